Context: an optimization exercise on an open-source flow, tuned for small area and a short achievable clock period. The choices shown serve that exercise and are no tape-out recipe.
RTL that was checked went through simulation tests only; none was proved equivalent to the original.
Runs are listed by start time; runs that overlapped did not see each other's results, and the first one shown may already differ from the original design.
Not every run is shown, and edits may drop behaviour that the tests do not exercise.
Function not checked in runs 4 to 7: the RTL went through the layout flow alone.
Power and IR drop assume default switching activity.

===== design/flow/config.mk =====
export PLATFORM = sky130hd
export DESIGN_NAME = rs_cluster
export DESIGN_NICKNAME = rs_cluster
export VERILOG_FILES = /design/flow/design.v
export SDC_FILE = /design/flow/constraint.sdc
export NUM_CORES = 4
export LEC_CHECK = 0
export CAP_MARGIN = 20
export CORE_MARGIN = 2
export CORE_UTILIZATION = 40
export SLEW_MARGIN = 20

===== design/flow/constraint.sdc =====
create_clock -name core_clock -period 9.0 [get_ports {clk}]
set_input_delay 1.8000 -clock core_clock [delete_from_list [all_inputs] [get_ports {clk}]]
set_output_delay 1.8000 -clock core_clock [all_outputs]
set_load 0.01 [all_outputs]

===== design/flow/design.v =====
package rs_pkg;
    localparam int PR_WIDTH  = 6;
    localparam int ROB_WIDTH = 5;
    localparam int OP_WIDTH  = 4;
    localparam int AGE_WIDTH = 8;
    localparam int ALU_DEPTH = 4;
    localparam int MUL_DEPTH = 2;
    localparam int DIV_DEPTH = 2;
    localparam int NUM_CDB = 4;
    typedef enum logic [1:0] {
        unit_alu,
        unit_mul,
        unit_div
    } rs_unit_e;
    typedef struct packed {
        rs_unit_e              unit;
        logic [PR_WIDTH-1:0]   ps1;
        logic                  ps1_valid;
        logic [PR_WIDTH-1:0]   ps2;
        logic                  ps2_valid;
        logic [PR_WIDTH-1:0]   pd;
        logic [ROB_WIDTH-1:0]  rob_id;
        logic [OP_WIDTH-1:0]   op;
        logic [AGE_WIDTH-1:0]  age;
    } rs_dispatch_t;
    typedef struct packed {
        logic                  busy;
        logic [PR_WIDTH-1:0]   ps1;
        logic                  ps1_valid;
        logic [PR_WIDTH-1:0]   ps2;
        logic                  ps2_valid;
        logic [PR_WIDTH-1:0]   pd;
        logic [ROB_WIDTH-1:0]  rob_id;
        logic [OP_WIDTH-1:0]   op;
        logic [AGE_WIDTH-1:0]  age;
    } rs_entry_t;
    typedef struct packed {
        logic [PR_WIDTH-1:0]   ps1;
        logic [PR_WIDTH-1:0]   ps2;
        logic [PR_WIDTH-1:0]   pd;
        logic [ROB_WIDTH-1:0]  rob_id;
        logic [OP_WIDTH-1:0]   op;
    } rs_issue_t;
    typedef struct packed {
        logic                  valid;
        logic [PR_WIDTH-1:0]   pd;
    } cdb_t;
endpackage
module rs_wakeup #(
    parameter int DEPTH = 4
) (
    input  logic [DEPTH-1:0]                    entry_busy,
    input  logic [DEPTH*rs_pkg::PR_WIDTH-1:0]   entry_ps1,
    input  logic [DEPTH*rs_pkg::PR_WIDTH-1:0]   entry_ps2,
    input  logic [rs_pkg::PR_WIDTH-1:0]         incoming_ps1,
    input  logic [rs_pkg::PR_WIDTH-1:0]         incoming_ps2,
    input  logic [rs_pkg::NUM_CDB-1:0]          cdb_valid,
    input  logic [rs_pkg::NUM_CDB*rs_pkg::PR_WIDTH-1:0] cdb_pd,
    output logic [DEPTH-1:0]                    src1_hit,
    output logic [DEPTH-1:0]                    src2_hit,
    output logic                                incoming_src1_hit,
    output logic                                incoming_src2_hit
);
    localparam int PW = rs_pkg::PR_WIDTH;
    always_comb begin
        src1_hit = '0;
        src2_hit = '0;
        for (int b = 0; b < rs_pkg::NUM_CDB; b++) begin
            if (cdb_valid[b]) begin
                for (int i = 0; i < DEPTH; i++) begin
                    if (entry_busy[i]) begin
                        if (entry_ps1[PW*i +: PW] == cdb_pd[PW*b +: PW]) begin
                            src1_hit[i] = 1'b1;
                        end
                        if (entry_ps2[PW*i +: PW] == cdb_pd[PW*b +: PW]) begin
                            src2_hit[i] = 1'b1;
                        end
                    end
                end
            end
        end
    end
    always_comb begin
        incoming_src1_hit = 1'b0;
        incoming_src2_hit = 1'b0;
        for (int b = 0; b < rs_pkg::NUM_CDB; b++) begin
            if (cdb_valid[b] && incoming_ps1 == cdb_pd[PW*b +: PW]) begin
                incoming_src1_hit = 1'b1;
            end
            if (cdb_valid[b] && incoming_ps2 == cdb_pd[PW*b +: PW]) begin
                incoming_src2_hit = 1'b1;
            end
        end
    end
endmodule
module rs_issue_select #(
    parameter int DEPTH        = 4,
    parameter bit OLDEST_FIRST = 1'b1
) (
    input  logic [DEPTH-1:0]                     entry_busy,
    input  logic [DEPTH-1:0]                     entry_ps1_valid,
    input  logic [DEPTH-1:0]                     entry_ps2_valid,
    input  logic [DEPTH*rs_pkg::AGE_WIDTH-1:0]   entry_age,
    input  logic                                 ready,
    input  logic                                 flush,
    output logic                                 issue_valid,
    output logic [$clog2(DEPTH)-1:0]             issue_index
);
    localparam int IDX_W = $clog2(DEPTH);
    localparam int AW    = rs_pkg::AGE_WIDTH;
    logic [DEPTH-1:0]  entry_ready;
    logic              any_ready;
    logic [AW-1:0]     best_age;
    always_comb begin
        for (int i = 0; i < DEPTH; i++) begin
            entry_ready[i] = entry_busy[i] && entry_ps1_valid[i] && entry_ps2_valid[i];
        end
    end
    always_comb begin
        any_ready   = 1'b0;
        best_age    = '1;
        issue_index = '0;
        for (int i = 0; i < DEPTH; i++) begin
            if (entry_ready[i]) begin
                if (OLDEST_FIRST) begin
                    if (!any_ready || entry_age[AW*i +: AW] < best_age) begin
                        best_age    = entry_age[AW*i +: AW];
                        issue_index = IDX_W'(i);
                    end
                end else if (!any_ready) begin
                    issue_index = IDX_W'(i);
                end
                any_ready = 1'b1;
            end
        end
    end
    assign issue_valid = any_ready && ready && !flush;
endmodule
module rs_station #(
    parameter int DEPTH        = 4,
    parameter bit OLDEST_FIRST = 1'b1
) (
    input  logic                  clk,
    input  logic                  reset,
    input  logic                  flush,
    input  logic                  write,
    input  rs_pkg::rs_dispatch_t  dispatch,
    input  logic [rs_pkg::NUM_CDB-1:0]                  cdb_valid,
    input  logic [rs_pkg::NUM_CDB*rs_pkg::PR_WIDTH-1:0] cdb_pd,
    input  logic                  ready,
    output logic                  issue_valid,
    output rs_pkg::rs_issue_t     issue,
    output logic                  full
);
    localparam int IDX_W = $clog2(DEPTH);
    logic [DEPTH-1:0]                              busy;
    logic [DEPTH-1:0][rs_pkg::PR_WIDTH-1:0]        ps1;
    logic [DEPTH-1:0]                              ps1_valid;
    logic [DEPTH-1:0][rs_pkg::PR_WIDTH-1:0]        ps2;
    logic [DEPTH-1:0]                              ps2_valid;
    logic [DEPTH-1:0][rs_pkg::PR_WIDTH-1:0]        pd;
    logic [DEPTH-1:0][rs_pkg::ROB_WIDTH-1:0]       rob_id;
    logic [DEPTH-1:0][rs_pkg::OP_WIDTH-1:0]        op;
    logic [DEPTH-1:0][rs_pkg::AGE_WIDTH-1:0]       age;
    logic [DEPTH-1:0]  src1_hit;
    logic [DEPTH-1:0]  src2_hit;
    logic              incoming_src1_hit;
    logic              incoming_src2_hit;
    logic [IDX_W-1:0]  alloc_index;
    logic [IDX_W-1:0]  issue_index;
    logic              alloc_found;
    rs_wakeup #(
        .DEPTH (DEPTH)
    ) i_wakeup (
        .entry_busy        (busy),
        .entry_ps1         (ps1),
        .entry_ps2         (ps2),
        .incoming_ps1      (dispatch.ps1),
        .incoming_ps2      (dispatch.ps2),
        .cdb_valid         (cdb_valid),
        .cdb_pd            (cdb_pd),
        .src1_hit          (src1_hit),
        .src2_hit          (src2_hit),
        .incoming_src1_hit (incoming_src1_hit),
        .incoming_src2_hit (incoming_src2_hit)
    );
    rs_issue_select #(
        .DEPTH        (DEPTH),
        .OLDEST_FIRST (OLDEST_FIRST)
    ) i_select (
        .entry_busy      (busy),
        .entry_ps1_valid (ps1_valid),
        .entry_ps2_valid (ps2_valid),
        .entry_age       (age),
        .ready           (ready),
        .flush           (flush),
        .issue_valid     (issue_valid),
        .issue_index     (issue_index)
    );
    assign full = &busy;
    always_comb begin
        alloc_found = 1'b0;
        alloc_index = '0;
        for (int i = 0; i < DEPTH; i++) begin
            if (!busy[i] && !alloc_found) begin
                alloc_found = 1'b1;
                alloc_index = IDX_W'(i);
            end
        end
    end
    always_ff @(posedge clk) begin
        if (reset || flush) begin
            busy <= '0;
        end else begin
            for (int i = 0; i < DEPTH; i++) begin
                if (src1_hit[i]) begin
                    ps1_valid[i] <= 1'b1;
                end
                if (src2_hit[i]) begin
                    ps2_valid[i] <= 1'b1;
                end
            end
            if (issue_valid) begin
                busy[issue_index] <= 1'b0;
            end
            if (write && alloc_found) begin
                busy[alloc_index]      <= 1'b1;
                ps1[alloc_index]       <= dispatch.ps1;
                ps1_valid[alloc_index] <= dispatch.ps1_valid || incoming_src1_hit;
                ps2[alloc_index]       <= dispatch.ps2;
                ps2_valid[alloc_index] <= dispatch.ps2_valid || incoming_src2_hit;
                pd[alloc_index]        <= dispatch.pd;
                rob_id[alloc_index]    <= dispatch.rob_id;
                op[alloc_index]        <= dispatch.op;
                age[alloc_index]       <= dispatch.age;
            end
        end
    end
    always_comb begin
        issue.ps1    = ps1[issue_index];
        issue.ps2    = ps2[issue_index];
        issue.pd     = pd[issue_index];
        issue.rob_id = rob_id[issue_index];
        issue.op     = op[issue_index];
    end
endmodule
module rs_cluster (
    input  logic         clk,
    input  logic         reset,
    input  logic         flush,
    input  logic         dispatch_valid,
    input  logic [1:0]   dispatch_unit,
    input  logic [5:0]   dispatch_ps1,
    input  logic         dispatch_ps1_valid,
    input  logic [5:0]   dispatch_ps2,
    input  logic         dispatch_ps2_valid,
    input  logic [5:0]   dispatch_pd,
    input  logic [4:0]   dispatch_rob_id,
    input  logic [3:0]   dispatch_op,
    input  logic [7:0]   dispatch_age,
    input  logic [3:0]   cdb_valid,
    input  logic [23:0]  cdb_pd,
    input  logic         alu_ready,
    input  logic         mul_ready,
    input  logic         div_ready,
    output logic         alu_issue_valid,
    output logic         mul_issue_valid,
    output logic         div_issue_valid,
    output logic [26:0]  alu_issue,
    output logic [26:0]  mul_issue,
    output logic [26:0]  div_issue,
    output logic         alu_full,
    output logic         mul_full,
    output logic         div_full
);
    rs_pkg::rs_dispatch_t  dispatch;
    rs_pkg::rs_issue_t     alu_issue_s;
    rs_pkg::rs_issue_t     mul_issue_s;
    rs_pkg::rs_issue_t     div_issue_s;
    always_comb begin
        dispatch.unit      = rs_pkg::rs_unit_e'(dispatch_unit);
        dispatch.ps1       = dispatch_ps1;
        dispatch.ps1_valid = dispatch_ps1_valid;
        dispatch.ps2       = dispatch_ps2;
        dispatch.ps2_valid = dispatch_ps2_valid;
        dispatch.pd        = dispatch_pd;
        dispatch.rob_id    = dispatch_rob_id;
        dispatch.op        = dispatch_op;
        dispatch.age       = dispatch_age;
    end
    assign alu_issue = alu_issue_s;
    assign mul_issue = mul_issue_s;
    assign div_issue = div_issue_s;
    logic alu_write;
    logic mul_write;
    logic div_write;
    assign alu_write = dispatch_valid && (dispatch.unit == rs_pkg::unit_alu);
    assign mul_write = dispatch_valid && (dispatch.unit == rs_pkg::unit_mul);
    assign div_write = dispatch_valid && (dispatch.unit == rs_pkg::unit_div);
    rs_station #(
        .DEPTH        (rs_pkg::ALU_DEPTH),
        .OLDEST_FIRST (1'b1)
    ) i_alu_station (
        .clk         (clk),
        .reset       (reset),
        .flush       (flush),
        .write       (alu_write),
        .dispatch    (dispatch),
        .cdb_valid   (cdb_valid),
        .cdb_pd      (cdb_pd),
        .ready       (alu_ready),
        .issue_valid (alu_issue_valid),
        .issue       (alu_issue_s),
        .full        (alu_full)
    );
    rs_station #(
        .DEPTH        (rs_pkg::MUL_DEPTH),
        .OLDEST_FIRST (1'b0)
    ) i_mul_station (
        .clk         (clk),
        .reset       (reset),
        .flush       (flush),
        .write       (mul_write),
        .dispatch    (dispatch),
        .cdb_valid   (cdb_valid),
        .cdb_pd      (cdb_pd),
        .ready       (mul_ready),
        .issue_valid (mul_issue_valid),
        .issue       (mul_issue_s),
        .full        (mul_full)
    );
    rs_station #(
        .DEPTH        (rs_pkg::DIV_DEPTH),
        .OLDEST_FIRST (1'b0)
    ) i_div_station (
        .clk         (clk),
        .reset       (reset),
        .flush       (flush),
        .write       (div_write),
        .dispatch    (dispatch),
        .cdb_valid   (cdb_valid),
        .cdb_pd      (cdb_pd),
        .ready       (div_ready),
        .issue_valid (div_issue_valid),
        .issue       (div_issue_s),
        .full        (div_full)
    );
endmodule

===== design/flow/run.sh =====
#!/bin/bash
# synth_recipe.tcl (not shown) runs the flow's synth.tcl, then flattens the netlist and writes it again
# the make line also repeats each setting of config.mk as NAME=value (left out here)
make -C /OpenROAD-flow-scripts/flow DESIGN_CONFIG=/design/flow/config.mk WORK_HOME=/design/flow/orfs CLKGATE_MAP_FILE= SYNTH_SCRIPT=/design/flow/synth_recipe.tcl finish

==> results of run 1 <==
==> final timing paths <==
check / startpoint / to / slack, ps / cells past startpoint
max reg2reg: i_alu_station.ps2_valid[0]$_DFFE_PN_ / i_alu_station.busy[1]$_SDFF_PP0_ / 3230 / 23
min: i_mul_station.busy[0]$_SDFF_PP0_ / i_mul_station.busy[0]$_SDFF_PP0_ / 590 / 2
max: i_alu_station.ps2_valid[0]$_DFFE_PN_ / alu_issue[20] / 220 / 23
min reg2reg: i_mul_station.busy[0]$_SDFF_PP0_ / i_mul_station.busy[0]$_SDFF_PP0_ / 590 / 2
==> metrics by stage <==
stage	total power [mW]	cells	area [sq um]	hold slack (ps)
2_1_floorplan	1.63	1905	18800	505
3_3_place_gp	1.76	2506	20600	574
3_5_place_dp	1.77	2506	20600	582
4_1_cts	3.09	2565	21700	590
5_1_grt	3.17	2565	21800	631
6_report	3.08	2565	21800	595
==> worst min-delay path, cell delays in order (launching register included) <==
cell	delay (ps)
dfxtp_1	380
o21ai_0	100
a21oi_1	70
==> cells in the final DEF (no fill, tap or decap), types with 5 or more instances in the layout <==
cell type and n:
clkbuf_16 31, nand2_1 126, nand3_1 15, a22oi_1 19, nor2b_1 25, mux2i_1 7
clkdlybuf4s50_1 154, o221ai_2 10, mux2_2 54, nor4_1 53, nand4_1 74, dfxtp_1 8
inv_1 122, nand2b_1 8, buf_4 55, edfxtp_1 264, clkbuf_1 6, nor2_1 56
a221oi_1 15, or3_1 8, o21ai_0 90, o22ai_1 57, a221o_1 18, xnor2_1 222
xor2_1 210, o41ai_1 9, buf_2 5, clkinv_1 11, o31a_1 6, a21oi_1 73
bufinv_16 6, ha_1 23, and2_1 10, o2bb2ai_1 11, or4_1 16, nor3_1 10
==> cell usage after synthesis (all sizes together), types with 19 or more instances <==
library cell	instances
edfxtp	264
xnor2	222
xor2	210
nand2	126
inv	123
clkbuf	117
buf	104
o21ai	91
a21oi	77
nand4	74
nor2	59
o22ai	57
mux2	54
nor4	54
nor2b	27
ha	24
a22oi	19
==> where the power goes <==
| group | total, mW | switching, mW | internal (mW) | leakage (nW) |
|---|---|---|---|---|
| clock | 1.33 | 0.534 | 0.799 | 0.502 |
| combinational | 0.335 | 0.204 | 0.131 | 4.51 |
| sequential | 1.41 | 0.0142 | 1.40 | 2.45 |
| total | 3.08 | 0.752 | 2.33 | 7.46 |
==> area by class of cell <==
type	instances	area, sq um	area share [%]
multi-input cells	1288	9430	43.3
flip-flops and latches	272	8090	37.1
repair buffers	217	2010	9.22
clock buffers	37	798	3.66
well taps	607	759	3.48
inverters	124	465	2.13
clock inverters	20	248	1.14
==> routing by layer <==
metal | wire (um) | share of wire [%] | vias up | global-route usage, %
li1 | - | - | 6763 | -
met1 | 27300 | 41 | 7532 | 35.5
met2 | 30300 | 46 | 824 | 41.5
met3 | 5980 | 9.1 | 156 | 3.81
met4 | 2270 | 3.4 | 2 | 9.81
met5 | 16 | 0.024 | - | 0
==> repair_timing <==
action / in CTS / in global routing
setup buffers: 2 / 0
setup endpoints to repair: 27 / 27
gates resized for setup: 7 / 13
pin swaps: 1 / 1
==> logic make-up (layout without fill, tap and decap cells) <==
| family | count (synthesis) | after routing | share of synthesized area [%] |
|---|---|---|---|
| multiplexers | 61 | 61 | 3.60 |
| AO/OA/AOI/OAI | 353 | 353 | 12.6 |
| XOR/XNOR | 432 | 432 | 20.1 |
| AND/OR/NAND/NOR | 418 | 418 | 11.6 |
| adder cells (fa/ha/maj) | 24 | 24 | 1.60 |
| flip-flops | 272 | 272 | 43.0 |
| buffers and inverters | 345 | 398 | 7.58 |
==> results.ini, run 1 <==
[grt]
grt_max_degree=76
grt_first_pass_wirelength_um=97500
antenna_found_initial=1
grt_overflow=0
track_usage_pct=25.9
grt_pass1_vias=15046

[timing]
tightest_slew_ps=1060
finalWorstSetupSlack_ps=220
fin_crit_ps=8780
grt_setup_unrepaired=true
finalHoldViolCount=0
setup_tns_ps=0
relSlewSlack_pct=28.4
slew_viol_final=0
skew_ps=17.3
fin_crit_sh_pct=97.6
fmax_mhz=114
setup_viol=0

[routing]
drc=0
drt_wl_total_um=65900
drt_pre_antenna_iters=5
drt_iter0_markers=1755
postRouteAntennaNets=0
viasPerCell=5.96
post_drt_wl_per_cell_um=25.7
vias=15277

[die]
io_pins=161
rows=79
initial_core_util_pct=40.5
die_y_um=221
die_area_sq_um=48800
die_w_um=221
core_area_sq_um=46500

[logic_synthesis]
synth_cell_type_count=62
synth.avg_cell_area_sq_um=9.88
yosysSeqAreaShare_pct=43.0
async_reset_ff_share_pct=0
synth_area_leaders=edfxtp_1 42%, xnor2_1 10%, xor2_1 9.8%
yosysWarnings=7
synth_top_area_share_pct=42.1
synth_area_sq_um=18800
syn_inst=1905
yosys.area.top_type=edfxtp_1
synth-edff-count=264
synth_fp_nets=2003
ys_seq_elements=272
synthFlopType=edfxtp_1

[critical_path]
cp-end-kind=output pin
crit_required_ps=7200
worstSetupStartpointType=flop
arrival_ps=6980
worst_path_max_delay_cell=clkdlybuf4s50_1
critPathMaxFanout=18
crit_type=reg -> out
worstPathCellList=nand3_4, nor2_1, ha_1, a211oi_2, nor2_1, a2111o_1, o21a_2, o21ai_0, ha_1, o21ai_0, a211oi_4, o21ai_0, o21a_4, nor2_1, a21oi_1, ha_1, nand4_1, a211o_1, a21oi_1, a21o_1, nand3_4, o221ai_1, clkdlybuf4s50_1
cp.buffers_inverters=1
slowest_delay_ps=610
crit_family=compound AO/OA/AOI/OAI gates

[clock_network]
cts.sinks=272
cts_root_buf=clkbuf_16
clk_pin_slew_ps=60
cts_tree=built
worstSkewPairLatency_ps=590
numCtsBuffers=31
htree_levels=1
clk_path_buf_depth=3
cts_hold_buf=0

[placed_design]
place_ws_ps=-11.0
port_buffers=160
gp_congestion=0.922
post-dp-hpwl_um=43100

[final_layout]
nFillCells=4307
area_growth_pct=15.8
nets=2032
final_util_pct=46.9
drive_gt1_share_pct=10.1
antenna_cells=0

[status]
outcome=finished clean

[power_and_ir_drop]
vdd_drop_max_mv=0.133
p_leak_nw=7.46
p_per_area_nw_per_um2=141

[hold_path]
hold_class=reg -> reg

[flow_run]
drv_cap=0

==> run 2: changes to the inputs <==
==> design/flow/design.v (replaced) <==
package rs_pkg;
    localparam int PR_WIDTH  = 6;
    localparam int ROB_WIDTH = 5;
    localparam int OP_WIDTH  = 4;
    localparam int AGE_WIDTH = 8;
    localparam int ALU_DEPTH = 4;
    localparam int MUL_DEPTH = 2;
    localparam int DIV_DEPTH = 2;
    localparam int NUM_CDB = 4;
    typedef enum logic [1:0] {
        unit_alu,
        unit_mul,
        unit_div
    } rs_unit_e;
    typedef struct packed {
        rs_unit_e              unit;
        logic [PR_WIDTH-1:0]   ps1;
        logic                  ps1_valid;
        logic [PR_WIDTH-1:0]   ps2;
        logic                  ps2_valid;
        logic [PR_WIDTH-1:0]   pd;
        logic [ROB_WIDTH-1:0]  rob_id;
        logic [OP_WIDTH-1:0]   op;
        logic [AGE_WIDTH-1:0]  age;
    } rs_dispatch_t;
    typedef struct packed {
        logic                  busy;
        logic [PR_WIDTH-1:0]   ps1;
        logic                  ps1_valid;
        logic [PR_WIDTH-1:0]   ps2;
        logic                  ps2_valid;
        logic [PR_WIDTH-1:0]   pd;
        logic [ROB_WIDTH-1:0]  rob_id;
        logic [OP_WIDTH-1:0]   op;
        logic [AGE_WIDTH-1:0]  age;
    } rs_entry_t;
    typedef struct packed {
        logic [PR_WIDTH-1:0]   ps1;
        logic [PR_WIDTH-1:0]   ps2;
        logic [PR_WIDTH-1:0]   pd;
        logic [ROB_WIDTH-1:0]  rob_id;
        logic [OP_WIDTH-1:0]   op;
    } rs_issue_t;
    typedef struct packed {
        logic                  valid;
        logic [PR_WIDTH-1:0]   pd;
    } cdb_t;
endpackage
module rs_wakeup (
    input  logic [5:0]  tag,
    input  logic [3:0]  cdb_valid,
    input  logic [23:0] cdb_pd,
    output logic        hit
);
    always_comb begin
        hit = 1'b0;
        for (int b = 0; b < 4; b++) begin
            hit = hit | (cdb_valid[b] && tag == cdb_pd[6*b +: 6]);
        end
    end
endmodule
module rs_station #(
    parameter int DEPTH        = 4,
    parameter bit OLDEST_FIRST = 1'b1
) (
    input  logic         clk,
    input  logic         kill,         
    input  logic         flush,
    input  logic         write,
    input  logic [5:0]   d_ps1,
    input  logic         d_ps1_rdy,    
    input  logic [5:0]   d_ps2,
    input  logic         d_ps2_rdy,
    input  logic [14:0]  d_rest,       
    input  logic [7:0]   d_age,
    input  logic [3:0]   cdb_valid,
    input  logic [23:0]  cdb_pd,
    input  logic         ready,
    output logic         issue_valid,
    output logic [26:0]  issue,
    output logic         full
);
    logic [DEPTH-1:0]        busy;
    logic [DEPTH-1:0][5:0]   ps1;
    logic [DEPTH-1:0][5:0]   ps2;
    logic [DEPTH-1:0]        v1;
    logic [DEPTH-1:0]        v2;
    logic [DEPTH-1:0][14:0]  rest;
    logic [DEPTH-1:0]        hit1;
    logic [DEPTH-1:0]        hit2;
    logic [DEPTH-1:0]        rdy;
    logic [DEPTH-1:0]        sel;
    logic [DEPTH-1:0]        alloc;
    logic [DEPTH*8-1:0]      age;
    logic [DEPTH*DEPTH-1:0]  older;
    for (genvar i = 0; i < DEPTH; i++) begin : g_wake
        rs_wakeup i_w1 (.tag(ps1[i]), .cdb_valid(cdb_valid), .cdb_pd(cdb_pd), .hit(hit1[i]));
        rs_wakeup i_w2 (.tag(ps2[i]), .cdb_valid(cdb_valid), .cdb_pd(cdb_pd), .hit(hit2[i]));
    end
    assign rdy  = busy & v1 & v2;
    assign full = &busy;
    for (genvar i = 0; i < DEPTH; i++) begin : g_alloc
        if (i == 0) begin : g_first
            assign alloc[i] = !busy[i];
        end else begin : g_rest
            assign alloc[i] = !busy[i] & (&busy[i-1:0]);
        end
    end
    if (OLDEST_FIRST) begin : g_age
        for (genvar i = 0; i < DEPTH; i++) begin : g_row
            always_ff @(posedge clk) begin
                if (!busy[i]) begin
                    age[8*i +: 8] <= d_age;
                end
            end
            for (genvar j = i + 1; j < DEPTH; j++) begin : g_pair
                always_ff @(posedge clk) begin
                    if (!busy[i]) begin
                        older[i*DEPTH+j] <= d_age <= age[8*j +: 8];
                    end else if (!busy[j]) begin
                        older[i*DEPTH+j] <= age[8*i +: 8] <= d_age;
                    end
                end
            end
        end
        for (genvar i = 0; i < DEPTH; i++) begin : g_sel
            logic [DEPTH-1:0] wins;
            for (genvar j = 0; j < DEPTH; j++) begin : g_cmp
                if (j < i) begin : g_lo
                    assign wins[j] = !rdy[j] | !older[j*DEPTH+i];
                end else if (j > i) begin : g_hi
                    assign wins[j] = !rdy[j] | older[i*DEPTH+j];
                end else begin : g_self
                    assign wins[j] = rdy[i];
                end
            end
            assign sel[i] = &wins;
        end
    end else begin : g_index
        for (genvar i = 0; i < DEPTH; i++) begin : g_sel
            if (i == 0) begin : g_first
                assign sel[i] = rdy[i];
            end else begin : g_rest
                assign sel[i] = rdy[i] & ~|rdy[i-1:0];
            end
        end
    end
    assign issue_valid = (|rdy) && ready && !flush;
    always_comb begin
        issue = '0;
        for (int i = 0; i < DEPTH; i++) begin
            issue = issue | ({27{sel[i]}} & {ps1[i], ps2[i], rest[i]});
        end
    end
    always_ff @(posedge clk) begin
        for (int i = 0; i < DEPTH; i++) begin
            if (!busy[i]) begin
                ps1[i]  <= d_ps1;
                ps2[i]  <= d_ps2;
                rest[i] <= d_rest;
                v1[i]   <= d_ps1_rdy;
                v2[i]   <= d_ps2_rdy;
            end else begin
                v1[i]   <= v1[i] | hit1[i];
                v2[i]   <= v2[i] | hit2[i];
            end
        end
    end
    always_ff @(posedge clk) begin
        if (kill) begin
            busy <= '0;
        end else begin
            busy <= (busy & ~(sel & {DEPTH{issue_valid}})) | (alloc & {DEPTH{write}});
        end
    end
endmodule
module rs_cluster (
    input  logic         clk,
    input  logic         reset,
    input  logic         flush,
    input  logic         dispatch_valid,
    input  logic [1:0]   dispatch_unit,
    input  logic [5:0]   dispatch_ps1,
    input  logic         dispatch_ps1_valid,
    input  logic [5:0]   dispatch_ps2,
    input  logic         dispatch_ps2_valid,
    input  logic [5:0]   dispatch_pd,
    input  logic [4:0]   dispatch_rob_id,
    input  logic [3:0]   dispatch_op,
    input  logic [7:0]   dispatch_age,
    input  logic [3:0]   cdb_valid,
    input  logic [23:0]  cdb_pd,
    input  logic         alu_ready,
    input  logic         mul_ready,
    input  logic         div_ready,
    output logic         alu_issue_valid,
    output logic         mul_issue_valid,
    output logic         div_issue_valid,
    output logic [26:0]  alu_issue,
    output logic [26:0]  mul_issue,
    output logic [26:0]  div_issue,
    output logic         alu_full,
    output logic         mul_full,
    output logic         div_full
);
    logic        kill;
    logic        in_hit1;
    logic        in_hit2;
    logic        d_ps1_rdy;
    logic        d_ps2_rdy;
    logic [14:0] d_rest;
    assign kill   = reset | flush;
    assign d_rest = {dispatch_pd, dispatch_rob_id, dispatch_op};
    rs_wakeup i_in1 (.tag(dispatch_ps1), .cdb_valid(cdb_valid), .cdb_pd(cdb_pd), .hit(in_hit1));
    rs_wakeup i_in2 (.tag(dispatch_ps2), .cdb_valid(cdb_valid), .cdb_pd(cdb_pd), .hit(in_hit2));
    assign d_ps1_rdy = dispatch_ps1_valid | in_hit1;
    assign d_ps2_rdy = dispatch_ps2_valid | in_hit2;
    rs_station #(.DEPTH(4), .OLDEST_FIRST(1'b1)) i_alu_station (
        .clk(clk), .kill(kill), .flush(flush),
        .write(dispatch_valid && dispatch_unit == 2'd0),
        .d_ps1(dispatch_ps1), .d_ps1_rdy(d_ps1_rdy),
        .d_ps2(dispatch_ps2), .d_ps2_rdy(d_ps2_rdy),
        .d_rest(d_rest), .d_age(dispatch_age),
        .cdb_valid(cdb_valid), .cdb_pd(cdb_pd),
        .ready(alu_ready),
        .issue_valid(alu_issue_valid), .issue(alu_issue), .full(alu_full)
    );
    rs_station #(.DEPTH(2), .OLDEST_FIRST(1'b0)) i_mul_station (
        .clk(clk), .kill(kill), .flush(flush),
        .write(dispatch_valid && dispatch_unit == 2'd1),
        .d_ps1(dispatch_ps1), .d_ps1_rdy(d_ps1_rdy),
        .d_ps2(dispatch_ps2), .d_ps2_rdy(d_ps2_rdy),
        .d_rest(d_rest), .d_age(dispatch_age),
        .cdb_valid(cdb_valid), .cdb_pd(cdb_pd),
        .ready(mul_ready),
        .issue_valid(mul_issue_valid), .issue(mul_issue), .full(mul_full)
    );
    rs_station #(.DEPTH(2), .OLDEST_FIRST(1'b0)) i_div_station (
        .clk(clk), .kill(kill), .flush(flush),
        .write(dispatch_valid && dispatch_unit == 2'd2),
        .d_ps1(dispatch_ps1), .d_ps1_rdy(d_ps1_rdy),
        .d_ps2(dispatch_ps2), .d_ps2_rdy(d_ps2_rdy),
        .d_rest(d_rest), .d_age(dispatch_age),
        .cdb_valid(cdb_valid), .cdb_pd(cdb_pd),
        .ready(div_ready),
        .issue_valid(div_issue_valid), .issue(div_issue), .full(div_full)
    );
endmodule
==> run 2 against run 1 <==
Net effect:
- critical endpoint is now alu_issue_valid
- clock skew is 10 ps higher
- sequential power is 11% higher
- via count is 25% lower
- final cell count is 22% lower
==> results.ini, run 2 <==
[power_and_ir_drop]
vdd_drop_max_mv=0.171  ; +29%
p_per_area_nw_per_um2=170  ; +21%
p_leak_nw=6.73  ; -9.8%

[final_layout]
antenna_cells=0  ; unchanged
drive_gt1_share_pct=6.70  ; -3.4 points
area_growth_pct=17.1
nets=1558  ; -23%
final_common_cell=edfxtp_1
fin_cells=2002  ; -22%
largest_reg_flops=60
layout_common_cells=254 x edfxtp_1, 218 x xor2_1, 214 x xnor2_1, 160 x clkdlybuf4s50_1, 81 x a22o_1
regMostFlops=i_alu_station.rest
nFillCells=3578  ; -17%
final_util_pct=47.7  ; +0.75 points
reg_top3=i_alu_station.rest (60), i_alu_station.age (32)

[critical_path]
worst_path_max_delay_cell=clkdlybuf4s50_1
arrival_ps=3630  ; -3350 ps
crit_required_ps=7200  ; about the same
cp-end-kind=output pin
critPathMaxFanout=5  ; -13
cp_common_cell=clkdlybuf4s50_1
crit_type=in -> out
rr_startpoint=i_alu_station.age[17]$_DFFE_PN_
reg2reg_to=i_alu_station.older[11]$_DFFE_PP_
ff2ff_path_depth=8  ; -65%
worstPathCellList=clkdlybuf4s50_1, a311oi_1, clkdlybuf4s50_1
worstSetupStartpointType=input port
slowest_delay_ps=670  ; +60 ps
r2r_setup_slack_ps=6810  ; +3580 ps

[clock_network]
worstSkewPairLatency_ps=600  ; about the same
cts_root_buf=clkbuf_16
cts.sinks=278  ; +2.2%
cts_tree=built
clk_pin_slew_ps=60  ; about the same
post_cts_buffers=0  ; -2
clk_path_buf_depth=3  ; unchanged
cts_hold_buf=0  ; unchanged
ctsResizeCount=0  ; -7
numCtsBuffers=31  ; unchanged
htree_levels=1  ; unchanged

[routing]
drt_iter0_markers=990  ; -44%
drc=0  ; unchanged
post_drt_wl_per_cell_um=25.0  ; -2.7%
drt_pre_antenna_iters=5  ; unchanged
postRouteAntennaNets=0  ; unchanged
viasPerCell=5.74  ; -3.6%
drt_wl_total_um=50000  ; -24%
vias=11490  ; -25%

[hold_path]
min_path_cells=2  ; unchanged
hold_path_end=i_mul_station.v2[1]$_DFF_P_
min-delay-start=i_mul_station.v2[1]$_DFF_P_
hold_class=reg -> reg

[grt]
grt_pass1_vias=11568  ; -23%
grt_max_degree=30  ; -61%
grt_first_pass_wirelength_um=73400  ; -25%
track_usage_pct=23.5  ; -2.4 points
grt_overflow=0  ; unchanged
antenna_found_initial=0  ; -1

[logic_synthesis]
syn_inst=1398  ; -27%
synth_area_leaders=edfxtp_1 47%, xor2_1 12%, xnor2_1 12%
yosysSeqAreaShare_pct=50.0  ; +7.1 points
yosysWarnings=3  ; -4
synthFlopType=edfxtp_1
async_reset_ff_share_pct=0  ; unchanged
synth_cell_type_count=52  ; -16%
yosysMostFrequentCell=edfxtp_1
synth_area_sq_um=16200  ; -14%
synth_commonest_cells=254 x edfxtp_1, 218 x xor2_1, 214 x xnor2_1
synth.avg_cell_area_sq_um=11.6  ; +17%
synth-edff-count=254  ; -3.8%
synth_fp_nets=1504  ; -25%
ys_seq_elements=278  ; +2.2%
synth_top_area_share_pct=47.1  ; +4.9 points
yosys.area.top_type=edfxtp_1

[die]
die_y_um=205  ; -7.1%
io_pins=161  ; unchanged
die_area_sq_um=42100  ; -14%
initial_core_util_pct=40.7  ; +0.19 points
rows=73  ; -7.6%
core_area_sq_um=39800  ; -14%
die_w_um=205  ; -7.1%

[status]
outcome=finished clean

[timing]
slew_viol_final=0  ; unchanged
fin_crit_ps=5430  ; -3350 ps
fin_crit_sh_pct=60.3  ; -37 points
tightest_slew_ps=1030  ; -29.5 ps
grt_setup_unrepaired=false
finalWorstSetupSlack_ps=3570  ; +3350 ps
setup_viol=0  ; unchanged
finalHoldViolCount=0  ; unchanged
fmax_mhz=184  ; +62%
setup_tns_ps=0  ; unchanged
relSlewSlack_pct=30.4  ; +2.0 points
skew_ps=27.5  ; +10.2 ps

[placed_design]
place_ws_ps=3550  ; +3560 ps
placedCellCount=1944  ; -22%
port_buffers=160  ; unchanged
post-dp-hpwl_um=30900  ; -28%
gp_congestion=0.859  ; -6.7%

[flow_run]
drv_cap=0  ; unchanged

==> run 2: cell types whose count changed after synthesis, sizes merged, moves of 55 or more <==
cell   previous run  this run
nand2           126         8
o22ai            57         2
a21oi            77        15
a22o              0        81
o21ai            91        11
inv             123        39
==> run 2: worst max-delay path: cells and delay by family <==
family          cells  cell delay, ps
compound gates      1             560
buf+inv             2            1260
==> run 2: worst max-delay path by stage <==
stage / from / endpoint / depth (start not counted)
detailed placement: flush / alu_issue_valid / 3
global placement: flush / alu_issue_valid / 3
global route: flush / alu_issue_valid / 3
finish: flush / alu_issue_valid / 3
CTS: flush / alu_issue_valid / 3
floorplan: alu_ready / alu_issue_valid / 2
==> run 2: logic make-up (layout without fill, tap and decap cells) <==
group	after synthesis	after routing	share of synthesized area, %
AOI/OAI and AO/OA	179	179	9.00
xor gates and xnor gates	432	432	23.3
adders and majority gates	32	32	2.47
buffers and inverters	222	301	6.16
DFF	278	278	50.0
muxes	1	1	0.0695
and+or+nand+nor	254	254	8.93
==> run 2: metrics by stage <==
stage               total power [mW]  cell area (sq um)  hold slack (ps)
finish                          3.24              19000              533
global route                    3.34              19000              559
CTS                             3.25              19000              529
detailed placement              1.97              18000              521
global placement                1.95              18000              516
floorplan                       1.83              16200              488
==> run 2: layout make-up <==
| type | instances | area (sq um) | area share, % |
|---|---|---|---|
| Timing Repair Buffer | 204 | 1930 | 10.2 |
| Inverter | 39 | 146 | 0.771 |
| Clock buffer | 35 | 791 | 4.16 |
| Multi-Input combinational cell | 898 | 7120 | 37.5 |
| Clock inverter | 23 | 229 | 1.21 |
| Sequential cell | 278 | 8110 | 42.7 |
| Tap cell | 525 | 657 | 3.46 |
==> run 2: per-layer routing <==
metal / share of wire, % / vias to the layer above / GRT usage [%]
met1: 42 / 5709 / 31.1
met2: 46 / 524 / 37.5
met5: 0 / - / 0
met4: 4.2 / 0 / 9.99
li1: - / 5117 / -
met3: 7.7 / 140 / 4.75
==> run 2: where the power goes <==
part	switching [mW]	internal [mW]
Sequential	0.0736	1.49
Clock	0.544	0.747
Combinational	0.211	0.175
Total	0.829	2.41
==> run 3: changes to the inputs <==
==> design/flow/flow/run.sh (new file) <==
#!/bin/bash
# The standard layout, with plain buf_1 cells as the port buffers.
set -euo pipefail
export BUFFER_PORTS_ARGS="-buffer_cell sky130_fd_sc_hd__buf_1"
bash standard.sh > standard_flow.log 2>&1
==> design/flow/standard.sh (new file) <==
#!/bin/bash
# synth_recipe.tcl (not shown) runs the flow's synth.tcl, then flattens the netlist and writes it again
# the make line also repeats each setting of config.mk as NAME=value (left out here)
make -C /OpenROAD-flow-scripts/flow DESIGN_CONFIG=/design/flow/config.mk WORK_HOME=/design/flow/orfs CLKGATE_MAP_FILE= SYNTH_SCRIPT=/design/flow/synth_recipe.tcl "${@:-finish}"
removed: design/flow/run.sh
==> run 3 against run 2 <==
Net effect:
- setup slack gained 650 ps
- global-route usage grew 0.19 points
- largest cell class unchanged
- area after synthesis is the same
- still clean on timing, DRC and antenna
- register-to-register slack lost 30 ps
==> results.ini, run 3 <==
[status]
outcome=finished clean

[logic_synthesis]
synth_fp_nets=1504  ; unchanged
syn_inst=1398  ; unchanged
synth-edff-count=254  ; unchanged
synthFlopType=edfxtp_1
synth.avg_cell_area_sq_um=11.6  ; unchanged
synth_area_sq_um=16200  ; unchanged
yosys.area.top_type=edfxtp_1
synth_cell_type_count=52  ; unchanged
ys_seq_elements=278  ; unchanged
synth_commonest_cells=254 x edfxtp_1, 218 x xor2_1, 214 x xnor2_1
yosysSeqAreaShare_pct=50.0  ; unchanged
yosysMostFrequentCell=edfxtp_1
yosysWarnings=3  ; unchanged
async_reset_ff_share_pct=0  ; unchanged
synth_area_leaders=edfxtp_1 47%, xor2_1 12%, xnor2_1 12%
synth_top_area_share_pct=47.1  ; unchanged

[clock_network]
worstSkewPairLatency_ps=560  ; -40 ps
cts.sinks=278  ; unchanged
htree_levels=2  ; +1
numCtsBuffers=34  ; +9.7%
clk_path_buf_depth=3  ; unchanged
cts_root_buf=clkbuf_16
ctsResizeCount=0  ; unchanged
clk_pin_slew_ps=60  ; about the same
post_cts_buffers=0  ; unchanged
cts_hold_buf=0  ; unchanged
cts_tree=built

[timing]
slew_viol_final=0  ; unchanged
tightest_slew_ps=1180  ; +143 ps
fin_crit_sh_pct=53.0  ; -7.3 points
skew_ps=15.8  ; -11.7 ps
finalHoldViolCount=0  ; unchanged
setup_tns_ps=0  ; unchanged
fmax_mhz=209  ; +14%
setup_viol=0  ; unchanged
fin_crit_ps=4770  ; -653 ps
grt_setup_unrepaired=false
relSlewSlack_pct=21.5  ; -8.9 points

[final_layout]
nets=1562  ; +0.26%
area_growth_pct=11.3
layout_common_cells=254 x edfxtp_1, 218 x xor2_1, 214 x xnor2_1, 160 x buf_1, 81 x a22o_1
largest_reg_flops=60  ; unchanged
fin_cells=2007  ; +0.25%
regMostFlops=i_alu_station.rest
reg_top3=i_alu_station.rest (60), i_alu_station.age (32)
antenna_cells=0  ; unchanged
final_common_cell=edfxtp_1
drive_gt1_share_pct=6.75  ; +0.045 points

[die]
initial_core_util_pct=40.7  ; unchanged
io_pins=161  ; unchanged
die_w_um=205  ; unchanged
core_area_sq_um=39800  ; unchanged
rows=73  ; unchanged
die_y_um=205  ; unchanged
die_area_sq_um=42100  ; unchanged

[critical_path]
worst_path_max_delay_cell=dfxtp_1
r2r_setup_slack_ps=6780  ; -30 ps
critPathMaxFanout=22  ; +17
worstPathCellList=and3_1, o21ai_0, nor2_2, buf_4, a22o_1, a221o_1, buf_1
crit_path_start=i_alu_station.busy[0]$_SDFF_PP0_
cp.buffers_inverters=2  ; unchanged
rr_startpoint=i_alu_station.age[17]$_DFFE_PN_
crit_family=simple AND/OR/NAND/NOR gates
crit_required_ps=7200  ; about the same
arrival_ps=2970  ; -660 ps
cp-end-kind=output pin
worstSetupStartpointType=flop
slowest_delay_ps=620  ; -50 ps
crit_type=reg -> out

[routing]
viasPerCell=5.72  ; -0.37%
vias=11476  ; -0.12%
drt_iter0_markers=1061  ; +7.2%
drt_pre_antenna_iters=5  ; unchanged
post_drt_wl_per_cell_um=24.8  ; -0.68%
postRouteAntennaNets=0  ; unchanged
drt_wl_total_um=49800  ; -0.44%
drc=0  ; unchanged

[power_and_ir_drop]
power_frac_seq_pct=48.3  ; about the same
vdd_drop_max_mv=0.159  ; -7.0%
power.switching_mw=0.840  ; +1.4%
combinationalPowerShare_pct=11.2  ; -0.7 points
p_leak_nw=6.36  ; -5.5%
p_per_area_nw_per_um2=179  ; +5.2%
p_clk_share_pct=40.6  ; +0.7 points
p_sw_share_pct=26.0  ; +0.37 points
p_int_mw=2.39  ; -0.56%

[flow_run]
drv_cap=0  ; unchanged

[placed_design]
port_buffers=160  ; unchanged
post-dp-hpwl_um=30900  ; about the same
placedCellCount=1945  ; +0.051%
gp_congestion=0.855  ; -0.48%

[grt]
grt_first_pass_wirelength_um=73600  ; +0.31%
antenna_found_initial=0  ; unchanged
track_usage_pct=23.7  ; +0.19 points
grt_overflow=0  ; unchanged
grt_max_degree=36  ; +20%
grt_pass1_vias=11534  ; -0.29%

[hold_path]
hold_class=reg -> reg
min-delay-start=i_mul_station.v2[1]$_DFF_P_

==> run 3: final timing paths <==
kind	to	cells after the start
setup reg to reg	i_alu_station.older[11]$_DFFE_PP_	8
setup / recovery	alu_issue[15]	7
hold / removal	i_mul_station.v2[1]$_DFF_P_	2
hold reg to reg	i_mul_station.v2[1]$_DFF_P_	2
==> run 3: cell families after synthesis <==
logic type      Yosys count  share of synthesized area, %
flops                   278                          50.0
fa+ha+maj                32                          2.47
buf+inv                 222                          6.16
compound gates          179                          9.00
xor+xnor                432                          23.3
mux                       1                        0.0695
simple gates            254                          8.93
==> run 3: per-layer routing <==
layer	track usage (%)	up-vias	wire, um
met5	0	-	0
met3	4.36	136	3740
li1	-	5125	-
met1	31.2	5699	21000
met2	38.1	516	23000
met4	10.7	0	2060
==> run 3: final cells by class <==
class | instances | area [sq um]
Clock inverter | 15 | 148
Multi-Input combinational cell | 898 | 7120
Fill cell | 3698 | 21800
Sequential cell | 278 | 8110
Tap cell | 525 | 657
Clock buffer | 47 | 920
Inverter | 39 | 146
Timing Repair Buffer | 205 | 938
==> run 3: worst min-delay path: stages (launching register included) <==
cell	delay, ps
dfxtp_1	310
nor2_1	90
a31oi_1	80
==> run 3: power groups by stage <==
stage | clock (mW) | combinational [mW] | sequential, mW
after floorplan | 0 | 0.303 | 1.53
after global placement | 0 | 0.346 | 1.58
after detailed placement | 0 | 0.356 | 1.59
after CTS | 1.34 | 0.358 | 1.56
after global routing | 1.38 | 0.390 | 1.57
final | 1.31 | 0.361 | 1.56
==> run 3: per-stage QoR <==
stage | hold slack [ps] | cell area, sq um | power, mW | setup slack (ps) | util [%]
2_1_floorplan | 488 | 16200 | 1.83 | 4790 | -
3_3_place_gp | 515 | 17000 | 1.93 | 4430 | 42.6
3_5_place_dp | 522 | 17000 | 1.94 | 4390 | 42.6
4_1_cts | 532 | 18000 | 3.26 | 4180 | 45.3
5_1_grt | 551 | 18000 | 3.34 | 4010 | 45.3
6_report | 529 | 18000 | 3.23 | 4230 | 45.3
==> run 4: changes to the inputs <==
--- a/design/flow/design.v
+++ b/design/flow/design.v
@@ -88,9 +88,15 @@
     logic [DEPTH-1:0][14:0]  rest;
+    logic [DEPTH-1:0]        sel;
+    logic                    any_rdy;
     logic [DEPTH-1:0]        hit1;
     logic [DEPTH-1:0]        hit2;
-    logic [DEPTH-1:0]        rdy;
-    logic [DEPTH-1:0]        sel;
     logic [DEPTH-1:0]        alloc;
+    logic [DEPTH-1:0]        busy_n;
+    logic [DEPTH-1:0]        v1_n;
+    logic [DEPTH-1:0]        v2_n;
+    logic [DEPTH-1:0]        rdy_n;
+    logic [DEPTH-1:0]        sel_n;
     logic [DEPTH*8-1:0]      age;
     logic [DEPTH*DEPTH-1:0]  older;
+    logic [DEPTH*DEPTH-1:0]  older_n;
     for (genvar i = 0; i < DEPTH; i++) begin : g_wake
@@ -99,4 +105,4 @@
     end
-    assign rdy  = busy & v1 & v2;
-    assign full = &busy;
+    assign full        = &busy;
+    assign issue_valid = any_rdy && ready && !flush;
     for (genvar i = 0; i < DEPTH; i++) begin : g_alloc
@@ -108,3 +114,20 @@
     end
+    always_comb begin
+        if (kill) begin
+            busy_n = '0;
+        end else begin
+            busy_n = (busy & ~(sel & {DEPTH{issue_valid}})) | (alloc & {DEPTH{write}});
+        end
+        for (int i = 0; i < DEPTH; i++) begin
+            v1_n[i] = busy[i] ? (v1[i] | hit1[i]) : d_ps1_rdy;
+            v2_n[i] = busy[i] ? (v2[i] | hit2[i]) : d_ps2_rdy;
+        end
+        rdy_n = busy_n & v1_n & v2_n;
+    end
     if (OLDEST_FIRST) begin : g_age
+        logic [DEPTH-1:0] a_lt;
+        logic [DEPTH-1:0] a_gt;
+        for (genvar k = 0; k < DEPTH; k++) begin : g_cmp
+            rs_age_cmp i_cmp (.a(d_age), .b(age[8*k +: 8]), .lt(a_lt[k]), .gt(a_gt[k]));
+        end
         for (genvar i = 0; i < DEPTH; i++) begin : g_row
@@ -116,8 +139,6 @@
             for (genvar j = i + 1; j < DEPTH; j++) begin : g_pair
+                assign older_n[i*DEPTH+j] = !busy[i] ? !a_gt[j] :
+                                            !busy[j] ? !a_lt[i] : older[i*DEPTH+j];
                 always_ff @(posedge clk) begin
-                    if (!busy[i]) begin
-                        older[i*DEPTH+j] <= d_age <= age[8*j +: 8];
-                    end else if (!busy[j]) begin
-                        older[i*DEPTH+j] <= age[8*i +: 8] <= d_age;
-                    end
+                    older[i*DEPTH+j] <= older_n[i*DEPTH+j];
                 end
@@ -127,12 +148,12 @@
             logic [DEPTH-1:0] wins;
-            for (genvar j = 0; j < DEPTH; j++) begin : g_cmp
+            for (genvar j = 0; j < DEPTH; j++) begin : g_w
                 if (j < i) begin : g_lo
-                    assign wins[j] = !rdy[j] | !older[j*DEPTH+i];
+                    assign wins[j] = !rdy_n[j] | !older_n[j*DEPTH+i];
                 end else if (j > i) begin : g_hi
-                    assign wins[j] = !rdy[j] | older[i*DEPTH+j];
+                    assign wins[j] = !rdy_n[j] | older_n[i*DEPTH+j];
                 end else begin : g_self
-                    assign wins[j] = rdy[i];
+                    assign wins[j] = rdy_n[i];
                 end
             end
-            assign sel[i] = &wins;
+            assign sel_n[i] = &wins;
         end
@@ -141,9 +162,8 @@
             if (i == 0) begin : g_first
-                assign sel[i] = rdy[i];
+                assign sel_n[i] = rdy_n[i];
             end else begin : g_rest
-                assign sel[i] = rdy[i] & ~|rdy[i-1:0];
-            end
-        end
-    end
-    assign issue_valid = (|rdy) && ready && !flush;
+                assign sel_n[i] = rdy_n[i] & ~|rdy_n[i-1:0];
+            end
+        end
+    end
     always_comb begin
@@ -160,15 +180,23 @@
                 rest[i] <= d_rest;
-                v1[i]   <= d_ps1_rdy;
-                v2[i]   <= d_ps2_rdy;
-            end else begin
-                v1[i]   <= v1[i] | hit1[i];
-                v2[i]   <= v2[i] | hit2[i];
-            end
-        end
-    end
-    always_ff @(posedge clk) begin
-        if (kill) begin
-            busy <= '0;
-        end else begin
-            busy <= (busy & ~(sel & {DEPTH{issue_valid}})) | (alloc & {DEPTH{write}});
+            end
+        end
+        v1      <= v1_n;
+        v2      <= v2_n;
+        busy    <= busy_n;
+        sel     <= sel_n;
+        any_rdy <= |rdy_n;
+    end
+endmodule
+module rs_age_cmp (
+    input  logic [7:0] a,
+    input  logic [7:0] b,
+    output logic       lt,
+    output logic       gt
+);
+    always_comb begin
+        lt = 1'b0;
+        gt = 1'b0;
+        for (int i = 0; i < 8; i++) begin
+            lt = (!a[i] & b[i]) | (!(a[i] ^ b[i]) & lt);
+            gt = (a[i] & !b[i]) | (!(a[i] ^ b[i]) & gt);
         end
--- a/design/flow/config.mk
+++ b/design/flow/config.mk
@@ -10,2 +10,4 @@
 export CORE_UTILIZATION = 40
+export CTS_BUF_LIST = sky130_fd_sc_hd__clkbuf_4 sky130_fd_sc_hd__clkbuf_8
+export SETUP_SLACK_MARGIN = 4.6
 export SLEW_MARGIN = 20
==> run 4 against run 3 <==
Net effect:
- still clean
- total power up 2.0%
- routed wire length up 6.0%
- fmax up 12%
- cell area up 3.5%
- via count up 4.2%
- synthesized cell count up 4.7%
- critical path depth down 4
- critical endpoint is now alu_issue_valid
- largest cell class unchanged
- highest routed layer is now met5
==> results.ini, run 4 <==
[logic_synthesis]
synth.avg_cell_area_sq_um=11.7  ; +0.68%
synth_comb_area_leader=XOR/XNOR gates
synth_commonest_cells=248 x edfxtp_1, 217 x xnor2_1, 215 x xor2_1
synth_mux_area_share_pct=0  ; -0.069 points
synth_fp_nets=1580  ; +5.1%
synth_compound_area_share_pct=8.95  ; -0.047 points
async_reset_ff_share_pct=0  ; unchanged
synth-adder-area-share_pct=3.08  ; +0.60 points
synth-xor-area-share_pct=22.1  ; -1.2 points
synth_area_leaders=edfxtp_1 44%, xnor2_1 11%, xor2_1 11%
synth_cell_type_count=63  ; +21%
yosysSeqAreaShare_pct=48.4  ; -1.6 points
yosysWarnings=4  ; +1
synth-simple-area-share_pct=9.72  ; +0.79 points
yosys.area.top_type=edfxtp_1
synth_area_sq_um=17100  ; +5.4%
synth-edff-count=248  ; -2.4%
ys_seq_elements=289  ; +4.0%
yosysMostFrequentCell=edfxtp_1
synth_top_area_share_pct=43.6  ; -3.5 points
synthFlopType=edfxtp_1
syn_inst=1464  ; +4.7%

[timing]
grt_setup_unrepaired=false
finalHoldViolCount=0  ; unchanged
tightest_slew_ps=1090  ; -87.4 ps
worst_hold_slack_ps=584  ; +55.0 ps
fin_crit_ps=4280  ; -496 ps
skew_ps=25.1  ; +9.36 ps
relSlewSlack_pct=26.7  ; +5.2 points
setup_viol=0  ; unchanged
slew_viol_final=0  ; unchanged
fmax_mhz=234  ; +12%
setup_tns_ps=0  ; unchanged
fin_crit_sh_pct=47.5  ; -5.5 points

[final_layout]
final_common_cell=edfxtp_1
area_growth_pct=9.28
drive_gt1_share_pct=10.3  ; +3.5 points
regMostFlops=i_alu_station.rest
nFillCells=3954  ; +6.9%
final_util_pct=44.4  ; -0.88 points
nets=1652  ; +5.8%
reg_top3=i_alu_station.rest (60), i_alu_station.age (32)
layout_common_cells=248 x edfxtp_1, 217 x xnor2_1, 215 x xor2_1, 160 x buf_1, 72 x nand4_1
largest_reg_flops=60  ; unchanged

[die]
die_y_um=211  ; +2.6%
io_pins=161  ; unchanged
die_w_um=211  ; +2.6%
core_area_sq_um=42000  ; +5.6%
die_area_sq_um=44400  ; +5.3%
initial_core_util_pct=40.6  ; -0.051 points
rows=75  ; +2.7%

[routing]
viasPerCell=5.65  ; -1.2%
drt_iter0_markers=974  ; -8.2%
drc=0  ; unchanged
post_drt_wl_per_cell_um=24.9  ; +0.47%
postRouteAntennaNets=0  ; unchanged
drt_wl_total_um=52800  ; +6.0%
vias=11961  ; +4.2%
drt_pre_antenna_iters=5  ; unchanged

[critical_path]
reg2reg_to=i_alu_station.sel[2]$_DFF_P_
cp-end-kind=output pin
worstSetupStartpointType=input port
r2r_setup_slack_ps=6060  ; -720 ps
ff2ff_path_depth=9  ; +1
crit_required_ps=7200  ; about the same
crit_type=in -> out
critPathMaxFanout=5  ; -77%
rr_startpoint=i_alu_station.busy[1]$_DFF_P_
arrival_ps=2480  ; -490 ps

[power_and_ir_drop]
p_per_area_nw_per_um2=177  ; -1.4%
power.switching_mw=0.864  ; +2.8%
p_sw_share_pct=26.2  ; +0.20 points
p_clk_share_pct=40.1  ; -0.5 points
vdd_drop_max_mv=0.156  ; -1.9%
power_frac_seq_pct=48.5  ; +0.2 points
p_leak_nw=6.66  ; +4.7%
p_int_mw=2.44  ; +1.8%
combinationalPowerShare_pct=11.4  ; +0.2 points

[clock_network]
htree_levels=2  ; unchanged
cts_tree=built
worstSkewPairLatency_ps=620  ; +60 ps
cts.sinks=289  ; +4.0%
clk_pin_slew_ps=60  ; about the same
cts_root_buf=clkbuf_8
post_cts_buffers=0  ; unchanged
clk_path_buf_depth=3  ; unchanged
numCtsBuffers=50  ; +47%

[flow_run]
drv_cap=0  ; unchanged

[grt]
grt_max_degree=44  ; +22%
grt_pass1_vias=12260  ; +6.3%
antenna_found_initial=5  ; +5
grt_overflow=0  ; unchanged
track_usage_pct=23.6  ; -0.10 points
grt_first_pass_wirelength_um=78000  ; +6.0%

[hold_path]
min_path_cells=3  ; +1
hold_class=reg -> reg
min-delay-start=i_div_station.v2[0]$_DFF_P_
hold_path_end=i_div_station.v2[0]$_DFF_P_

[status]
outcome=finished clean

[placed_design]
port_buffers=160  ; unchanged
gp_congestion=0.863  ; +0.85%
post-dp-hpwl_um=33100  ; +7.2%

[run 4: cell types whose count changed after synthesis, moves of 10 or more]
| cell | change |
|---|---|
| a22oi_1 | +55 |
| buf_6 | +38 |
| buf_2 | -29 |
| a221o_1 | -27 |
| nand2_1 | +27 |
| a22o_1 | -26 |
| dfxtp_1 | +17 |
| nor4_2 | +11 |
| clkbuf_1 | -10 |
| ha_1 | +10 |
[run 4: timing repair]
action,4_1_cts,5_1_grt
hold buffers,0,0
setup endpoints to repair,1,1
endpoints found under the hold margin,0,0
gates resized for setup,1,1
[run 4: stage by stage]
step           cell area (sq um)  instances  setup WS (ps)  total power [mW]
2_1_floorplan              17100       1464           5060              1.90
3_3_place_gp               17500       2022           4570              1.99
3_5_place_dp               17500       2022           4560              2.00
4_1_cts                    18600       2116           4630              3.32
5_1_grt                    18700       2117           4650              3.42
6_report                   18700       2118           4720              3.30
[run 4: logic make-up after synthesis]
| group | Yosys count |
|---|---|
| AOI/OAI and AO/OA | 196 |
| xor gates and xnor gates | 432 |
| adders and majority gates | 42 |
| buffers and inverters | 229 |
| DFF | 289 |
| and+or+nand+nor | 276 |
[run 4: critical path, stage by stage]
cell and delay (ps):
buf_1 210, nor2_4 210, buf_1 250
[run 4: how the worst max path moves through the flow]
stage,endpoint,from,slack [ps]
final,alu_issue_valid,flush,4720
after global routing,alu_issue_valid,flush,4650
after CTS,alu_issue_valid,flush,4630
after detailed placement,alu_issue_valid,flush,4560
after global placement,alu_issue_valid,flush,4570
after floorplan,alu_issue_valid,alu_ready,5060
[run 4: area by class of cell]
| cell class | instances | area, sq um | share of cell area (%) |
|---|---|---|---|
| clock buffers | 67 | 828 | 4.44 |
| well taps | 539 | 674 | 3.61 |
| flip-flops and latches | 289 | 8270 | 44.3 |
| repair buffers | 206 | 958 | 5.13 |
| diodes | 1 | 2.50 | 0.0134 |
| clock inverters | 27 | 273 | 1.46 |
| inverters | 43 | 161 | 0.864 |
| multi-input cells | 946 | 7510 | 40.2 |
[run 4: power groups by stage]
stage,logic (mW),registers (mW),clock network (mW)
CTS,0.375,1.60,1.35
global placement,0.361,1.63,0
detailed placement,0.373,1.63,0
global route,0.410,1.61,1.40
finish,0.378,1.60,1.32
floorplan,0.330,1.57,0
[run 4: routing by layer]
| metal | track usage [%] | vias up | part of all wire, % |
|---|---|---|---|
| met2 | 37.8 | 575 | 46 |
| met5 | 0 | - | 0.11 |
| met3 | 5.98 | 136 | 8.9 |
| li1 | - | 5363 | - |
| met1 | 30.7 | 5879 | 42 |
| met4 | 9.20 | 8 | 3.7 |
==> run 5: changes to the inputs <==
--- a/design/flow/config.mk
+++ b/design/flow/config.mk
@@ -10,4 +10,2 @@
 export CORE_UTILIZATION = 40
-export CTS_BUF_LIST = sky130_fd_sc_hd__clkbuf_4 sky130_fd_sc_hd__clkbuf_8
-export SETUP_SLACK_MARGIN = 4.6
 export SLEW_MARGIN = 20
==> run 5 against run 4 <==
Net effect:
- clock power up 7%
- sequential share of layout area decreased by 0.11 points
- die area did not move
- critical endpoint unchanged
- highest routed layer unchanged
==> results.ini, run 5 <==
[clock_network]
numCtsBuffers=34  ; -32%
cts_hold_buf=0  ; unchanged
clk_pin_slew_ps=60  ; about the same
cts_root_buf=clkbuf_16
ctsResizeCount=0  ; -1
post_cts_buffers=0  ; unchanged
clk_path_buf_depth=3  ; unchanged
cts_tree=built
cts.sinks=289  ; unchanged
worstSkewPairLatency_ps=540  ; -80 ps
htree_levels=2  ; unchanged

[routing]
wl_met3_um=4290  ; -8.8%
drt_pre_antenna_iters=5  ; unchanged
postRouteAntennaNets=0  ; unchanged
route.met2.wl_um=24400  ; +1.3%
post_drt_wl_per_cell_um=25.1  ; +0.64%
wl_met1_um=21900  ; -0.21%
drc=0  ; unchanged
vias=11781  ; -1.5%
drt_iter0_markers=987  ; +1.3%
topRoutingLayerUsed=met5
drt_wl_total_um=52300  ; -0.93%
viasPerCell=5.65  ; about the same

[logic_synthesis]
synth_fp_nets=1580  ; unchanged
synth-edff-count=248  ; unchanged
async_reset_ff_share_pct=0  ; unchanged
yosys.area.top_type=edfxtp_1
synth_commonest_cells=248 x edfxtp_1, 217 x xnor2_1, 215 x xor2_1
synth_area_sq_um=17100  ; unchanged
synth_area_leaders=edfxtp_1 44%, xnor2_1 11%, xor2_1 11%
synth_cell_type_count=63  ; unchanged
yosysMostFrequentCell=edfxtp_1
yosysSeqAreaShare_pct=48.4  ; unchanged
ys_seq_elements=289  ; unchanged
synthFlopType=edfxtp_1
synth_top_area_share_pct=43.6  ; unchanged
yosysWarnings=4  ; unchanged
syn_inst=1464  ; unchanged
synth.avg_cell_area_sq_um=11.7  ; unchanged

[timing]
finalHoldViolCount=0  ; unchanged
skew_ps=18.4  ; -6.79 ps
setup_viol=0  ; unchanged
grt_setup_unrepaired=false
fmax_mhz=228  ; -2.6%
slew_viol_final=0  ; unchanged
setup_tns_ps=0  ; unchanged
fin_crit_sh_pct=48.8  ; +1.3 points
finalWorstSetupSlack_ps=4610  ; -114 ps
tightest_slew_ps=1170  ; +75.8 ps
fin_crit_ps=4390  ; +114 ps
relSlewSlack_pct=21.6  ; -5.1 points

[critical_path]
crit_type=in -> out
cp.buffers_inverters=2  ; unchanged
cp-end-kind=output pin
worstPathCellList=buf_1, nor2_1, buf_1
arrival_ps=2590  ; +110 ps
slowest_delay_ps=330  ; +80 ps
crit_family=buffers and inverters
cp_common_cell=buf_1
crit_required_ps=7200  ; about the same
worstSetupStartpointType=input port
critPathMaxFanout=5  ; unchanged
worst_path_max_delay_cell=nor2_1

[die]
initial_core_util_pct=40.6  ; unchanged
rows=75  ; unchanged
die_y_um=211  ; unchanged
die_area_sq_um=44400  ; unchanged
core_area_sq_um=42000  ; unchanged
die_w_um=211  ; unchanged
io_pins=161  ; unchanged

[final_layout]
register_area_sq_um=8270  ; unchanged
drive_gt1_share_pct=8.35  ; -1.9 points
nFillCells=3945  ; -0.23%
layout_common_cells=248 x edfxtp_1, 217 x xnor2_1, 215 x xor2_1, 160 x buf_1, 72 x nand4_1
final_common_cell=edfxtp_1
largest_reg_flops=60  ; unchanged
stdcell_area_sq_um=18700  ; +0.25%
nets=1636  ; -0.97%
area_growth_pct=9.55
multi_input_area_sq_um=7500  ; -0.10%
reg_top3=i_alu_station.rest (60), i_alu_station.age (32)
regMostFlops=i_alu_station.rest

[grt]
track_usage_pct=23.4  ; -0.21 points
grt_pass1_vias=12004  ; -2.1%
grt_overflow=0  ; unchanged
grt_first_pass_wirelength_um=77200  ; -1.0%
grt_max_degree=44  ; unchanged
antenna_found_initial=5  ; unchanged

[power_and_ir_drop]
p_per_area_nw_per_um2=181  ; +2.4%
p_leak_nw=6.65  ; -0.15%
vdd_drop_max_mv=0.174  ; +12%

[placed_design]
place_ws_ps=4560  ; unchanged
placed_area_sq_um=17500  ; unchanged
port_buffers=160  ; unchanged
post-dp-hpwl_um=33100  ; unchanged
gp_congestion=0.863  ; unchanged

[status]
outcome=finished clean

[flow_run]
drv_cap=0  ; unchanged

[hold_path]
hold_class=reg -> reg

-- run 5: cell count changes in the layout (fill, tap and decap cells not counted), sizes merged --
cell / change
clkinv: -10
clkinvlp: -1
clkbuf: -21
bufinv: -1
-- run 5: worst register-to-register path, delay by kind of cell (launching register included) --
kind	cells	cell delay, ps
AND/OR/NAND/NOR	5	1490
buffers and inverters	2	420
AO/OA/AOI/OAI	2	350
flip-flops	1	640
-- run 5: layout make-up --
cell class / instances / area share (%)
Clock inverter: 15 / 1.12
Tap cell: 539 / 3.60
Antenna cell: 1 / 0.0134
Inverter: 43 / 0.862
Multi-Input combinational cell: 946 / 40.1
Timing Repair Buffer: 206 / 5.16
Sequential cell: 289 / 44.2
Clock buffer: 46 / 5.01
-- run 5: worst paths after layout --
path	from	end	slack, ps	cells after the start
setup / recovery	flush	alu_issue_valid	4610	3
setup reg to reg	i_alu_station.busy[1]$_DFF_P_	i_alu_station.sel[2]$_DFF_P_	6020	9
hold reg to reg	i_div_station.v2[0]$_DFF_P_	i_div_station.v2[0]$_DFF_P_	580	3
hold / removal	i_div_station.v2[0]$_DFF_P_	i_div_station.v2[0]$_DFF_P_	580	3
-- run 5: per-layer routing --
metal / vias up / GRT usage [%]
li1: 5320 / -
met1: 5850 / 31.1
met2: 488 / 37.9
met3: 117 / 5.08
met4: 6 / 7.99
met5: - / 0
-- run 5: report_power, final --
group          internal, mW  switching (mW)
Clock                 0.855           0.556
Combinational         0.155           0.221
Sequential             1.53          0.0702
-- run 5: logic make-up (layout without fill, tap and decap cells) --
group                    Yosys count  after routing  synth area share [%]
XOR/XNOR                         432            432                  22.1
flip-flops                       289            289                  48.4
AND/OR/NAND/NOR                  276            276                  9.72
buffers and inverters            229            310                  7.72
AO/OA/AOI/OAI                    196            196                  8.95
adder cells (fa/ha/maj)           42             42                  3.08
other                              0              1                     0
-- run 5: through the flow --
step	cells	power (mW)	hold WS, ps	util (%)
floorplan	1464	1.90	537	-
CTS	2083	3.42	584	44.5
global placement	2022	1.99	564	41.7
finish	2085	3.39	580	44.5
detailed placement	2022	2.00	567	41.7
global route	2084	3.50	615	44.5
==> run 6: changes to the inputs <==
--- a/design/flow/design.v
+++ b/design/flow/design.v
@@ -118,3 +118,3 @@
         end else begin
-            busy_n = (busy & ~(sel & {DEPTH{issue_valid}})) | (alloc & {DEPTH{write}});
+            busy_n = (busy & ~(sel & {DEPTH{ready}})) | (alloc & {DEPTH{write}});
         end
==> design/flow/flow/run.sh (replaced) <==
#!/bin/bash
# The standard layout, with plain buf_1 cells as the port buffers and a clock
# tree without dummy loads.
set -euo pipefail
export BUFFER_PORTS_ARGS="-buffer_cell sky130_fd_sc_hd__buf_1"
export CTS_ARGS="-sink_clustering_enable -repair_clock_nets -dont_use_dummy_load -buf_list {sky130_fd_sc_hd__clkbuf_4 sky130_fd_sc_hd__clkbuf_8}"
bash standard.sh > standard_flow.log 2>&1
--- a/design/flow/config.mk
+++ b/design/flow/config.mk
@@ -10,2 +10,3 @@
 export CORE_UTILIZATION = 40
+export SETUP_SLACK_MARGIN = 5.0
 export SLEW_MARGIN = 20
==> run 6 against run 5 <==
Net effect:
- cell area fell by 2.2%
- global-route usage barely moved
- still clean
- clock power fell by 31%
- critical path type unchanged
- register-to-register slack got worse by 110 ps
- first-iteration DRC count fell by 4.1%
- final cell count fell by 0.62%
- sequential power barely moved
- largest cell class unchanged
- clock skew rose by 92 ps
- critical endpoint unchanged
==> results.ini, run 6 <==
[routing]
post_drt_wl_per_cell_um=24.9  ; -0.72%
vias=11886  ; +0.89%
viasPerCell=5.74  ; +1.5%
drt_iter0_markers=947  ; -4.1%
postRouteAntennaNets=0  ; unchanged
drc=0  ; unchanged
drt_wl_total_um=51600  ; -1.3%
drt_pre_antenna_iters=6  ; +1

[logic_synthesis]
synth_top_area_share_pct=44.2  ; +0.59 points
synth.avg_cell_area_sq_um=11.5  ; -1.3%
synth_comb_area_leader=XOR/XNOR gates
synth_mux_area_share_pct=0.0668  ; +0.067 points
synth_cell_type_count=70  ; +11%
yosys.area.top_type=edfxtp_1
async_reset_ff_share_pct=0  ; unchanged
synth-xor-area-share_pct=22.4  ; +0.30 points
synth_compound_area_share_pct=9.57  ; +0.61 points
synth_fp_nets=1579  ; -0.063%
synth_area_sq_um=16900  ; -1.3%
synth-adder-area-share_pct=3.12  ; +0.042 points
yosysWarnings=4  ; unchanged
synth-edff-count=248  ; unchanged
synth_commonest_cells=248 x edfxtp_1, 220 x xnor2_1, 212 x xor2_1
synth_area_leaders=edfxtp_1 44%, xnor2_1 11%, xor2_1 11%
ys_seq_elements=289  ; unchanged
syn_inst=1463  ; -0.068%
yosysSeqAreaShare_pct=49.0  ; +0.65 points
synthFlopType=edfxtp_1
yosysMostFrequentCell=edfxtp_1
synth-simple-area-share_pct=9.24  ; -0.48 points

[timing]
relSlewSlack_pct=30.6  ; +9.0 points
setup_tns_ps=0  ; unchanged
skew_ps=110  ; +91.5 ps
slew_viol_final=0  ; unchanged
fin_crit_sh_pct=45.5  ; -3.3 points
tightest_slew_ps=1030  ; -133 ps
finalHoldViolCount=0  ; unchanged
fin_crit_ps=4100  ; -297 ps
fmax_mhz=244  ; +7.2%
grt_setup_unrepaired=true
setup_viol=0  ; unchanged

[grt]
met1_usage_pct=29.4  ; -1.8 points
antenna_found_initial=1  ; -4
grt_overflow=0  ; unchanged
use_met3_pct=4.88  ; -0.21 points
track_usage_pct=23.4  ; about the same
use_met2_pct=38.9  ; +1.1 points
grt_max_degree=42  ; -4.5%
top_usage_layer=met2
grt_pass1_vias=12320  ; +2.6%
grt_first_pass_wirelength_um=76900  ; -0.49%

[die]
io_pins=161  ; unchanged
core_area_sq_um=41800  ; -0.67%
die_area_sq_um=43800  ; -1.3%
initial_core_util_pct=40.4  ; -0.27 points
die_w_um=209  ; -0.66%
rows=75  ; unchanged
die_y_um=209  ; -0.66%

[power_and_ir_drop]
p_leak_nw=6.55  ; -1.6%
p_total_mw=2.96  ; -13%
p_per_area_nw_per_um2=162  ; -11%
vdd_drop_max_mv=0.108  ; -38%

[critical_path]
slowest_delay_ps=270  ; -60 ps
arrival_ps=2300  ; -290 ps
crit_type=in -> out
worst_path_max_delay_cell=and3b_2
cp-end-kind=output pin
worstSetupStartpointType=input port
crit_required_ps=7200  ; about the same
worstPathCellList=buf_12, and3b_2, buf_6
critPathMaxFanout=4  ; -1

[placed_design]
gp_congestion=0.858  ; -0.57%
port_buffers=160  ; unchanged
post-dp-hpwl_um=32900  ; -0.42%

[final_layout]
final_util_pct=43.8  ; -0.70 points
largest_reg_flops=60  ; unchanged
drive_gt1_share_pct=8.81  ; +0.46 points
reg_top3=i_alu_station.rest (60), i_alu_station.age (32)
final_common_cell=edfxtp_1
regMostFlops=i_alu_station.rest
area_growth_pct=8.56
nets=1650  ; +0.86%
layout_common_cells=248 x edfxtp_1, 220 x xnor2_1, 212 x xor2_1, 153 x buf_1, 72 x nand4_1

[clock_network]
worstSkewPairLatency_ps=660  ; +120 ps
cts_hold_buf=0  ; unchanged
numCtsBuffers=50  ; +47%
cts_root_buf=clkbuf_8
cts.sinks=289  ; unchanged
post_cts_buffers=0  ; unchanged
clk_pin_slew_ps=60  ; about the same
clk_path_buf_depth=3  ; unchanged
htree_levels=2  ; unchanged
cts_tree=built

[hold_path]
hold_class=reg -> reg

[flow_run]
drv_cap=0  ; unchanged

[status]
outcome=finished clean

run 6: critical path: cells and delay by family:
kind	cells	cell delay (ps)
simple gates	1	270
buf+inv	2	220
run 6: path summary, 6_finish.rpt:
check,start,to,slack (ps),depth (start not counted)
min,i_alu_station.v1[0]$_DFF_P_,i_alu_station.v1[0]$_DFF_P_,560,3
max,flush,alu_issue_valid,4900,3
max reg2reg,i_alu_station.busy[3]$_DFF_P_,i_alu_station.sel[2]$_DFF_P_,5910,9
min reg2reg,i_alu_station.v1[0]$_DFF_P_,i_alu_station.v1[0]$_DFF_P_,560,3
run 6: what timing repair did:
action,4_1_cts,5_1_grt
gates resized for setup,13,5
pin swaps,0,1
endpoints found under the setup margin,4,19
run 6: stage by stage:
step	cells	cell area, sq um	hold WS (ps)	worst slack (ps)
floorplan	1463	16900	512	5160
global placement	2021	17600	537	4670
detailed placement	2021	17600	548	4680
CTS	2071	18300	562	4900
global route	2071	18300	607	4890
finish	2072	18300	556	4900
run 6: cell families (layout without fill, tap and decap cells):
| family | after synthesis | count (layout) |
|---|---|---|
| and+or+nand+nor | 261 | 261 |
| AOI/OAI and AO/OA | 200 | 200 |
| buffers and inverters | 238 | 307 |
| DFF | 289 | 289 |
| adders and majority gates | 42 | 42 |
| other | 0 | 1 |
| xor gates and xnor gates | 432 | 432 |
| muxes | 1 | 1 |
run 6: routing by layer:
metal | routed length (um) | up-vias | part of all wire [%]
met1 | 21100 | 5913 | 41
met4 | 2110 | 0 | 4.1
met2 | 24700 | 519 | 48
met3 | 3720 | 152 | 7.2
met5 | 0 | - | 0
li1 | - | 5302 | -
run 6: power by group:
| group | switching (mW) | total [mW] | internal, mW |
|---|---|---|---|
| Combinational | 0.219 | 0.374 | 0.155 |
| Clock | 0.491 | 0.977 | 0.486 |
| Sequential | 0.0739 | 1.61 | 1.53 |
| Total | 0.784 | 2.96 | 2.17 |
run 6: area by class of cell:
cell class | count | area, sq um
Fill cell | 3864 | 23500
Sequential cell | 289 | 8270
Multi-Input combinational cell | 936 | 7510
Timing Repair Buffer | 204 | 961
Clock buffer | 50 | 688
Tap cell | 539 | 674
Inverter | 53 | 199
Antenna cell | 1 | 2.50
==> run 7: changes to the inputs <==
--- a/design/flow/config.mk
+++ b/design/flow/config.mk
@@ -10,3 +10,3 @@
 export CORE_UTILIZATION = 40
-export SETUP_SLACK_MARGIN = 5.0
+export SETUP_SLACK_MARGIN = 4.6
 export SLEW_MARGIN = 20
==> run 7 against run 6 <==
Net effect:
- clock skew increased by 1.3 ps
- routed wire length increased by 0.10%
- still clean
- utilization decreased by 0.10 points
- critical path type unchanged
- global-route usage about the same
- combinational power about the same
- via count increased by 0.13%
- area after synthesis unchanged
- clock-buffer cell count unchanged
- clock power about the same
- hold slack about the same
==> results.ini, run 7 <==
[power_and_ir_drop]
p_per_area_nw_per_um2=162  ; +0.20%
p_sw_share_pct=26.5  ; about the same
p_total_mw=2.96  ; about the same
p_leak_nw=6.50  ; -0.73%
vdd_drop_max_mv=0.108  ; unchanged
power.switching_mw=0.784  ; about the same
power_frac_seq_pct=54.3  ; about the same
p_int_mw=2.17  ; about the same
combinationalPowerShare_pct=12.6  ; about the same
p_clk_share_pct=33.1  ; about the same

[die]
initial_core_util_pct=40.4  ; unchanged
die_w_um=209  ; unchanged
core_area_sq_um=41800  ; unchanged
die_area_sq_um=43800  ; unchanged
io_pins=161  ; unchanged
die_y_um=209  ; unchanged
rows=75  ; unchanged

[timing]
finalHoldViolCount=0  ; unchanged
relSlewSlack_pct=31.3  ; +0.75 points
fin_crit_sh_pct=47.8  ; +2.3 points
setup_viol=0  ; unchanged
skew_ps=111  ; +1.30 ps
setup_tns_ps=0  ; unchanged
fmax_mhz=232  ; -4.9%
slew_viol_final=0  ; unchanged
tightest_slew_ps=1020  ; -11.2 ps
fin_crit_ps=4310  ; +211 ps
grt_setup_unrepaired=false

[final_layout]
reg_top3=i_alu_station.rest (60), i_alu_station.age (32)
nFillCells=3869  ; +0.13%
regMostFlops=i_alu_station.rest
largest_reg_flops=60  ; unchanged
drive_gt1_share_pct=8.09  ; -0.72 points
layout_common_cells=248 x edfxtp_1, 220 x xnor2_1, 212 x xor2_1, 160 x buf_1, 72 x nand4_1
final_common_cell=edfxtp_1
area_growth_pct=8.30
nets=1650  ; unchanged

[logic_synthesis]
synth_comb_area_leader=XOR/XNOR gates
yosysMostFrequentCell=edfxtp_1
synth.avg_cell_area_sq_um=11.5  ; unchanged
synth_commonest_cells=248 x edfxtp_1, 220 x xnor2_1, 212 x xor2_1
yosys.area.top_type=edfxtp_1
syn_inst=1463  ; unchanged
synth-xor-area-share_pct=22.4  ; unchanged
yosysWarnings=4  ; unchanged
synth_cell_type_count=70  ; unchanged
synth_fp_nets=1579  ; unchanged
synth-adder-area-share_pct=3.12  ; unchanged
synth-simple-area-share_pct=9.24  ; unchanged
synth-edff-count=248  ; unchanged
ys_seq_elements=289  ; unchanged
async_reset_ff_share_pct=0  ; unchanged
synth_area_leaders=edfxtp_1 44%, xnor2_1 11%, xor2_1 11%
synthFlopType=edfxtp_1
synth_area_sq_um=16900  ; unchanged
synth_top_area_share_pct=44.2  ; unchanged
synth_mux_area_share_pct=0.0668  ; unchanged
yosysSeqAreaShare_pct=49.0  ; unchanged
synth_compound_area_share_pct=9.57  ; unchanged

[routing]
drt_wl_total_um=51700  ; +0.10%
post_drt_wl_per_cell_um=24.9  ; +0.10%
vias=11902  ; +0.13%
viasPerCell=5.74  ; +0.13%
drt_iter0_markers=903  ; -4.6%
drc=0  ; unchanged
drt_pre_antenna_iters=5  ; -1
postRouteAntennaNets=0  ; unchanged

[critical_path]
critPathMaxFanout=4  ; unchanged
crit_type=in -> out
ff2ff_path_depth=9  ; unchanged
crit_required_ps=7200  ; about the same
worstSetupStartpointType=input port
r2r_setup_slack_ps=5950  ; +40 ps
arrival_ps=2510  ; +210 ps
cp-end-kind=output pin

[hold_path]
hold_class=reg -> reg
min_path_cells=3  ; unchanged

[grt]
grt_max_degree=42  ; unchanged
grt_pass1_vias=12308  ; -0.097%
track_usage_pct=23.4  ; -0.029 points
grt_first_pass_wirelength_um=76700  ; -0.14%
antenna_found_initial=2  ; +1
grt_overflow=0  ; unchanged

[clock_network]
post_cts_buffers=0  ; unchanged
clk_pin_slew_ps=60  ; about the same
cts_tree=built
htree_levels=2  ; unchanged
clk_path_buf_depth=3  ; unchanged
numCtsBuffers=50  ; unchanged
worstSkewPairLatency_ps=670  ; about the same
cts_root_buf=clkbuf_8
cts.sinks=289  ; unchanged

[status]
outcome=finished clean

[placed_design]
port_buffers=160  ; unchanged
post-dp-hpwl_um=32900  ; unchanged
gp_congestion=0.858  ; unchanged

[flow_run]
drv_cap=0  ; unchanged

## run 7: area by class of cell
| type | instances | area, sq um | share of cell area (%) |
|---|---|---|---|
| multi-input combinational | 936 | 7500 | 41.1 |
| timing repair buffer | 204 | 931 | 5.10 |
| clock buffer | 50 | 688 | 3.77 |
| antenna | 1 | 2.50 | 0.0137 |
| sequential | 289 | 8270 | 45.3 |
| tap | 539 | 674 | 3.69 |
| inverter | 53 | 199 | 1.09 |
## run 7: what timing repair did
| action | in CTS | in global routing |
|---|---|---|
| hold buffers | 0 | 0 |
| resized for setup | 0 | 1 |
| endpoints found under the setup margin | 0 | 1 |
| hold endpoints to repair | 0 | 0 |
## run 7: metal layers
metal / GRT usage, % / vias to the layer above / part of all wire [%]
met2: 38.9 / 505 / 48
met1: 29.3 / 5933 / 41
li1: - / 5305 / -
met3: 4.79 / 157 / 7.2
met4: 10.8 / 2 / 4.1
met5: 0 / - / 0.017
## run 7: kinds of logic after synthesis
group	after synthesis
AO/OA/AOI/OAI	200
XOR/XNOR	432
adder cells (fa/ha/maj)	42
buffers and inverters	238
flip-flops	289
multiplexers	1
AND/OR/NAND/NOR	261
## run 7: power by group through the flow
stage	registers (mW)	clock network [mW]	logic, mW
6_report	1.61	0.977	0.373
4_1_cts	1.60	1.01	0.371
3_5_place_dp	1.63	0	0.369
3_3_place_gp	1.63	0	0.357
5_1_grt	1.61	1.05	0.404
2_1_floorplan	1.57	0	0.317
## run 7: critical path, cell delays in order
cell and delay [ps]:
buf_1 290, and3b_1 270, buf_1 140
## run 7: path summary, 6_finish.rpt
path,to,startpoint
max reg2reg,i_alu_station.sel[2]$_DFF_P_,i_alu_station.busy[3]$_DFF_P_
max,alu_issue_valid,flush
min reg2reg,i_alu_station.v1[0]$_DFF_P_,i_alu_station.v1[0]$_DFF_P_
min,i_alu_station.v1[0]$_DFF_P_,i_alu_station.v1[0]$_DFF_P_
## run 7: through the flow
stage / hold WS, ps / instances / setup WS, ps / utilization (%) / instance area (sq um)
floorplan: 512 / 1463 / 5160 / - / 16900
global placement: 537 / 2021 / 4670 / 42.1 / 17600
detailed placement: 548 / 2021 / 4680 / 42.1 / 17600
CTS: 562 / 2071 / 4620 / 43.7 / 18300
global route: 607 / 2071 / 4630 / 43.7 / 18300
finish: 556 / 2072 / 4690 / 43.7 / 18300
==> run 8: changes to the inputs <==
--- a/design/flow/design.v
+++ b/design/flow/design.v
@@ -199,4 +199,4 @@
         for (int i = 0; i < 8; i++) begin
-            lt = (!a[i] & b[i]) | (!(a[i] ^ b[i]) & lt);
-            gt = (a[i] & !b[i]) | (!(a[i] ^ b[i]) & gt);
+            lt = (a[i] ^ b[i]) ? b[i] : lt;
+            gt = (a[i] ^ b[i]) ? a[i] : gt;
         end
==> design/flow/flow/run.sh (replaced) <==
#!/bin/bash
# The standard layout, with plain buf_1 cells as the port buffers and a clock
# tree without dummy loads.
set -euo pipefail
export BUFFER_PORTS_ARGS="-buffer_cell sky130_fd_sc_hd__buf_1"
export CTS_ARGS="-sink_clustering_enable -repair_clock_nets -dont_use_dummy_load -sink_clustering_size 16 -sink_clustering_max_diameter 120 -buf_list {sky130_fd_sc_hd__clkbuf_4 sky130_fd_sc_hd__clkbuf_8}"
bash standard.sh > standard_flow.log 2>&1
--- a/design/flow/config.mk
+++ b/design/flow/config.mk
@@ -9,4 +9,5 @@
 export CORE_MARGIN = 2
-export CORE_UTILIZATION = 40
-export SETUP_SLACK_MARGIN = 4.6
+export CORE_UTILIZATION = 65
+export PLACE_DENSITY = 0.75
+export SETUP_SLACK_MARGIN = 5.0
 export SLEW_MARGIN = 20
==> run 8 against run 7 <==
Net effect:
- via count rose by 0.10%
- synthesized cell count shrank 2.5%
- clock-buffer cell count down 28
- non-clock buffer count shrank 2
- final cell count decreased by 14%
- utilization rose by 26 points
- area after synthesis down 3.8%
- cell area shrank 6.5%
- flip-flop and latch count did not move
- hold slack better by 2.1 ps
- first-iteration DRC count increased by 67%
==> results.ini, run 8 <==
[logic_synthesis]
synth_cell_type_count=65  ; -7.1%
syn_inst=1426  ; -2.5%
async_reset_ff_share_pct=0  ; unchanged
synth_fp_nets=1500  ; -5.0%
synthFlopType=edfxtp_1
synth.avg_cell_area_sq_um=11.4  ; -1.3%
synth_commonest_cells=248 x edfxtp_1, 220 x xor2_1, 212 x xnor2_1
synth_area_leaders=edfxtp_1 46%, xor2_1 12%, xnor2_1 11%
synth_top_area_share_pct=45.9  ; +1.7 points
ys_seq_elements=289  ; unchanged
synth-edff-count=248  ; unchanged
yosysSeqAreaShare_pct=51.0  ; +1.9 points
yosys.area.top_type=edfxtp_1
yosysMostFrequentCell=edfxtp_1
yosysWarnings=4  ; unchanged
synth_area_sq_um=16200  ; -3.8%

[final_layout]
nFillCells=1867  ; -52%
fin_cells=1786  ; -14%
final_util_pct=70.0  ; +26 points
nets=1537  ; -6.8%
register_area_sq_um=8270  ; about the same
area_growth_pct=5.20
regMostFlops=i_alu_station.rest
layout_common_cells=248 x edfxtp_1, 220 x xor2_1, 212 x xnor2_1, 148 x buf_1, 70 x nand4_1
multi_input_area_sq_um=7040  ; -6.1%
reg_top3=i_alu_station.rest (60), i_alu_station.age (32)
drive_gt1_share_pct=6.37  ; -1.7 points
largest_reg_flops=60  ; unchanged
final_common_cell=edfxtp_1

[die]
initial_core_util_pct=66.5  ; +26 points
die_y_um=162  ; -23%
core_area_sq_um=24400  ; -42%
die_area_sq_um=26200  ; -40%
die_w_um=162  ; -23%
rows=57  ; -24%
io_pins=161  ; unchanged

[clock_network]
htree_levels=1  ; -1
cts_root_buf=clkbuf_8
clk_path_buf_depth=3  ; unchanged
clk_pin_slew_ps=110  ; +50 ps
cts_tree=built
cts.sinks=289  ; unchanged
worstSkewPairLatency_ps=550  ; -120 ps
numCtsBuffers=22  ; -56%
cts_hold_buf=0  ; unchanged

[timing]
setup_tns_ps=0  ; unchanged
finalHoldViolCount=0  ; unchanged
fin_crit_ps=4110  ; -199 ps
skew_ps=61.0  ; -50.2 ps
setup_viol=0  ; unchanged
fmax_mhz=244  ; +4.9%
grt_setup_unrepaired=true
tightest_slew_ps=969  ; -51.7 ps
slew_viol_final=0  ; unchanged
relSlewSlack_pct=34.8  ; +3.5 points
fin_crit_sh_pct=45.6  ; -2.2 points

[critical_path]
ff2ff_path_depth=9  ; unchanged
critPathMaxFanout=4  ; unchanged
reg2reg_to=i_alu_station.sel[3]$_DFF_P_
crit_type=in -> out
arrival_ps=2310  ; -200 ps
cp-end-kind=output pin
crit_path_start=flush
r2r_setup_slack_ps=6310  ; +360 ps
setup.worst_path.end=div_issue_valid
rr_startpoint=i_alu_station.ps2[0]$_DFFE_PN_
worstSetupStartpointType=input port
crit_required_ps=7200  ; about the same

[routing]
post_drt_wl_per_cell_um=26.7  ; +7.2%
postRouteAntennaNets=0  ; unchanged
drc=0  ; unchanged
drt_iter0_markers=1511  ; +67%
drt_wl_total_um=47800  ; -7.6%
drt_pre_antenna_iters=5  ; unchanged
vias=11914  ; +0.10%
viasPerCell=6.67  ; +16%

[grt]
track_usage_pct=36.2  ; +13 points
grt_max_degree=37  ; -12%
grt_overflow=0  ; unchanged
grt_first_pass_wirelength_um=70600  ; -8.0%
antenna_found_initial=3  ; +1
grt_pass1_vias=11539  ; -6.2%

[power_and_ir_drop]
p_leak_nw=5.97  ; -8.0%
p_total_mw=2.58  ; -13%
vdd_drop_max_mv=0.147  ; +36%
p_per_area_nw_per_um2=151  ; -6.7%

[placed_design]
placedCellCount=1762  ; -13%
post-dp-hpwl_um=30200  ; -8.3%
gp_congestion=0.979  ; +14%
port_buffers=160  ; unchanged

[hold_path]
hold_class=reg -> reg

[status]
outcome=finished clean

[flow_run]
drv_cap=0  ; unchanged

run 8: worst min path at each step:
stage                                            from                           to  slack, ps  cells after the start
after detailed placement  i_div_station.v2[1]$_DFF_P_  i_div_station.v2[1]$_DFF_P_        530                      2
after global placement    i_mul_station.v2[0]$_DFF_P_  i_mul_station.v2[0]$_DFF_P_        540                      2
final                     i_div_station.v2[1]$_DFF_P_  i_div_station.v2[1]$_DFF_P_        560                      2
after floorplan           i_mul_station.v2[0]$_DFF_P_  i_mul_station.v2[0]$_DFF_P_        500                      2
after CTS                 i_div_station.v2[1]$_DFF_P_  i_div_station.v2[1]$_DFF_P_        550                      2
after global routing      i_alu_station.v2[2]$_DFF_P_  i_alu_station.v2[2]$_DFF_P_        600                      2
run 8: kinds of logic after synthesis:
group	count (synthesis)	share of synthesized area (%)
XOR/XNOR	432	23.3
flip-flops	289	51.0
AND/OR/NAND/NOR	276	9.65
buffers and inverters	216	5.72
AO/OA/AOI/OAI	203	9.73
adder cells (fa/ha/maj)	8	0.494
multiplexers	2	0.139
run 8: critical path, stage by stage:
cell and delay, ps:
buf_12 110, and3b_1 250, buf_2 140
run 8: what timing repair did:
action	CTS	global route
pin swaps	0	2
gates resized for setup	12	11
setup buffers	0	1
cloned	0	0
setup endpoints to repair	9	7
run 8: area by class of cell:
cell class | count | share of cell area, %
Sequential cell | 289 | 48.5
Clock buffer | 22 | 1.77
Multi-Input combinational cell | 921 | 41.2
Tap cell | 324 | 2.37
Timing Repair Buffer | 202 | 5.56
Antenna cell | 1 | 0.0147
Inverter | 27 | 0.594
run 8: routing by layer:
metal | wire (um) | vias up | GRT usage, %
met2 | 21000 | 827 | 55.6
met3 | 6240 | 165 | 8.12
met4 | 2300 | 2 | 16.3
met1 | 18200 | 5778 | 49.7
met5 | 14 | - | 0
li1 | - | 5142 | -
run 8: stage by stage:
| step | setup WS (ps) | hold slack, ps | instance area [sq um] |
|---|---|---|---|
| 2_1_floorplan | 5160 | 500 | 16200 |
| 3_3_place_gp | 4630 | 536 | 16700 |
| 3_5_place_dp | 4560 | 534 | 16700 |
| 4_1_cts | 4900 | 550 | 17000 |
| 5_1_grt | 4910 | 596 | 17100 |
| 6_report | 4890 | 558 | 17100 |
run 8: report_power, final:
group          internal, mW  leakage [nW]  switching, mW
registers              1.53          2.96         0.0796
clock network         0.220         0.158          0.394
logic                 0.150          2.86          0.207
==> run 9: changes to the inputs <==
==> design/flow/flow/run.sh (replaced) <==
#!/bin/bash
# The standard layout, with plain buf_1 cells as the port buffers and a clock
# tree without dummy loads.
set -euo pipefail
export BUFFER_PORTS_ARGS="-buffer_cell sky130_fd_sc_hd__buf_1"
export CTS_ARGS="-sink_clustering_enable -repair_clock_nets -dont_use_dummy_load -sink_clustering_size 24 -sink_clustering_max_diameter 150 -buf_list {sky130_fd_sc_hd__clkbuf_8 sky130_fd_sc_hd__clkbuf_16}"
bash standard.sh > standard_flow.log 2>&1
==> run 9 against run 8 <==
Net effect:
- still clean
- total power rose by 3.9%
- clock-buffer cell count down 6
- register-to-register slack is essentially flat
- clock skew about the same
- critical path depth unchanged
- setup slack better by 0.73 ps
- routed wire length decreased by 0.18%
- largest power group unchanged
- first-iteration DRC count is 17% higher
- highest routed layer unchanged
- non-clock buffer count is 1 lower
- sequential power about the same
==> results.ini, run 9 <==
[logic_synthesis]
synthFlopType=edfxtp_1
yosysMostFrequentCell=edfxtp_1
syn_inst=1426  ; unchanged
synth.avg_cell_area_sq_um=11.4  ; unchanged
ys_seq_elements=289  ; unchanged
yosysSeqAreaShare_pct=51.0  ; unchanged
synth_fp_nets=1500  ; unchanged
async_reset_ff_share_pct=0  ; unchanged
yosys.area.top_type=edfxtp_1
yosysWarnings=4  ; unchanged
synth-edff-count=248  ; unchanged
synth_top_area_share_pct=45.9  ; unchanged
synth_commonest_cells=248 x edfxtp_1, 220 x xor2_1, 212 x xnor2_1
synth_area_sq_um=16200  ; unchanged
synth_area_leaders=edfxtp_1 46%, xor2_1 12%, xnor2_1 11%
synth_cell_type_count=65  ; unchanged

[timing]
finalHoldViolCount=0  ; unchanged
grt_setup_unrepaired=true
finalWorstSetupSlack_ps=4890  ; +0.730 ps
tightest_slew_ps=929  ; -40.3 ps
skew_ps=60.9  ; -0.109 ps
setup_tns_ps=0  ; unchanged
fin_crit_sh_pct=45.6  ; about the same
fmax_mhz=244  ; about the same
fin_crit_ps=4110  ; -0.730 ps
setup_viol=0  ; unchanged
slew_viol_final=0  ; unchanged
worst_hold_slack_ps=548  ; -10.5 ps
relSlewSlack_pct=37.5  ; +2.7 points

[die]
die_w_um=162  ; unchanged
io_pins=161  ; unchanged
initial_core_util_pct=66.5  ; unchanged
rows=57  ; unchanged
die_y_um=162  ; unchanged
die_area_sq_um=26200  ; unchanged
core_area_sq_um=24400  ; unchanged

[critical_path]
crit_type=in -> out
arrival_ps=2310  ; about the same
worstSetupStartpointType=input port
cp-end-kind=output pin
critPathMaxFanout=4  ; unchanged
crit_required_ps=7200  ; about the same

[grt]
antenna_found_initial=3  ; unchanged
grt_max_degree=37  ; unchanged
grt_first_pass_wirelength_um=70600  ; about the same
grt_pass1_vias=11499  ; -0.35%
track_usage_pct=36.1  ; -0.15 points
grt_overflow=0  ; unchanged

[placed_design]
gp_congestion=0.979  ; unchanged
post-dp-hpwl_um=30200  ; unchanged
port_buffers=160  ; unchanged
place_ws_ps=4560  ; unchanged
placed_area_sq_um=16700  ; unchanged

[clock_network]
clk_pin_slew_ps=90  ; -20 ps
cts_tree=built
worstSkewPairLatency_ps=490  ; -60 ps
clk_path_buf_depth=3  ; unchanged
cts.sinks=289  ; unchanged
cts_root_buf=clkbuf_16
htree_levels=1  ; unchanged
numCtsBuffers=16  ; -27%

[power_and_ir_drop]
p_int_mw=2.00  ; +5.2%
p_leak_nw=6.03  ; +0.86%
p_clk_share_pct=26.6  ; +2.8 points
power_frac_seq_pct=60.0  ; -2.3 points
p_sw_share_pct=25.5  ; -0.96 points
vdd_drop_max_mv=0.156  ; +6.3%
p_total_mw=2.68  ; +3.9%
power.switching_mw=0.682  ; +0.10%
p_per_area_nw_per_um2=156  ; +3.3%
combinationalPowerShare_pct=13.4  ; -0.5 points

[final_layout]
stdcell_area_sq_um=17200  ; +0.60%
multi_input_area_sq_um=7040  ; unchanged
regMostFlops=i_alu_station.rest
register_area_sq_um=8270  ; about the same
reg_top3=i_alu_station.rest (60), i_alu_station.age (32)
largest_reg_flops=60  ; unchanged
drive_gt1_share_pct=6.19  ; -0.18 points
final_common_cell=edfxtp_1
area_growth_pct=5.83
nets=1530  ; -0.46%
layout_common_cells=248 x edfxtp_1, 220 x xor2_1, 212 x xnor2_1, 143 x buf_1, 70 x nand4_1
nFillCells=1844  ; -1.2%

[flow_run]
drv_cap=0  ; unchanged

[status]
outcome=finished clean

[routing]
drt_iter0_markers=1772  ; +17%
drc=0  ; unchanged
viasPerCell=6.67  ; about the same
vias=11862  ; -0.44%
drt_wl_total_um=47700  ; -0.18%
postRouteAntennaNets=0  ; unchanged
drt_pre_antenna_iters=5  ; unchanged
post_drt_wl_per_cell_um=26.8  ; +0.22%

[hold_path]
hold_class=reg -> reg

run 9: routing by layer:
layer	share of wire (%)	track usage, %
met5	0.027	0
met4	4.3	14.1
met1	38	50.2
met3	13	7.81
met2	44	55.9
run 9: per-stage QoR:
step,util (%),std cells
final,70.4,1779
after floorplan,-,1426
after global routing,70.4,1779
after detailed placement,68.5,1762
after global placement,68.5,1762
after CTS,70.3,1778
run 9: final cells by class:
class                   count  area share, %
inverters                  27          0.590
well taps                 324           2.36
clock buffers              16           2.33
flip-flops and latches    289           48.2
multi-input cells         921           41.0
diodes                      1         0.0146
repair buffers            201           5.56
run 9: repair_timing:
| item | CTS | global route |
|---|---|---|
| pin swaps | 0 | 2 |
| hold buffers | 0 | 0 |
| resized for setup | 11 | 17 |
| setup buffers | 0 | 0 |
| endpoints found under the setup margin | 3 | 8 |
run 9: final timing paths:
path                                  start                           end  slack [ps]  cells after the start
max                                   flush               alu_issue_valid        4890                      3
min             i_div_station.v2[1]$_DFF_P_   i_div_station.v2[1]$_DFF_P_         550                      2
max reg2reg  i_alu_station.ps2[0]$_DFFE_PN_  i_alu_station.sel[3]$_DFF_P_        6300                      9
min reg2reg     i_div_station.v2[1]$_DFF_P_   i_div_station.v2[1]$_DFF_P_         550                      2
run 9: worst max-delay path, stage by stage:
cell     delay (ps)
buf_12          110
and3b_1         250
buf_2           140
run 9: logic make-up (layout without fill, tap and decap cells):
| logic type | after synthesis | count (layout) | share of synthesized area [%] |
|---|---|---|---|
| compound gates | 203 | 203 | 9.73 |
| xor+xnor | 432 | 432 | 23.3 |
| fa+ha+maj | 8 | 8 | 0.494 |
| buf+inv | 216 | 244 | 5.72 |
| flops | 289 | 289 | 51.0 |
| mux | 2 | 2 | 0.139 |
| other cells | 0 | 1 | 0 |
| simple gates | 276 | 276 | 9.65 |
run 9: power groups by stage:
stage | Sequential [mW] | Combinational (mW) | Clock (mW)
2_1_floorplan | 1.57 | 0.301 | 0
3_3_place_gp | 1.63 | 0.334 | 0
3_5_place_dp | 1.63 | 0.345 | 0
4_1_cts | 1.60 | 0.348 | 0.722
5_1_grt | 1.61 | 0.383 | 0.761
6_report | 1.61 | 0.358 | 0.714
==> run 10: changes to the inputs <==
--- a/design/flow/config.mk
+++ b/design/flow/config.mk
@@ -7,2 +7,3 @@
 export LEC_CHECK = 0
+export ABC_AREA = 1
 export CAP_MARGIN = 20
==> run 10 against run 9 <==
Net effect:
- routed wire length rose by 34%
- sequential power barely moved
- utilization rose by 0.070 points
- cell area rose by 6.3%
- via count rose by 43%
==> results.ini, run 10 <==
[status]
outcome=finished clean

[grt]
grt_first_pass_wirelength_um=94800  ; +34%
grt_overflow=0  ; unchanged
antenna_found_initial=2  ; -1
grt_pass1_vias=15902  ; +38%
track_usage_pct=45.0  ; +9.0 points
grt_max_degree=48  ; +30%

[timing]
setup_viol=0  ; unchanged
fin_crit_ps=3980  ; -130 ps
finalHoldViolCount=0  ; unchanged
tightest_slew_ps=1160  ; +234 ps
skew_ps=64.4  ; +3.54 ps
grt_setup_unrepaired=false
slew_viol_final=0  ; unchanged
finalWorstSetupSlack_ps=5020  ; +130 ps
fmax_mhz=252  ; +3.3%
relSlewSlack_pct=22.4  ; -15 points
setup_tns_ps=0  ; unchanged
fin_crit_sh_pct=44.2  ; -1.4 points

[placed_design]
port_buffers=160  ; unchanged
gp_congestion=1.05  ; +7.3%
post-dp-hpwl_um=39300  ; +30%
place_ws_ps=4570  ; +14.5 ps
placed_area_sq_um=17800  ; +6.3%

[critical_path]
cp-end-kind=output pin
reg2reg_to=i_alu_station.sel[2]$_DFF_P_
crit_required_ps=7200  ; about the same
critPathMaxFanout=16  ; +12
cp.buffers_inverters=3  ; +1
r2r_setup_slack_ps=6610  ; +310 ps
worst_path_max_delay_cell=dfxtp_2
cp.depth=6  ; +3
rr_startpoint=i_alu_station.busy[1]$_DFF_P_
worstSetupStartpointType=flop
worstPathCellList=clkinvlp_4, buf_4, o22ai_1, a21oi_1, o21ai_0, buf_1
ff2ff_path_depth=9  ; unchanged
arrival_ps=2180  ; -130 ps
slowest_delay_ps=580  ; +330 ps
crit_family=buffers and inverters
crit_type=reg -> out

[routing]
drt_iter0_markers=3143  ; +77%
vias=16972  ; +43%
viasPerCell=6.67  ; about the same
postRouteAntennaNets=0  ; unchanged
drc=0  ; unchanged
drt_pre_antenna_iters=8  ; +3
post_drt_wl_per_cell_um=25.0  ; -6.6%
drt_wl_total_um=63700  ; +34%

[final_layout]
area_growth_pct=6.81
nFillCells=2110  ; +14%
drive_gt1_share_pct=5.83  ; -0.36 points
antenna_cells=0  ; -1
layout_common_cells=521 x nand2_1, 248 x edfxtp_1, 234 x nor2_1, 231 x inv_1, 152 x buf_1
final_common_cell=nand2_1
register_area_sq_um=8280  ; +0.11%
regMostFlops=i_alu_station.rest
final_util_pct=70.5  ; about the same
multi_input_area_sq_um=7290  ; +3.6%
stdcell_area_sq_um=18300  ; +6.3%
largest_reg_flops=60  ; unchanged
reg_top3=i_alu_station.rest (60), i_alu_station.age (32)
nets=2287  ; +49%

[clock_network]
cts_root_buf=clkbuf_16
worstSkewPairLatency_ps=500  ; about the same
htree_levels=1  ; unchanged
clk_path_buf_depth=3  ; unchanged
clk_pin_slew_ps=100  ; about the same
cts.sinks=289  ; unchanged
cts_tree=built
cts_hold_buf=0  ; unchanged
numCtsBuffers=16  ; unchanged

[die]
die_w_um=166  ; +2.6%
die_y_um=166  ; +2.6%
core_area_sq_um=25900  ; +6.2%
initial_core_util_pct=66.0  ; -0.55 points
io_pins=161  ; unchanged
die_area_sq_um=27600  ; +5.2%
rows=59  ; +3.5%

[power_and_ir_drop]
vdd_drop_max_mv=0.231  ; +48%
p_per_area_nw_per_um2=152  ; -2.8%
p_leak_nw=7.55  ; +25%

[logic_synthesis]
yosysMostFrequentCell=nand2_1
synth-edff-count=248  ; unchanged
async_reset_ff_share_pct=0  ; unchanged
ys_seq_elements=289  ; unchanged
synth_area_leaders=edfxtp_1 44%, nand2_1 11%, o22ai_1 5.5%
synth_fp_nets=2186  ; +46%
synthFlopType=edfxtp_1
synth_commonest_cells=523 x nand2_1, 248 x edfxtp_1, 236 x inv_1
yosys.area.top_type=edfxtp_1
synth.avg_cell_area_sq_um=8.09  ; -29%
syn_inst=2112  ; +48%
yosysSeqAreaShare_pct=48.4  ; -2.6 points
yosysWarnings=4  ; unchanged
synth_area_sq_um=17100  ; +5.4%
synth_top_area_share_pct=43.6  ; -2.3 points
synth_cell_type_count=43  ; -34%

[hold_path]
hold_path_end=i_div_station.busy[1]$_DFF_P_
min-delay-start=i_div_station.busy[0]$_DFF_P_
hold_class=reg -> reg
min_path_cells=2  ; unchanged

[flow_run]
drv_cap=0  ; unchanged

-- run 10: worst max path at each step --
stage / startpoint / to
after floorplan: alu_ready / alu_issue_valid
after global placement: cdb_pd[13] / i_alu_station.sel[3]$_DFF_P_
after detailed placement: cdb_pd[13] / i_alu_station.sel[3]$_DFF_P_
after CTS: mul_ready / mul_issue_valid
after global routing: div_ready / div_issue_valid
final: i_alu_station.sel[2]$_DFF_P_ / alu_issue[19]
-- run 10: worst reg2reg max path, stage by stage (launching register included) --
cell,delay (ps)
dfxtp_1,380
clkinv_1,610
or2_2,540
nor2_1,100
nand3_1,210
nand3_1,220
nor2_4,60
nand2_1,50
nand2_1,40
nor2_1,100
-- run 10: stage by stage --
stage	cells	hold WS, ps	power (mW)
floorplan	2112	458	1.88
global placement	2526	480	2.03
detailed placement	2526	481	2.04
CTS	2542	495	2.73
global route	2546	539	2.84
finish	2546	495	2.77
-- run 10: kinds of logic (layout without fill, tap and decap cells) --
logic type | Yosys count | after routing | synth area share (%)
flops | 289 | 289 | 48.4
compound gates | 426 | 426 | 15.2
xor+xnor | 88 | 88 | 4.51
simple gates | 941 | 941 | 22.9
buf+inv | 368 | 467 | 9.09
-- run 10: report_power, final --
| part | total [mW] | internal [mW] | leakage [nW] | switching (mW) |
|---|---|---|---|---|
| clock network | 0.726 | 0.319 | 0.197 | 0.407 |
| registers | 1.59 | 1.53 | 2.96 | 0.0621 |
| logic | 0.455 | 0.136 | 4.39 | 0.319 |
-- run 10: area by class of cell --
class / count / area share, %
flip-flops and latches: 289 / 45.3
inverters: 253 / 5.26
multi-input cells: 1455 / 39.9
repair buffers: 198 / 5.01
clock buffers: 16 / 2.19
well taps: 335 / 2.30
-- run 10: layer usage --
metal | vias to the layer above | global-route usage [%] | wire length, um
met5 | - | 0 | 18
met4 | 2 | 28.1 | 5250
met3 | 459 | 15.8 | 10600
met2 | 1578 | 66.3 | 26400
met1 | 7590 | 57.0 | 21400
li1 | 7343 | - | -
-- run 10: repair_timing --
action,in CTS,in global routing
pin swaps,1,4
gates resized for setup,15,15
setup buffers,0,4
endpoints found under the setup margin,28,18
==> run 11: changes to the inputs <==
--- a/design/flow/design.v
+++ b/design/flow/design.v
@@ -127,6 +127,11 @@
     if (OLDEST_FIRST) begin : g_age
-        logic [DEPTH-1:0] a_lt;
-        logic [DEPTH-1:0] a_gt;
+        logic [DEPTH-1:0] beats;
         for (genvar k = 0; k < DEPTH; k++) begin : g_cmp
-            rs_age_cmp i_cmp (.a(d_age), .b(age[8*k +: 8]), .lt(a_lt[k]), .gt(a_gt[k]));
+            logic tie;
+            if (k == 0) begin : g_first
+                assign tie = 1'b0;
+            end else begin : g_rest
+                assign tie = !(&busy[k-1:0]);
+            end
+            rs_age_cmp i_cmp (.a(d_age), .b(age[8*k +: 8]), .tie(tie), .lt(beats[k]));
         end
@@ -139,4 +144,4 @@
             for (genvar j = i + 1; j < DEPTH; j++) begin : g_pair
-                assign older_n[i*DEPTH+j] = !busy[i] ? !a_gt[j] :
-                                            !busy[j] ? !a_lt[i] : older[i*DEPTH+j];
+                assign older_n[i*DEPTH+j] = !busy[i] ? beats[j] :
+                                            !busy[j] ? !beats[i] : older[i*DEPTH+j];
                 always_ff @(posedge clk) begin
@@ -192,11 +197,9 @@
     input  logic [7:0] b,
-    output logic       lt,
-    output logic       gt
-);
-    always_comb begin
-        lt = 1'b0;
-        gt = 1'b0;
+    input  logic       tie,
+    output logic       lt
+);
+    always_comb begin
+        lt = tie;
         for (int i = 0; i < 8; i++) begin
             lt = (a[i] ^ b[i]) ? b[i] : lt;
-            gt = (a[i] ^ b[i]) ? a[i] : gt;
         end
--- a/design/flow/config.mk
+++ b/design/flow/config.mk
@@ -7,3 +7,2 @@
 export LEC_CHECK = 0
-export ABC_AREA = 1
 export CAP_MARGIN = 20
==> run 11 against run 10 <==
Net effect:
- still clean on timing, DRC and antenna
- register-to-register slack lost 1000 ps
- clock skew fell by 12 ps
- clock power is 1% lower
- routed wire length down 29%
- largest power group unchanged
- highest routed layer unchanged
==> results.ini, run 11 <==
[status]
outcome=finished clean

[die]
core_area_sq_um=24500  ; -5.6%
io_pins=161  ; unchanged
die_y_um=162  ; -2.3%
die_w_um=162  ; -2.3%
initial_core_util_pct=66.6  ; +0.62 points
rows=57  ; -3.4%
die_area_sq_um=26300  ; -4.6%

[critical_path]
r2r_setup_slack_ps=5590  ; -1020 ps
slowest_delay_ps=220  ; -360 ps
worst_path_max_delay_cell=and3b_1
worstPathCellList=buf_8, and3b_1, buf_6
crit_type=in -> out
setup.worst_path.end=alu_issue_valid
rr_startpoint=i_alu_station.busy[0]$_DFF_P_
ff2ff_path_depth=8  ; -1
worstSetupStartpointType=input port
critPathMaxFanout=4  ; -12
crit_required_ps=7200  ; about the same
crit_path_start=flush
arrival_ps=2260  ; +80 ps
cp-end-kind=output pin
reg2reg_to=i_alu_station.sel[1]$_DFF_P_

[timing]
fmax_mhz=247  ; -2.0%
setup_tns_ps=0  ; unchanged
finalHoldViolCount=0  ; unchanged
relSlewSlack_pct=38.4  ; +16 points
finalWorstSetupSlack_ps=4940  ; -79.7 ps
worst_hold_slack_ps=581  ; +85.6 ps
tightest_slew_ps=923  ; -240 ps
fin_crit_ps=4060  ; +79.7 ps
grt_setup_unrepaired=true
fin_crit_sh_pct=45.1  ; +0.89 points
skew_ps=52.8  ; -11.6 ps
setup_viol=0  ; unchanged
slew_viol_final=0  ; unchanged

[logic_synthesis]
synth.avg_cell_area_sq_um=11.3  ; +39%
synth-edff-count=248  ; unchanged
synth_top_area_share_pct=45.7  ; +2.2 points
synthFlopType=edfxtp_1
synth_commonest_cells=248 x edfxtp_1, 220 x xor2_1, 212 x xnor2_1
yosysSeqAreaShare_pct=50.7  ; +2.4 points
synth_cell_type_count=68  ; +58%
synth_area_sq_um=16300  ; -4.7%
ys_seq_elements=289  ; unchanged
synth_fp_nets=1523  ; -30%
yosys.area.top_type=edfxtp_1
synth_area_leaders=edfxtp_1 46%, xor2_1 12%, xnor2_1 11%
yosysMostFrequentCell=edfxtp_1
syn_inst=1447  ; -31%
yosysWarnings=4  ; unchanged
async_reset_ff_share_pct=0  ; unchanged

[routing]
drc=0  ; unchanged
drt_wl_total_um=45500  ; -29%
post_drt_wl_per_cell_um=25.3  ; +1.1%
vias=11727  ; -31%
viasPerCell=6.52  ; -2.2%
drt_iter0_markers=1250  ; -60%
postRouteAntennaNets=0  ; unchanged
drt_pre_antenna_iters=7  ; -1

[clock_network]
numCtsBuffers=16  ; unchanged
worstSkewPairLatency_ps=510  ; about the same
cts_tree=built
htree_levels=1  ; unchanged
cts.sinks=289  ; unchanged
clk_pin_slew_ps=100  ; about the same
clk_path_buf_depth=3  ; unchanged
cts_root_buf=clkbuf_16
cts_hold_buf=0  ; unchanged

[final_layout]
fin_cells=1798  ; -29%
antenna_cells=0  ; unchanged
nFillCells=1802  ; -15%
stdcell_area_sq_um=17200  ; -5.6%
largest_reg_flops=60  ; unchanged
area_growth_pct=5.81
reg_top3=i_alu_station.rest (60), i_alu_station.age (32)
drive_gt1_share_pct=5.90  ; +0.068 points
final_common_cell=edfxtp_1
nets=1552  ; -32%
regMostFlops=i_alu_station.rest
final_util_pct=70.5  ; about the same
layout_common_cells=248 x edfxtp_1, 220 x xor2_1, 212 x xnor2_1, 147 x buf_1

[power_and_ir_drop]
power.switching_mw=0.683  ; -13%
p_per_area_nw_per_um2=155  ; +2.5%
combinationalPowerShare_pct=13.5  ; -2.9 points
vdd_drop_max_mv=0.173  ; -25%
power_frac_seq_pct=59.7  ; +2.3 points
p_total_mw=2.68  ; -3.3%
p_clk_share_pct=26.8  ; +0.6 points
p_int_mw=2.00  ; +0.74%
p_sw_share_pct=25.5  ; -3.0 points
p_leak_nw=6.06  ; -20%

[placed_design]
placed_area_sq_um=16800  ; -5.6%
placedCellCount=1782  ; -29%
place_ws_ps=4480  ; -90.6 ps
port_buffers=160  ; unchanged
post-dp-hpwl_um=28600  ; -27%
gp_congestion=0.933  ; -11%

[grt]
grt_max_degree=40  ; -17%
grt_first_pass_wirelength_um=68600  ; -28%
grt_overflow=0  ; unchanged
grt_pass1_vias=11638  ; -27%
antenna_found_initial=1  ; -1
track_usage_pct=34.4  ; -11 points

[hold_path]
min_path_cells=2  ; unchanged
hold_class=reg -> reg

[flow_run]
drv_cap=0  ; unchanged

run 11: cell type report:
cell class / instances / area, sq um / share of cell area, %
Sequential cell: 289 / 8280 / 48.0
Tap cell: 324 / 405 / 2.35
Multi-Input combinational cell: 933 / 7090 / 41.1
Inverter: 39 / 146 / 0.849
Timing Repair Buffer: 197 / 922 / 5.35
Clock buffer: 16 / 400 / 2.32
run 11: worst min-delay path by stage:
stage / from / endpoint / slack [ps]
6_report: i_alu_station.v1[1]$_DFF_P_ / i_alu_station.v1[1]$_DFF_P_ / 580
5_1_grt: i_alu_station.v1[1]$_DFF_P_ / i_alu_station.v1[1]$_DFF_P_ / 610
4_1_cts: i_alu_station.v1[1]$_DFF_P_ / i_alu_station.v1[1]$_DFF_P_ / 580
3_5_place_dp: i_alu_station.v1[1]$_DFF_P_ / i_alu_station.v1[1]$_DFF_P_ / 560
3_3_place_gp: i_alu_station.v1[1]$_DFF_P_ / i_alu_station.v1[1]$_DFF_P_ / 540
2_1_floorplan: i_alu_station.v2[1]$_DFF_P_ / i_alu_station.v2[1]$_DFF_P_ / 530
run 11: routing by layer:
metal  GRT usage, %  part of all wire [%]  up-vias  routed length [um]
met1           44.9                    39     5716               17600
met5              0                 0.029        -                  13
li1               -                     -     5179                   -
met3           8.12                    11      141                4930
met4           12.6                   3.5        2                1610
met2           56.6                    47      689               21300
run 11: kinds of logic (layout without fill, tap and decap cells):
group,after synthesis,after routing,share of synthesized area [%]
compound gates,194,194,9.48
xor+xnor,432,432,23.2
fa+ha+maj,6,6,0.407
buf+inv,225,252,5.78
flops,289,289,50.7
mux,1,1,0.0614
simple gates,300,300,10.3
run 11: what timing repair did:
item	CTS	global route
cloned	0	0
setup endpoints to repair	22	11
setup buffers	0	0
resized for setup	15	8
pin swaps	0	1
run 11: critical path, delay by kind of cell:
kind / cells / cell delay, ps
buffers and inverters: 2 / 230
AND/OR/NAND/NOR: 1 / 220
run 11: power groups by stage:
stage               clock network [mW]  registers (mW)  logic [mW]
floorplan                            0            1.57       0.301
global placement                     0            1.63       0.342
global route                     0.759            1.61       0.389
CTS                              0.725            1.60       0.356
detailed placement                   0            1.63       0.353
finish                           0.717            1.60       0.363
==> run 12: changes to the inputs <==
==> design/flow/flow/run.sh (replaced) <==
#!/bin/bash
# The standard layout, with plain buf_1 cells as the port buffers, a clock
# tree without dummy loads and the ready/flush/issue_valid ports side by side.
set -euo pipefail
export BUFFER_PORTS_ARGS="-buffer_cell sky130_fd_sc_hd__buf_1"
export CTS_ARGS="-sink_clustering_enable -repair_clock_nets -dont_use_dummy_load -sink_clustering_size 24 -sink_clustering_max_diameter 150 -buf_list {sky130_fd_sc_hd__clkbuf_8 sky130_fd_sc_hd__clkbuf_16}"
export PRE_IO_PLACEMENT_TCL="$(pwd)/flow/io.tcl"
bash standard.sh > standard_flow.log 2>&1
==> design/flow/flow/io.tcl (new file) <==
# Keep the ports of the paths from inputs straight to outputs (unit ready and
# flush to issue_valid) next to each other.
set_io_pin_constraint -group -order -pin_names {alu_issue_valid alu_ready flush mul_ready mul_issue_valid div_ready div_issue_valid}
--- a/design/flow/config.mk
+++ b/design/flow/config.mk
@@ -7,3 +7,3 @@
 export LEC_CHECK = 0
-export CAP_MARGIN = 20
+export CAP_MARGIN = 0
 export CORE_MARGIN = 2
@@ -12,2 +12,2 @@
 export SETUP_SLACK_MARGIN = 5.0
-export SLEW_MARGIN = 20
+export SLEW_MARGIN = 0
==> run 12 against run 11 <==
Net effect:
- clock power about the same
- global-route usage about the same
- hold slack better by 17 ps
- routed wire length is 0.36% higher
- register-to-register slack better by 640 ps
- setup slack gained 41 ps
- critical endpoint unchanged
- non-clock buffer count is 4 higher
- sequential power is essentially flat
- die area unchanged
- cell area hardly changed
- still clean on timing, DRC and antenna
- sequential share of layout area fell by 0.064 points
==> results.ini, run 12 <==
[final_layout]
fin_cells=1802  ; +0.22%
reg_top3=i_alu_station.rest (60), i_alu_station.age (32)
layout_common_cells=248 x edfxtp_1, 220 x xor2_1, 212 x xnor2_1, 145 x buf_1, 72 x nor4_1
stdcell_area_sq_um=17300  ; about the same
antenna_cells=0  ; unchanged
nFillCells=1777  ; -1.4%
area_growth_pct=5.89  ; about the same
drive_gt1_share_pct=5.95  ; +0.052 points
largest_reg_flops=60  ; unchanged
register_area_sq_um=8270  ; about the same
final_util_pct=70.5  ; about the same
final_common_cell=edfxtp_1
nets=1556  ; +0.26%
multi_input_area_sq_um=7080  ; about the same
regMostFlops=i_alu_station.rest

[logic_synthesis]
synth_area_leaders=edfxtp_1 46%, xor2_1 12%, xnor2_1 11%
synth-xor-area-share_pct=23.2  ; unchanged
synth-adder-area-share_pct=0.407  ; unchanged
synth_comb_area_leader=XOR/XNOR gates
ys_seq_elements=289  ; unchanged
synth_cell_type_count=68  ; unchanged
syn_inst=1447  ; unchanged
synth_fp_nets=1523  ; unchanged
synth.avg_cell_area_sq_um=11.3  ; unchanged
synth_area_sq_um=16300  ; unchanged
yosysMostFrequentCell=edfxtp_1
yosys.area.top_type=edfxtp_1
synth_compound_area_share_pct=9.48  ; unchanged
synth-simple-area-share_pct=10.3  ; unchanged
yosysSeqAreaShare_pct=50.7  ; unchanged
synth_mux_area_share_pct=0.0614  ; unchanged
synth_top_area_share_pct=45.7  ; unchanged
synthFlopType=edfxtp_1
yosysWarnings=4  ; unchanged
synth_commonest_cells=248 x edfxtp_1, 220 x xor2_1, 212 x xnor2_1
synth-edff-count=248  ; unchanged
async_reset_ff_share_pct=0  ; unchanged

[critical_path]
cp.buffers_inverters=2  ; unchanged
worstPathCellList=buf_6, and3b_1, buf_2
r2r_setup_slack_ps=6230  ; +640 ps
cp.depth=3  ; unchanged
ff2ff_path_depth=8  ; unchanged
worstSetupStartpointType=input port
cp-end-kind=output pin
slowest_delay_ps=190  ; -30 ps
crit_required_ps=7200  ; about the same
crit_family=buffers and inverters
crit_type=in -> out
critPathMaxFanout=4  ; unchanged
worst_path_max_delay_cell=and3b_1
arrival_ps=2210  ; -50 ps

[power_and_ir_drop]
vdd_drop_max_mv=0.201  ; +16%
p_total_mw=2.68  ; about the same
p_per_area_nw_per_um2=155  ; about the same
p_leak_nw=6.08  ; +0.40%

[timing]
relSlewSlack_pct=23.1  ; -15 points
finalHoldViolCount=0  ; unchanged
finalWorstSetupSlack_ps=4990  ; +41.0 ps
setup_viol=0  ; unchanged
slew_viol_final=0  ; unchanged
tightest_slew_ps=1150  ; +229 ps
fin_crit_ps=4010  ; -41.0 ps
grt_setup_unrepaired=true
fin_crit_sh_pct=44.6  ; -0.46 points
skew_ps=49.3  ; -3.46 ps
worst_hold_slack_ps=598  ; +17.1 ps
fmax_mhz=249  ; +1.0%
setup_tns_ps=0  ; unchanged

[hold_path]
min_path_cells=4  ; +2
hold_class=reg -> reg

[routing]
drt_pre_antenna_iters=5  ; -2
drt_iter0_markers=1332  ; +6.6%
postRouteAntennaNets=0  ; unchanged
vias=11762  ; +0.30%
drc=0  ; unchanged
drt_wl_total_um=45600  ; +0.36%
post_drt_wl_per_cell_um=25.3  ; +0.14%
viasPerCell=6.53  ; about the same

[grt]
grt_max_degree=39  ; -2.5%
grt_first_pass_wirelength_um=68600  ; about the same
grt_pass1_vias=11617  ; -0.18%
antenna_found_initial=0  ; -1
track_usage_pct=34.5  ; +0.042 points
grt_overflow=0  ; unchanged

[flow_run]
drv_cap=0  ; unchanged

[die]
die_w_um=162  ; unchanged
initial_core_util_pct=66.6  ; unchanged
die_area_sq_um=26300  ; unchanged
io_pins=161  ; unchanged
core_area_sq_um=24500  ; unchanged
die_y_um=162  ; unchanged
rows=57  ; unchanged

[status]
outcome=finished clean

[placed_design]
place_ws_ps=4690  ; +205 ps
placed_area_sq_um=16800  ; +0.17%
placedCellCount=1786  ; +0.22%
gp_congestion=0.910  ; -2.4%
port_buffers=160  ; unchanged
post-dp-hpwl_um=28700  ; +0.51%

[clock_network]
post_cts_buffers=0  ; unchanged
numCtsBuffers=16  ; unchanged
clk_pin_slew_ps=100  ; about the same
clk_path_buf_depth=3  ; unchanged
cts.sinks=289  ; unchanged
htree_levels=1  ; unchanged
cts_root_buf=clkbuf_16
worstSkewPairLatency_ps=490  ; -20 ps
cts_tree=built

-- run 12: cell counts after synthesis --
Identical to the previous run, type by type.
-- run 12: area by class of cell --
type	instances	share of cell area [%]
sequential	289	47.9
multi-input combinational	933	41.1
timing repair buffer	201	5.48
tap	324	2.35
clock buffer	16	2.32
inverter	39	0.849
-- run 12: kinds of logic after synthesis --
family          count (synthesis)
fa+ha+maj                       6
mux                             1
flops                         289
simple gates                  300
buf+inv                       225
xor+xnor                      432
compound gates                194
-- run 12: worst register-to-register path: cells and delay by family (launching register included) --
| family | cells | cell delay, ps |
|---|---|---|
| and+or+nand+nor | 2 | 370 |
| DFF | 1 | 780 |
| AOI/OAI and AO/OA | 5 | 1150 |
| adders and majority gates | 1 | 350 |
-- run 12: metal layers --
metal	GRT usage, %	vias to the layer above	wire [um]
met4	13.9	0	2000
met1	45.2	5695	17300
met5	0	-	0
met2	55.6	723	21000
met3	8.43	153	5380
li1	-	5191	-
-- run 12: worst paths after layout --
| kind | startpoint | end |
|---|---|---|
| max | flush | alu_issue_valid |
| min | i_mul_station.v2[0]$_DFF_P_ | i_mul_station.v2[0]$_DFF_P_ |
| max reg2reg | i_alu_station.busy[1]$_DFF_P_ | i_alu_station.sel[2]$_DFF_P_ |
| min reg2reg | i_mul_station.v2[0]$_DFF_P_ | i_mul_station.v2[0]$_DFF_P_ |
-- run 12: where the power goes --
group	internal (mW)	switching (mW)	total, mW	leakage [nW]
sequential	1.53	0.0709	1.60	2.96
clock	0.319	0.398	0.717	0.197
combinational	0.151	0.213	0.364	2.92
-- run 12: repair_timing --
action,CTS,global route
endpoints found under the setup margin,10,5
gates resized for setup,12,10
hold buffers,0,0
==> run 13: changes to the inputs <==
--- a/design/flow/config.mk
+++ b/design/flow/config.mk
@@ -7,7 +7,7 @@
 export LEC_CHECK = 0
-export CAP_MARGIN = 0
+export CAP_MARGIN = 20
 export CORE_MARGIN = 2
-export CORE_UTILIZATION = 65
-export PLACE_DENSITY = 0.75
+export CORE_UTILIZATION = 75
+export PLACE_DENSITY = 0.85
 export SETUP_SLACK_MARGIN = 5.0
-export SLEW_MARGIN = 0
+export SLEW_MARGIN = 20
==> run 13 against run 12 <==
Net effect:
- still clean
- utilization grew 11 points
- cell area shrank 0.65%
- fmax shrank 1.3%
- final cell count shrank 3.1%
- routed wire length shrank 0.44%
- sequential share of layout area grew 0.34 points
- synthesized cell count is the same
- clock-buffer cell count is the same
- clock skew grew 17 ps
- clock power shrank 0.8%
- largest cell class unchanged
- highest routed layer is now met5
==> results.ini, run 13 <==
[logic_synthesis]
yosysWarnings=4  ; unchanged
synth_top_area_share_pct=45.7  ; unchanged
synth_area_leaders=edfxtp_1 46%, xor2_1 12%, xnor2_1 11%
synth_area_sq_um=16300  ; unchanged
ys_seq_elements=289  ; unchanged
synth-adder-area-share_pct=0.407  ; unchanged
synth_mux_area_share_pct=0.0614  ; unchanged
synth_cell_type_count=68  ; unchanged
synth_compound_area_share_pct=9.48  ; unchanged
yosysMostFrequentCell=edfxtp_1
synth-edff-count=248  ; unchanged
synth.avg_cell_area_sq_um=11.3  ; unchanged
yosysSeqAreaShare_pct=50.7  ; unchanged
async_reset_ff_share_pct=0  ; unchanged
synth-simple-area-share_pct=10.3  ; unchanged
synthFlopType=edfxtp_1
synth_fp_nets=1523  ; unchanged
synth_commonest_cells=248 x edfxtp_1, 220 x xor2_1, 212 x xnor2_1
synth-xor-area-share_pct=23.2  ; unchanged
syn_inst=1447  ; unchanged
yosys.area.top_type=edfxtp_1
synth_comb_area_leader=XOR/XNOR gates

[critical_path]
rr_startpoint=i_alu_station.busy[0]$_DFF_P_
ff2ff_path_depth=8  ; unchanged
crit_type=in -> out
cp-end-kind=output pin
reg2reg_to=i_alu_station.sel[3]$_DFF_P_
arrival_ps=2270  ; +60 ps
r2r_setup_slack_ps=5550  ; -680 ps
critPathMaxFanout=4  ; unchanged
worstSetupStartpointType=input port
crit_required_ps=7200  ; about the same

[routing]
drt_wl_total_um=45400  ; -0.44%
viasPerCell=6.98  ; +6.9%
drt_pre_antenna_iters=6  ; +1
postRouteAntennaNets=0  ; unchanged
post_drt_wl_per_cell_um=26.0  ; +2.7%
vias=12185  ; +3.6%
drc=0  ; unchanged
drt_iter0_markers=1371  ; +2.9%

[placed_design]
port_buffers=160  ; unchanged
gp_congestion=0.909  ; -0.12%
post-dp-hpwl_um=28600  ; -0.52%
placed_area_sq_um=16700  ; -0.68%
placedCellCount=1730  ; -3.1%

[grt]
track_usage_pct=40.2  ; +5.7 points
antenna_found_initial=1  ; +1
grt_overflow=0  ; unchanged
grt_first_pass_wirelength_um=68600  ; about the same
grt_max_degree=40  ; +2.6%
grt_pass1_vias=11991  ; +3.2%

[timing]
fin_crit_ps=4070  ; +53.4 ps
relSlewSlack_pct=26.1  ; +3.0 points
grt_setup_unrepaired=true
slew_viol_final=0  ; unchanged
finalHoldViolCount=0  ; unchanged
skew_ps=66.6  ; +17.3 ps
tightest_slew_ps=1110  ; -44.3 ps
setup_tns_ps=0  ; unchanged
fin_crit_sh_pct=45.2  ; +0.59 points
fmax_mhz=246  ; -1.3%
setup_viol=0  ; unchanged

[flow_run]
drv_cap=0  ; unchanged

[power_and_ir_drop]
p_leak_nw=6.05  ; -0.57%
vdd_drop_max_mv=0.187  ; -7.3%
p_per_area_nw_per_um2=156  ; +0.62%

[final_layout]
final_common_cell=edfxtp_1
drive_gt1_share_pct=5.78  ; -0.18 points
largest_reg_flops=60  ; unchanged
regMostFlops=i_alu_station.rest
layout_common_cells=248 x edfxtp_1, 220 x xor2_1, 212 x xnor2_1, 145 x buf_1, 72 x nor4_1
nets=1549  ; -0.45%
antenna_cells=0  ; unchanged
reg_top3=i_alu_station.rest (60), i_alu_station.age (32)
area_growth_pct=5.21
stdcell_area_sq_um=17100  ; -0.65%
fin_cells=1746  ; -3.1%

[hold_path]
min-delay-start=i_alu_station.v1[3]$_DFF_P_
min_path_cells=2  ; -2
hold_class=reg -> reg
hold_path_end=i_alu_station.v1[3]$_DFF_P_

[clock_network]
cts_tree=built
cts_root_buf=clkbuf_16
clk_pin_slew_ps=100  ; about the same
cts.sinks=289  ; unchanged
worstSkewPairLatency_ps=500  ; about the same
htree_levels=1  ; unchanged
cts_hold_buf=0  ; unchanged
clk_path_buf_depth=3  ; unchanged
numCtsBuffers=16  ; unchanged

[die]
core_area_sq_um=21200  ; -14%
io_pins=161  ; unchanged
die_w_um=151  ; -6.7%
initial_core_util_pct=77.0  ; +10 points
die_area_sq_um=22900  ; -13%
rows=53  ; -7.0%
die_y_um=151  ; -6.7%

[status]
outcome=finished clean

==> run 13: area by class of cell <==
| type | count | area, sq um |
|---|---|---|
| Inverter | 39 | 146 |
| Tap cell | 275 | 344 |
| Sequential cell | 289 | 8280 |
| Multi-Input combinational cell | 933 | 7080 |
| Fill cell | 1260 | 4010 |
| Timing Repair Buffer | 194 | 891 |
| Clock buffer | 16 | 400 |
==> run 13: metal layers <==
metal | vias up | wire [um] | track usage, %
li1 | 5180 | - | -
met1 | 5803 | 16000 | 52.0
met2 | 968 | 20800 | 63.4
met3 | 232 | 6040 | 10.7
met4 | 2 | 2550 | 19.4
met5 | - | 19 | 0
==> run 13: worst max-delay path, cell delays in order <==
cell,delay [ps]
buf_8,100
and3b_1,230
buf_2,140
==> run 13: worst max path at each step <==
stage	to	start	depth (start not counted)	slack, ps
finish	div_issue_valid	flush	3	4930
global placement	i_alu_station.sel[3]$_DFF_P_	cdb_valid[3]	8	4740
detailed placement	i_div_station.sel[1]$_DFF_P_	cdb_valid[3]	8	4630
floorplan	alu_issue_valid	flush	1	5160
global route	div_issue_valid	flush	3	4920
CTS	alu_issue_valid	alu_ready	3	4990
==> run 13: cell families after synthesis <==
family	count (synthesis)
buf+inv	225
compound gates	194
fa+ha+maj	6
flops	289
xor+xnor	432
mux	1
simple gates	300
==> run 13: through the flow <==
stage                     power, mW  setup slack [ps]  hold WS (ps)  util [%]
after floorplan                1.87              5160           526         -
after global placement         1.96              4740           539      78.9
after detailed placement       1.98              4630           566      78.9
after CTS                      2.67              4990           580      80.9
after global routing           2.75              4920           613      81.0
final                          2.68              4930           580      81.0
==> run 13: what timing repair did <==
action / CTS / global route
setup buffers: 0 / 0
endpoints found under the hold margin: 0 / 0
pin swaps: 1 / 0
cloned: 0 / 0
setup endpoints to repair: 13 / 9
resized for setup: 12 / 12
==> run 13: report_power, final <==
part           switching, mW  internal, mW
registers             0.0759          1.53
logic                  0.214         0.150
clock network          0.392         0.319
total                  0.682          2.00
==> run 14: changes to the inputs <==
--- a/design/flow/config.mk
+++ b/design/flow/config.mk
@@ -9,4 +9,4 @@
 export CORE_MARGIN = 2
-export CORE_UTILIZATION = 75
-export PLACE_DENSITY = 0.85
+export CORE_UTILIZATION = 65
+export PLACE_DENSITY = 0.75
 export SETUP_SLACK_MARGIN = 5.0
==> run 14 against run 13 <==
Net effect:
- flip-flop and latch count unchanged
- final cell count up 3.2%
- die area up 15%
- global-route usage down 5.7 points
- highest routed layer is now met4
- fmax up 1.3%
- utilization down 10 points
==> results.ini, run 14 <==
[timing]
fin_crit_sh_pct=44.6  ; -0.59 points
fin_crit_ps=4010  ; -53.1 ps
grt_setup_unrepaired=true
tightest_slew_ps=756  ; -351 ps
slew_viol_final=0  ; unchanged
finalHoldViolCount=0  ; unchanged
setup_tns_ps=0  ; unchanged
skew_ps=48.6  ; -18.0 ps
fmax_mhz=249  ; +1.3%
relSlewSlack_pct=49.2  ; +23 points
setup_viol=0  ; unchanged

[clock_network]
htree_levels=1  ; unchanged
clk_pin_slew_ps=100  ; about the same
cts.sinks=289  ; unchanged
worstSkewPairLatency_ps=490  ; about the same
clk_path_buf_depth=3  ; unchanged
numCtsBuffers=16  ; unchanged
cts_tree=built
cts_root_buf=clkbuf_16
cts_hold_buf=0  ; unchanged

[routing]
viasPerCell=6.52  ; -6.6%
vias=11744  ; -3.6%
post_drt_wl_per_cell_um=25.3  ; -2.7%
drt_pre_antenna_iters=7  ; +1
postRouteAntennaNets=0  ; unchanged
drt_wl_total_um=45600  ; +0.42%
drt_iter0_markers=1320  ; -3.7%
drc=0  ; unchanged

[critical_path]
worst_path_max_delay_cell=and3b_1
worstPathCellList=buf_6, and3b_1, buf_2
critPathMaxFanout=4  ; unchanged
crit_type=in -> out
crit_required_ps=7200  ; about the same
rr_startpoint=i_alu_station.busy[1]$_DFF_P_
slowest_delay_ps=190  ; -40 ps
r2r_setup_slack_ps=6250  ; +700 ps
worstSetupStartpointType=input port
arrival_ps=2210  ; -60 ps
reg2reg_to=i_alu_station.sel[2]$_DFF_P_
ff2ff_path_depth=8  ; unchanged
cp-end-kind=output pin
crit_path_start=flush

[power_and_ir_drop]
vdd_drop_max_mv=0.201  ; +7.9%
p_total_mw=2.68  ; about the same
p_per_area_nw_per_um2=155  ; -0.60%
p_leak_nw=6.08  ; +0.59%

[final_layout]
largest_reg_flops=60  ; unchanged
area_growth_pct=5.91
regMostFlops=i_alu_station.rest
layout_common_cells=248 x edfxtp_1, 220 x xor2_1, 212 x xnor2_1, 145 x buf_1, 72 x nor4_1
final_common_cell=edfxtp_1
reg_top3=i_alu_station.rest (60), i_alu_station.age (32)
drive_gt1_share_pct=6.09  ; +0.31 points
stdcell_area_sq_um=17300  ; +0.66%
nFillCells=1779  ; +41%
antenna_cells=0  ; unchanged
nets=1556  ; +0.45%

[placed_design]
placed_area_sq_um=16800  ; +0.69%
post-dp-hpwl_um=28700  ; +0.52%
port_buffers=160  ; unchanged
gp_congestion=0.910  ; +0.12%

[logic_synthesis]
synth-edff-count=248  ; unchanged
synth_fp_nets=1523  ; unchanged
synth_area_leaders=edfxtp_1 46%, xor2_1 12%, xnor2_1 11%
yosysWarnings=4  ; unchanged
yosys.area.top_type=edfxtp_1
yosysSeqAreaShare_pct=50.7  ; unchanged
synth_commonest_cells=248 x edfxtp_1, 220 x xor2_1, 212 x xnor2_1
synth_area_sq_um=16300  ; unchanged
syn_inst=1447  ; unchanged
synthFlopType=edfxtp_1
synth.avg_cell_area_sq_um=11.3  ; unchanged
async_reset_ff_share_pct=0  ; unchanged
yosysMostFrequentCell=edfxtp_1
synth_cell_type_count=68  ; unchanged
synth_top_area_share_pct=45.7  ; unchanged
ys_seq_elements=289  ; unchanged

[status]
outcome=finished clean

[hold_path]
min_path_cells=4  ; +2
hold_path_end=i_mul_station.v2[0]$_DFF_P_
min-delay-start=i_mul_station.v2[0]$_DFF_P_
hold_class=reg -> reg

[grt]
grt_first_pass_wirelength_um=68600  ; about the same
grt_pass1_vias=11617  ; -3.1%
grt_overflow=0  ; unchanged
track_usage_pct=34.5  ; -5.7 points
antenna_found_initial=0  ; -1
grt_max_degree=39  ; -2.5%

[die]
die_y_um=162  ; +7.2%
io_pins=161  ; unchanged
initial_core_util_pct=66.6  ; -10 points
core_area_sq_um=24500  ; +16%
die_area_sq_um=26300  ; +15%
die_w_um=162  ; +7.2%
rows=57  ; +7.5%

[flow_run]
drv_cap=0  ; unchanged

-- run 14: cell counts after synthesis --
No cell type changed its count.
-- run 14: cell families after synthesis --
logic type	count (synthesis)	share of synthesized area (%)
adders and majority gates	6	0.407
and+or+nand+nor	300	10.3
xor gates and xnor gates	432	23.2
AOI/OAI and AO/OA	194	9.48
DFF	289	50.7
muxes	1	0.0614
buffers and inverters	225	5.78
-- run 14: how the worst max path moves through the flow --
stage               slack [ps]  depth (start not counted)                      endpoint
floorplan                 5160                          1               alu_issue_valid
global placement          4800                          9  i_alu_station.sel[3]$_DFF_P_
detailed placement        4690                          8  i_alu_station.sel[2]$_DFF_P_
CTS                       4990                          3               alu_issue_valid
global route              4970                          3               alu_issue_valid
finish                    4990                          3               alu_issue_valid
-- run 14: layout make-up --
type | count | area, sq um | share of cell area [%]
Sequential cell | 289 | 8270 | 47.9
Inverter | 39 | 146 | 0.848
Multi-Input combinational cell | 933 | 7080 | 41.1
Timing Repair Buffer | 201 | 946 | 5.48
Tap cell | 324 | 405 | 2.35
Clock buffer | 16 | 400 | 2.32
-- run 14: worst max-delay path: cells and delay by family --
family	cells	cell delay, ps
buffers and inverters	2	230
and+or+nand+nor	1	190
-- run 14: through the flow --
stage          setup WS, ps  cells  utilization (%)  hold slack, ps
5_1_grt                4970   1802             70.5             615
4_1_cts                4990   1802             70.5             594
6_report               4990   1802             70.5             599
3_5_place_dp           4690   1786             68.7             574
2_1_floorplan          5160   1447                -             526
3_3_place_gp           4800   1786             68.7             567
-- run 14: what timing repair did --
action                                  4_1_cts  5_1_grt
endpoints found under the setup margin        4        5
resized for setup                            11       10
setup buffers                                 0        0
-- run 14: layer usage --
layer / vias up / part of all wire [%] / global-route usage, %
met1: 5682 / 38 / 45.2
met5: - / 0 / 0
li1: 5193 / - / -
met4: 0 / 4.7 / 13.9
met3: 158 / 12 / 8.43
met2: 711 / 46 / 55.6
-- run 14: report_power, final --
| part | total, mW | internal (mW) | switching [mW] |
|---|---|---|---|
| registers | 1.60 | 1.53 | 0.0709 |
| logic | 0.364 | 0.151 | 0.213 |
| clock network | 0.718 | 0.319 | 0.399 |
| total | 2.68 | 2.00 | 0.683 |
==> run 15: changes to the inputs <==
--- a/design/flow/design.v
+++ b/design/flow/design.v
@@ -89,3 +89,2 @@
     logic [DEPTH-1:0]        sel;
-    logic                    any_rdy;
     logic [DEPTH-1:0]        hit1;
@@ -106,3 +105,3 @@
     assign full        = &busy;
-    assign issue_valid = any_rdy && ready && !flush;
+    assign issue_valid = (|sel) && ready && !flush;
     for (genvar i = 0; i < DEPTH; i++) begin : g_alloc
@@ -191,3 +190,2 @@
         sel     <= sel_n;
-        any_rdy <= |rdy_n;
     end
--- a/design/flow/flow/run.sh
+++ b/design/flow/flow/run.sh
@@ -2,4 +2,6 @@
 # The standard layout, with plain buf_1 cells as the port buffers, a clock
-# tree without dummy loads and the ready/flush/issue_valid ports side by side.
+# tree without dummy loads, the ready/flush/issue_valid ports side by side, and
+# timing repair aimed past the clock period (the clock itself stays 9 ns).
 set -euo pipefail
+export SETUP_SLACK_MARGIN=5.3
 export BUFFER_PORTS_ARGS="-buffer_cell sky130_fd_sc_hd__buf_1"
--- a/design/flow/config.mk
+++ b/design/flow/config.mk
@@ -11,3 +11,2 @@
 export PLACE_DENSITY = 0.75
-export SETUP_SLACK_MARGIN = 5.0
 export SLEW_MARGIN = 20
==> run 15 against run 14 <==
Net effect:
- critical path depth unchanged
- total power down 1.1%
- via count up 0.32%
- die area up 0.70%
- area after synthesis up 0.71%
- clock skew down 5.9 ps
==> results.ini, run 15 <==
[critical_path]
critPathMaxFanout=4  ; unchanged
crit_required_ps=7200  ; about the same
cp-end-kind=output pin
arrival_ps=2240  ; +30 ps
worstSetupStartpointType=input port
crit_type=in -> out
crit_path_start=flush
r2r_setup_slack_ps=5950  ; -300 ps
rr_startpoint=i_alu_station.busy[0]$_DFF_P_

[logic_synthesis]
yosys.area.top_type=edfxtp_1
yosysWarnings=4  ; unchanged
synth_cell_type_count=67  ; -1.5%
syn_inst=1435  ; -0.83%
synth_area_sq_um=16400  ; +0.71%
yosysMostFrequentCell=edfxtp_1
synth_commonest_cells=248 x edfxtp_1, 216 x xnor2_1, 216 x xor2_1
synth-edff-count=248  ; unchanged
ys_seq_elements=286  ; -1.0%
async_reset_ff_share_pct=0  ; unchanged
synth_top_area_share_pct=45.4  ; -0.32 points
synth_fp_nets=1511  ; -0.79%
synthFlopType=edfxtp_1
yosysSeqAreaShare_pct=50.0  ; -0.73 points
synth_area_leaders=edfxtp_1 45%, xnor2_1 12%, xor2_1 12%
synth.avg_cell_area_sq_um=11.4  ; +1.6%

[final_layout]
regMostFlops=i_alu_station.rest
largest_reg_flops=60  ; unchanged
fin_cells=1803  ; +0.055%
nets=1549  ; -0.45%
area_growth_pct=5.57
final_util_pct=69.4  ; -1.1 points
layout_common_cells=248 x edfxtp_1, 216 x xor2_1, 216 x xnor2_1, 142 x buf_1, 75 x nand4_1
drive_gt1_share_pct=7.61  ; +1.5 points
reg_top3=i_alu_station.rest (60), i_alu_station.age (32)
final_common_cell=edfxtp_1
nFillCells=1817  ; +2.1%

[timing]
setup_tns_ps=0  ; unchanged
grt_setup_unrepaired=true
finalHoldViolCount=0  ; unchanged
slew_viol_final=0  ; unchanged
finalWorstSetupSlack_ps=4960  ; -26.4 ps
relSlewSlack_pct=44.8  ; -4.4 points
tightest_slew_ps=821  ; +64.0 ps
fin_crit_ps=4040  ; +26.4 ps
fmax_mhz=247  ; -0.65%
skew_ps=42.8  ; -5.87 ps
setup_viol=0  ; unchanged
fin_crit_sh_pct=44.9  ; +0.29 points

[routing]
drt_pre_antenna_iters=5  ; -2
wl_met1_um=17500  ; +1.3%
drt_wl_total_um=46000  ; +0.88%
postRouteAntennaNets=0  ; unchanged
wl_met3_um=4820  ; -9.0%
route.met2.wl_um=21700  ; +4.1%
vias=11782  ; +0.32%
viasPerCell=6.53  ; +0.27%
drt_iter0_markers=1287  ; -2.5%
drc=0  ; unchanged
topRoutingLayerUsed=met5
post_drt_wl_per_cell_um=25.5  ; +0.83%

[placed_design]
gp_congestion=0.922  ; +1.3%
placedCellCount=1786  ; unchanged
place_ws_ps=4570  ; -116 ps
post-dp-hpwl_um=29500  ; +2.7%
port_buffers=160  ; unchanged

[hold_path]
min-delay-start=i_div_station.v1[1]$_DFF_P_
hold_class=reg -> reg

[grt]
grt_max_degree=39  ; unchanged
grt_overflow=0  ; unchanged
track_usage_pct=34.8  ; +0.26 points
antenna_found_initial=4  ; +4
grt_first_pass_wirelength_um=69000  ; +0.55%
grt_pass1_vias=11516  ; -0.87%

[clock_network]
cts.sinks=286  ; -1.0%
cts_hold_buf=0  ; unchanged
htree_levels=1  ; unchanged
post_cts_buffers=0  ; unchanged
cts_tree=built
worstSkewPairLatency_ps=520  ; +30 ps
cts_root_buf=clkbuf_16
numCtsBuffers=15  ; -1
clk_pin_slew_ps=90  ; about the same
clk_path_buf_depth=3  ; unchanged

[die]
io_pins=161  ; unchanged
die_area_sq_um=26500  ; +0.70%
die_y_um=163  ; +0.35%
core_area_sq_um=25000  ; +2.1%
die_w_um=163  ; +0.35%
initial_core_util_pct=65.7  ; -0.87 points
rows=58  ; +1.8%

[power_and_ir_drop]
p_per_area_nw_per_um2=153  ; -1.5%
vdd_drop_max_mv=0.203  ; +1.0%
p_leak_nw=6.03  ; -0.85%

[status]
outcome=finished clean

[flow_run]
drv_cap=0  ; unchanged

-- run 15: where the power goes --
part	total [mW]	internal (mW)	switching (mW)
combinational	0.367	0.154	0.213
sequential	1.59	1.51	0.0747
clock	0.695	0.300	0.395
-- run 15: layer usage --
layer | track usage [%] | up-vias
met1 | 45.6 | 5735
met3 | 7.23 | 153
met4 | 14.1 | 4
li1 | - | 5181
met2 | 56.7 | 709
met5 | 0 | -
-- run 15: layout make-up --
| cell class | count | area [sq um] | area share (%) |
|---|---|---|---|
| clock buffers | 15 | 375 | 2.17 |
| multi-input cells | 929 | 7130 | 41.1 |
| well taps | 330 | 413 | 2.38 |
| repair buffers | 206 | 1060 | 6.11 |
| inverters | 35 | 131 | 0.758 |
| diodes | 2 | 5.00 | 0.0289 |
| flip-flops and latches | 286 | 8210 | 47.4 |
-- run 15: final timing paths --
path / endpoint / cells past startpoint
worst max-delay path: div_issue_valid / 3
worst max register to register: i_alu_station.sel[1]$_DFF_P_ / 9
worst min-delay path: i_div_station.v1[1]$_DFF_P_ / 2
worst min register to register: i_div_station.v1[1]$_DFF_P_ / 2
-- run 15: cell families after synthesis --
logic type | after synthesis | synth area share [%]
compound gates | 186 | 9.17
xor+xnor | 432 | 23.1
flops | 286 | 50.0
fa+ha+maj | 7 | 0.480
buf+inv | 220 | 6.92
simple gates | 304 | 10.3
-- run 15: critical path: stages --
cell and delay [ps]:
buf_12 110, nor3b_4 170, buf_2 160
-- run 15: timing repair --
action                     4_1_cts  5_1_grt
setup endpoints to repair       32       10
pin swaps                        1        1
gates resized for setup         36       19
-- run 15: stage by stage --
stage	power [mW]	instance area, sq um	hold WS [ps]
after CTS	2.64	17300	550
after global placement	1.96	16800	518
after global routing	2.73	17300	601
after floorplan	1.87	16400	436
final	2.65	17300	548
after detailed placement	1.97	16800	533
==> run 16: changes to the inputs <==
--- a/design/flow/flow/run.sh
+++ b/design/flow/flow/run.sh
@@ -2,6 +2,4 @@
 # The standard layout, with plain buf_1 cells as the port buffers, a clock
-# tree without dummy loads, the ready/flush/issue_valid ports side by side, and
-# timing repair aimed past the clock period (the clock itself stays 9 ns).
+# tree without dummy loads and the ready/flush/issue_valid ports side by side.
 set -euo pipefail
-export SETUP_SLACK_MARGIN=5.3
 export BUFFER_PORTS_ARGS="-buffer_cell sky130_fd_sc_hd__buf_1"
--- a/design/flow/config.mk
+++ b/design/flow/config.mk
@@ -11,2 +11,3 @@
 export PLACE_DENSITY = 0.75
+export SETUP_SLACK_MARGIN = 5.0
 export SLEW_MARGIN = 20
==> run 16 against run 15 <==
Net effect:
- highest routed layer is now met4
- total power is 0.50% lower
- sequential share of layout area is 0.28 points higher
- clock-buffer cell count stayed put
- die area stayed put
- area after synthesis stayed put
- register-to-register slack hardly changed
- setup slack better by 35 ps
==> results.ini, run 16 <==
[status]
outcome=finished clean

[clock_network]
htree_levels=1  ; unchanged
cts_tree=built
cts.sinks=286  ; unchanged
worstSkewPairLatency_ps=500  ; -20 ps
cts_hold_buf=0  ; unchanged
clk_pin_slew_ps=100  ; about the same
clk_path_buf_depth=3  ; unchanged
numCtsBuffers=15  ; unchanged
cts_root_buf=clkbuf_16

[power_and_ir_drop]
p_int_mw=1.97  ; -0.15%
power_frac_seq_pct=60.2  ; +0.3 points
p_per_area_nw_per_um2=153  ; +0.16%
p_clk_share_pct=26.0  ; -0.2 points
vdd_drop_max_mv=0.193  ; -5.1%
p_sw_share_pct=25.5  ; -0.26 points
power.switching_mw=0.672  ; -1.5%
combinationalPowerShare_pct=13.8  ; about the same
p_leak_nw=5.98  ; -0.78%

[grt]
grt_overflow=0  ; unchanged
track_usage_pct=34.3  ; -0.44 points
grt_max_degree=41  ; +5.1%
grt_pass1_vias=11491  ; -0.22%
antenna_found_initial=0  ; -4
grt_first_pass_wirelength_um=68000  ; -1.4%

[logic_synthesis]
synth_fp_nets=1511  ; unchanged
synth_area_sq_um=16400  ; unchanged
yosys.area.top_type=edfxtp_1
ys_seq_elements=286  ; unchanged
synth_commonest_cells=248 x edfxtp_1, 216 x xnor2_1, 216 x xor2_1
synth_area_leaders=edfxtp_1 45%, xnor2_1 12%, xor2_1 12%
yosysMostFrequentCell=edfxtp_1
synth_top_area_share_pct=45.4  ; unchanged
synth-edff-count=248  ; unchanged
syn_inst=1435  ; unchanged
async_reset_ff_share_pct=0  ; unchanged
synth_cell_type_count=67  ; unchanged
synth.avg_cell_area_sq_um=11.4  ; unchanged
yosysWarnings=4  ; unchanged
yosysSeqAreaShare_pct=50.0  ; unchanged
synthFlopType=edfxtp_1

[die]
die_area_sq_um=26500  ; unchanged
die_y_um=163  ; unchanged
rows=58  ; unchanged
die_w_um=163  ; unchanged
core_area_sq_um=25000  ; unchanged
io_pins=161  ; unchanged
initial_core_util_pct=65.7  ; unchanged

[critical_path]
worst_path_max_delay_cell=nor3b_2
critPathMaxFanout=4  ; unchanged
worstSetupStartpointType=input port
crit_type=in -> out
slowest_delay_ps=150  ; -20 ps
worstPathCellList=buf_8, nor3b_2, buf_2
arrival_ps=2210  ; -30 ps
rr_startpoint=i_alu_station.busy[2]$_DFF_P_
r2r_setup_slack_ps=5960  ; about the same
reg2reg_to=i_alu_station.sel[3]$_DFF_P_
crit_path_start=flush
cp-end-kind=output pin
crit_required_ps=7200  ; about the same
ff2ff_path_depth=9  ; unchanged

[placed_design]
post-dp-hpwl_um=28800  ; -2.4%
placed_area_sq_um=16800  ; -0.20%
port_buffers=160  ; unchanged
gp_congestion=0.908  ; -1.5%

[routing]
drt_pre_antenna_iters=5  ; unchanged
post_drt_wl_per_cell_um=25.5  ; -0.20%
drt_wl_total_um=45900  ; -0.25%
vias=11886  ; +0.88%
drc=0  ; unchanged
drt_iter0_markers=1395  ; +8.4%
viasPerCell=6.60  ; +0.94%
postRouteAntennaNets=0  ; unchanged

[timing]
slew_viol_final=0  ; unchanged
skew_ps=33.1  ; -9.65 ps
setup_tns_ps=0  ; unchanged
setup_viol=0  ; unchanged
relSlewSlack_pct=45.6  ; +0.81 points
fin_crit_sh_pct=44.5  ; -0.39 points
finalHoldViolCount=0  ; unchanged
fin_crit_ps=4010  ; -34.8 ps
grt_setup_unrepaired=true
fmax_mhz=250  ; +0.87%
tightest_slew_ps=816  ; -4.59 ps

[hold_path]
hold_path_end=i_div_station.v1[1]$_DFF_P_
min-delay-start=i_div_station.v1[1]$_DFF_P_
hold_class=reg -> reg
min_path_cells=2  ; unchanged

[final_layout]
reg_top3=i_alu_station.rest (60), i_alu_station.age (32)
largest_reg_flops=60  ; unchanged
drive_gt1_share_pct=6.59  ; -1.0 points
nets=1550  ; +0.065%
regMostFlops=i_alu_station.rest
antenna_cells=0  ; -2
stdcell_area_sq_um=17200  ; -0.66%
area_growth_pct=4.88
final_common_cell=edfxtp_1
layout_common_cells=248 x edfxtp_1, 216 x xor2_1, 216 x xnor2_1, 147 x buf_1, 75 x nand4_1

[flow_run]
drv_cap=0  ; unchanged

[run 16: cell counts after synthesis]
Identical to the previous run, type by type.
[run 16: worst max path at each step]
stage / endpoint / slack (ps)
after global routing: div_issue_valid / 4970
after floorplan: alu_issue_valid / 5080
after CTS: alu_issue_valid / 5000
after detailed placement: i_alu_station.sel[0]$_DFF_P_ / 4660
after global placement: i_alu_station.sel[0]$_DFF_P_ / 4720
final: mul_issue_valid / 4990
[run 16: cell families (layout without fill, tap and decap cells)]
| family | after synthesis | count (layout) | synth area share [%] |
|---|---|---|---|
| AO/OA/AOI/OAI | 186 | 186 | 9.17 |
| AND/OR/NAND/NOR | 304 | 304 | 10.3 |
| adder cells (fa/ha/maj) | 7 | 7 | 0.480 |
| flip-flops | 286 | 286 | 50.0 |
| XOR/XNOR | 432 | 432 | 23.1 |
| buffers and inverters | 220 | 257 | 6.92 |
[run 16: layout make-up]
cell class,instances,area (sq um)
timing repair buffer,207,1000
sequential,286,8210
inverter,35,131
tap,330,413
fill,1890,7750
clock buffer,15,375
multi-input combinational,929,7080
[run 16: power groups by stage]
stage / clock [mW] / sequential, mW / combinational, mW
global route: 0.731 / 1.60 / 0.389
global placement: 0 / 1.61 / 0.342
floorplan: 0 / 1.56 / 0.313
detailed placement: 0 / 1.62 / 0.353
finish: 0.686 / 1.59 / 0.364
CTS: 0.690 / 1.59 / 0.356
[run 16: layer usage]
layer	share of wire [%]	GRT usage (%)	vias up	routed length (um)
met5	0	0	-	0
met4	4.5	14.2	0	2060
met3	11	5.68	160	5100
met2	46	55.5	793	21300
met1	38	46.4	5766	17400
li1	-	-	5167	-
[run 16: worst max-delay path: cells and delay by family]
kind / cells / cell delay [ps]
and+or+nand+nor: 1 / 150
buffers and inverters: 2 / 250
[run 16: metrics by stage]
| step | cells | util [%] | worst slack, ps | power (mW) | hold slack, ps |
|---|---|---|---|---|---|
| 2_1_floorplan | 1435 | - | 5080 | 1.87 | 436 |
| 6_report | 1802 | 68.9 | 4990 | 2.64 | 554 |
| 5_1_grt | 1802 | 68.9 | 4970 | 2.72 | 565 |
| 4_1_cts | 1801 | 68.8 | 5000 | 2.63 | 553 |
| 3_3_place_gp | 1786 | 67.1 | 4720 | 1.96 | 528 |
| 3_5_place_dp | 1786 | 67.1 | 4660 | 1.97 | 534 |
[run 16: timing repair]
item / in CTS / in global routing
setup endpoints to repair: 3 / 7
setup buffers: 0 / 1
pin swaps: 3 / 1
cloned: 0 / 0
gates resized for setup: 18 / 8
==> run 17: changes to the inputs <==
--- a/design/flow/config.mk
+++ b/design/flow/config.mk
@@ -7,2 +7,3 @@
 export LEC_CHECK = 0
+export ABC_CLOCK_PERIOD_IN_PS = 4000
 export CAP_MARGIN = 20
==> run 17 against run 16 <==
Net effect:
- first-iteration DRC count is the same
- highest routed layer unchanged
- hold slack did not move
- setup slack did not move
==> results.ini, run 17 <==
[routing]
drt_wl_total_um=45900  ; unchanged
topRoutingLayerUsed=met4
drc=0  ; unchanged
wl_met3_um=5100  ; unchanged
postRouteAntennaNets=0  ; unchanged
drt_iter0_markers=1395  ; unchanged
vias=11886  ; unchanged
drt_pre_antenna_iters=5  ; unchanged
wl_met1_um=17400  ; unchanged
route.met2.wl_um=21300  ; unchanged
viasPerCell=6.60  ; unchanged
post_drt_wl_per_cell_um=25.5  ; unchanged

[logic_synthesis]
synth-simple-area-share_pct=10.3  ; unchanged
yosysWarnings=4  ; unchanged
synth-adder-area-share_pct=0.480  ; unchanged
ys_seq_elements=286  ; unchanged
synth_mux_area_share_pct=0  ; unchanged
synth-edff-count=248  ; unchanged
yosys.area.top_type=edfxtp_1
synth.avg_cell_area_sq_um=11.4  ; unchanged
synth-xor-area-share_pct=23.1  ; unchanged
synth_top_area_share_pct=45.4  ; unchanged
synth_area_leaders=edfxtp_1 45%, xnor2_1 12%, xor2_1 12%
synth_fp_nets=1511  ; unchanged
synth_commonest_cells=248 x edfxtp_1, 216 x xnor2_1, 216 x xor2_1
synth_cell_type_count=67  ; unchanged
synth_comb_area_leader=XOR/XNOR gates
synthFlopType=edfxtp_1
synth_compound_area_share_pct=9.17  ; unchanged
syn_inst=1435  ; unchanged
synth_area_sq_um=16400  ; unchanged
async_reset_ff_share_pct=0  ; unchanged
yosysMostFrequentCell=edfxtp_1
yosysSeqAreaShare_pct=50.0  ; unchanged

[final_layout]
antenna_cells=0  ; unchanged
nets=1550  ; unchanged
largest_reg_flops=60  ; unchanged
stdcell_area_sq_um=17200  ; unchanged
final_common_cell=edfxtp_1
layout_common_cells=248 x edfxtp_1, 216 x xor2_1, 216 x xnor2_1, 147 x buf_1, 75 x nand4_1
area_growth_pct=4.88  ; unchanged
reg_top3=i_alu_station.rest (60), i_alu_station.age (32)
fin_cells=1802  ; unchanged
regMostFlops=i_alu_station.rest
drive_gt1_share_pct=6.59  ; unchanged

[grt]
antenna_found_initial=0  ; unchanged
grt_max_degree=41  ; unchanged
grt_first_pass_wirelength_um=68000  ; unchanged
grt_pass1_vias=11491  ; unchanged
track_usage_pct=34.3  ; unchanged
grt_overflow=0  ; unchanged

[clock_network]
clk_path_buf_depth=3  ; unchanged
cts.sinks=286  ; unchanged
htree_levels=1  ; unchanged
cts_root_buf=clkbuf_16
clk_pin_slew_ps=100  ; about the same
cts_hold_buf=0  ; unchanged
cts_tree=built
numCtsBuffers=15  ; unchanged
worstSkewPairLatency_ps=500  ; about the same

[timing]
worst_hold_slack_ps=554  ; unchanged
grt_setup_unrepaired=true
skew_ps=33.1  ; unchanged
relSlewSlack_pct=45.6  ; unchanged
fmax_mhz=250  ; unchanged
fin_crit_ps=4010  ; unchanged
fin_crit_sh_pct=44.5  ; unchanged
setup_viol=0  ; unchanged
tightest_slew_ps=816  ; unchanged
finalHoldViolCount=0  ; unchanged
setup_tns_ps=0  ; unchanged
slew_viol_final=0  ; unchanged

[die]
core_area_sq_um=25000  ; unchanged
rows=58  ; unchanged
initial_core_util_pct=65.7  ; unchanged
die_y_um=163  ; unchanged
io_pins=161  ; unchanged
die_area_sq_um=26500  ; unchanged
die_w_um=163  ; unchanged

[placed_design]
placedCellCount=1786  ; unchanged
post-dp-hpwl_um=28800  ; unchanged
port_buffers=160  ; unchanged
gp_congestion=0.908  ; unchanged
placed_area_sq_um=16800  ; unchanged

[status]
outcome=finished clean

[power_and_ir_drop]
p_per_area_nw_per_um2=153  ; unchanged
p_total_mw=2.64  ; unchanged
vdd_drop_max_mv=0.193  ; unchanged
p_leak_nw=5.98  ; unchanged

[critical_path]
cp-end-kind=output pin
critPathMaxFanout=4  ; unchanged
worstSetupStartpointType=input port
arrival_ps=2210  ; about the same
crit_type=in -> out
crit_required_ps=7200  ; about the same

[hold_path]
hold_class=reg -> reg

[flow_run]
drv_cap=0  ; unchanged

-- run 17: cell counts after synthesis --
Identical to the previous run, type by type.
-- run 17: final timing paths --
kind	start	endpoint	slack, ps	depth (start not counted)
max	flush	mul_issue_valid	4990	3
min	i_div_station.v1[1]$_DFF_P_	i_div_station.v1[1]$_DFF_P_	550	2
max reg2reg	i_alu_station.busy[2]$_DFF_P_	i_alu_station.sel[3]$_DFF_P_	5960	9
min reg2reg	i_div_station.v1[1]$_DFF_P_	i_div_station.v1[1]$_DFF_P_	550	2
-- run 17: logic make-up after synthesis --
logic type	count (synthesis)
buf+inv	220
compound gates	186
fa+ha+maj	7
simple gates	304
flops	286
xor+xnor	432
-- run 17: final cells by class --
type / count / area, sq um
tap: 330 / 413
multi-input combinational: 929 / 7080
inverter: 35 / 131
sequential: 286 / 8210
clock buffer: 15 / 375
fill: 1890 / 7750
timing repair buffer: 207 / 1000
-- run 17: stage by stage --
step / utilization, % / worst slack, ps
finish: 68.9 / 4990
global route: 68.9 / 4970
CTS: 68.8 / 5000
detailed placement: 67.1 / 4660
global placement: 67.1 / 4720
floorplan: - / 5080
-- run 17: power by group --
part / switching, mW / leakage [nW] / internal, mW
Sequential: 0.0734 / 2.94 / 1.51
Combinational: 0.213 / 2.86 / 0.151
Clock: 0.386 / 0.185 / 0.300
Total: 0.672 / 5.98 / 1.97
-- run 17: worst max-delay path: stages --
cell and delay, ps:
buf_8 100, nor3b_2 150, buf_2 150
-- run 17: per-layer routing --
| layer | GRT usage, % | up-vias |
|---|---|---|
| li1 | - | 5167 |
| met1 | 46.4 | 5766 |
| met2 | 55.5 | 793 |
| met3 | 5.68 | 160 |
| met4 | 14.2 | 0 |
| met5 | 0 | - |
-- run 17: timing repair --
action / 4_1_cts / 5_1_grt
endpoints found under the setup margin: 3 / 7
pin swaps: 3 / 1
resized for setup: 18 / 8
setup buffers: 0 / 1
==> run 18: changes to the inputs <==
==> design/flow/flow/run.sh (replaced) <==
#!/bin/bash
# The standard layout, with plain buf_1 cells as the port buffers, a clock
# tree without dummy loads and the ready/flush/issue_valid ports side by side.
set -euo pipefail
export BUFFER_PORTS_ARGS="-buffer_cell sky130_fd_sc_hd__buf_1"
export CTS_ARGS="-sink_clustering_enable -repair_clock_nets -dont_use_dummy_load -sink_clustering_size 12 -sink_clustering_max_diameter 80 -buf_list {sky130_fd_sc_hd__clkbuf_8}"
export PRE_IO_PLACEMENT_TCL="$(pwd)/flow/io.tcl"
bash standard.sh > standard_flow.log 2>&1
--- a/design/flow/config.mk
+++ b/design/flow/config.mk
@@ -7,3 +7,2 @@
 export LEC_CHECK = 0
-export ABC_CLOCK_PERIOD_IN_PS = 4000
 export CAP_MARGIN = 20
==> run 18 against run 17 <==
Net effect:
- via count up 0.39%
- sequential power about the same
- critical path depth unchanged
- critical endpoint is now alu_issue_valid
==> results.ini, run 18 <==
[power_and_ir_drop]
p_sw_share_pct=26.3  ; +0.78 points
p_total_mw=2.62  ; -0.70%
p_per_area_nw_per_um2=152  ; -0.58%
vdd_drop_max_mv=0.149  ; -23%
power.switching_mw=0.687  ; +2.4%
p_clk_share_pct=25.5  ; -0.5 points
p_int_mw=1.93  ; -1.7%
p_leak_nw=5.97  ; -0.20%
power_frac_seq_pct=60.6  ; +0.4 points
combinationalPowerShare_pct=13.8  ; about the same

[critical_path]
crit_type=in -> out
worstSetupStartpointType=input port
r2r_setup_slack_ps=5960  ; about the same
crit_required_ps=7200  ; about the same
cp-end-kind=output pin
critPathMaxFanout=4  ; unchanged
arrival_ps=2230  ; +20 ps

[final_layout]
largest_reg_flops=60  ; unchanged
layout_common_cells=248 x edfxtp_1, 216 x xor2_1, 216 x xnor2_1, 152 x buf_1, 75 x nand4_1
antenna_cells=0  ; unchanged
regMostFlops=i_alu_station.rest
nets=1561  ; +0.71%
final_common_cell=edfxtp_1
reg_top3=i_alu_station.rest (60), i_alu_station.age (32)
drive_gt1_share_pct=6.95  ; +0.36 points
area_growth_pct=4.75
fin_cells=1813  ; +0.61%
stdcell_area_sq_um=17200  ; -0.12%

[logic_synthesis]
synth-edff-count=248  ; unchanged
yosysSeqAreaShare_pct=50.0  ; unchanged
ys_seq_elements=286  ; unchanged
synthFlopType=edfxtp_1
yosysMostFrequentCell=edfxtp_1
syn_inst=1435  ; unchanged
yosysWarnings=4  ; unchanged
synth_area_sq_um=16400  ; unchanged
synth_area_leaders=edfxtp_1 45%, xnor2_1 12%, xor2_1 12%
yosys.area.top_type=edfxtp_1
synth_cell_type_count=67  ; unchanged
synth.avg_cell_area_sq_um=11.4  ; unchanged
synth_fp_nets=1511  ; unchanged
synth_top_area_share_pct=45.4  ; unchanged
async_reset_ff_share_pct=0  ; unchanged
synth_commonest_cells=248 x edfxtp_1, 216 x xnor2_1, 216 x xor2_1

[die]
rows=58  ; unchanged
initial_core_util_pct=65.7  ; unchanged
die_y_um=163  ; unchanged
core_area_sq_um=25000  ; unchanged
die_w_um=163  ; unchanged
io_pins=161  ; unchanged
die_area_sq_um=26500  ; unchanged

[grt]
grt_pass1_vias=11630  ; +1.2%
track_usage_pct=34.4  ; +0.14 points
grt_first_pass_wirelength_um=68500  ; +0.70%
grt_max_degree=41  ; unchanged
antenna_found_initial=0  ; unchanged
grt_overflow=0  ; unchanged

[clock_network]
cts.sinks=286  ; unchanged
htree_levels=1  ; unchanged
post_cts_buffers=0  ; unchanged
cts_hold_buf=0  ; unchanged
clk_pin_slew_ps=90  ; about the same
worstSkewPairLatency_ps=580  ; +80 ps
cts_root_buf=clkbuf_8
cts_tree=built
numCtsBuffers=27  ; +12
clk_path_buf_depth=3  ; unchanged

[timing]
setup_tns_ps=0  ; unchanged
fin_crit_ps=4030  ; +22.5 ps
fin_crit_sh_pct=44.8  ; +0.25 points
grt_setup_unrepaired=true
slew_viol_final=0  ; unchanged
finalHoldViolCount=0  ; unchanged
skew_ps=40.7  ; +7.59 ps
tightest_slew_ps=857  ; +40.9 ps
setup_viol=0  ; unchanged
finalWorstSetupSlack_ps=4970  ; -22.5 ps
relSlewSlack_pct=42.9  ; -2.7 points
fmax_mhz=248  ; -0.56%

[hold_path]
hold_class=reg -> reg

[routing]
viasPerCell=6.58  ; -0.22%
postRouteAntennaNets=0  ; unchanged
vias=11932  ; +0.39%
drt_pre_antenna_iters=6  ; +1
post_drt_wl_per_cell_um=25.4  ; -0.25%
drc=0  ; unchanged
drt_iter0_markers=1239  ; -11%
drt_wl_total_um=46100  ; +0.36%

[placed_design]
place_ws_ps=4660  ; unchanged
placed_area_sq_um=16800  ; unchanged
port_buffers=160  ; unchanged
placedCellCount=1786  ; unchanged
post-dp-hpwl_um=28800  ; unchanged
gp_congestion=0.908  ; unchanged

[flow_run]
drv_cap=0  ; unchanged

[status]
outcome=finished clean

-- run 18: cell counts after synthesis --
No cell type changed its count.
-- run 18: power groups by stage --
stage	Combinational [mW]	Clock, mW	Sequential, mW
6_report	0.363	0.668	1.59
3_5_place_dp	0.353	0	1.62
5_1_grt	0.388	0.721	1.60
4_1_cts	0.356	0.675	1.59
2_1_floorplan	0.313	0	1.56
3_3_place_gp	0.342	0	1.61
-- run 18: critical path, stage by stage --
cell     delay [ps]
buf_8           100
nor3b_2         170
buf_2           160
-- run 18: per-layer routing --
metal / up-vias / wire length [um] / share of wire [%] / GRT usage, %
met2: 766 / 21200 / 46 / 55.5
met1: 5810 / 17600 / 38 / 45.9
met5: - / 0 / 0 / 0
met4: 0 / 2190 / 4.7 / 14.9
met3: 164 / 5110 / 11 / 6.57
li1: 5192 / - / - / -
-- run 18: repair_timing --
item	in CTS	in global routing
setup endpoints to repair	3	4
resized for setup	18	2
pin swaps	3	2
-- run 18: logic make-up (layout without fill, tap and decap cells) --
| logic type | Yosys count | count (layout) | share of synthesized area (%) |
|---|---|---|---|
| AND/OR/NAND/NOR | 304 | 304 | 10.3 |
| buffers and inverters | 220 | 268 | 6.92 |
| adder cells (fa/ha/maj) | 7 | 7 | 0.480 |
| XOR/XNOR | 432 | 432 | 23.1 |
| AO/OA/AOI/OAI | 186 | 186 | 9.17 |
| flip-flops | 286 | 286 | 50.0 |
-- run 18: path summary, 6_finish.rpt --
check                                      from                           end  cells after the start
hold reg to reg     i_div_station.v1[1]$_DFF_P_   i_div_station.v1[1]$_DFF_P_                      2
setup / recovery                          flush               alu_issue_valid                      3
hold / removal      i_div_station.v1[1]$_DFF_P_   i_div_station.v1[1]$_DFF_P_                      2
setup reg to reg  i_alu_station.busy[2]$_DFF_P_  i_alu_station.sel[3]$_DFF_P_                      9
-- run 18: cell type report --
type / count / area [sq um]
clock buffers: 27 / 372
fillers: 1902 / 7780
multi-input cells: 929 / 7080
flip-flops and latches: 286 / 8210
repair buffers: 206 / 985
well taps: 330 / 413
inverters: 35 / 131
-- run 18: through the flow --
stage / hold slack, ps / util [%]
floorplan: 436 / -
global placement: 528 / 67.1
detailed placement: 534 / 67.1
CTS: 551 / 68.8
global route: 563 / 68.9
finish: 553 / 68.9
==> run 19: changes to the inputs <==
==> design/flow/flow/run.sh (replaced) <==
#!/bin/bash
# The standard layout, with plain buf_1 cells as the port buffers, a clock
# tree without dummy loads and the ready/flush/issue_valid ports side by side.
set -euo pipefail
export GPL_KEEP_OVERFLOW=0
export BUFFER_PORTS_ARGS="-buffer_cell sky130_fd_sc_hd__buf_1"
export CTS_ARGS="-sink_clustering_enable -repair_clock_nets -dont_use_dummy_load -sink_clustering_size 14 -sink_clustering_max_diameter 100 -buf_list {sky130_fd_sc_hd__clkbuf_8}"
export PRE_IO_PLACEMENT_TCL="$(pwd)/flow/io.tcl"
bash standard.sh > standard_flow.log 2>&1
==> run 19 against run 18 <==
Net effect:
- still clean
- flip-flop and latch count did not move
- synthesized cell count did not move
- utilization fell by 0.79 points
- fmax rose by 0.73%
- area after synthesis did not move
- total power fell by 1.2%
==> results.ini, run 19 <==
[timing]
tightest_slew_ps=1060  ; +208 ps
fmax_mhz=250  ; +0.73%
setup_viol=0  ; unchanged
grt_setup_unrepaired=true
slew_viol_final=0  ; unchanged
finalHoldViolCount=0  ; unchanged
setup_tns_ps=0  ; unchanged
fin_crit_ps=4000  ; -29.0 ps
skew_ps=68.7  ; +28.0 ps
relSlewSlack_pct=28.9  ; -14 points
fin_crit_sh_pct=44.4  ; -0.32 points

[logic_synthesis]
yosysWarnings=4  ; unchanged
synth_cell_type_count=67  ; unchanged
synth_area_sq_um=16400  ; unchanged
ys_seq_elements=286  ; unchanged
synth.avg_cell_area_sq_um=11.4  ; unchanged
synth_top_area_share_pct=45.4  ; unchanged
synth_fp_nets=1511  ; unchanged
yosysMostFrequentCell=edfxtp_1
synth_area_leaders=edfxtp_1 45%, xnor2_1 12%, xor2_1 12%
synthFlopType=edfxtp_1
syn_inst=1435  ; unchanged
yosysSeqAreaShare_pct=50.0  ; unchanged
synth-edff-count=248  ; unchanged
async_reset_ff_share_pct=0  ; unchanged
yosys.area.top_type=edfxtp_1
synth_commonest_cells=248 x edfxtp_1, 216 x xnor2_1, 216 x xor2_1

[clock_network]
cts_root_buf=clkbuf_8
worstSkewPairLatency_ps=580  ; about the same
cts_hold_buf=0  ; unchanged
htree_levels=1  ; unchanged
clk_pin_slew_ps=100  ; about the same
cts.sinks=286  ; unchanged
post_cts_buffers=0  ; unchanged
cts_tree=built
clk_path_buf_depth=3  ; unchanged
numCtsBuffers=24  ; -11%

[grt]
antenna_found_initial=0  ; unchanged
grt_max_degree=42  ; +2.4%
grt_pass1_vias=11471  ; -1.4%
track_usage_pct=34.7  ; +0.24 points
grt_overflow=0  ; unchanged
grt_first_pass_wirelength_um=69200  ; +1.0%

[placed_design]
post-dp-hpwl_um=29600  ; +2.7%
placedCellCount=1746  ; -2.2%
gp_congestion=0.947  ; +4.3%
port_buffers=160  ; unchanged

[critical_path]
arrival_ps=2200  ; -30 ps
ff2ff_path_depth=8  ; -1
cp.buffers_inverters=2  ; unchanged
reg2reg_to=i_alu_station.sel[1]$_DFF_P_
rr_startpoint=i_alu_station.busy[0]$_DFF_P_
worstSetupStartpointType=input port
cp-end-kind=output pin
worstPathCellList=buf_8, nor3b_2, buf_2
critPathMaxFanout=5  ; +1
crit_required_ps=7200  ; about the same
crit_family=buffers and inverters
slowest_delay_ps=150  ; -20 ps
worst_path_max_delay_cell=buf_2
crit_type=in -> out
r2r_setup_slack_ps=5850  ; -110 ps

[final_layout]
antenna_cells=0  ; unchanged
area_growth_pct=3.55
final_common_cell=edfxtp_1
drive_gt1_share_pct=7.50  ; +0.55 points
largest_reg_flops=60  ; unchanged
final_util_pct=68.1  ; -0.79 points
layout_common_cells=248 x edfxtp_1, 216 x xor2_1, 216 x xnor2_1, 120 x buf_1, 75 x nand4_1
reg_top3=i_alu_station.rest (60), i_alu_station.age (32)
fin_cells=1770  ; -2.4%
regMostFlops=i_alu_station.rest
nets=1518  ; -2.8%

[hold_path]
hold_class=reg -> reg
min_path_cells=2  ; unchanged
hold_path_end=i_mul_station.v1[1]$_DFF_P_
min-delay-start=i_mul_station.v1[1]$_DFF_P_

[routing]
drc=0  ; unchanged
drt_pre_antenna_iters=5  ; -1
drt_wl_total_um=46200  ; +0.18%
drt_iter0_markers=1341  ; +8.2%
postRouteAntennaNets=0  ; unchanged
post_drt_wl_per_cell_um=26.1  ; +2.6%
vias=11832  ; -0.84%
viasPerCell=6.68  ; +1.6%

[power_and_ir_drop]
combinationalPowerShare_pct=13.6  ; -0.2 points
vdd_drop_max_mv=0.163  ; +9.1%
power_frac_seq_pct=61.5  ; +0.9 points
p_clk_share_pct=24.9  ; -0.6 points
p_sw_share_pct=26.7  ; +0.41 points
p_per_area_nw_per_um2=152  ; about the same
power.switching_mw=0.690  ; +0.37%
p_leak_nw=5.89  ; -1.4%
p_int_mw=1.90  ; -1.7%

[die]
core_area_sq_um=25000  ; unchanged
initial_core_util_pct=65.7  ; unchanged
die_area_sq_um=26500  ; unchanged
rows=58  ; unchanged
io_pins=161  ; unchanged
die_w_um=163  ; unchanged
die_y_um=163  ; unchanged

[status]
outcome=finished clean

[flow_run]
drv_cap=0  ; unchanged

-- run 19: cell counts after synthesis --
No cell type changed its count.
-- run 19: cells by family (layout without fill, tap and decap cells) --
kind of cell / count (synthesis) / in the layout / synth area share, %
AND/OR/NAND/NOR: 304 / 304 / 10.3
buffers and inverters: 220 / 225 / 6.92
flip-flops: 286 / 286 / 50.0
XOR/XNOR: 432 / 432 / 23.1
adder cells (fa/ha/maj): 7 / 7 / 0.480
AO/OA/AOI/OAI: 186 / 186 / 9.17
-- run 19: how the worst max path moves through the flow --
stage,cells after the start,endpoint,from,slack [ps]
2_1_floorplan,1,alu_issue_valid,flush,5080
3_3_place_gp,9,i_alu_station.sel[0]$_DFF_P_,cdb_pd[2],3970
3_5_place_dp,8,i_alu_station.sel[0]$_DFF_P_,cdb_valid[3],4380
4_1_cts,3,alu_issue_valid,alu_ready,5000
5_1_grt,3,alu_issue_valid,flush,4980
6_report,3,alu_issue_valid,alu_ready,5000
-- run 19: what timing repair did --
| action | CTS | global route |
|---|---|---|
| gates resized for setup | 20 | 18 |
| pin swaps | 3 | 0 |
| endpoints found under the setup margin | 6 | 7 |
-- run 19: tightest hold or removal path, stage by stage (launching register included) --
cell	delay, ps
dfxtp_1	310
nor2_1	90
a31oi_1	100
-- run 19: layout make-up --
cell class | instances | area (sq um)
repair buffers | 166 | 813
inverters | 35 | 131
clock buffers | 24 | 330
flip-flops and latches | 286 | 8220
well taps | 330 | 413
fillers | 1910 | 7970
multi-input cells | 929 | 7080
-- run 19: power by group through the flow --
stage | clock (mW) | combinational, mW | sequential, mW
floorplan | 0 | 0.313 | 1.56
global placement | 0 | 0.330 | 1.62
detailed placement | 0 | 0.341 | 1.62
CTS | 0.649 | 0.345 | 1.59
global route | 0.691 | 0.379 | 1.60
finish | 0.643 | 0.353 | 1.59
-- run 19: metal layers --
metal	GRT usage, %	vias up	part of all wire, %
li1	-	5111	-
met1	46.3	5758	38
met2	56.2	790	47
met3	6.49	173	11
met4	14.2	0	4.6
met5	0	-	0
-- run 19: stage by stage --
| stage | total power, mW | hold slack (ps) | worst slack [ps] | area, sq um |
|---|---|---|---|---|
| CTS | 2.58 | 547 | 5000 | 17000 |
| finish | 2.59 | 548 | 5000 | 17000 |
| detailed placement | 1.96 | 523 | 4380 | 16600 |
| global placement | 1.95 | 523 | 3970 | 16400 |
| floorplan | 1.87 | 436 | 5080 | 16400 |
| global route | 2.67 | 579 | 4980 | 17000 |
==> run 20: changes to the inputs <==
--- a/design/flow/flow/run.sh
+++ b/design/flow/flow/run.sh
@@ -4,3 +4,2 @@
 set -euo pipefail
-export GPL_KEEP_OVERFLOW=0
 export BUFFER_PORTS_ARGS="-buffer_cell sky130_fd_sc_hd__buf_1"
==> run 20 against run 19 <==
Net effect:
- critical path type unchanged
- critical endpoint unchanged
- setup slack improved by 15 ps
- clock power shrank 1%
- combinational power rose by 3%
- largest cell class unchanged
==> results.ini, run 20 <==
[status]
outcome=finished clean

[timing]
relSlewSlack_pct=43.5  ; +15 points
setup_viol=0  ; unchanged
skew_ps=39.6  ; -29.1 ps
fin_crit_sh_pct=44.3  ; -0.16 points
fmax_mhz=251  ; +0.37%
tightest_slew_ps=848  ; -216 ps
slew_viol_final=0  ; unchanged
grt_setup_unrepaired=true
finalHoldViolCount=0  ; unchanged
fin_crit_ps=3980  ; -14.6 ps
setup_tns_ps=0  ; unchanged

[final_layout]
reg_top3=i_alu_station.rest (60), i_alu_station.age (32)
drive_gt1_share_pct=6.82  ; -0.68 points
nets=1559  ; +2.7%
area_growth_pct=4.57
final_common_cell=edfxtp_1
antenna_cells=0  ; unchanged
regMostFlops=i_alu_station.rest
largest_reg_flops=60  ; unchanged
layout_common_cells=248 x edfxtp_1, 216 x xor2_1, 216 x xnor2_1, 152 x buf_1, 75 x nand4_1

[logic_synthesis]
yosys.area.top_type=edfxtp_1
synth.avg_cell_area_sq_um=11.4  ; unchanged
ys_seq_elements=286  ; unchanged
yosysSeqAreaShare_pct=50.0  ; unchanged
synth_fp_nets=1511  ; unchanged
synth_area_leaders=edfxtp_1 45%, xnor2_1 12%, xor2_1 12%
yosysWarnings=4  ; unchanged
syn_inst=1435  ; unchanged
async_reset_ff_share_pct=0  ; unchanged
synth_top_area_share_pct=45.4  ; unchanged
yosysMostFrequentCell=edfxtp_1
synth-edff-count=248  ; unchanged
synth_cell_type_count=67  ; unchanged
synthFlopType=edfxtp_1
synth_commonest_cells=248 x edfxtp_1, 216 x xnor2_1, 216 x xor2_1
synth_area_sq_um=16400  ; unchanged

[routing]
vias=11904  ; +0.61%
viasPerCell=6.57  ; -1.7%
post_drt_wl_per_cell_um=25.3  ; -3.0%
drt_pre_antenna_iters=5  ; unchanged
drt_iter0_markers=1350  ; +0.67%
postRouteAntennaNets=0  ; unchanged
drt_wl_total_um=45800  ; -0.71%
drc=0  ; unchanged

[critical_path]
cp-end-kind=output pin
worstSetupStartpointType=input port
worstPathCellList=buf_8, nor3b_2, buf_2
crit_family=buffers and inverters
critPathMaxFanout=4  ; -1
cp.buffers_inverters=2  ; unchanged
worst_path_max_delay_cell=buf_2
arrival_ps=2180  ; -20 ps
crit_required_ps=7200  ; about the same
crit_type=in -> out
slowest_delay_ps=150  ; about the same

[grt]
grt_pass1_vias=11634  ; +1.4%
grt_max_degree=41  ; -2.4%
grt_first_pass_wirelength_um=68200  ; -1.4%
track_usage_pct=34.4  ; -0.31 points
grt_overflow=0  ; unchanged
antenna_found_initial=0  ; unchanged

[power_and_ir_drop]
p_per_area_nw_per_um2=151  ; -1.1%
vdd_drop_max_mv=0.178  ; +9.3%
p_leak_nw=5.96  ; +1.2%
p_total_mw=2.58  ; -0.12%

[placed_design]
port_buffers=160  ; unchanged
gp_congestion=0.908  ; -4.1%
post-dp-hpwl_um=28800  ; -2.6%

[flow_run]
drv_cap=0  ; unchanged

[hold_path]
hold_class=reg -> reg

[clock_network]
clk_pin_slew_ps=90  ; about the same
cts.sinks=286  ; unchanged
cts_tree=built
worstSkewPairLatency_ps=570  ; about the same
numCtsBuffers=24  ; unchanged
htree_levels=1  ; unchanged
cts_hold_buf=0  ; unchanged
cts_root_buf=clkbuf_8
clk_path_buf_depth=3  ; unchanged

[die]
die_area_sq_um=26500  ; unchanged
initial_core_util_pct=65.7  ; unchanged
core_area_sq_um=25000  ; unchanged
die_y_um=163  ; unchanged
die_w_um=163  ; unchanged
rows=58  ; unchanged
io_pins=161  ; unchanged

-- run 20: cell counts after synthesis --
Identical to the previous run, type by type.
-- run 20: final timing paths --
| check | from | to | slack, ps | cells past startpoint |
|---|---|---|---|---|
| worst max-delay path | flush | alu_issue_valid | 5020 | 3 |
| worst min-delay path | i_div_station.v1[1]$_DFF_P_ | i_div_station.v1[1]$_DFF_P_ | 560 | 2 |
| worst max register to register | i_alu_station.busy[2]$_DFF_P_ | i_alu_station.sel[3]$_DFF_P_ | 5970 | 9 |
| worst min register to register | i_div_station.v1[1]$_DFF_P_ | i_div_station.v1[1]$_DFF_P_ | 560 | 2 |
-- run 20: cells by family after synthesis --
kind of cell	share of synthesized area (%)
xor gates and xnor gates	23.1
and+or+nand+nor	10.3
DFF	50.0
buffers and inverters	6.92
AOI/OAI and AO/OA	9.17
adders and majority gates	0.480
-- run 20: layout make-up --
class,instances,area [sq um]
clock buffers,24,330
fillers,1904,7810
inverters,35,131
multi-input cells,929,7080
flip-flops and latches,286,8210
well taps,330,413
repair buffers,207,996
-- run 20: power by group --
part / internal (mW) / switching (mW) / total [mW]
logic: 0.150 / 0.212 / 0.362
registers: 1.51 / 0.0733 / 1.59
clock network: 0.238 / 0.396 / 0.635
-- run 20: through the flow --
| step | hold WS (ps) | util, % | std cells | area [sq um] | setup WS, ps |
|---|---|---|---|---|---|
| 6_report | 556 | 68.7 | 1811 | 17200 | 5020 |
| 4_1_cts | 552 | 68.7 | 1810 | 17100 | 5000 |
| 3_5_place_dp | 534 | 67.1 | 1786 | 16800 | 4660 |
| 2_1_floorplan | 436 | - | 1435 | 16400 | 5080 |
| 5_1_grt | 564 | 68.7 | 1811 | 17200 | 4990 |
| 3_3_place_gp | 528 | 67.1 | 1786 | 16800 | 4720 |
-- run 20: timing repair --
action                                  in CTS  in global routing
gates resized for setup                     18                  3
endpoints found under the setup margin       3                  4
setup buffers                                0                  1
cloned                                       0                  0
pin swaps                                    3                  0
-- run 20: per-layer routing --
metal	vias to the layer above	global-route usage, %	routed length, um
li1	5189	-	-
met1	5741	46.1	17300
met2	808	55.0	21100
met3	166	6.65	5400
met4	0	14.8	2080
met5	-	0	0
-- run 20: worst min-delay path, stage by stage (launching register included) --
cell and delay, ps:
dfxtp_1 310, nor2_1 90, a31oi_1 110
==> run 21: changes to the inputs <==
--- a/design/flow/flow/run.sh
+++ b/design/flow/flow/run.sh
@@ -4,2 +4,4 @@
 set -euo pipefail
+export GPL_KEEP_OVERFLOW=0
+export SETUP_SLACK_MARGIN=5.15
 export BUFFER_PORTS_ARGS="-buffer_cell sky130_fd_sc_hd__buf_1"
--- a/design/flow/config.mk
+++ b/design/flow/config.mk
@@ -11,3 +11,2 @@
 export PLACE_DENSITY = 0.75
-export SETUP_SLACK_MARGIN = 5.0
 export SLEW_MARGIN = 20
==> run 21 against run 20 <==
Net effect:
- still clean
- clock skew is 33 ps higher
- combinational power is 3% lower
- fmax is 0.80% lower
- non-clock buffer count is 43 lower
- total power is 0.21% lower
- cell area is 0.79% lower
- utilization is 0.55 points lower
- critical path type unchanged
- critical endpoint unchanged
- highest routed layer unchanged
==> results.ini, run 21 <==
[status]
outcome=finished clean

[timing]
setup_viol=0  ; unchanged
tightest_slew_ps=1020  ; +168 ps
skew_ps=72.3  ; +32.8 ps
grt_setup_unrepaired=true
fin_crit_sh_pct=44.6  ; +0.36 points
relSlewSlack_pct=32.2  ; -11 points
slew_viol_final=0  ; unchanged
fin_crit_ps=4020  ; +32.0 ps
finalHoldViolCount=0  ; unchanged
setup_tns_ps=0  ; unchanged
fmax_mhz=249  ; -0.80%

[critical_path]
arrival_ps=2220  ; +40 ps
crit_required_ps=7200  ; about the same
cp-end-kind=output pin
critPathMaxFanout=4  ; unchanged
crit_type=in -> out
worstSetupStartpointType=input port

[final_layout]
stdcell_area_sq_um=17000  ; -0.79%
antenna_cells=0  ; unchanged
largest_reg_flops=60  ; unchanged
register_area_sq_um=8220  ; +0.15%
layout_common_cells=248 x edfxtp_1, 216 x xor2_1, 216 x xnor2_1, 113 x buf_1, 75 x nand4_1
nets=1516  ; -2.8%
fin_cells=1768  ; -2.4%
reg_top3=i_alu_station.rest (60), i_alu_station.age (32)
nFillCells=1925  ; +1.1%
multi_input_area_sq_um=7080  ; about the same
final_common_cell=edfxtp_1
drive_gt1_share_pct=8.00  ; +1.2 points
area_growth_pct=3.74
regMostFlops=i_alu_station.rest

[placed_design]
placedCellCount=1743  ; -2.4%
gp_congestion=1.01  ; +11%
post-dp-hpwl_um=29200  ; +1.4%
port_buffers=160  ; unchanged
placed_area_sq_um=16500  ; -1.3%

[clock_network]
cts.sinks=286  ; unchanged
htree_levels=1  ; unchanged
cts_root_buf=clkbuf_8
worstSkewPairLatency_ps=590  ; +20 ps
cts_hold_buf=0  ; unchanged
clk_pin_slew_ps=90  ; about the same
clk_path_buf_depth=3  ; unchanged
cts_tree=built
numCtsBuffers=24  ; unchanged

[logic_synthesis]
synth_cell_type_count=67  ; unchanged
ys_seq_elements=286  ; unchanged
yosysMostFrequentCell=edfxtp_1
yosys.area.top_type=edfxtp_1
synth_commonest_cells=248 x edfxtp_1, 216 x xnor2_1, 216 x xor2_1
synth_area_leaders=edfxtp_1 45%, xnor2_1 12%, xor2_1 12%
synth_fp_nets=1511  ; unchanged
synth-edff-count=248  ; unchanged
synth_area_sq_um=16400  ; unchanged
async_reset_ff_share_pct=0  ; unchanged
syn_inst=1435  ; unchanged
synthFlopType=edfxtp_1
synth_top_area_share_pct=45.4  ; unchanged
yosysSeqAreaShare_pct=50.0  ; unchanged
yosysWarnings=4  ; unchanged
synth.avg_cell_area_sq_um=11.4  ; unchanged

[routing]
drt_pre_antenna_iters=5  ; unchanged
vias=11607  ; -2.5%
drt_iter0_markers=1320  ; -2.2%
post_drt_wl_per_cell_um=25.7  ; +1.6%
drt_wl_total_um=45500  ; -0.84%
postRouteAntennaNets=0  ; unchanged
viasPerCell=6.57  ; -0.12%
drc=0  ; unchanged

[die]
core_area_sq_um=25000  ; unchanged
rows=58  ; unchanged
die_w_um=163  ; unchanged
die_area_sq_um=26500  ; unchanged
initial_core_util_pct=65.7  ; unchanged
io_pins=161  ; unchanged
die_y_um=163  ; unchanged

[grt]
grt_first_pass_wirelength_um=68400  ; +0.28%
grt_max_degree=42  ; +2.4%
grt_pass1_vias=11448  ; -1.6%
track_usage_pct=34.3  ; -0.10 points
grt_overflow=0  ; unchanged
antenna_found_initial=0  ; unchanged

[power_and_ir_drop]
vdd_drop_max_mv=0.165  ; -7.1%
p_leak_nw=5.90  ; -0.88%
p_per_area_nw_per_um2=152  ; +0.59%

[flow_run]
drv_cap=0  ; unchanged

[hold_path]
hold_class=reg -> reg

-- run 21: cell counts after synthesis --
Identical to the previous run, type by type.
-- run 21: path summary, 6_finish.rpt --
kind	start	end	slack, ps	cells after the start
setup / recovery	flush	alu_issue_valid	4980	3
hold / removal	i_mul_station.v1[1]$_DFF_P_	i_mul_station.v1[1]$_DFF_P_	550	2
setup reg to reg	i_alu_station.busy[0]$_DFF_P_	i_alu_station.sel[1]$_DFF_P_	5850	8
hold reg to reg	i_mul_station.v1[1]$_DFF_P_	i_mul_station.v1[1]$_DFF_P_	550	2
-- run 21: layout make-up --
type | instances | area share [%]
clock buffers | 24 | 1.94
inverters | 35 | 0.772
repair buffers | 164 | 4.95
flip-flops and latches | 286 | 48.3
well taps | 330 | 2.43
multi-input cells | 929 | 41.6
-- run 21: cells by family after synthesis --
family	Yosys count	synth area share [%]
AO/OA/AOI/OAI	186	9.17
XOR/XNOR	432	23.1
adder cells (fa/ha/maj)	7	0.480
buffers and inverters	220	6.92
flip-flops	286	50.0
AND/OR/NAND/NOR	304	10.3
-- run 21: report_power, final --
group	total, mW	switching (mW)	internal (mW)	leakage, nW
Sequential	1.59	0.0765	1.51	2.94
Combinational	0.351	0.205	0.146	2.79
Clock	0.638	0.399	0.238	0.173
-- run 21: metrics by stage --
stage                     hold WS [ps]  power (mW)  util [%]  setup slack (ps)
after floorplan                    436        1.87         -              5170
after global placement             525        1.95      65.8              4010
after detailed placement           531        1.96      66.3              4450
after CTS                          543        2.57      67.9              5010
after global routing               579        2.66      68.2              4960
final                              548        2.58      68.2              4980
-- run 21: critical path, stage by stage --
cell and delay, ps:
buf_8 100, nor3b_2 150, buf_2 160
-- run 21: what timing repair did --
action	in CTS	in global routing
resized for setup	26	32
setup endpoints to repair	7	8
setup buffers	1	0
pin swaps	3	0
-- run 21: routing by layer --
metal	track usage [%]	wire length, um	up-vias
li1	-	-	5106
met1	45.6	18100	5731
met2	56.3	21300	615
met3	6.09	4030	155
met4	13.4	2060	0
met5	0	0	-
==> run 22: changes to the inputs <==
--- a/design/flow/config.mk
+++ b/design/flow/config.mk
@@ -10,3 +10,3 @@
 export CORE_UTILIZATION = 65
-export PLACE_DENSITY = 0.75
+export PLACE_DENSITY = 0.9
 export SLEW_MARGIN = 20
==> run 22 against run 21 <==
Net effect:
- still clean on timing, DRC and antenna
- clock-buffer cell count is the same
- first-iteration DRC count grew 29%
- total power grew 0.55%
- critical path type unchanged
==> results.ini, run 22 <==
[critical_path]
crit_family=buffers and inverters
r2r_setup_slack_ps=5830  ; -20 ps
worstPathCellList=buf_12, nor3b_4, buf_6
crit_required_ps=7200  ; about the same
slowest_delay_ps=210  ; +50 ps
worstSetupStartpointType=input port
crit_type=in -> out
worst_path_max_delay_cell=nor3b_4
cp-end-kind=output pin
critPathMaxFanout=4  ; unchanged
arrival_ps=2270  ; +50 ps
cp.buffers_inverters=2  ; unchanged

[logic_synthesis]
synth.avg_cell_area_sq_um=11.4  ; unchanged
async_reset_ff_share_pct=0  ; unchanged
synth-edff-count=248  ; unchanged
synth_cell_type_count=67  ; unchanged
yosys.area.top_type=edfxtp_1
synthFlopType=edfxtp_1
synth_area_sq_um=16400  ; unchanged
yosysWarnings=4  ; unchanged
ys_seq_elements=286  ; unchanged
synth_fp_nets=1511  ; unchanged
yosysSeqAreaShare_pct=50.0  ; unchanged
syn_inst=1435  ; unchanged
yosysMostFrequentCell=edfxtp_1
synth_area_leaders=edfxtp_1 45%, xnor2_1 12%, xor2_1 12%
synth_commonest_cells=248 x edfxtp_1, 216 x xnor2_1, 216 x xor2_1
synth_top_area_share_pct=45.4  ; unchanged

[final_layout]
stdcell_area_sq_um=17000  ; about the same
largest_reg_flops=60  ; unchanged
nets=1517  ; +0.066%
area_growth_pct=3.81  ; about the same
layout_common_cells=248 x edfxtp_1, 216 x xor2_1, 216 x xnor2_1, 115 x buf_1, 75 x nand4_1
reg_top3=i_alu_station.rest (60), i_alu_station.age (32)
antenna_cells=0  ; unchanged
final_util_pct=68.2  ; about the same
regMostFlops=i_alu_station.rest
final_common_cell=edfxtp_1
drive_gt1_share_pct=7.99  ; about the same

[timing]
fin_crit_ps=4070  ; +50.7 ps
setup_viol=0  ; unchanged
fin_crit_sh_pct=45.2  ; +0.56 points
skew_ps=72.3  ; -0.0655 ps
finalHoldViolCount=0  ; unchanged
fmax_mhz=246  ; -1.2%
tightest_slew_ps=1040  ; +27.7 ps
setup_tns_ps=0  ; unchanged
grt_setup_unrepaired=true
relSlewSlack_pct=30.3  ; -1.9 points
slew_viol_final=0  ; unchanged

[grt]
grt_first_pass_wirelength_um=69600  ; +1.7%
grt_pass1_vias=12092  ; +5.6%
antenna_found_initial=0  ; unchanged
track_usage_pct=34.5  ; +0.24 points
grt_overflow=0  ; unchanged
grt_max_degree=42  ; unchanged

[routing]
post_drt_wl_per_cell_um=26.3  ; +2.1%
viasPerCell=6.85  ; +4.4%
vias=12123  ; +4.4%
drt_pre_antenna_iters=7  ; +2
drc=0  ; unchanged
drt_iter0_markers=1697  ; +29%
postRouteAntennaNets=0  ; unchanged
drt_wl_total_um=46400  ; +2.2%

[clock_network]
cts_hold_buf=0  ; unchanged
htree_levels=1  ; unchanged
clk_pin_slew_ps=100  ; about the same
clk_path_buf_depth=3  ; unchanged
numCtsBuffers=24  ; unchanged
cts_tree=built
cts_root_buf=clkbuf_8
worstSkewPairLatency_ps=580  ; about the same
cts.sinks=286  ; unchanged

[power_and_ir_drop]
p_per_area_nw_per_um2=152  ; +0.48%
vdd_drop_max_mv=0.162  ; -2.1%
p_leak_nw=5.92  ; +0.21%

[die]
die_y_um=163  ; unchanged
initial_core_util_pct=65.7  ; unchanged
die_w_um=163  ; unchanged
die_area_sq_um=26500  ; unchanged
rows=58  ; unchanged
core_area_sq_um=25000  ; unchanged
io_pins=161  ; unchanged

[placed_design]
post-dp-hpwl_um=29800  ; +2.1%
port_buffers=160  ; unchanged
gp_congestion=0.981  ; -3.0%
placed_area_sq_um=16600  ; +0.11%

[flow_run]
drv_cap=0  ; unchanged

[status]
outcome=finished clean

[hold_path]
hold_class=reg -> reg

[run 22: power breakdown]
part / switching (mW) / internal [mW]
Clock: 0.405 / 0.238
Combinational: 0.212 / 0.146
Sequential: 0.0773 / 1.51
[run 22: what timing repair did]
item                       CTS  global route
hold endpoints to repair     0             0
setup endpoints to repair   24             7
gates cloned                 0             0
pin swaps                    2             1
setup buffers                1             0
resized for setup           22            38
[run 22: worst min-delay path, delay by kind of cell, from the launching register on]
kind            cells  cell delay, ps
compound gates      1             110
flops               1             310
simple gates        1              90
[run 22: per-stage QoR]
step / power [mW] / cells / hold WS (ps) / setup slack (ps)
after global routing: 2.66 / 1769 / 581 / 4940
after global placement: 1.94 / 1740 / 521 / 4030
after detailed placement: 1.96 / 1744 / 533 / 4540
after floorplan: 1.87 / 1435 / 436 / 5170
after CTS: 2.58 / 1769 / 554 / 4960
final: 2.59 / 1769 / 563 / 4930
[run 22: metal layers]
| metal | wire length (um) | global-route usage [%] | vias up |
|---|---|---|---|
| met5 | 0 | 0 | - |
| met4 | 2900 | 19.1 | 0 |
| met3 | 5180 | 7.66 | 257 |
| met2 | 21800 | 57.0 | 924 |
| met1 | 16600 | 42.2 | 5840 |
| li1 | - | - | 5102 |
[run 22: area by class of cell]
type / instances / area (sq um)
clock buffers: 24 / 330
fillers: 1761 / 7930
inverters: 35 / 131
well taps: 330 / 413
repair buffers: 165 / 836
multi-input cells: 929 / 7100
flip-flops and latches: 286 / 8220
[run 22: cells by family (layout without fill, tap and decap cells)]
logic type	after synthesis	in the layout	synth area share, %
flops	286	286	50.0
buf+inv	220	224	6.92
simple gates	304	304	10.3
fa+ha+maj	7	7	0.480
xor+xnor	432	432	23.1
compound gates	186	186	9.17
[run 22: worst paths after layout]
| path | depth (start not counted) | from | end |
|---|---|---|---|
| worst max-delay path | 3 | flush | mul_issue_valid |
| worst min-delay path | 2 | i_div_station.v1[1]$_DFF_P_ | i_div_station.v1[1]$_DFF_P_ |
| worst max register to register | 8 | i_alu_station.busy[0]$_DFF_P_ | i_alu_station.sel[1]$_DFF_P_ |
| worst min register to register | 2 | i_div_station.v1[1]$_DFF_P_ | i_div_station.v1[1]$_DFF_P_ |
==> run 23: changes to the inputs <==
--- a/design/flow/flow/run.sh
+++ b/design/flow/flow/run.sh
@@ -4,4 +4,2 @@
 set -euo pipefail
-export GPL_KEEP_OVERFLOW=0
-export SETUP_SLACK_MARGIN=5.15
 export BUFFER_PORTS_ARGS="-buffer_cell sky130_fd_sc_hd__buf_1"
--- a/design/flow/config.mk
+++ b/design/flow/config.mk
@@ -11,2 +11,3 @@
 export PLACE_DENSITY = 0.9
+export SETUP_SLACK_MARGIN = 5.0
 export SLEW_MARGIN = 20
==> run 23 against run 22 <==
Net effect:
- first-iteration DRC count decreased by 12%
- setup slack better by 26 ps
- clock-buffer cell count did not move
- fmax is 0.65% higher
- clock skew decreased by 36 ps
- highest routed layer is now met5
==> results.ini, run 23 <==
[status]
outcome=finished clean

[grt]
track_usage_pct=34.9  ; +0.37 points
grt_first_pass_wirelength_um=70000  ; +0.52%
met1_usage_pct=42.5  ; +0.34 points
grt_pass1_vias=12320  ; +1.9%
grt_overflow=0  ; unchanged
use_met3_pct=8.58  ; +0.92 points
use_met2_pct=56.8  ; -0.27 points
antenna_found_initial=2  ; +2
grt_max_degree=41  ; -2.4%
top_usage_layer=met2

[logic_synthesis]
synth_commonest_cells=248 x edfxtp_1, 216 x xnor2_1, 216 x xor2_1
synth-simple-area-share_pct=10.3  ; unchanged
yosysWarnings=4  ; unchanged
synth_mux_area_share_pct=0  ; unchanged
synth.avg_cell_area_sq_um=11.4  ; unchanged
synthFlopType=edfxtp_1
yosysSeqAreaShare_pct=50.0  ; unchanged
synth_top_area_share_pct=45.4  ; unchanged
synth_area_sq_um=16400  ; unchanged
synth_area_leaders=edfxtp_1 45%, xnor2_1 12%, xor2_1 12%
synth-adder-area-share_pct=0.480  ; unchanged
async_reset_ff_share_pct=0  ; unchanged
synth_compound_area_share_pct=9.17  ; unchanged
syn_inst=1435  ; unchanged
synth_fp_nets=1511  ; unchanged
synth_comb_area_leader=XOR/XNOR gates
synth-edff-count=248  ; unchanged
yosysMostFrequentCell=edfxtp_1
synth_cell_type_count=67  ; unchanged
ys_seq_elements=286  ; unchanged
yosys.area.top_type=edfxtp_1
synth-xor-area-share_pct=23.1  ; unchanged

[critical_path]
critPathMaxFanout=4  ; unchanged
worstPathCellList=buf_8, nor3b_2, buf_2
arrival_ps=2240  ; -30 ps
slowest_delay_ps=170  ; -40 ps
reg2reg_to=i_alu_station.sel[3]$_DFF_P_
crit_type=in -> out
worstSetupStartpointType=input port
crit_family=buffers and inverters
worst_path_max_delay_cell=nor3b_2
rr_startpoint=i_alu_station.busy[2]$_DFF_P_
crit_required_ps=7200  ; about the same
r2r_setup_slack_ps=5940  ; +110 ps
cp-end-kind=output pin
ff2ff_path_depth=9  ; +1
cp.buffers_inverters=2  ; unchanged

[clock_network]
cts_hold_buf=0  ; unchanged
cts.sinks=286  ; unchanged
worstSkewPairLatency_ps=580  ; about the same
cts_root_buf=clkbuf_8
numCtsBuffers=24  ; unchanged
htree_levels=1  ; unchanged
clk_path_buf_depth=3  ; unchanged
clk_pin_slew_ps=100  ; about the same
cts_tree=built

[timing]
worst_hold_slack_ps=565  ; +2.01 ps
relSlewSlack_pct=38.9  ; +8.5 points
grt_setup_unrepaired=true
fin_crit_ps=4040  ; -26.1 ps
fin_crit_sh_pct=44.9  ; -0.29 points
skew_ps=36.4  ; -35.9 ps
setup_tns_ps=0  ; unchanged
setup_viol=0  ; unchanged
tightest_slew_ps=916  ; -128 ps
finalHoldViolCount=0  ; unchanged
fmax_mhz=247  ; +0.65%
slew_viol_final=0  ; unchanged

[die]
rows=58  ; unchanged
die_y_um=163  ; unchanged
die_w_um=163  ; unchanged
initial_core_util_pct=65.7  ; unchanged
core_area_sq_um=25000  ; unchanged
io_pins=161  ; unchanged
die_area_sq_um=26500  ; unchanged

[power_and_ir_drop]
combinationalPowerShare_pct=14.1  ; +0.3 points
p_per_area_nw_per_um2=152  ; -0.44%
power_frac_seq_pct=61.2  ; -0.2 points
p_leak_nw=5.94  ; +0.38%
vdd_drop_max_mv=0.196  ; +21%
p_sw_share_pct=26.8  ; -0.027 points
power.switching_mw=0.695  ; about the same
p_int_mw=1.90  ; +0.19%
p_clk_share_pct=24.8  ; about the same

[hold_path]
min-delay-start=i_div_station.v1[1]$_DFF_P_
hold_class=reg -> reg
hold_path_end=i_div_station.v1[1]$_DFF_P_
min_path_cells=2  ; unchanged

[final_layout]
drive_gt1_share_pct=6.63  ; -1.4 points
nFillCells=1760  ; -0.057%
antenna_cells=0  ; unchanged
final_common_cell=edfxtp_1
nets=1556  ; +2.6%
area_growth_pct=4.43
reg_top3=i_alu_station.rest (60), i_alu_station.age (32)
largest_reg_flops=60  ; unchanged
layout_common_cells=248 x edfxtp_1, 216 x xor2_1, 216 x xnor2_1, 153 x buf_1, 75 x nand4_1
regMostFlops=i_alu_station.rest

[routing]
drt_wl_total_um=46300  ; -0.24%
drt_iter0_markers=1495  ; -12%
postRouteAntennaNets=0  ; unchanged
vias=12223  ; +0.82%
drt_pre_antenna_iters=8  ; +1
viasPerCell=6.76  ; -1.3%
post_drt_wl_per_cell_um=25.6  ; -2.4%
drc=0  ; unchanged

[placed_design]
port_buffers=160  ; unchanged
post-dp-hpwl_um=29800  ; -0.12%
gp_congestion=0.928  ; -5.4%

[flow_run]
drv_cap=0  ; unchanged

## run 23: tightest hold or removal path, cell delays in order, from the launching register on
cell     delay, ps
dfxtp_1        310
nor2_1         100
a31oi_1        120
## run 23: repair_timing
action / CTS / global route
hold endpoints to repair: 0 / 0
setup buffers: 1 / 0
setup endpoints to repair: 3 / 3
resized for setup: 19 / 0
pin swaps: 3 / 1
## run 23: per-layer routing
layer | vias up | wire [um]
met5 | - | 14
met4 | 2 | 3000
met3 | 256 | 5570
met2 | 915 | 21600
met1 | 5868 | 16200
li1 | 5182 | -
## run 23: stage by stage
| stage | setup slack [ps] | cell area (sq um) | utilization, % | power [mW] | instances |
|---|---|---|---|---|---|
| 6_report | 4960 | 17100 | 68.6 | 2.60 | 1808 |
| 5_1_grt | 4940 | 17100 | 68.6 | 2.67 | 1808 |
| 4_1_cts | 4990 | 17100 | 68.6 | 2.59 | 1808 |
| 3_5_place_dp | 4580 | 16700 | 67.1 | 1.97 | 1783 |
| 3_3_place_gp | 4750 | 16700 | 67.1 | 1.95 | 1783 |
| 2_1_floorplan | 5080 | 16400 | - | 1.87 | 1435 |
## run 23: worst max-delay path by stage
stage                     from                      endpoint  depth (start not counted)  slack (ps)
2_1_floorplan            flush               alu_issue_valid                          1        5080
3_3_place_gp   dispatch_ps2[3]  i_alu_station.sel[1]$_DFF_P_                          9        4750
3_5_place_dp   dispatch_ps1[2]  i_alu_station.sel[1]$_DFF_P_                          9        4580
4_1_cts                  flush               alu_issue_valid                          3        4990
5_1_grt                  flush               mul_issue_valid                          3        4940
6_report                 flush               mul_issue_valid                          3        4960
## run 23: layout make-up
class	count	area (sq um)	share of cell area, %
Clock buffer	24	330	1.93
Timing Repair Buffer	204	972	5.67
Tap cell	330	413	2.41
Inverter	35	131	0.767
Sequential cell	286	8210	47.9
Multi-Input combinational cell	929	7080	41.3
## run 23: power groups by stage
stage,sequential [mW],combinational (mW),clock [mW]
after floorplan,1.56,0.313,0
after global placement,1.61,0.335,0
after detailed placement,1.62,0.351,0
after CTS,1.59,0.356,0.645
after global routing,1.60,0.389,0.685
final,1.59,0.365,0.643
## run 23: kinds of logic (layout without fill, tap and decap cells)
group,count (synthesis),after routing
compound gates,186,186
xor+xnor,432,432
fa+ha+maj,7,7
buf+inv,220,263
flops,286,286
simple gates,304,304

[separate check: timing with driven ports]
Ports are ideal in the flow. The routed layouts listed here were re-timed in OpenROAD.
Step 1 sets driving cells, clkbuf_16 on the clock port and buf_2 on the other inputs (assumed; they add their load-dependent delay and slew).
Step 2, shift: input delay + t, output delay - t, t = (earliest + latest rising clock arrival at the registers) / 2. This alone moves slack from input paths to output paths.
Three values: ideal, step 1, step 2; two values: the first two.
run | shift t [ns] | setup slack, ns | worst setup path after step 2 | latest minus earliest clock arrival (ns)
run 1 | 0.630 | 0.220 / 0.168 / 0.798 | register to output | 0.024 / 0.024
run 2 | 0.644 | 3.574 / 3.550 / 3.550 | input to output | 0.028 / 0.028
run 3 | 0.603 | 4.226 / 4.172 / 4.397 | input to output | 0.020 / 0.020
run 4 | 0.655 | 4.722 / 4.698 / 4.628 | input to register | 0.038 / 0.038
run 5 | 0.577 | 4.608 / 4.584 / 4.584 | input to output | 0.021 / 0.020
run 6 | 0.665 | 4.905 / 4.852 / 4.608 | input to register | 0.116 / 0.116
run 7 | 0.668 | 4.694 / 4.670 / 4.610 | input to register | 0.117 / 0.117
run 8 | 0.574 | 4.893 / 4.847 / 4.564 | input to register | 0.093 / 0.093
run 9 | 0.506 | 4.894 / 4.845 / 4.604 | input to register | 0.069 / 0.069
run 10 | 0.527 | 5.024 / 4.976 / 4.533 | input to register | 0.082 / 0.083
run 11 | 0.528 | 4.945 / 4.904 / 4.615 | input to register | 0.055 / 0.055
run 12 | 0.520 | 4.986 / 4.942 / 4.734 | input to register | 0.056 / 0.057
run 13 | 0.514 | 4.932 / 4.886 / 4.548 | input to register | 0.070 / 0.070
run 14 | 0.520 | 4.985 / 4.943 / 4.702 | input to register | 0.057 / 0.057
run 15 | 0.543 | 4.959 / 4.902 / 4.832 | input to register | 0.047 / 0.046
run 16 | 0.534 | 4.994 / 4.954 / 4.563 | input to register | 0.044 / 0.045
run 17 | 0.534 | 4.994 / 4.954 / 4.563 | input to register | 0.044 / 0.045
run 18 | 0.603 | 4.971 / 4.933 / 4.565 | input to register | 0.040 / 0.041
run 19 | 0.598 | 5.000 / 4.961 / 4.444 | input to register | 0.070 / 0.071
run 20 | 0.577 | 5.015 / 4.971 / 4.600 | input to register | 0.070 / 0.070
run 21 | 0.603 | 4.983 / 4.941 / 4.633 | input to register | 0.076 / 0.076
run 22 | 0.590 | 4.932 / 4.886 / 4.514 | input to register | 0.072 / 0.072
run 23 | 0.611 | 4.958 / 4.914 / 4.504 | input to register | 0.038 / 0.039
After both steps every run listed still meets setup and hold. The setup slack of run 19, which loses most, moves by -0.039 ns with the drivers and by -0.556 ns with both steps.
